This is an optimization exercise on Yosys and OpenROAD, whose aim is a short achievable clock period and few clock cycles, not a production implementation. At most, simulation tests tie the RTL to the original design; equivalence was not proved. Order is by start time. A run may have started before the one above it ended, and the first run may already hold edits. Not every run is shown, and edits may drop behaviour that the tests do not exercise. Function not checked in runs 1 and 2: the RTL went through the layout flow alone. No activity file was given, so power comes from the tool's default toggle rates.

==> flow/design.v <==
package isa_pkg;
    typedef logic [32-1:0]     word_t;
    typedef logic [5-1:0]   reg_idx_t;
    typedef logic [17-1:0]    imm_t;
    typedef logic [27-1:0] target_t;
    typedef enum logic [5-1:0] {
        op_alu  = 5'd0,
        op_j    = 5'd1,
        op_bne  = 5'd2,
        op_jal  = 5'd3,
        op_jr   = 5'd4,
        op_addi = 5'd5,
        op_blt  = 5'd6,
        op_sw   = 5'd7,
        op_lw   = 5'd8
    } opcode_e;
    typedef enum logic [5-1:0] {
        alu_add = 5'd0,
        alu_sub = 5'd1,
        alu_and = 5'd2,
        alu_or  = 5'd3,
        alu_sll = 5'd4,
        alu_sra = 5'd5
    } alu_op_e;
    typedef struct packed {
        logic is_alu;      
        logic is_j;
        logic is_bne;
        logic is_jal;
        logic is_jr;
        logic is_addi;
        logic is_blt;
        logic is_sw;
        logic is_lw;
        logic reg_write;   
        reg_idx_t dest;
    } ctrl_t;
endpackage
`timescale 1ns/1ps
module instr_decoder (
    input  isa_pkg::word_t instr,
    output isa_pkg::ctrl_t ctrl
);
    logic [5-1:0]     op;
    logic [5-1:0] aop;
    isa_pkg::reg_idx_t        f_rd;
    assign op   = instr[27 +: 5];
    assign aop  = instr[2 +: 5];
    assign f_rd = instr[22 +: 5];
    always_comb begin
        ctrl         = '0;
        ctrl.is_alu  = (op == isa_pkg::op_alu) && (aop <= isa_pkg::alu_sra);
        ctrl.is_j    = (op == isa_pkg::op_j);
        ctrl.is_bne  = (op == isa_pkg::op_bne);
        ctrl.is_jal  = (op == isa_pkg::op_jal);
        ctrl.is_jr   = (op == isa_pkg::op_jr);
        ctrl.is_addi = (op == isa_pkg::op_addi);
        ctrl.is_blt  = (op == isa_pkg::op_blt);
        ctrl.is_sw   = (op == isa_pkg::op_sw);
        ctrl.is_lw   = (op == isa_pkg::op_lw);
        ctrl.dest    = ctrl.is_jal ? 5'd31 : f_rd;
        ctrl.reg_write = ctrl.is_jal ||
                         ((ctrl.is_alu || ctrl.is_addi || ctrl.is_lw) && (f_rd != '0));
    end
endmodule
`timescale 1ns/1ps
module alu (
    input  isa_pkg::word_t    a,
    input  isa_pkg::word_t    b,
    input  logic [4:0]        op,
    input  isa_pkg::reg_idx_t shamt,
    output isa_pkg::word_t    result
);
    always_comb begin
        case (op)
            isa_pkg::alu_add: result = a + b;
            isa_pkg::alu_sub: result = a - b;
            isa_pkg::alu_and: result = a & b;
            isa_pkg::alu_or:  result = a | b;
            isa_pkg::alu_sll: result = a << shamt;
            default:          result = isa_pkg::word_t'($signed(a) >>> shamt);
        endcase
    end
endmodule
`timescale 1ns/1ps
module reg_file (
    input  logic              clock,
    input  logic              rst,
    input  isa_pkg::reg_idx_t rd_idx_a,
    input  isa_pkg::reg_idx_t rd_idx_b,
    input  isa_pkg::reg_idx_t rd_idx_c,
    input  isa_pkg::reg_idx_t wr_idx,
    input  logic              wr_en,
    input  isa_pkg::word_t    wr_data,
    output isa_pkg::word_t    rd_data_a,
    output isa_pkg::word_t    rd_data_b,
    output isa_pkg::word_t    rd_data_c
);
    isa_pkg::word_t regs [1:32-1];
    always_ff @(posedge clock) begin
        if (rst) begin
            for (int i = 1; i < 32; i++) begin
                regs[i] <= '0;
            end
        end else if (wr_en && wr_idx != '0) begin
            regs[wr_idx] <= wr_data;
        end
    end
    assign rd_data_a = (rd_idx_a == '0) ? '0 : regs[rd_idx_a];
    assign rd_data_b = (rd_idx_b == '0) ? '0 : regs[rd_idx_b];
    assign rd_data_c = (rd_idx_c == '0) ? '0 : regs[rd_idx_c];
endmodule
`timescale 1ns/1ps
module hazard_unit (
    input  isa_pkg::reg_idx_t src,
    input  isa_pkg::word_t    reg_val,
    input  logic              m_write,
    input  isa_pkg::reg_idx_t m_rd,
    input  isa_pkg::word_t    m_val,
    output isa_pkg::word_t    value
);
    assign value = (m_write && (m_rd == src)) ? m_val : reg_val;
endmodule
`timescale 1ns/1ps
module cpu_core (
    input  logic           clock,
    input  logic           rst,
    output isa_pkg::word_t address_imem,
    input  isa_pkg::word_t instr,
    output isa_pkg::word_t address_dmem,
    output isa_pkg::word_t data,
    output logic           wren,
    input  isa_pkg::word_t q_dmem
);
    isa_pkg::word_t    pc;
    isa_pkg::word_t    pc_next;
    logic              m_write;    
    logic              m_load;
    isa_pkg::reg_idx_t m_rd;
    isa_pkg::word_t    m_result;
    isa_pkg::word_t    m_addr;
    isa_pkg::word_t    m_data;
    logic              m_store;
    isa_pkg::ctrl_t    ctrl;
    isa_pkg::reg_idx_t f_rd;
    isa_pkg::reg_idx_t f_rs;
    isa_pkg::reg_idx_t f_rt;
    isa_pkg::reg_idx_t f_shamt;
    logic [4:0]        f_aop;
    isa_pkg::word_t    imm;
    isa_pkg::word_t    target;
    isa_pkg::word_t    rf_rs;
    isa_pkg::word_t    rf_rt;
    isa_pkg::word_t    rf_rd;
    isa_pkg::word_t    m_val;
    isa_pkg::word_t    v_rs;
    isa_pkg::word_t    v_rt;
    isa_pkg::word_t    v_rd;
    isa_pkg::word_t    alu_result;
    isa_pkg::word_t    sum_imm;
    isa_pkg::word_t    pc_inc;
    isa_pkg::word_t    pc_branch;
    isa_pkg::word_t    result;
    logic              taken;
    assign f_rd    = instr[22 +: 5];
    assign f_rs    = instr[17 +: 5];
    assign f_rt    = instr[12 +: 5];
    assign f_shamt = instr[7 +: 5];
    assign f_aop   = instr[2 +: 5];
    assign imm     = {{(32-17){instr[17-1]}}, instr[17-1:0]};
    assign target  = {{(32-27){1'b0}}, instr[27-1:0]};
    assign address_imem = pc;
    instr_decoder dec (
        .instr (instr),
        .ctrl  (ctrl)
    );
    reg_file u_reg_file (
        .clock     (clock),
        .rst       (rst),
        .rd_idx_a  (f_rs),
        .rd_idx_b  (f_rt),
        .rd_idx_c  (f_rd),
        .wr_idx    (m_rd),
        .wr_en     (m_write),
        .wr_data   (m_val),
        .rd_data_a (rf_rs),
        .rd_data_b (rf_rt),
        .rd_data_c (rf_rd)
    );
    assign m_val = m_load ? q_dmem : m_result;
    hazard_unit byp_rs (.src(f_rs), .reg_val(rf_rs), .m_write(m_write), .m_rd(m_rd), .m_val(m_val), .value(v_rs));
    hazard_unit byp_rt (.src(f_rt), .reg_val(rf_rt), .m_write(m_write), .m_rd(m_rd), .m_val(m_val), .value(v_rt));
    hazard_unit byp_rd (.src(f_rd), .reg_val(rf_rd), .m_write(m_write), .m_rd(m_rd), .m_val(m_val), .value(v_rd));
    alu u_alu (
        .a      (v_rs),
        .b      (v_rt),
        .op     (f_aop),
        .shamt  (f_shamt),
        .result (alu_result)
    );
    assign sum_imm = v_rs + imm;
    assign result = ctrl.is_jal  ? pc_inc :
                    ctrl.is_addi ? sum_imm :
                                   alu_result;
    assign taken = (ctrl.is_bne && (v_rd != v_rs)) ||
                   (ctrl.is_blt && ($signed(v_rd) < $signed(v_rs)));
    assign pc_inc    = pc + 32'd1;
    assign pc_branch = pc_inc + imm;
    always_comb begin
        if (ctrl.is_j || ctrl.is_jal) begin
            pc_next = target;
        end else if (ctrl.is_jr) begin
            pc_next = v_rd;
        end else if (taken) begin
            pc_next = pc_branch;
        end else begin
            pc_next = pc_inc;
        end
    end
    always_ff @(posedge clock) begin
        if (rst) begin
            pc <= 32'd0;
        end else begin
            pc <= pc_next;
        end
    end
    always_ff @(posedge clock) begin
        if (rst) begin
            m_write <= 1'b0;
            m_store <= 1'b0;
        end else begin
            m_write <= ctrl.reg_write;
            m_store <= ctrl.is_sw;
        end
        m_load   <= ctrl.is_lw;
        m_rd     <= ctrl.dest;
        m_result <= result;
        m_addr   <= sum_imm;
        m_data   <= v_rd;
    end
    assign address_dmem = m_addr;
    assign data         = m_data;
    assign wren         = m_store;
endmodule
==> flow/run.sh <==
#!/bin/bash
# synth_recipe.tcl (not shown) runs the flow's synth.tcl, then flattens the netlist and writes it again
# the make line also repeats each setting of config.mk as NAME=value (left out here)
make -C /OpenROAD-flow-scripts/flow DESIGN_CONFIG=/design/flow/config.mk WORK_HOME=/design/flow/orfs CLKGATE_MAP_FILE= SYNTH_SCRIPT=/design/flow/synth_recipe.tcl finish
==> flow/config.mk <==
export PLATFORM = sky130hd
export DESIGN_NAME = cpu_core
export DESIGN_NICKNAME = cpu_core
export VERILOG_FILES = /design/flow/design.v
export SDC_FILE = /design/flow/constraint.sdc
export NUM_CORES = 4
export LEC_CHECK = 0
export CAP_MARGIN = 20
export CORE_MARGIN = 2
export CORE_UTILIZATION = 40
export SLEW_MARGIN = 20
==> flow/constraint.sdc <==
create_clock -name core_clock -period 8.0 [get_ports {clock}]
set_input_delay 1.6000 -clock core_clock [delete_from_list [all_inputs] [get_ports {clock}]]
set_output_delay 1.6000 -clock core_clock [all_outputs]
set_load 0.01 [all_outputs]
==> summary.md, run 1 <==
| Metric | Value |
|---|---|
| Status | `no timing/DRC/antenna violations` |
| Clock Skew | `47.4 ps` |
| CP startpoint kind | `primary input` |
| Core area | `192000 sq um` |
| Row count | `161` |
| Post-synth EDFFs | `1024` |
| Required @ worst endpoint | `8670 ps` |
| CP Buf/Inv Count | `5` |
| Pre-antenna DRT Iters | `7` |
| Most numerous cell in the Yosys netlist | `nor2_1` |
| Worst R2R Setup Slack | `1420 ps` |
| Largest area contributor in the netlist | `edfxtp_1` |
| Final setup violation count | `0` |
| Hold Buf Count CTS | `0` |
| Die height | `443 um` |
| First-pass GRT wire length | `498000 um` |
| Post-CTS Setup Bufs | `0` |
| Inst Count DP | `9212` |
| Cell family with most CP delay | `compound AO/OA/AOI/OAI gates` |
| Largest cells by area after synthesis | `edfxtp_1, mux4_2, mux2i_1` |
| FF-to-FF Start | `u_reg_file.regs[23][3]$_SDFFCE_PN0P_` |
| Period utilization | `95.4%` |
| Mapped Area | `77000 sq um` |
| Initial core utilization | `40.1%` |
| Post-synth top cells | `nor2_1, edfxtp_1, mux4_2` |
| Initial DRC Count | `11100` |
| CTS Sinks | `1160` |
| Async SR Flop Fraction | `0%` |
| WL per Instance | `38.2 um` |
| CP max-delay cell | `a221oi_1` |
| # IOs | `163` |
| Chip width | `443 um` |
| Arrival @ worst endpoint | `8300 ps` |
| All-Layer GR Usage | `36.0%` |
| Worst relative slew slack | `10.0%` |
| WHS | `673 ps` |
| Filler cells | `17300` |
| Placed Area | `84500 sq um` |
| Max_cap viols | `0` |
| Post_cts resized | `0` |
| Total power | `18.2 mW` |
| Final-report max-slew violation count | `0` |
| Fmax | `131 MHz` |
| CTS clk-pin slew, worst paths | `70 ps` |
| Final instance area | `88900 sq um` |
| Max H-tree Level | `4` |
| Share of the synthesized area in the top cell type | `40.0%` |
| ANT nets after route | `0` |
| Dpl ws | `-182 ps` |
| CP Capture Type | `flip-flop` |
| Layout cell share with drive strength beyond 1 | `24.5%` |
| Finished Layout Cells | `9468` |
| Hold Crit Class | `flip-flop to flip-flop` |
| Hold path depth | `2` |
| Final min period | `7630 ps` |
| Deepest clock path buffer count | `3` |
| Crit-path max FO | `15` |
| Unrepaired setup endpoints after global routing | `false` |
| CTS tree | `built` |
| Input/output buffers | `162` |
| Vias per Instance | `6.93` |
| Clk Latency, worst-skew pair | `820 ps` |
| Number of global-route vias before repair | `63200` |
| P per Cell Area | `204 nW/um^2` |
| Ys flop type | `edfxtp_1` |
| Peak supply drop | `228 uV` |
| Ys Warns | `4` |
| Root Buffer | `clkbuf_16` |
| Hold path start | `m_result[14]$_DFF_P_` |
| Total number of cells along the worst setup path | `26` |
| Via count | `65600` |
| Worst setup margin | `372 ps` |
| Register area share after synthesis | `43.5%` |
| GRT overflow | `0` |
| Total Nets Final | `7021` |
| Worst Setup Path Type | `primary input to flip-flop` |
| Die area | `196000 sq um` |
| Worst Tran Pin Value | `1340 ps` |
| Dpl hpwl | `247000 um` |
| Distinct cells, synth | `107` |
| Worst path max stage delay | `880 ps` |
| Largest net degree at the start of global routing | `78` |
| Synth Instances | `6565` |
| GPL Wtd Cong | `1.02` |
| Avg Synthesized Cell Area | `11.7 sq um` |
| DRC errors left | `0` |
| Final hold violations | `0` |
| Leak pwr | `33.2 nW` |
| Worst Setup SP | `instr[12]` |
| Cts bufs inserted | `134` |
| Seq cells post-synth | `1160` |
| Worst-case reg-to-reg path depth | `23` |
| WL final | `362000 um` |
| Initial antenna violation count | `25` |
| Synth-to-Final Area Change | `15.5%` |
[report_power, final]
part / switching [mW] / leakage, nW / internal [mW] / total (mW)
clock: 2.69 / 2.09 / 3.55 / 6.24
combinational: 2.98 / 19.4 / 1.79 / 4.77
sequential: 0.240 / 11.7 / 6.91 / 7.16
total: 5.91 / 33.2 / 12.3 / 18.2
[state kept, by name, summed over array words and instances, names as in the netlist]
name	cells
m_load	1
m_data	32
pc	32
m_write	1
m_addr	32
m_rd	5
m_result	32
u_reg_file.regs	1024
m_store	1
[cell type report]
| class | instances | area [sq um] | share of cell area (%) |
|---|---|---|---|
| Tap cell | 2526 | 3160 | 3.56 |
| Clock buffer | 167 | 3590 | 4.04 |
| Clock inverter | 76 | 717 | 0.807 |
| Timing Repair Buffer | 698 | 6200 | 6.98 |
| Inverter | 112 | 420 | 0.473 |
| Sequential cell | 1160 | 33500 | 37.7 |
| Multi-Input combinational cell | 4717 | 41300 | 46.4 |
| Antenna cell | 12 | 30.0 | 0.0338 |
[metrics by stage]
step	TNS, ps	utilization, %
finish	0	46.3
global route	0	46.3
CTS	0	46.3
detailed placement	-259	44.1
global placement	-533	44.1
floorplan	0	-
[worst reg2reg max path: stages, from the launching register on]
cell and delay, ps:
edfxtp_1 420, mux4_2 480, a22o_1 240, a221oi_1 880, buf_4 240, a2111oi_0 130, a21oi_2 150, nand3_1 170
or3_1 520, or3_4 460, nor2_1 220, a21oi_1 120, xor2_1 160, ha_1 310, buf_4 160, o21ai_0 110
nand2b_1 90, a31o_2 250, a222oi_1 340, a21oi_1 170, and2_1 190, a32o_1 250, o31ai_1 290, a221oi_2 100
[layout by cell type, fill, tap and decap left out, drive strengths merged, types with 103 or more instances in the layout]
master,instances
nor2,1183
edfxtp,1024
mux4,619
buf,554
mux2i,488
nand2,293
a21oi,262
o21ai,184
clkbuf,168
mux2,159
clkdlybuf4s50,143
dfxtp,136
a22oi,135
ha,129
inv,118
nand3,103
[path summary, 6_finish.rpt]
check                                                   endpoint
worst max-delay path                        m_result[31]$_DFF_P_
worst min-delay path            u_reg_file.regs[0][14]$_DFFE_PP_
worst max register to register              m_result[31]$_DFF_P_
worst min register to register  u_reg_file.regs[0][14]$_DFFE_PP_
[metal layers]
metal,part of all wire (%),up-vias,track usage (%)
met5,0.044,-,0
met4,7.5,28,22.6
met3,14,1319,12.7
met2,43,5534,54.0
met1,35,32800,44.4
li1,-,25900,-
[cells by family after synthesis]
group / after synthesis / share of synthesized area, %
AO/OA/AOI/OAI: 1162 / 10.5
other: 1 / 0.00487
multiplexers: 1266 / 26.8
XOR/XNOR: 150 / 1.71
buffers and inverters: 719 / 4.07
flip-flops: 1160 / 43.5
adder cells (fa/ha/maj): 161 / 2.55
AND/OR/NAND/NOR: 1946 / 10.9
==> inputs of run 2 (changes only) <==
--- a/flow/design.v
+++ b/flow/design.v
@@ -64,23 +64,94 @@
     end
 endmodule
 `timescale 1ns/1ps
+module ks_add #(
+    parameter int W = 32
+) (
+    input  logic [W-1:0] a,
+    input  logic [W-1:0] b,
+    input  logic         cin,
+    output logic [W-1:0] sum
+);
+    localparam int L = $clog2(W);
+    logic [W-1:0] g [0:L];
+    logic [W-1:0] p [0:L];
+    logic [W-1:0] carry;
+    assign g[0] = (a & b) | {{(W-1){1'b0}}, cin & (a[0] ^ b[0])};
+    assign p[0] = a ^ b;
+    for (genvar l = 0; l < L; l++) begin : lvl
+        for (genvar i = 0; i < W; i++) begin : bit_
+            if (i >= (1 << l)) begin : merge
+                assign g[l+1][i] = g[l][i] | (p[l][i] & g[l][i-(1<<l)]);
+                assign p[l+1][i] = p[l][i] & p[l][i-(1<<l)];
+            end else begin : pass
+                assign g[l+1][i] = g[l][i];
+                assign p[l+1][i] = p[l][i];
+            end
+        end
+    end
+    assign carry = {g[L][W-2:0], cin};
+    assign sum   = p[0] ^ carry;
+endmodule
+module lt_signed #(
+    parameter int W = 32
+) (
+    input  logic [W-1:0] a,
+    input  logic [W-1:0] b,
+    output logic         lt
+);
+    localparam int L = $clog2(W);
+    logic [W-1:0] x;
+    logic [W-1:0] y;
+    logic [W-1:0] g [0:L];
+    logic [W-1:0] p [0:L];
+    assign x = {~a[W-1], a[W-2:0]};
+    assign y = {b[W-1], ~b[W-2:0]};
+    assign g[0] = x & y;
+    assign p[0] = x | y;
+    for (genvar l = 0; l < L; l++) begin : lvl
+        for (genvar i = 0; i < W; i++) begin : bit_
+            if (i >= (1 << l)) begin : merge
+                assign g[l+1][i] = g[l][i] | (p[l][i] & g[l][i-(1<<l)]);
+                assign p[l+1][i] = p[l][i] & p[l][i-(1<<l)];
+            end else begin : pass
+                assign g[l+1][i] = g[l][i];
+                assign p[l+1][i] = p[l][i];
+            end
+        end
+    end
+    assign lt = !(g[L][W-1] | p[L][W-1]);
+endmodule
 module alu (
     input  isa_pkg::word_t    a,
     input  isa_pkg::word_t    b,
+    input  isa_pkg::word_t    imm,
+    input  isa_pkg::word_t    link,
     input  logic [4:0]        op,
     input  isa_pkg::reg_idx_t shamt,
-    output isa_pkg::word_t    result
+    input  logic              is_addi,
+    input  logic              is_jal,
+    output isa_pkg::word_t    result,
+    output isa_pkg::word_t    sum_imm
 );
+    isa_pkg::word_t sum;
+    isa_pkg::word_t diff;
+    isa_pkg::word_t alu_res;
+    ks_add #(.W(32)) add_rr  (.a(a), .b(b),   .cin(1'b0), .sum(sum));
+    ks_add #(.W(32)) sub_rr  (.a(a), .b(~b),  .cin(1'b1), .sum(diff));
+    ks_add #(.W(32)) add_imm (.a(a), .b(imm), .cin(1'b0), .sum(sum_imm));
     always_comb begin
         case (op)
-            isa_pkg::alu_add: result = a + b;
-            isa_pkg::alu_sub: result = a - b;
-            isa_pkg::alu_and: result = a & b;
-            isa_pkg::alu_or:  result = a | b;
-            isa_pkg::alu_sll: result = a << shamt;
-            default:          result = isa_pkg::word_t'($signed(a) >>> shamt);
+            isa_pkg::alu_add: alu_res = sum;
+            isa_pkg::alu_sub: alu_res = diff;
+            isa_pkg::alu_and: alu_res = a & b;
+            isa_pkg::alu_or:  alu_res = a | b;
+            isa_pkg::alu_sll: alu_res = a << shamt;
+            default:          alu_res = isa_pkg::word_t'($signed(a) >>> shamt);
         endcase
     end
+    assign result = is_jal  ? link :
+                    is_addi ? sum_imm :
+                              alu_res;
 endmodule
 `timescale 1ns/1ps
 module reg_file (
@@ -114,11 +185,15 @@
 module hazard_unit (
     input  isa_pkg::reg_idx_t src,
     input  isa_pkg::word_t    reg_val,
+    input  logic              e_write,
+    input  isa_pkg::reg_idx_t e_rd,
     input  logic              m_write,
     input  isa_pkg::reg_idx_t m_rd,
     input  isa_pkg::word_t    m_val,
-    output isa_pkg::word_t    value
+    output isa_pkg::word_t    value,
+    output logic              fwd_e
 );
+    assign fwd_e = e_write && (e_rd == src);
     assign value = (m_write && (m_rd == src)) ? m_val : reg_val;
 endmodule
 `timescale 1ns/1ps
@@ -132,44 +207,65 @@
     output logic           wren,
     input  isa_pkg::word_t q_dmem
 );
-    isa_pkg::word_t    pc;
+    isa_pkg::word_t    pc;         
+    isa_pkg::word_t    pc_port;    
+    isa_pkg::word_t    link_pred;  
     isa_pkg::word_t    pc_next;
-    logic              m_write;    
-    logic              m_load;
-    isa_pkg::reg_idx_t m_rd;
-    isa_pkg::word_t    m_result;
-    isa_pkg::word_t    m_addr;
-    isa_pkg::word_t    m_data;
-    logic              m_store;
     isa_pkg::ctrl_t    ctrl;
     isa_pkg::reg_idx_t f_rd;
     isa_pkg::reg_idx_t f_rs;
     isa_pkg::reg_idx_t f_rt;
-    isa_pkg::reg_idx_t f_shamt;
-    logic [4:0]        f_aop;
     isa_pkg::word_t    imm;
     isa_pkg::word_t    target;
     isa_pkg::word_t    rf_rs;
     isa_pkg::word_t    rf_rt;
     isa_pkg::word_t    rf_rd;
-    isa_pkg::word_t    m_val;
-    isa_pkg::word_t    v_rs;
-    isa_pkg::word_t    v_rt;
-    isa_pkg::word_t    v_rd;
-    isa_pkg::word_t    alu_result;
-    isa_pkg::word_t    sum_imm;
+    isa_pkg::word_t    d_rs;
+    isa_pkg::word_t    d_rt;
+    isa_pkg::word_t    d_rd;
+    logic              d_fwd_rs;
+    logic              d_fwd_rt;
+    logic              d_fwd_rd;
     isa_pkg::word_t    pc_inc;
     isa_pkg::word_t    pc_branch;
-    isa_pkg::word_t    result;
-    logic              taken;
-    assign f_rd    = instr[22 +: 5];
-    assign f_rs    = instr[17 +: 5];
-    assign f_rt    = instr[12 +: 5];
-    assign f_shamt = instr[7 +: 5];
-    assign f_aop   = instr[2 +: 5];
-    assign imm     = {{(32-17){instr[17-1]}}, instr[17-1:0]};
-    assign target  = {{(32-27){1'b0}}, instr[27-1:0]};
-    assign address_imem = pc;
+    logic              pred_taken;
+    isa_pkg::ctrl_t    e_ctrl;
+    isa_pkg::word_t    e_pc_inc;
+    isa_pkg::word_t    e_alt;      
+    isa_pkg::word_t    e_link;     
+    logic              e_pred;     
+    isa_pkg::word_t    e_imm;
+    isa_pkg::reg_idx_t e_shamt;
+    logic [4:0]        e_aop;
+    isa_pkg::word_t    e_rs_r;
+    isa_pkg::word_t    e_rt_r;
+    isa_pkg::word_t    e_rd_r;
+    logic              e_fwd_rs;
+    logic              e_fwd_rt;
+    logic              e_fwd_rd;
+    isa_pkg::word_t    e_rs;
+    isa_pkg::word_t    e_rt;
+    isa_pkg::word_t    e_rd;
+    isa_pkg::word_t    e_result;
+    logic              e_taken;
+    logic              e_less;
+    isa_pkg::word_t    e_addr;
+    logic              mispredict;
+    isa_pkg::word_t    redirect_pc;
+    logic              m_write;    
+    logic              m_load;
+    isa_pkg::reg_idx_t m_rd;
+    isa_pkg::word_t    m_result;
+    isa_pkg::word_t    m_addr;
+    isa_pkg::word_t    m_data;
+    logic              m_store;
+    isa_pkg::word_t    m_val;
+    assign f_rd   = instr[22 +: 5];
+    assign f_rs   = instr[17 +: 5];
+    assign f_rt   = instr[12 +: 5];
+    assign imm    = {{(32-17){instr[17-1]}}, instr[17-1:0]};
+    assign target = {{(32-27){1'b0}}, instr[27-1:0]};
+    assign address_imem = pc_port;
     instr_decoder dec (
         .instr (instr),
         .ctrl  (ctrl)
@@ -187,31 +283,23 @@
         .rd_data_b (rf_rt),
         .rd_data_c (rf_rd)
     );
-    assign m_val = m_load ? q_dmem : m_result;
-    hazard_unit byp_rs (.src(f_rs), .reg_val(rf_rs), .m_write(m_write), .m_rd(m_rd), .m_val(m_val), .value(v_rs));
-    hazard_unit byp_rt (.src(f_rt), .reg_val(rf_rt), .m_write(m_write), .m_rd(m_rd), .m_val(m_val), .value(v_rt));
-    hazard_unit byp_rd (.src(f_rd), .reg_val(rf_rd), .m_write(m_write), .m_rd(m_rd), .m_val(m_val), .value(v_rd));
-    alu u_alu (
-        .a      (v_rs),
-        .b      (v_rt),
-        .op     (f_aop),
-        .shamt  (f_shamt),
-        .result (alu_result)
-    );
-    assign sum_imm = v_rs + imm;
-    assign result = ctrl.is_jal  ? pc_inc :
-                    ctrl.is_addi ? sum_imm :
-                                   alu_result;
-    assign taken = (ctrl.is_bne && (v_rd != v_rs)) ||
-                   (ctrl.is_blt && ($signed(v_rd) < $signed(v_rs)));
-    assign pc_inc    = pc + 32'd1;
-    assign pc_branch = pc_inc + imm;
+    hazard_unit hz_rs (.src(f_rs), .reg_val(rf_rs), .e_write(e_ctrl.reg_write), .e_rd(e_ctrl.dest),
+                       .m_write(m_write), .m_rd(m_rd), .m_val(m_val), .value(d_rs), .fwd_e(d_fwd_rs));
+    hazard_unit hz_rt (.src(f_rt), .reg_val(rf_rt), .e_write(e_ctrl.reg_write), .e_rd(e_ctrl.dest),
+                       .m_write(m_write), .m_rd(m_rd), .m_val(m_val), .value(d_rt), .fwd_e(d_fwd_rt));
+    hazard_unit hz_rd (.src(f_rd), .reg_val(rf_rd), .e_write(e_ctrl.reg_write), .e_rd(e_ctrl.dest),
+                       .m_write(m_write), .m_rd(m_rd), .m_val(m_val), .value(d_rd), .fwd_e(d_fwd_rd));
+    assign pc_inc     = pc + 32'd1;
+    assign pc_branch  = pc_inc + imm;
+    assign pred_taken = ctrl.is_bne || (ctrl.is_blt && instr[17-1]);
     always_comb begin
-        if (ctrl.is_j || ctrl.is_jal) begin
+        if (mispredict) begin
+            pc_next = redirect_pc;
+        end else if (ctrl.is_j || ctrl.is_jal) begin
             pc_next = target;
         end else if (ctrl.is_jr) begin
-            pc_next = v_rd;
-        end else if (taken) begin
+            pc_next = link_pred;
+        end else if (pred_taken) begin
             pc_next = pc_branch;
         end else begin
             pc_next = pc_inc;
@@ -219,25 +307,72 @@
     end
     always_ff @(posedge clock) begin
         if (rst) begin
-            pc <= 32'd0;
+            pc        <= 32'd0;
+            pc_port   <= 32'd0;
+            link_pred <= '0;
+        end else begin
+            pc        <= pc_next;
+            pc_port   <= pc_next;
+            if (ctrl.is_jal) begin
+                link_pred <= pc_inc;
+            end
+        end
+    end
+    always_ff @(posedge clock) begin
+        if (rst || mispredict) begin
+            e_ctrl <= '0;
         end else begin
-            pc <= pc_next;
+            e_ctrl <= ctrl;
         end
+        e_pc_inc <= pc_inc;
+        e_alt    <= pred_taken ? pc_inc : pc_branch;
+        e_pred   <= pred_taken;
+        e_link   <= link_pred;
+        e_imm    <= imm;
+        e_shamt  <= instr[7 +: 5];
+        e_aop    <= instr[2 +: 5];
+        e_rs_r   <= d_rs;
+        e_rt_r   <= d_rt;
+        e_rd_r   <= d_rd;
+        e_fwd_rs <= d_fwd_rs;
+        e_fwd_rt <= d_fwd_rt;
+        e_fwd_rd <= d_fwd_rd;
     end
+    assign e_rs = e_fwd_rs ? m_val : e_rs_r;
+    assign e_rt = e_fwd_rt ? m_val : e_rt_r;
+    assign e_rd = e_fwd_rd ? m_val : e_rd_r;
+    alu u_alu (
+        .a       (e_rs),
+        .b       (e_rt),
+        .imm     (e_imm),
+        .link    (e_pc_inc),
+        .op      (e_aop),
+        .shamt   (e_shamt),
+        .is_addi (e_ctrl.is_addi),
+        .is_jal  (e_ctrl.is_jal),
+        .result  (e_result),
+        .sum_imm (e_addr)
+    );
+    lt_signed #(.W(32)) cmp (.a(e_rd), .b(e_rs), .lt(e_less));
+    assign e_taken = e_ctrl.is_bne ? (e_rd != e_rs) : e_less;
+    assign mispredict = ((e_ctrl.is_bne || e_ctrl.is_blt) && (e_taken != e_pred)) ||
+                        (e_ctrl.is_jr && (e_rd != e_link));
+    assign redirect_pc = e_ctrl.is_jr ? e_rd : e_alt;
     always_ff @(posedge clock) begin
         if (rst) begin
             m_write <= 1'b0;
             m_store <= 1'b0;
         end else begin
-            m_write <= ctrl.reg_write;
-            m_store <= ctrl.is_sw;
+            m_write <= e_ctrl.reg_write;
+            m_store <= e_ctrl.is_sw;
         end
-        m_load   <= ctrl.is_lw;
-        m_rd     <= ctrl.dest;
-        m_result <= result;
-        m_addr   <= sum_imm;
-        m_data   <= v_rd;
+        m_load   <= e_ctrl.is_lw;
+        m_rd     <= e_ctrl.dest;
+        m_result <= e_result;
+        m_addr   <= e_addr;
+        m_data   <= e_rd;
     end
+    assign m_val        = m_load ? q_dmem : m_result;
     assign address_dmem = m_addr;
     assign data         = m_data;
     assign wren         = m_store;
--- a/flow/config.mk
+++ b/flow/config.mk
@@ -8,4 +8,5 @@
 export CAP_MARGIN = 20
 export CORE_MARGIN = 2
 export CORE_UTILIZATION = 40
+export SETUP_SLACK_MARGIN = 5
 export SLEW_MARGIN = 20
==> summary.md, run 2 <==
| Metric | Value |
|---|---|
| Status | `no timing/DRC/antenna violations` |
| Most common cell after layout, fill and taps aside | `nor2_1` |
| Crit-path max FO | `7 (-8)` |
| Die area | `226000 sq um (+15%)` |
| Post-synth EDFFs | `1024 (unchanged)` |
| Final setup violation count | `0 (unchanged)` |
| Core area | `220000 sq um (+15%)` |
| Max H-tree Level | `4 (unchanged)` |
| # IOs | `163 (unchanged)` |
| WL final | `496000 um (+37%)` |
| Largest net degree at the start of global routing | `93 (+19%)` |
| Max_cap viols | `0 (unchanged)` |
| Initial DRC Count | `14200 (+28%)` |
| Hold Crit Class | `flip-flop to flip-flop` |
| DRC errors left | `0 (unchanged)` |
| GPL Wtd Cong | `1.05 (+2.2%)` |
| Worst Setup Path Type | `primary input to flip-flop` |
| Vias per Instance | `7.09 (+2.3%)` |
| Die height | `475 um (+7.3%)` |
| Avg Synthesized Cell Area | `11.0 sq um (-6.2%)` |
| Total Nets Final | `9014 (+28%)` |
| CTS Sinks | `1418 (+22%)` |
| Commonest cells after routing, fill and taps aside | `nor2_1, edfxtp_1, mux4_2` |
| Final min period | `4420 ps (-3210 ps)` |
| Initial antenna violation count | `37 (+48%)` |
| Internal power | `16.1 mW (+32%)` |
| Arrival @ worst endpoint | `5150 ps (-3150 ps)` |
| Clock Skew | `31.4 ps (-15.9 ps)` |
| Sequential Power Share | `35.0% (-4.4 points)` |
| Cts bufs inserted | `163 (+22%)` |
| Register area share after synthesis | `43.6% (+0.075 points)` |
| Synth Instances | `8063 (+23%)` |
| Chip width | `475 um (+7.3%)` |
| Clock network fraction of total power | `30.2% (-4.2 points)` |
| Largest cells by area after synthesis | `edfxtp_1, mux4_2, dfxtp_1` |
| Leak pwr | `45.1 nW (+36%)` |
| Root Buffer | `clkbuf_16` |
| Peak supply drop | `206 uV (-9.6%)` |
| Period utilization | `55.3% (-40 points)` |
| Max reg flops | `1024 (unchanged)` |
| Final-report max-slew violation count | `0 (unchanged)` |
| Fmax | `226 MHz (+73%)` |
| Pre-antenna DRT Iters | `8 (+1)` |
| All-Layer GR Usage | `41.2% (+5.2 points)` |
| Initial core utilization | `40.3% (+0.19 points)` |
| CTS clk-pin slew, worst paths | `60 ps (about the same)` |
| WL per Instance | `42.0 um (+9.8%)` |
| First-pass GRT wire length | `641000 um (+29%)` |
| Post-synth top cells | `nor2_1, edfxtp_1, mux4_2` |
| Dpl hpwl | `279000 um (+13%)` |
| Most numerous cell in the Yosys netlist | `nor2_1` |
| Worst Tran Pin Value | `1130 ps (-215 ps)` |
| Seq cells post-synth | `1418 (+22%)` |
| Total power | `25.2 mW (+39%)` |
| Ys flop type | `edfxtp_1` |
| Final Util | `53.5% (+7.2 points)` |
| Switching part of the total power | `35.8% (+3.3 points)` |
| Synth-to-Final Area Change | `32.8%` |
| Layout cell share with drive strength beyond 1 | `36.9% (+12 points)` |
| Async SR Flop Fraction | `0% (unchanged)` |
| Ys Warns | `10 (+6)` |
| Number of global-route vias before repair | `77800 (+23%)` |
| Final hold violations | `0 (unchanged)` |
| Row count | `172 (+6.8%)` |
| Via count | `83700 (+28%)` |
| Worst relative slew slack | `22.6% (+13 points)` |
| Deepest clock path buffer count | `3 (unchanged)` |
| Clk Latency, worst-skew pair | `870 ps (+50 ps)` |
| Hold Buf Count CTS | `0 (unchanged)` |
| Biggest register | `u_reg_file.regs` |
| Mapped Area | `88700 sq um (+15%)` |
| Required @ worst endpoint | `8730 ps (+60 ps)` |
| Setup TNS | `0 ps (unchanged)` |
| Distinct cells, synth | `87 (-19%)` |
| P per Cell Area | `214 nW/um^2 (+4.6%)` |
| Switching power | `9.02 mW (+53%)` |
| Input/output buffers | `162 (unchanged)` |
| Worst setup margin | `3580 ps (+3210 ps)` |
| Gate power share | `34.8% (+8.5 points)` |
| GRT overflow | `0 (unchanged)` |
| Dpl ws | `1390 ps (+1570 ps)` |
| WHS | `375 ps (-298 ps)` |
| Largest area contributor in the netlist | `edfxtp_1` |
| ANT nets after route | `0 (unchanged)` |
| CP Capture Type | `flip-flop` |
| Share of the synthesized area in the top cell type | `34.7% (-5.3 points)` |
| CP startpoint kind | `primary input` |
| CTS tree | `built` |
| Unrepaired setup endpoints after global routing | `true` |
run 2: cell count changes after synthesis, moves of 77 or more:
cell | previous run | this run
a221oi_1 | 42 | 164
dfxtp_1 | 136 | 394
nor2_1 | 1182 | 1466
clkbuf_1 | 410 | 505
buf_1 | 55 | 187
o22ai_1 | 63 | 140
o211ai_1 | 31 | 118
a21oi_1 | 260 | 344
inv_1 | 109 | 251
a21o_1 | 39 | 133
ha_1 | 129 | 236
o21ai_0 | 178 | 441
run 2: cells by family (layout without fill, tap and decap cells):
family	count (synthesis)	in the layout	share of synthesized area (%)
adder cells (fa/ha/maj)	240	240	3.42
buffers and inverters	997	1714	4.33
multiplexers	1299	1299	23.6
AO/OA/AOI/OAI	1814	1815	13.4
flip-flops	1418	1418	43.6
AND/OR/NAND/NOR	2149	2175	10.2
other	1	52	0.00423
XOR/XNOR	145	145	1.43
run 2: repair_timing:
item                                    4_1_cts  5_1_grt
pin swaps                                   317      299
endpoints found under the setup margin     1282     1106
resized for setup                          1822      525
setup buffers                               488      222
cloned                                       91       51
run 2: worst paths after layout:
| path | to | cells after the start | slack [ps] | startpoint |
|---|---|---|---|---|
| hold / removal | e_link[30]$_DFF_P_ | 0 | 380 | link_pred[30]$_SDFFE_PP0P_ |
| hold reg to reg | e_link[30]$_DFF_P_ | 0 | 380 | link_pred[30]$_SDFFE_PP0P_ |
| setup reg to reg | pc_port[6]$_SDFF_PP0_ | 20 | 3650 | m_load$_DFF_P_ |
| setup / recovery | m_result[31]$_DFF_P_ | 15 | 3580 | q_dmem[28] |
run 2: final cells by class:
cell class                      instances  area [sq um]
Fill cell                           18400        102000
Antenna cell                           20          50.0
Clock buffer                          204          4340
Inverter                              256          1180
Tap cell                             2958          3700
Clock inverter                         91           911
Sequential cell                      1418         38800
Timing Repair Buffer                 1163         14700
Multi-Input combinational cell       5706         54100
run 2: critical path, stage by stage:
cell        delay, ps
clkbuf_2          110
mux2i_4           300
buf_4             180
a21o_4            140
clkinvlp_4        190
buf_4             200
ha_4              250
a21o_1            250
a21o_1            200
a21o_1            180
nand2_1           110
o21ai_2           100
a222oi_1          720
o2111ai_1         200
or3b_1            400
run 2: layer usage:
layer	vias to the layer above	global-route usage [%]	part of all wire, %
met5	-	0	0.029
met4	20	33.0	11
met3	2392	14.0	15
met2	8215	60.9	42
met1	41100	48.9	32
li1	32000	-	-
run 2: power by group through the flow:
stage / Sequential, mW / Combinational, mW / Clock (mW)
floorplan: 8.74 / 3.43 / 0
global placement: 8.90 / 5.78 / 0
detailed placement: 8.92 / 5.74 / 0
CTS: 8.76 / 7.66 / 7.58
global route: 8.81 / 8.82 / 7.86
finish: 8.80 / 8.76 / 7.61
run 2: per-stage QoR:
stage	instance area, sq um	cells
global placement	94600	10600
floorplan	91800	8094
global route	118000	11800
CTS	112000	11500
detailed placement	94600	10600
finish	118000	11800
==> inputs of run 3 (changes only) <==
--- a/flow/design.v
+++ b/flow/design.v
@@ -72,7 +72,7 @@
     input  logic         cin,
     output logic [W-1:0] sum
 );
-    localparam int L = $clog2(W);
+    localparam int L = (W > 16) ? 5 : (W > 8) ? 4 : (W > 4) ? 3 : (W > 2) ? 2 : 1;
     logic [W-1:0] g [0:L];
     logic [W-1:0] p [0:L];
     logic [W-1:0] carry;
@@ -99,7 +99,7 @@
     input  logic [W-1:0] b,
     output logic         lt
 );
-    localparam int L = $clog2(W);
+    localparam int L = (W > 16) ? 5 : (W > 8) ? 4 : (W > 4) ? 3 : (W > 2) ? 2 : 1;
     logic [W-1:0] x;
     logic [W-1:0] y;
     logic [W-1:0] g [0:L];
==> summary.md, run 3 <==
| Metric | Value |
|---|---|
| Most numerous cell in the Yosys netlist | `nor2_1` |
| Largest area contributor in the netlist | `edfxtp_1` |
| Final setup violation count | `0 (unchanged)` |
| Initial core utilization | `40.3% (unchanged)` |
| Register area share after synthesis | `43.6% (unchanged)` |
| CP startpoint kind | `primary input` |
| Final min period | `4420 ps (unchanged)` |
| # IOs | `163 (unchanged)` |
| CTS Sinks | `1418 (unchanged)` |
| Post-synth top cells | `nor2_1, edfxtp_1, mux4_2` |
| Vias per Instance | `7.09 (unchanged)` |
| Synth Instances | `8063 (unchanged)` |
| Clock network fraction of total power | `30.2% (about the same)` |
| Clk Latency, worst-skew pair | `870 ps (about the same)` |
| Crit-path max FO | `7 (unchanged)` |
| Post-synth EDFFs | `1024 (unchanged)` |
| Root Buffer | `clkbuf_16` |
| Fmax | `226 MHz (unchanged)` |
| First-pass GRT wire length | `641000 um (unchanged)` |
| ANT nets after route | `0 (unchanged)` |
| Clock Skew | `31.4 ps (unchanged)` |
| Initial antenna violation count | `37 (unchanged)` |
| Synth-to-Final Area Change | `32.8% (unchanged)` |
| Setup TNS | `0 ps (unchanged)` |
| P per Cell Area | `214 nW/um^2 (unchanged)` |
| Cts bufs inserted | `163 (unchanged)` |
| Worst relative slew slack | `22.6% (unchanged)` |
| Sequential Power Share | `35.0% (about the same)` |
| Peak supply drop | `206 uV (unchanged)` |
| Max reg flops | `1024 (unchanged)` |
| CP max-delay cell | `a222oi_1` |
| Gate power share | `34.8% (about the same)` |
| Distinct cells, synth | `87 (unchanged)` |
| Layout cell share with drive strength beyond 1 | `36.9% (unchanged)` |
| Worst Tran Pin Value | `1130 ps (unchanged)` |
| DRC errors left | `0 (unchanged)` |
| Unrepaired setup endpoints after global routing | `true` |
| CP Capture Type | `flip-flop` |
| Arrival @ worst endpoint | `5150 ps (about the same)` |
| Chip width | `475 um (unchanged)` |
| Initial DRC Count | `14200 (unchanged)` |
| GRT overflow | `0 (unchanged)` |
| Period utilization | `55.3% (unchanged)` |
| Ys flop type | `edfxtp_1` |
| Max H-tree Level | `4 (unchanged)` |
| Deepest clock path buffer count | `3 (unchanged)` |
| Commonest cells after routing, fill and taps aside | `nor2_1, edfxtp_1, mux4_2` |
| Hold Crit Class | `flip-flop to flip-flop` |
| WL final | `496000 um (unchanged)` |
| Row count | `172 (unchanged)` |
| Seq cells post-synth | `1418 (unchanged)` |
| Ys Warns | `10 (unchanged)` |
| GPL Wtd Cong | `1.05 (unchanged)` |
| Input/output buffers | `162 (unchanged)` |
| Worst Setup Path Type | `primary input to flip-flop` |
| Async SR Flop Fraction | `0% (unchanged)` |
| Most common cell after layout, fill and taps aside | `nor2_1` |
| WL per Instance | `42.0 um (unchanged)` |
| Dpl hpwl | `279000 um (unchanged)` |
| Switching part of the total power | `35.8% (unchanged)` |
| Avg Synthesized Cell Area | `11.0 sq um (unchanged)` |
| Die area | `226000 sq um (unchanged)` |
| Crit-path cells | `clkbuf_2 -> mux2i_4 -> buf_4 -> a21o_4 -> clkinvlp_4 -> buf_4 -> ha_4 -> a21o_1 -> a21o_1 -> a21o_1 -> nand2_1 -> o21ai_2 -> a222oi_1 -> o2111ai_1 -> or3b_1` |
| Total power | `25.2 mW (unchanged)` |
| Pre-antenna DRT Iters | `8 (unchanged)` |
| Switching power | `9.02 mW (unchanged)` |
| Worst path max stage delay | `720 ps (about the same)` |
| Worst path most repeated cell | `a21o_1` |
| Final-report max-slew violation count | `0 (unchanged)` |
| CTS clk-pin slew, worst paths | `60 ps (about the same)` |
| Leak pwr | `45.1 nW (unchanged)` |
| Share of the synthesized area in the top cell type | `34.7% (unchanged)` |
| Largest cells by area after synthesis | `edfxtp_1, mux4_2, dfxtp_1` |
| Final hold violations | `0 (unchanged)` |
| Core area | `220000 sq um (unchanged)` |
| Via count | `83700 (unchanged)` |
| Number of global-route vias before repair | `77800 (unchanged)` |
| Total Nets Final | `9014 (unchanged)` |
| Max_cap viols | `0 (unchanged)` |
| CTS tree | `built` |
| Biggest register | `u_reg_file.regs` |
| Worst R2R Setup Slack | `3650 ps (about the same)` |
| Status | `no timing/DRC/antenna violations` |
| Die height | `475 um (unchanged)` |
| Mapped Area | `88700 sq um (unchanged)` |
| All-Layer GR Usage | `41.2% (unchanged)` |
| Internal power | `16.1 mW (unchanged)` |
| Required @ worst endpoint | `8730 ps (about the same)` |
| Largest net degree at the start of global routing | `93 (unchanged)` |
| Filler cells | `18400 (unchanged)` |
-- run 3: area by class of cell --
cell class                 instances  area (sq um)  share of cell area (%)
inverter                         256          1180                   0.999
multi-input combinational       5706         54100                    45.9
clock buffer                     204          4340                    3.68
sequential                      1418         38800                    33.0
antenna                           20          50.0                  0.0425
tap                             2958          3700                    3.14
clock inverter                    91           911                   0.773
timing repair buffer            1163         14700                    12.5
-- run 3: cells by family (layout without fill, tap and decap cells) --
group                    count (synthesis)  count (layout)  synth area share, %
adder cells (fa/ha/maj)                240             240                 3.42
buffers and inverters                  997            1714                 4.33
XOR/XNOR                               145             145                 1.43
multiplexers                          1299            1299                 23.6
AO/OA/AOI/OAI                         1814            1815                 13.4
other                                    1              52              0.00423
AND/OR/NAND/NOR                       2149            2175                 10.2
flip-flops                            1418            1418                 43.6
-- run 3: worst paths after layout --
kind	end	start	depth (start not counted)
worst max-delay path	m_result[31]$_DFF_P_	q_dmem[28]	15
worst max register to register	pc_port[6]$_SDFF_PP0_	m_load$_DFF_P_	20
worst min-delay path	e_link[30]$_DFF_P_	link_pred[30]$_SDFFE_PP0P_	0
worst min register to register	e_link[30]$_DFF_P_	link_pred[30]$_SDFFE_PP0P_	0
-- run 3: through the flow --
| stage | hold WS (ps) | setup WS [ps] | area (sq um) | std cells | utilization [%] |
|---|---|---|---|---|---|
| after CTS | 370 | 3720 | 112000 | 11500 | 51.0 |
| after global routing | 380 | 3560 | 118000 | 11800 | 53.5 |
| final | 375 | 3580 | 118000 | 11800 | 53.5 |
| after global placement | 360 | 963 | 94600 | 10600 | 43.0 |
| after floorplan | 310 | 3440 | 91800 | 8094 | - |
| after detailed placement | 362 | 1390 | 94600 | 10600 | 43.0 |
-- run 3: power by group through the flow --
stage               Sequential, mW  Clock, mW  Combinational, mW
CTS                           8.76       7.58               7.66
global route                  8.81       7.86               8.82
finish                        8.80       7.61               8.76
global placement              8.90          0               5.78
detailed placement            8.92          0               5.74
floorplan                     8.74          0               3.43
-- run 3: per-layer routing --
layer	vias to the layer above	share of wire (%)	track usage (%)	routed length, um
met3	2392	15	14.0	73700
met2	8215	42	60.9	208000
li1	32000	-	-	-
met4	20	11	33.0	52800
met5	-	0.029	0	146
met1	41100	32	48.9	161000
-- run 3: timing repair --
action | CTS | global route
pin swaps | 317 | 299
gates cloned | 91 | 51
setup buffers | 488 | 222
endpoints found under the setup margin | 1282 | 1106
hold buffers | 0 | 0
gates resized for setup | 1822 | 525
-- run 3: critical path, delay by kind of cell --
family	cells	cell delay [ps]
compound gates	7	1790
buf+inv	4	680
simple gates	2	510
mux	1	300
fa+ha+maj	1	250
Testbench counts for the RTL of run 3, summed over its fixed seeds: cycles 37,529.
==> inputs of run 4 (changes only) <==
==> flow/design.v (replaced) <==
package isa_pkg;
    typedef logic [32-1:0]     word_t;
    typedef logic [5-1:0]   reg_idx_t;
    typedef logic [17-1:0]    imm_t;
    typedef logic [27-1:0] target_t;
    typedef enum logic [5-1:0] {
        op_alu  = 5'd0,
        op_j    = 5'd1,
        op_bne  = 5'd2,
        op_jal  = 5'd3,
        op_jr   = 5'd4,
        op_addi = 5'd5,
        op_blt  = 5'd6,
        op_sw   = 5'd7,
        op_lw   = 5'd8
    } opcode_e;
    typedef enum logic [5-1:0] {
        alu_add = 5'd0,
        alu_sub = 5'd1,
        alu_and = 5'd2,
        alu_or  = 5'd3,
        alu_sll = 5'd4,
        alu_sra = 5'd5
    } alu_op_e;
    typedef struct packed {
        logic     is_j;
        logic     is_bne;
        logic     is_jal;
        logic     is_jr;
        logic     is_blt;
        logic     is_sw;
        logic     is_lw;
        logic     reg_write;   
        reg_idx_t dest;
        logic     sel_add;     
        logic     sel_sub;     
        logic     sel_addi;    
        logic     sel_logic;   
        logic     sel_shift;   
        logic     is_and;      
        logic     is_sll;      
    } ctrl_t;
endpackage
`timescale 1ns/1ps
module instr_decoder (
    input  isa_pkg::word_t instr,
    output isa_pkg::ctrl_t ctrl
);
    logic [5-1:0]     op;
    logic [5-1:0] aop;
    isa_pkg::reg_idx_t        f_rd;
    logic                     is_alu;
    assign op     = instr[27 +: 5];
    assign aop    = instr[2 +: 5];
    assign f_rd   = instr[22 +: 5];
    assign is_alu = (op == isa_pkg::op_alu);
    always_comb begin
        ctrl           = '0;
        ctrl.is_j      = (op == isa_pkg::op_j);
        ctrl.is_bne    = (op == isa_pkg::op_bne);
        ctrl.is_jal    = (op == isa_pkg::op_jal);
        ctrl.is_jr     = (op == isa_pkg::op_jr);
        ctrl.is_blt    = (op == isa_pkg::op_blt);
        ctrl.is_sw     = (op == isa_pkg::op_sw);
        ctrl.is_lw     = (op == isa_pkg::op_lw);
        ctrl.sel_add   = is_alu && (aop == isa_pkg::alu_add);
        ctrl.sel_sub   = is_alu && (aop == isa_pkg::alu_sub);
        ctrl.sel_logic = is_alu && (aop == isa_pkg::alu_and || aop == isa_pkg::alu_or);
        ctrl.sel_shift = is_alu && (aop == isa_pkg::alu_sll || aop == isa_pkg::alu_sra);
        ctrl.sel_addi  = (op == isa_pkg::op_addi);
        ctrl.is_and    = (aop == isa_pkg::alu_and);
        ctrl.is_sll    = (aop == isa_pkg::alu_sll);
        ctrl.dest      = ctrl.is_jal ? 5'd31 : f_rd;
        ctrl.reg_write = ctrl.is_jal ||
                         ((ctrl.sel_add || ctrl.sel_sub || ctrl.sel_logic || ctrl.sel_shift ||
                           ctrl.sel_addi || ctrl.is_lw) && (f_rd != '0));
    end
endmodule
`timescale 1ns/1ps
module ks_add #(
    parameter int W   = 32,
    parameter bit CIN = 1'b0
) (
    input  logic [W-1:0] a,
    input  logic [W-1:0] b,
    output logic [W-1:0] sum
);
    localparam int L = (W > 16) ? 5 : (W > 8) ? 4 : (W > 4) ? 3 : (W > 2) ? 2 : 1;
    logic [W-1:0] g [0:L];
    logic [W-1:0] p [0:L];
    logic [W-1:0] carry;
    assign g[0] = (a & b) | {{(W-1){1'b0}}, CIN & (a[0] ^ b[0])};
    assign p[0] = a ^ b;
    for (genvar l = 0; l < L; l++) begin : lvl
        for (genvar i = 0; i < W; i++) begin : bit_
            if (i >= (1 << l)) begin : merge
                assign g[l+1][i] = g[l][i] | (p[l][i] & g[l][i-(1<<l)]);
                assign p[l+1][i] = p[l][i] & p[l][i-(1<<l)];
            end else begin : pass
                assign g[l+1][i] = g[l][i];
                assign p[l+1][i] = p[l][i];
            end
        end
    end
    assign carry = {g[L][W-2:0], CIN};
    assign sum   = p[0] ^ carry;
endmodule
module lt_signed #(
    parameter int W = 32
) (
    input  logic [W-1:0] a,
    input  logic [W-1:0] b,
    output logic         lt
);
    localparam int L = (W > 16) ? 5 : (W > 8) ? 4 : (W > 4) ? 3 : (W > 2) ? 2 : 1;
    logic [W-1:0] x;
    logic [W-1:0] y;
    logic [W-1:0] g [0:L];
    logic [W-1:0] p [0:L];
    assign x = {~a[W-1], a[W-2:0]};
    assign y = {b[W-1], ~b[W-2:0]};
    assign g[0] = x & y;
    assign p[0] = x | y;
    for (genvar l = 0; l < L; l++) begin : lvl
        for (genvar i = 0; i < W; i++) begin : bit_
            if (i >= (1 << l)) begin : merge
                assign g[l+1][i] = g[l][i] | (p[l][i] & g[l][i-(1<<l)]);
                assign p[l+1][i] = p[l][i] & p[l][i-(1<<l)];
            end else begin : pass
                assign g[l+1][i] = g[l][i];
                assign p[l+1][i] = p[l][i];
            end
        end
    end
    assign lt = !(g[L][W-1] | p[L][W-1]);
endmodule
module alu (
    input  isa_pkg::word_t    a,
    input  isa_pkg::word_t    b,
    input  isa_pkg::word_t    imm,
    input  isa_pkg::reg_idx_t shamt,
    input  logic              is_and,
    input  logic              is_sll,
    output isa_pkg::word_t    sum,
    output isa_pkg::word_t    diff,
    output isa_pkg::word_t    sum_imm,
    output isa_pkg::word_t    logic_res,
    output isa_pkg::word_t    shift_res
);
    ks_add #(.W(32), .CIN(1'b0)) add_rr  (.a(a), .b(b),   .sum(sum));
    ks_add #(.W(32), .CIN(1'b1)) sub_rr  (.a(a), .b(~b),  .sum(diff));
    ks_add #(.W(32), .CIN(1'b0)) add_imm (.a(a), .b(imm), .sum(sum_imm));
    assign logic_res = is_and ? (a & b) : (a | b);
    assign shift_res = is_sll ? (a << shamt) : isa_pkg::word_t'($signed(a) >>> shamt);
endmodule
module branch_cmp (
    input  isa_pkg::word_t reg_rd,
    input  isa_pkg::word_t reg_rs,
    input  isa_pkg::word_t m_val,
    input  logic           fwd_rd,
    input  logic           fwd_rs,
    output logic           ne,
    output logic           lt
);
    logic lt_rr;
    logic lt_mr;
    logic lt_rm;
    lt_signed #(.W(32)) c_rr (.a(reg_rd), .b(reg_rs), .lt(lt_rr));
    lt_signed #(.W(32)) c_mr (.a(m_val),  .b(reg_rs), .lt(lt_mr));
    lt_signed #(.W(32)) c_rm (.a(reg_rd), .b(m_val),  .lt(lt_rm));
    always_comb begin
        case ({fwd_rd, fwd_rs})
            2'b00:   begin ne = (reg_rd != reg_rs); lt = lt_rr; end
            2'b10:   begin ne = (m_val != reg_rs);  lt = lt_mr; end
            2'b01:   begin ne = (reg_rd != m_val);  lt = lt_rm; end
            default: begin ne = 1'b0;               lt = 1'b0;  end
        endcase
    end
endmodule
`timescale 1ns/1ps
module reg_file (
    input  logic              clock,
    input  logic              rst,
    input  isa_pkg::reg_idx_t rd_idx_a,
    input  isa_pkg::reg_idx_t rd_idx_b,
    input  isa_pkg::reg_idx_t rd_idx_c,
    input  isa_pkg::reg_idx_t wr_idx,
    input  logic              wr_en,
    input  isa_pkg::word_t    wr_data,
    output isa_pkg::word_t    rd_data_a,
    output isa_pkg::word_t    rd_data_b,
    output isa_pkg::word_t    rd_data_c
);
    isa_pkg::word_t regs [1:32-1];
    always_ff @(posedge clock) begin
        if (rst) begin
            for (int i = 1; i < 32; i++) begin
                regs[i] <= '0;
            end
        end else if (wr_en && wr_idx != '0) begin
            regs[wr_idx] <= wr_data;
        end
    end
    assign rd_data_a = (rd_idx_a == '0) ? '0 : regs[rd_idx_a];
    assign rd_data_b = (rd_idx_b == '0) ? '0 : regs[rd_idx_b];
    assign rd_data_c = (rd_idx_c == '0) ? '0 : regs[rd_idx_c];
endmodule
`timescale 1ns/1ps
module hazard_unit (
    input  isa_pkg::reg_idx_t src,
    input  isa_pkg::word_t    reg_val,
    input  logic              e_write,
    input  isa_pkg::reg_idx_t e_rd,
    input  logic              m_write,
    input  isa_pkg::reg_idx_t m_rd,
    input  isa_pkg::word_t    m_val,
    input  logic              w_write,
    input  isa_pkg::reg_idx_t w_rd,
    input  isa_pkg::word_t    w_val,
    output isa_pkg::word_t    value,
    output logic              fwd_e
);
    logic m_hit;
    logic w_hit;
    assign fwd_e = e_write && (e_rd == src);
    assign m_hit = m_write && (m_rd == src);
    assign w_hit = w_write && (w_rd == src);
    always_comb begin
        if (m_hit) begin
            value = m_val;
        end else if (w_hit) begin
            value = w_val;
        end else begin
            value = reg_val;
        end
    end
endmodule
`timescale 1ns/1ps
module cpu_core (
    input  logic           clock,
    input  logic           rst,
    output isa_pkg::word_t address_imem,
    input  isa_pkg::word_t instr,
    output isa_pkg::word_t address_dmem,
    output isa_pkg::word_t data,
    output logic           wren,
    input  isa_pkg::word_t q_dmem
);
    localparam int BP_BITS = 6;
    localparam int BP_N    = 1 << BP_BITS;
    isa_pkg::word_t     pc;         
    isa_pkg::word_t     link_pred;  
    isa_pkg::word_t     pc_pred;
    isa_pkg::word_t     pc_next;
    logic [1:0]         bp_ctr [BP_N];
    logic [BP_N-1:0]    bp_valid;
    logic [BP_BITS-1:0] f_idx;
    isa_pkg::ctrl_t     ctrl;
    isa_pkg::reg_idx_t  f_rd;
    isa_pkg::reg_idx_t  f_rs;
    isa_pkg::reg_idx_t  f_rt;
    isa_pkg::word_t     imm;
    isa_pkg::word_t     target;
    isa_pkg::word_t     rf_rs;
    isa_pkg::word_t     rf_rt;
    isa_pkg::word_t     rf_rd;
    isa_pkg::word_t     d_rs;
    isa_pkg::word_t     d_rt;
    isa_pkg::word_t     d_rd;
    logic               d_fwd_rs;
    logic               d_fwd_rt;
    logic               d_fwd_rd;
    isa_pkg::word_t     pc_inc;
    isa_pkg::word_t     pc_branch;
    logic               static_taken;
    logic               pred_taken;
    isa_pkg::ctrl_t     e_ctrl;
    isa_pkg::word_t     e_pc_inc;
    isa_pkg::word_t     e_alt;      
    isa_pkg::word_t     e_link;     
    logic               e_pred;     
    logic               e_static;   
    logic [BP_BITS-1:0] e_idx;
    isa_pkg::word_t     e_imm;
    isa_pkg::reg_idx_t  e_shamt;
    isa_pkg::word_t     e_rs_r;
    isa_pkg::word_t     e_rt_r;
    isa_pkg::word_t     e_rd_r;
    logic               e_fwd_rs;
    logic               e_fwd_rt;
    logic               e_fwd_rd;
    isa_pkg::word_t     e_rs;
    isa_pkg::word_t     e_rt;
    isa_pkg::word_t     e_rd;
    isa_pkg::word_t     e_sum;
    isa_pkg::word_t     e_diff;
    isa_pkg::word_t     e_addr;
    isa_pkg::word_t     e_logic;
    isa_pkg::word_t     e_shift;
    logic               e_ne;
    logic               e_lt;
    logic               e_taken;
    logic               e_jr_miss;
    logic               mispredict;
    isa_pkg::word_t     redirect_pc;
    logic               t_branch;
    logic               t_taken;
    logic               t_static;
    logic [BP_BITS-1:0] t_idx;
    logic [1:0]         t_ctr;
    logic [1:0]         t_ctr_new;
    logic               m_write;    
    logic               m_load;
    logic               m_store;
    isa_pkg::reg_idx_t  m_rd;
    logic               m_sel_add;
    logic               m_sel_sub;
    logic               m_sel_addi;
    logic               m_sel_logic;
    logic               m_sel_shift;
    logic               m_sel_link;
    isa_pkg::word_t     m_sum;
    logic [31:1]        m_diff;     
    isa_pkg::word_t     m_addr;     
    isa_pkg::word_t     m_logic;
    isa_pkg::word_t     m_shift;
    isa_pkg::word_t     m_link;
    isa_pkg::word_t     m_data;
    isa_pkg::word_t     m_result;
    isa_pkg::word_t     m_val;
    logic               w_write;
    isa_pkg::reg_idx_t  w_rd;
    isa_pkg::word_t     w_val;
    assign f_rd   = instr[22 +: 5];
    assign f_rs   = instr[17 +: 5];
    assign f_rt   = instr[12 +: 5];
    assign imm    = {{(32-17){instr[17-1]}}, instr[17-1:0]};
    assign target = {{(32-27){1'b0}}, instr[27-1:0]};
    assign address_imem = pc;
    instr_decoder dec (
        .instr (instr),
        .ctrl  (ctrl)
    );
    reg_file u_reg_file (
        .clock     (clock),
        .rst       (rst),
        .rd_idx_a  (f_rs),
        .rd_idx_b  (f_rt),
        .rd_idx_c  (f_rd),
        .wr_idx    (w_rd),
        .wr_en     (w_write),
        .wr_data   (w_val),
        .rd_data_a (rf_rs),
        .rd_data_b (rf_rt),
        .rd_data_c (rf_rd)
    );
    hazard_unit hz_rs (
        .src(f_rs), .reg_val(rf_rs), .e_write(e_ctrl.reg_write), .e_rd(e_ctrl.dest),
        .m_write(m_write), .m_rd(m_rd), .m_val(m_val),
        .w_write(w_write), .w_rd(w_rd), .w_val(w_val),
        .value(d_rs), .fwd_e(d_fwd_rs)
    );
    hazard_unit hz_rt (
        .src(f_rt), .reg_val(rf_rt), .e_write(e_ctrl.reg_write), .e_rd(e_ctrl.dest),
        .m_write(m_write), .m_rd(m_rd), .m_val(m_val),
        .w_write(w_write), .w_rd(w_rd), .w_val(w_val),
        .value(d_rt), .fwd_e(d_fwd_rt)
    );
    hazard_unit hz_rd (
        .src(f_rd), .reg_val(rf_rd), .e_write(e_ctrl.reg_write), .e_rd(e_ctrl.dest),
        .m_write(m_write), .m_rd(m_rd), .m_val(m_val),
        .w_write(w_write), .w_rd(w_rd), .w_val(w_val),
        .value(d_rd), .fwd_e(d_fwd_rd)
    );
    assign pc_inc = pc + 32'd1;
    ks_add #(.W(32), .CIN(1'b1)) add_target (.a(pc), .b(imm), .sum(pc_branch));
    assign f_idx        = pc[BP_BITS-1:0];
    assign static_taken = ctrl.is_bne || instr[17-1];
    assign pred_taken   = (ctrl.is_bne || ctrl.is_blt) &&
                          (bp_valid[f_idx] ? bp_ctr[f_idx][1] : static_taken);
    always_comb begin
        if (ctrl.is_j || ctrl.is_jal) begin
            pc_pred = target;
        end else if (ctrl.is_jr) begin
            pc_pred = link_pred;
        end else if (pred_taken) begin
            pc_pred = pc_branch;
        end else begin
            pc_pred = pc_inc;
        end
    end
    assign pc_next = mispredict ? redirect_pc : pc_pred;
    always_ff @(posedge clock) begin
        if (rst) begin
            pc        <= 32'd0;
            link_pred <= '0;
        end else begin
            pc <= pc_next;
            if (ctrl.is_jal) begin
                link_pred <= pc_inc;
            end
        end
    end
    always_ff @(posedge clock) begin
        if (rst || mispredict) begin
            e_ctrl <= '0;
        end else begin
            e_ctrl <= ctrl;
        end
        e_pc_inc <= pc_inc;
        e_alt    <= pred_taken ? pc_inc : pc_branch;
        e_pred   <= pred_taken;
        e_static <= static_taken;
        e_idx    <= f_idx;
        e_link   <= link_pred;
        e_imm    <= imm;
        e_shamt  <= instr[7 +: 5];
        e_rs_r   <= d_rs;
        e_rt_r   <= d_rt;
        e_rd_r   <= d_rd;
        e_fwd_rs <= d_fwd_rs;
        e_fwd_rt <= d_fwd_rt;
        e_fwd_rd <= d_fwd_rd;
    end
    assign e_rs = e_fwd_rs ? m_val : e_rs_r;
    assign e_rt = e_fwd_rt ? m_val : e_rt_r;
    assign e_rd = e_fwd_rd ? m_val : e_rd_r;
    alu u_alu (
        .a         (e_rs),
        .b         (e_rt),
        .imm       (e_imm),
        .shamt     (e_shamt),
        .is_and    (e_ctrl.is_and),
        .is_sll    (e_ctrl.is_sll),
        .sum       (e_sum),
        .diff      (e_diff),
        .sum_imm   (e_addr),
        .logic_res (e_logic),
        .shift_res (e_shift)
    );
    branch_cmp u_cmp (
        .reg_rd (e_rd_r),
        .reg_rs (e_rs_r),
        .m_val  (m_val),
        .fwd_rd (e_fwd_rd),
        .fwd_rs (e_fwd_rs),
        .ne     (e_ne),
        .lt     (e_lt)
    );
    assign e_taken   = e_ctrl.is_bne ? e_ne : e_lt;
    assign e_jr_miss = e_fwd_rd ? (m_val != e_link) : (e_rd_r != e_link);
    assign mispredict = ((e_ctrl.is_bne || e_ctrl.is_blt) && (e_taken != e_pred)) ||
                        (e_ctrl.is_jr && e_jr_miss);
    assign redirect_pc = e_ctrl.is_jr ? e_rd : e_alt;
    always_ff @(posedge clock) begin
        if (rst) begin
            t_branch <= 1'b0;
        end else begin
            t_branch <= e_ctrl.is_bne || e_ctrl.is_blt;
        end
        t_taken  <= e_taken;
        t_static <= e_static;
        t_idx    <= e_idx;
    end
    assign t_ctr = bp_valid[t_idx] ? bp_ctr[t_idx] : (t_static ? 2'd2 : 2'd1);
    always_comb begin
        if (t_taken) begin
            t_ctr_new = (t_ctr == 2'd3) ? 2'd3 : t_ctr + 2'd1;
        end else begin
            t_ctr_new = (t_ctr == 2'd0) ? 2'd0 : t_ctr - 2'd1;
        end
    end
    always_ff @(posedge clock) begin
        if (rst) begin
            bp_valid <= '0;
            for (int i = 0; i < BP_N; i++) begin
                bp_ctr[i] <= 2'd0;
            end
        end else if (t_branch) begin
            bp_valid[t_idx] <= 1'b1;
            bp_ctr[t_idx]   <= t_ctr_new;
        end
    end
    always_ff @(posedge clock) begin
        if (rst) begin
            m_write <= 1'b0;
            m_store <= 1'b0;
        end else begin
            m_write <= e_ctrl.reg_write;
            m_store <= e_ctrl.is_sw;
        end
        m_load      <= e_ctrl.is_lw;
        m_rd        <= e_ctrl.dest;
        m_sel_add   <= e_ctrl.sel_add;
        m_sel_sub   <= e_ctrl.sel_sub;
        m_sel_addi  <= e_ctrl.sel_addi;
        m_sel_logic <= e_ctrl.sel_logic;
        m_sel_shift <= e_ctrl.sel_shift;
        m_sel_link  <= e_ctrl.is_jal;
        m_sum       <= e_sum;
        m_diff      <= e_diff[31:1];
        m_addr      <= e_addr;
        m_logic     <= e_logic;
        m_shift     <= e_shift;
        m_link      <= e_pc_inc;
        m_data      <= e_rd;
    end
    assign m_result = ({32{m_sel_add}}   & m_sum)              |
                      ({32{m_sel_sub}}   & {m_diff, m_sum[0]}) |
                      ({32{m_sel_addi}}  & m_addr)             |
                      ({32{m_sel_logic}} & m_logic)            |
                      ({32{m_sel_shift}} & m_shift)            |
                      ({32{m_sel_link}}  & m_link);
    assign m_val        = m_load ? q_dmem : m_result;
    assign address_dmem = m_addr;
    assign data         = m_data;
    assign wren         = m_store;
    always_ff @(posedge clock) begin
        if (rst) begin
            w_write <= 1'b0;
        end else begin
            w_write <= m_write;
        end
        w_rd  <= m_rd;
        w_val <= m_val;
    end
endmodule
--- a/flow/config.mk
+++ b/flow/config.mk
@@ -5,8 +5,10 @@
 export SDC_FILE = /design/flow/constraint.sdc
 export NUM_CORES = 4
 export LEC_CHECK = 0
+export ABC_AREA = 1
 export CAP_MARGIN = 20
 export CORE_MARGIN = 2
 export CORE_UTILIZATION = 40
 export SETUP_SLACK_MARGIN = 5
 export SLEW_MARGIN = 20
+export SYNTH_HIERARCHICAL = 1
==> summary.md, run 4 <==
| Metric | Value |
|---|---|
| Status | `no timing/DRC/antenna violations` |
| All-Layer GR Usage | `38.3% (-2.9 points)` |
| Final instance area | `143000 sq um (+21%)` |
| Max H-tree Level | `4 (unchanged)` |
| Max reg flops | `1024 (unchanged)` |
| Period utilization | `44.5% (-11 points)` |
| Worst Tran Pin Value | `1220 ps (+94.1 ps)` |
| Hold Crit Class | `flip-flop to flip-flop` |
| Pre-antenna DRT Iters | `12 (+4)` |
| CP Capture Type | `flip-flop` |
| CTS Sinks | `1803 (+27%)` |
| Crit-path cells | `clkdlybuf4s15_2 -> or2_4 -> nand2_4 -> inv_6 -> inv_2 -> o211ai_2 -> nor2_2 -> nand3_1 -> and2b_1 -> a21oi_2 -> nand2_1 -> o21ai_2 -> mux2_4 -> xor2_1 -> o21ai_1 -> buf_6 -> nand2_8 -> nor2_4 -> nand2_2 -> a21oi_2` |
| Row count | `199 (+16%)` |
| Via count | `133000 (+59%)` |
| Clock network fraction of total power | `35.0% (+4.8 points)` |
| Avg Synthesized Cell Area | `6.58 sq um (-40%)` |
| Sequential Power Share | `38.9% (+3.9 points)` |
| Leak pwr | `62.8 nW (+39%)` |
| Initial antenna violation count | `32 (-14%)` |
| Largest net degree at the start of global routing | `85 (-8.6%)` |
| Initial core utilization | `40.2% (-0.096 points)` |
| First-pass GRT wire length | `842000 um (+31%)` |
| Arrival @ worst endpoint | `4410 ps (-740 ps)` |
| Core area | `294000 sq um (+34%)` |
| Clock Skew | `50.2 ps (+18.7 ps)` |
| Die height | `548 um (+15%)` |
| Biggest register | `u_reg_file.regs` |
| Synth Instances | `18000 (+120%)` |
| Max_cap viols | `0 (unchanged)` |
| Internal power | `18.6 mW (+15%)` |
| CTS tree | `built` |
| GRT met2 Usage | `54.2% (-6.7 points)` |
| Synth-to-Final Area Change | `20.4%` |
| Deepest clock path buffer count | `4 (+1)` |
| Final-report max-slew violation count | `0 (unchanged)` |
| Peak supply drop | `172 uV (-16%)` |
| Worst Setup Path Type | `primary input to flip-flop` |
| Crit-path max FO | `9 (+2)` |
| Reg2reg end | `pc[29]$_SDFF_PP0_` |
| Gate power share | `26.1% (-8.7 points)` |
| Die area | `300000 sq um (+33%)` |
| Most common cell after layout, fill and taps aside | `nand2_1` |
| Final setup violation count | `0 (unchanged)` |
| Placed Area | `123000 sq um (+30%)` |
| Mapped Area | `118000 sq um (+33%)` |
| Setup TNS | `0 ps (unchanged)` |
| # IOs | `163 (unchanged)` |
| Vias per Instance | `6.03 (-15%)` |
| P per Cell Area | `202 nW/um^2 (-5.5%)` |
| Clk Latency, worst-skew pair | `980 ps (+110 ps)` |
| DRC errors left | `0 (unchanged)` |
| Initial DRC Count | `23800 (+68%)` |
| CP startpoint kind | `primary input` |
| CP max-delay cell | `mux2_4` |
| Cts bufs inserted | `212 (+30%)` |
| Dpl hpwl | `342000 um (+23%)` |
| Worst path most repeated cell | `a21oi_2` |
| Input/output buffers | `162 (unchanged)` |
| Worst relative slew slack | `17.8% (-4.7 points)` |
| Required @ worst endpoint | `8840 ps (+110 ps)` |
| Worst R2R Setup Slack | `4440 ps (+790 ps)` |
| CTS clk-pin slew, worst paths | `60 ps (about the same)` |
| Ys Warns | `20 (+10)` |
| Final hold violations | `0 (unchanged)` |
| Unrepaired setup endpoints after global routing | `true` |
| Layout cell share with drive strength beyond 1 | `12.8% (-24 points)` |
| ANT nets after route | `0 (unchanged)` |
| GRT busiest layer | `met2` |
| Switching power | `10.2 mW (+13%)` |
| Grt met3 use | `13.4% (-0.53 points)` |
| Root Buffer | `clkbuf_16` |
| GPL Wtd Cong | `0.985 (-5.9%)` |
| Critical Path End | `pc[29]$_SDFF_PP0_` |
| Worst Setup SP | `q_dmem[22]` |
| Total Nets Final | `18200 (+100%)` |
| Chip width | `548 um (+15%)` |
| WL final | `623000 um (+26%)` |
| Worst-case reg-to-reg path depth | `24 (+20%)` |
| Fmax | `281 MHz (+24%)` |
| Final min period | `3560 ps (-859 ps)` |
| GRT met1 Usage | `48.8% (-0.051 points)` |
| WL per Instance | `28.2 um (-33%)` |
| Biggest regs | `u_reg_file.regs x1024, bp_ctr x128, bp_valid x64` |
| Worst path max stage delay | `320 ps (-400 ps)` |
| Switching part of the total power | `35.5% (-0.35 points)` |
| Number of global-route vias before repair | `118000 (+52%)` |
| Commonest cells after routing, fill and taps aside | `nand2_1, nand3_1, nor2_1` |
| FF-to-FF Start | `m_sel_addi$_DFF_P_` |
| GRT overflow | `0 (unchanged)` |
run 4: metrics by stage:
stage / power (mW) / instances / hold slack [ps] / worst slack [ps] / util, %
2_1_floorplan: 14.8 / 18000 / 310 / 4160 / -
6_report: 28.8 / 22100 / 325 / 4440 / 48.4
4_1_cts: 27.8 / 21900 / 324 / 4420 / 46.8
5_1_grt: 29.4 / 22100 / 328 / 4280 / 48.4
3_3_place_gp: 17.3 / 21200 / 310 / 2170 / 41.7
3_5_place_dp: 17.3 / 21200 / 312 / 2180 / 41.7
run 4: power groups by stage:
| stage | Sequential (mW) | Clock, mW | Combinational [mW] |
|---|---|---|---|
| 2_1_floorplan | 11.0 | 0 | 3.73 |
| 3_3_place_gp | 11.3 | 0 | 5.94 |
| 3_5_place_dp | 11.3 | 0 | 5.93 |
| 4_1_cts | 11.2 | 10.0 | 6.67 |
| 5_1_grt | 11.2 | 10.4 | 7.82 |
| 6_report | 11.2 | 10.1 | 7.51 |
run 4: metal layers:
metal / share of wire (%) / up-vias
met5: 0.13 / -
met4: 8.4 / 36
met3: 16 / 2790
met2: 40 / 11200
met1: 36 / 61000
li1: - / 58100
run 4: area by class of cell:
class	instances	area, sq um
Timing Repair inverter	27	269
Fill cell	29200	152000
Timing Repair Buffer	840	11600
Inverter	1422	5960
Clock buffer	275	5790
Antenna cell	9	22.5
Multi-Input combinational cell	13700	65000
Sequential cell	1803	47900
Clock inverter	109	1120
Tap cell	3919	4900
run 4: how the worst min path moves through the flow:
| stage | from | endpoint | cells after the start |
|---|---|---|---|
| detailed placement | e_pc_inc[31]$_DFF_P_ | m_link[31]$_DFF_P_ | 0 |
| floorplan | e_pc_inc[0]$_DFF_P_ | m_link[0]$_DFF_P_ | 0 |
| global route | e_idx[1]$_DFF_P_ | t_idx[1]$_DFF_P_ | 0 |
| CTS | e_pc_inc[27]$_DFF_P_ | m_link[27]$_DFF_P_ | 0 |
| finish | e_idx[1]$_DFF_P_ | t_idx[1]$_DFF_P_ | 0 |
| global placement | e_idx[0]$_DFF_P_ | t_idx[0]$_DFF_P_ | 0 |
run 4: what timing repair did:
| action | 4_1_cts | 5_1_grt |
|---|---|---|
| hold buffers | 0 | 0 |
| pin swaps | 131 | 178 |
| gates cloned | 122 | 67 |
| setup endpoints to repair | 2696 | 1784 |
| resized for setup | 1567 | 603 |
| setup buffers | 169 | 150 |
run 4: critical path, delay by kind of cell:
kind,cells,cell delay (ps)
muxes,1,320
AOI/OAI and AO/OA,5,410
buffers and inverters,4,530
and+or+nand+nor,9,1350
xor gates and xnor gates,1,150
Testbench counts for the RTL of run 4, summed over its fixed seeds: cycles 37,199.
==> inputs of run 5 (changes only) <==
--- a/flow/design.v
+++ b/flow/design.v
@@ -40,6 +40,15 @@
         logic     is_and;      
         logic     is_sll;      
     } ctrl_t;
+    typedef struct packed {
+        logic  load;
+        word_t sum;
+        word_t diff;
+        word_t addi;
+        word_t logic_res;
+        word_t shift_res;
+        word_t link;
+    } m_src_t;
 endpackage
 `timescale 1ns/1ps
 module instr_decoder (
@@ -77,33 +86,95 @@
     end
 endmodule
 `timescale 1ns/1ps
-module ks_add #(
+module pg_init_n #(
     parameter int W   = 32,
     parameter bit CIN = 1'b0
 ) (
     input  logic [W-1:0] a,
     input  logic [W-1:0] b,
-    output logic [W-1:0] sum
+    output logic [W-1:0] gn,
+    output logic [W-1:0] pn
 );
-    localparam int L = (W > 16) ? 5 : (W > 8) ? 4 : (W > 4) ? 3 : (W > 2) ? 2 : 1;
-    logic [W-1:0] g [0:L];
-    logic [W-1:0] p [0:L];
-    logic [W-1:0] carry;
-    assign g[0] = (a & b) | {{(W-1){1'b0}}, CIN & (a[0] ^ b[0])};
-    assign p[0] = a ^ b;
-    for (genvar l = 0; l < L; l++) begin : lvl
-        for (genvar i = 0; i < W; i++) begin : bit_
-            if (i >= (1 << l)) begin : merge
-                assign g[l+1][i] = g[l][i] | (p[l][i] & g[l][i-(1<<l)]);
-                assign p[l+1][i] = p[l][i] & p[l][i-(1<<l)];
-            end else begin : pass
-                assign g[l+1][i] = g[l][i];
-                assign p[l+1][i] = p[l][i];
-            end
+    assign gn[W-1:1] = ~(a[W-1:1] & b[W-1:1]);
+    assign pn[W-1:1] = ~(a[W-1:1] | b[W-1:1]);
+    assign gn[0]     = CIN ? ~(a[0] | b[0]) : ~(a[0] & b[0]);
+    assign pn[0]     = CIN ? 1'b1 : ~(a[0] | b[0]);
+endmodule
+module pg_level_n #(
+    parameter int W = 32,
+    parameter int D = 1
+) (
+    input  logic [W-1:0] g,
+    input  logic [W-1:0] p,
+    output logic [W-1:0] gn,
+    output logic [W-1:0] pn
+);
+    for (genvar i = 0; i < W; i++) begin : bit_
+        if (i >= D) begin : merge
+            assign gn[i] = ~(g[i] | (p[i] & g[i-D]));
+            assign pn[i] = ~(p[i] & p[i-D]);
+        end else begin : pass
+            assign gn[i] = ~g[i];
+            assign pn[i] = ~p[i];
+        end
+    end
+endmodule
+module pg_level_p #(
+    parameter int W = 32,
+    parameter int D = 1
+) (
+    input  logic [W-1:0] gn,
+    input  logic [W-1:0] pn,
+    output logic [W-1:0] g,
+    output logic [W-1:0] p
+);
+    for (genvar i = 0; i < W; i++) begin : bit_
+        if (i >= D) begin : merge
+            assign g[i] = ~(gn[i] & (pn[i] | gn[i-D]));
+            assign p[i] = ~(pn[i] | pn[i-D]);
+        end else begin : pass
+            assign g[i] = ~gn[i];
+            assign p[i] = ~pn[i];
         end
     end
-    assign carry = {g[L][W-2:0], CIN};
-    assign sum   = p[0] ^ carry;
+endmodule
+module carry_tree #(
+    parameter bit CIN = 1'b0
+) (
+    input  logic [31:0] a,
+    input  logic [31:0] b,
+    output logic [31:0] gg
+);
+    logic [31:0] gn0, pn0, g1, p1, gn2, pn2, g3, p3, gn4, pn4, p5;
+    pg_init_n  #(.W(32), .CIN(CIN)) l0 (.a(a), .b(b), .gn(gn0), .pn(pn0));
+    pg_level_p #(.W(32), .D(1))     l1 (.gn(gn0), .pn(pn0), .g(g1),   .p(p1));
+    pg_level_n #(.W(32), .D(2))     l2 (.g(g1),   .p(p1),   .gn(gn2), .pn(pn2));
+    pg_level_p #(.W(32), .D(4))     l3 (.gn(gn2), .pn(pn2), .g(g3),   .p(p3));
+    pg_level_n #(.W(32), .D(8))     l4 (.g(g3),   .p(p3),   .gn(gn4), .pn(pn4));
+    pg_level_p #(.W(32), .D(16))    l5 (.gn(gn4), .pn(pn4), .g(gg),   .p(p5));
+endmodule
+module xor_vec #(
+    parameter int W = 32
+) (
+    input  logic [W-1:0] a,
+    input  logic [W-1:0] b,
+    output logic [W-1:0] y
+);
+    assign y = a ^ b;
+endmodule
+module ks_add #(
+    parameter int W   = 32,
+    parameter bit CIN = 1'b0
+) (
+    input  logic [W-1:0] a,
+    input  logic [W-1:0] b,
+    output logic [W-1:0] sum
+);
+    logic [31:0] gg;
+    logic [31:0] x;
+    carry_tree #(.CIN(CIN)) ct (.a(a), .b(b), .gg(gg));
+    xor_vec #(.W(32)) hx (.a(a), .b(b), .y(x));
+    xor_vec #(.W(32)) sx (.a(x), .b({gg[30:0], CIN}), .y(sum));
 endmodule
 module lt_signed #(
     parameter int W = 32
@@ -112,27 +183,48 @@
     input  logic [W-1:0] b,
     output logic         lt
 );
-    localparam int L = (W > 16) ? 5 : (W > 8) ? 4 : (W > 4) ? 3 : (W > 2) ? 2 : 1;
-    logic [W-1:0] x;
-    logic [W-1:0] y;
-    logic [W-1:0] g [0:L];
-    logic [W-1:0] p [0:L];
-    assign x = {~a[W-1], a[W-2:0]};
-    assign y = {b[W-1], ~b[W-2:0]};
-    assign g[0] = x & y;
-    assign p[0] = x | y;
-    for (genvar l = 0; l < L; l++) begin : lvl
-        for (genvar i = 0; i < W; i++) begin : bit_
-            if (i >= (1 << l)) begin : merge
-                assign g[l+1][i] = g[l][i] | (p[l][i] & g[l][i-(1<<l)]);
-                assign p[l+1][i] = p[l][i] & p[l][i-(1<<l)];
-            end else begin : pass
-                assign g[l+1][i] = g[l][i];
-                assign p[l+1][i] = p[l][i];
-            end
-        end
+    logic [31:0] gg;
+    carry_tree #(.CIN(1'b1)) ct (.a({~a[31], a[30:0]}), .b({b[31], ~b[30:0]}), .gg(gg));
+    assign lt = !gg[31];
+endmodule
+module or_level_n #(
+    parameter int W = 32
+) (
+    input  logic [W-1:0]   x,
+    output logic [W/2-1:0] yn
+);
+    for (genvar i = 0; i < W/2; i++) begin : bit_
+        assign yn[i] = ~(x[2*i] | x[2*i+1]);
+    end
+endmodule
+module or_level_p #(
+    parameter int W = 32
+) (
+    input  logic [W-1:0]   xn,
+    output logic [W/2-1:0] y
+);
+    for (genvar i = 0; i < W/2; i++) begin : bit_
+        assign y[i] = ~(xn[2*i] & xn[2*i+1]);
     end
-    assign lt = !(g[L][W-1] | p[L][W-1]);
+endmodule
+module ne_cmp (
+    input  logic [31:0] a,
+    input  logic [31:0] b,
+    output logic        ne
+);
+    logic [31:0] x;
+    logic [15:0] n1;
+    logic [7:0]  o2;
+    logic [3:0]  n3;
+    logic [1:0]  o4;
+    logic [0:0]  n5;
+    xor_vec #(.W(32)) dx (.a(a), .b(b), .y(x));
+    or_level_n #(.W(32)) r1 (.x(x),   .yn(n1));
+    or_level_p #(.W(16)) r2 (.xn(n1), .y(o2));
+    or_level_n #(.W(8))  r3 (.x(o2),  .yn(n3));
+    or_level_p #(.W(4))  r4 (.xn(n3), .y(o4));
+    or_level_n #(.W(2))  r5 (.x(o4),  .yn(n5));
+    assign ne = !n5[0];
 endmodule
 module alu (
     input  isa_pkg::word_t    a,
@@ -153,57 +245,164 @@
     assign logic_res = is_and ? (a & b) : (a | b);
     assign shift_res = is_sll ? (a << shamt) : isa_pkg::word_t'($signed(a) >>> shamt);
 endmodule
-module branch_cmp (
+module m_value (
+    input  isa_pkg::m_src_t src,
+    input  isa_pkg::word_t  q_dmem,
+    output isa_pkg::word_t  value
+);
+    assign value = ({32{src.load}} & q_dmem) | src.sum | src.diff | src.addi |
+                   src.logic_res | src.shift_res | src.link;
+endmodule
+module branch_unit (
     input  isa_pkg::word_t reg_rd,
     input  isa_pkg::word_t reg_rs,
-    input  isa_pkg::word_t m_val,
+    input  isa_pkg::m_src_t m_src,
+    input  isa_pkg::word_t q_dmem,
     input  logic           fwd_rd,
     input  logic           fwd_rs,
-    output logic           ne,
-    output logic           lt
+    input  logic           is_bne,
+    input  logic           is_blt,
+    input  logic           is_jr,
+    input  logic           pred,       
+    input  isa_pkg::word_t link,       
+    output logic           taken,
+    output logic           mispredict
 );
     logic lt_rr;
     logic lt_mr;
     logic lt_rm;
+    logic ne_rr;
+    logic ne_mr;
+    logic ne_rm;
+    logic jr_miss_r;
+    logic jr_miss_m;
+    logic case_rr;
+    logic case_mr;
+    logic case_rm;
+    logic case_mm;
+    logic early_miss;
+    logic [8:0] k;
+    isa_pkg::word_t m_val;
+    m_value u_m_val (.src(m_src), .q_dmem(q_dmem), .value(m_val));
     lt_signed #(.W(32)) c_rr (.a(reg_rd), .b(reg_rs), .lt(lt_rr));
     lt_signed #(.W(32)) c_mr (.a(m_val),  .b(reg_rs), .lt(lt_mr));
     lt_signed #(.W(32)) c_rm (.a(reg_rd), .b(m_val),  .lt(lt_rm));
+    ne_cmp e_rr (.a(reg_rd), .b(reg_rs), .ne(ne_rr));
+    ne_cmp e_mr (.a(m_val),  .b(reg_rs), .ne(ne_mr));
+    ne_cmp e_rm (.a(reg_rd), .b(m_val),  .ne(ne_rm));
+    ne_cmp j_r (.a(reg_rd), .b(link), .ne(jr_miss_r));
+    ne_cmp j_m (.a(m_val),  .b(link), .ne(jr_miss_m));
+    assign case_rr = !fwd_rd && !fwd_rs;
+    assign case_mr =  fwd_rd && !fwd_rs;
+    assign case_rm = !fwd_rd &&  fwd_rs;
+    assign case_mm =  fwd_rd &&  fwd_rs;
     always_comb begin
         case ({fwd_rd, fwd_rs})
-            2'b00:   begin ne = (reg_rd != reg_rs); lt = lt_rr; end
-            2'b10:   begin ne = (m_val != reg_rs);  lt = lt_mr; end
-            2'b01:   begin ne = (reg_rd != m_val);  lt = lt_rm; end
-            default: begin ne = 1'b0;               lt = 1'b0;  end
+            2'b00:   taken = is_bne ? ne_rr : lt_rr;
+            2'b10:   taken = is_bne ? ne_mr : lt_mr;
+            2'b01:   taken = is_bne ? ne_rm : lt_rm;
+            default: taken = 1'b0;
         endcase
     end
+    assign early_miss = (case_rr && is_bne && (ne_rr != pred)) ||
+                        (case_rr && is_blt && (lt_rr != pred)) ||
+                        (case_mm && (is_bne || is_blt) && pred) ||
+                        (!fwd_rd && is_jr && jr_miss_r);
+    assign k[0] = case_mr && is_bne && !pred;
+    assign k[1] = case_mr && is_bne &&  pred;
+    assign k[2] = case_mr && is_blt && !pred;
+    assign k[3] = case_mr && is_blt &&  pred;
+    assign k[4] = case_rm && is_bne && !pred;
+    assign k[5] = case_rm && is_bne &&  pred;
+    assign k[6] = case_rm && is_blt && !pred;
+    assign k[7] = case_rm && is_blt &&  pred;
+    assign k[8] = fwd_rd && is_jr;
+    miss_or u_miss (
+        .early (early_miss),
+        .k     (k),
+        .late  ({jr_miss_m, lt_rm, ne_rm, lt_mr, ne_mr}),
+        .miss  (mispredict)
+    );
+endmodule
+module miss_or (
+    input  logic       early,
+    input  logic [8:0] k,
+    input  logic [4:0] late,
+    output logic       miss
+);
+    assign miss = early ||
+                  (k[0] && late[0]) || (k[1] && !late[0]) ||
+                  (k[2] && late[1]) || (k[3] && !late[1]) ||
+                  (k[4] && late[2]) || (k[5] && !late[2]) ||
+                  (k[6] && late[3]) || (k[7] && !late[3]) ||
+                  (k[8] && late[4]);
+endmodule
+module pc_select (
+    input  logic           mispredict,
+    input  isa_pkg::word_t redirect_pc,
+    input  isa_pkg::word_t pred_pc,
+    output isa_pkg::word_t pc_next
+);
+    assign pc_next = mispredict ? redirect_pc : pred_pc;
 endmodule
 `timescale 1ns/1ps
+module rf_read_slice #(
+    parameter int W = 16
+) (
+    input  isa_pkg::reg_idx_t             idx,
+    input  logic [(32-1)*W-1:0] regs,
+    output logic [W-1:0]                  data
+);
+    always_comb begin
+        data = '0;
+        for (int i = 1; i < 32; i++) begin
+            if (idx == i[5-1:0]) begin
+                data = data | regs[(i-1)*W +: W];
+            end
+        end
+    end
+endmodule
 module reg_file (
     input  logic              clock,
     input  logic              rst,
     input  isa_pkg::reg_idx_t rd_idx_a,
     input  isa_pkg::reg_idx_t rd_idx_b,
     input  isa_pkg::reg_idx_t rd_idx_c,
-    input  isa_pkg::reg_idx_t wr_idx,
-    input  logic              wr_en,
+    input  logic [32-1:1] wr_sel,
     input  isa_pkg::word_t    wr_data,
     output isa_pkg::word_t    rd_data_a,
     output isa_pkg::word_t    rd_data_b,
     output isa_pkg::word_t    rd_data_c
 );
+    localparam int H = 32 / 2;
     isa_pkg::word_t regs [1:32-1];
+    logic [(32-1)*H-1:0] regs_lo;
+    logic [(32-1)*H-1:0] regs_hi;
     always_ff @(posedge clock) begin
         if (rst) begin
             for (int i = 1; i < 32; i++) begin
                 regs[i] <= '0;
             end
-        end else if (wr_en && wr_idx != '0) begin
-            regs[wr_idx] <= wr_data;
+        end else begin
+            for (int i = 1; i < 32; i++) begin
+                if (wr_sel[i]) begin
+                    regs[i] <= wr_data;
+                end
+            end
         end
     end
-    assign rd_data_a = (rd_idx_a == '0) ? '0 : regs[rd_idx_a];
-    assign rd_data_b = (rd_idx_b == '0) ? '0 : regs[rd_idx_b];
-    assign rd_data_c = (rd_idx_c == '0) ? '0 : regs[rd_idx_c];
+    always_comb begin
+        for (int i = 1; i < 32; i++) begin
+            regs_lo[(i-1)*H +: H] = regs[i][H-1:0];
+            regs_hi[(i-1)*H +: H] = regs[i][32-1:H];
+        end
+    end
+    rf_read_slice #(.W(H)) a_lo (.idx(rd_idx_a), .regs(regs_lo), .data(rd_data_a[H-1:0]));
+    rf_read_slice #(.W(H)) a_hi (.idx(rd_idx_a), .regs(regs_hi), .data(rd_data_a[32-1:H]));
+    rf_read_slice #(.W(H)) b_lo (.idx(rd_idx_b), .regs(regs_lo), .data(rd_data_b[H-1:0]));
+    rf_read_slice #(.W(H)) b_hi (.idx(rd_idx_b), .regs(regs_hi), .data(rd_data_b[32-1:H]));
+    rf_read_slice #(.W(H)) c_lo (.idx(rd_idx_c), .regs(regs_lo), .data(rd_data_c[H-1:0]));
+    rf_read_slice #(.W(H)) c_hi (.idx(rd_idx_c), .regs(regs_hi), .data(rd_data_c[32-1:H]));
 endmodule
 `timescale 1ns/1ps
 module hazard_unit (
@@ -235,6 +434,25 @@
         end
     end
 endmodule
+module exec_operands (
+    input  isa_pkg::word_t  rs_r,
+    input  isa_pkg::word_t  rt_r,
+    input  isa_pkg::word_t  rd_r,
+    input  logic            fwd_rs,
+    input  logic            fwd_rt,
+    input  logic            fwd_rd,
+    input  isa_pkg::m_src_t m_src,
+    input  isa_pkg::word_t  q_dmem,
+    output isa_pkg::word_t  rs,
+    output isa_pkg::word_t  rt,
+    output isa_pkg::word_t  rd
+);
+    isa_pkg::word_t m_val;
+    m_value u_m_val (.src(m_src), .q_dmem(q_dmem), .value(m_val));
+    assign rs = fwd_rs ? m_val : rs_r;
+    assign rt = fwd_rt ? m_val : rt_r;
+    assign rd = fwd_rd ? m_val : rd_r;
+endmodule
 `timescale 1ns/1ps
 module cpu_core (
     input  logic           clock,
@@ -273,13 +491,14 @@
     isa_pkg::word_t     pc_inc;
     isa_pkg::word_t     pc_branch;
     logic               static_taken;
+    logic [1:0]         f_ctr;      
     logic               pred_taken;
     isa_pkg::ctrl_t     e_ctrl;
     isa_pkg::word_t     e_pc_inc;
     isa_pkg::word_t     e_alt;      
     isa_pkg::word_t     e_link;     
     logic               e_pred;     
-    logic               e_static;   
+    logic [1:0]         e_ctr;      
     logic [BP_BITS-1:0] e_idx;
     isa_pkg::word_t     e_imm;
     isa_pkg::reg_idx_t  e_shamt;
@@ -297,40 +516,34 @@
     isa_pkg::word_t     e_addr;
     isa_pkg::word_t     e_logic;
     isa_pkg::word_t     e_shift;
-    logic               e_ne;
-    logic               e_lt;
+    logic               e_valid;    
+    logic               e_write;
     logic               e_taken;
-    logic               e_jr_miss;
     logic               mispredict;
     isa_pkg::word_t     redirect_pc;
     logic               t_branch;
     logic               t_taken;
-    logic               t_static;
     logic [BP_BITS-1:0] t_idx;
-    logic [1:0]         t_ctr;
+    logic [1:0]         t_ctr;      
     logic [1:0]         t_ctr_new;
     logic               m_write;    
     logic               m_load;
     logic               m_store;
     isa_pkg::reg_idx_t  m_rd;
-    logic               m_sel_add;
-    logic               m_sel_sub;
-    logic               m_sel_addi;
-    logic               m_sel_logic;
-    logic               m_sel_shift;
-    logic               m_sel_link;
     isa_pkg::word_t     m_sum;
-    logic [31:1]        m_diff;     
-    isa_pkg::word_t     m_addr;     
+    isa_pkg::word_t     m_diff;
+    isa_pkg::word_t     m_addi;
     isa_pkg::word_t     m_logic;
     isa_pkg::word_t     m_shift;
     isa_pkg::word_t     m_link;
+    isa_pkg::word_t     m_addr;     
     isa_pkg::word_t     m_data;
-    isa_pkg::word_t     m_result;
+    isa_pkg::m_src_t    m_src;
     isa_pkg::word_t     m_val;
     logic               w_write;
     isa_pkg::reg_idx_t  w_rd;
     isa_pkg::word_t     w_val;
+    logic [32-1:1] w_sel;   
     assign f_rd   = instr[22 +: 5];
     assign f_rs   = instr[17 +: 5];
     assign f_rt   = instr[12 +: 5];
@@ -347,27 +560,26 @@
         .rd_idx_a  (f_rs),
         .rd_idx_b  (f_rt),
         .rd_idx_c  (f_rd),
-        .wr_idx    (w_rd),
-        .wr_en     (w_write),
+        .wr_sel    (w_sel),
         .wr_data   (w_val),
         .rd_data_a (rf_rs),
         .rd_data_b (rf_rt),
         .rd_data_c (rf_rd)
     );
     hazard_unit hz_rs (
-        .src(f_rs), .reg_val(rf_rs), .e_write(e_ctrl.reg_write), .e_rd(e_ctrl.dest),
+        .src(f_rs), .reg_val(rf_rs), .e_write(e_write), .e_rd(e_ctrl.dest),
         .m_write(m_write), .m_rd(m_rd), .m_val(m_val),
         .w_write(w_write), .w_rd(w_rd), .w_val(w_val),
         .value(d_rs), .fwd_e(d_fwd_rs)
     );
     hazard_unit hz_rt (
-        .src(f_rt), .reg_val(rf_rt), .e_write(e_ctrl.reg_write), .e_rd(e_ctrl.dest),
+        .src(f_rt), .reg_val(rf_rt), .e_write(e_write), .e_rd(e_ctrl.dest),
         .m_write(m_write), .m_rd(m_rd), .m_val(m_val),
         .w_write(w_write), .w_rd(w_rd), .w_val(w_val),
         .value(d_rt), .fwd_e(d_fwd_rt)
     );
     hazard_unit hz_rd (
-        .src(f_rd), .reg_val(rf_rd), .e_write(e_ctrl.reg_write), .e_rd(e_ctrl.dest),
+        .src(f_rd), .reg_val(rf_rd), .e_write(e_write), .e_rd(e_ctrl.dest),
         .m_write(m_write), .m_rd(m_rd), .m_val(m_val),
         .w_write(w_write), .w_rd(w_rd), .w_val(w_val),
         .value(d_rd), .fwd_e(d_fwd_rd)
@@ -376,8 +588,8 @@
     ks_add #(.W(32), .CIN(1'b1)) add_target (.a(pc), .b(imm), .sum(pc_branch));
     assign f_idx        = pc[BP_BITS-1:0];
     assign static_taken = ctrl.is_bne || instr[17-1];
-    assign pred_taken   = (ctrl.is_bne || ctrl.is_blt) &&
-                          (bp_valid[f_idx] ? bp_ctr[f_idx][1] : static_taken);
+    assign f_ctr        = bp_valid[f_idx] ? bp_ctr[f_idx] : (static_taken ? 2'd2 : 2'd1);
+    assign pred_taken   = (ctrl.is_bne || ctrl.is_blt) && f_ctr[1];
     always_comb begin
         if (ctrl.is_j || ctrl.is_jal) begin
             pc_pred = target;
@@ -389,7 +601,12 @@
             pc_pred = pc_inc;
         end
     end
-    assign pc_next = mispredict ? redirect_pc : pc_pred;
+    pc_select u_pc_select (
+        .mispredict  (mispredict),
+        .redirect_pc (redirect_pc),
+        .pred_pc     (pc_pred),
+        .pc_next     (pc_next)
+    );
     always_ff @(posedge clock) begin
         if (rst) begin
             pc        <= 32'd0;
@@ -402,15 +619,17 @@
         end
     end
     always_ff @(posedge clock) begin
-        if (rst || mispredict) begin
-            e_ctrl <= '0;
+        if (rst) begin
+            e_ctrl  <= '0;
+            e_valid <= 1'b0;
         end else begin
-            e_ctrl <= ctrl;
+            e_ctrl  <= ctrl;
+            e_valid <= !mispredict;
         end
         e_pc_inc <= pc_inc;
         e_alt    <= pred_taken ? pc_inc : pc_branch;
         e_pred   <= pred_taken;
-        e_static <= static_taken;
+        e_ctr    <= f_ctr;
         e_idx    <= f_idx;
         e_link   <= link_pred;
         e_imm    <= imm;
@@ -422,9 +641,19 @@
         e_fwd_rt <= d_fwd_rt;
         e_fwd_rd <= d_fwd_rd;
     end
-    assign e_rs = e_fwd_rs ? m_val : e_rs_r;
-    assign e_rt = e_fwd_rt ? m_val : e_rt_r;
-    assign e_rd = e_fwd_rd ? m_val : e_rd_r;
+    exec_operands u_ops (
+        .rs_r   (e_rs_r),
+        .rt_r   (e_rt_r),
+        .rd_r   (e_rd_r),
+        .fwd_rs (e_fwd_rs),
+        .fwd_rt (e_fwd_rt),
+        .fwd_rd (e_fwd_rd),
+        .m_src  (m_src),
+        .q_dmem (q_dmem),
+        .rs     (e_rs),
+        .rt     (e_rt),
+        .rd     (e_rd)
+    );
     alu u_alu (
         .a         (e_rs),
         .b         (e_rt),
@@ -438,31 +667,33 @@
         .logic_res (e_logic),
         .shift_res (e_shift)
     );
-    branch_cmp u_cmp (
-        .reg_rd (e_rd_r),
-        .reg_rs (e_rs_r),
-        .m_val  (m_val),
-        .fwd_rd (e_fwd_rd),
-        .fwd_rs (e_fwd_rs),
-        .ne     (e_ne),
-        .lt     (e_lt)
+    assign e_write = e_valid && e_ctrl.reg_write;
+    branch_unit u_branch (
+        .reg_rd     (e_rd_r),
+        .reg_rs     (e_rs_r),
+        .m_src      (m_src),
+        .q_dmem     (q_dmem),
+        .fwd_rd     (e_fwd_rd),
+        .fwd_rs     (e_fwd_rs),
+        .is_bne     (e_valid && e_ctrl.is_bne),
+        .is_blt     (e_valid && e_ctrl.is_blt),
+        .is_jr      (e_valid && e_ctrl.is_jr),
+        .pred       (e_pred),
+        .link       (e_link),
+        .taken      (e_taken),
+        .mispredict (mispredict)
     );
-    assign e_taken   = e_ctrl.is_bne ? e_ne : e_lt;
-    assign e_jr_miss = e_fwd_rd ? (m_val != e_link) : (e_rd_r != e_link);
-    assign mispredict = ((e_ctrl.is_bne || e_ctrl.is_blt) && (e_taken != e_pred)) ||
-                        (e_ctrl.is_jr && e_jr_miss);
     assign redirect_pc = e_ctrl.is_jr ? e_rd : e_alt;
     always_ff @(posedge clock) begin
         if (rst) begin
             t_branch <= 1'b0;
         end else begin
-            t_branch <= e_ctrl.is_bne || e_ctrl.is_blt;
+            t_branch <= e_valid && (e_ctrl.is_bne || e_ctrl.is_blt);
         end
         t_taken  <= e_taken;
-        t_static <= e_static;
+        t_ctr    <= e_ctr;
         t_idx    <= e_idx;
     end
-    assign t_ctr = bp_valid[t_idx] ? bp_ctr[t_idx] : (t_static ? 2'd2 : 2'd1);
     always_comb begin
         if (t_taken) begin
             t_ctr_new = (t_ctr == 2'd3) ? 2'd3 : t_ctr + 2'd1;
@@ -486,40 +717,42 @@
             m_write <= 1'b0;
             m_store <= 1'b0;
         end else begin
-            m_write <= e_ctrl.reg_write;
-            m_store <= e_ctrl.is_sw;
+            m_write <= e_write;
+            m_store <= e_valid && e_ctrl.is_sw;
         end
         m_load      <= e_ctrl.is_lw;
         m_rd        <= e_ctrl.dest;
-        m_sel_add   <= e_ctrl.sel_add;
-        m_sel_sub   <= e_ctrl.sel_sub;
-        m_sel_addi  <= e_ctrl.sel_addi;
-        m_sel_logic <= e_ctrl.sel_logic;
-        m_sel_shift <= e_ctrl.sel_shift;
-        m_sel_link  <= e_ctrl.is_jal;
-        m_sum       <= e_sum;
-        m_diff      <= e_diff[31:1];
+        m_sum       <= {32{e_ctrl.sel_add}}   & e_sum;
+        m_diff      <= {32{e_ctrl.sel_sub}}   & e_diff;
+        m_addi      <= {32{e_ctrl.sel_addi}}  & e_addr;
+        m_logic     <= {32{e_ctrl.sel_logic}} & e_logic;
+        m_shift     <= {32{e_ctrl.sel_shift}} & e_shift;
+        m_link      <= {32{e_ctrl.is_jal}}    & e_pc_inc;
         m_addr      <= e_addr;
-        m_logic     <= e_logic;
-        m_shift     <= e_shift;
-        m_link      <= e_pc_inc;
         m_data      <= e_rd;
     end
-    assign m_result = ({32{m_sel_add}}   & m_sum)              |
-                      ({32{m_sel_sub}}   & {m_diff, m_sum[0]}) |
-                      ({32{m_sel_addi}}  & m_addr)             |
-                      ({32{m_sel_logic}} & m_logic)            |
-                      ({32{m_sel_shift}} & m_shift)            |
-                      ({32{m_sel_link}}  & m_link);
-    assign m_val        = m_load ? q_dmem : m_result;
+    always_comb begin
+        m_src.load      = m_load;
+        m_src.sum       = m_sum;
+        m_src.diff      = m_diff;
+        m_src.addi      = m_addi;
+        m_src.logic_res = m_logic;
+        m_src.shift_res = m_shift;
+        m_src.link      = m_link;
+    end
+    m_value u_m_val (.src(m_src), .q_dmem(q_dmem), .value(m_val));
     assign address_dmem = m_addr;
     assign data         = m_data;
     assign wren         = m_store;
     always_ff @(posedge clock) begin
         if (rst) begin
             w_write <= 1'b0;
+            w_sel   <= '0;
         end else begin
             w_write <= m_write;
+            for (int i = 1; i < 32; i++) begin
+                w_sel[i] <= m_write && (m_rd == i[5-1:0]);
+            end
         end
         w_rd  <= m_rd;
         w_val <= m_val;
--- a/flow/config.mk
+++ b/flow/config.mk
@@ -9,6 +9,6 @@
 export CAP_MARGIN = 20
 export CORE_MARGIN = 2
 export CORE_UTILIZATION = 40
-export SETUP_SLACK_MARGIN = 5
+export SETUP_SLACK_MARGIN = 4.8
 export SLEW_MARGIN = 20
 export SYNTH_HIERARCHICAL = 1
==> summary.md, run 5 <==
| Metric | Value |
|---|---|
| All-Layer GR Usage | `38.2% (-0.041 points)` |
| Initial core utilization | `40.2% (about the same)` |
| WHS | `321 ps (-3.72 ps)` |
| Avg Synthesized Cell Area | `5.57 sq um (-15%)` |
| Biggest register | `u_reg_file.regs` |
| CP Capture Type | `flip-flop` |
| Crit-path cells | `buf_8 -> buf_12 -> inv_2 -> nand2_1 -> nand2_1 -> nor2_8 -> nand3_4 -> nand2_1 -> nand3_1 -> nand2_1` |
| Max reg flops | `992 (-3.1%)` |
| WL final | `656000 um (+5.3%)` |
| Worst Setup Path Type | `primary input to flip-flop` |
| Worst relative slew slack | `6.45% (-11 points)` |
| Largest net degree at the start of global routing | `180 (+110%)` |
| Row count | `206 (+3.5%)` |
| Vias per Instance | `5.70 (-5.4%)` |
| Worst R2R Setup Slack | `4780 ps (+340 ps)` |
| Crit-path max FO | `18 (+9)` |
| Biggest regs | `u_reg_file.regs x992, bp_ctr x128, bp_valid x64` |
| DRC errors left | `0 (unchanged)` |
| Core area | `315000 sq um (+7.0%)` |
| Die area | `321000 sq um (+7.0%)` |
| Commonest cells after routing, fill and taps aside | `nand2_1, nor2_1, nand3_1` |
| Hold Buf Count CTS | `0 (unchanged)` |
| Synth-to-Final Area Change | `14.6%` |
| Initial antenna violation count | `48 (+50%)` |
| Filler cells | `33700 (+15%)` |
| Unrepaired setup endpoints after global routing | `true` |
| Initial DRC Count | `24000 (+0.63%)` |
| Most common cell after layout, fill and taps aside | `nand2_1` |
| Clk Latency, worst-skew pair | `990 ps (about the same)` |
| Synth Instances | `22700 (+26%)` |
| Peak supply drop | `189 uV (+9.8%)` |
| Deepest clock path buffer count | `4 (unchanged)` |
| Final min period | `3340 ps (-224 ps)` |
| Period utilization | `41.7% (-2.8 points)` |
| Max H-tree Level | `4 (unchanged)` |
| Total power | `24.9 mW (-13%)` |
| Cts bufs inserted | `216 (+1.9%)` |
| Worst setup margin | `4660 ps (+224 ps)` |
| CTS Sinks | `1832 (+1.6%)` |
| Die height | `567 um (+3.4%)` |
| Via count | `153000 (+15%)` |
| Worst path most repeated cell | `nand2_1` |
| Final hold violations | `0 (unchanged)` |
| Layout cell share with drive strength beyond 1 | `10.1% (-2.7 points)` |
| Leak pwr | `70.5 nW (+12%)` |
| P per Cell Area | `172 nW/um^2 (-15%)` |
| Final-report max-slew violation count | `0 (unchanged)` |
| Setup TNS | `0 ps (unchanged)` |
| Hold Crit Class | `flip-flop to flip-flop` |
| CTS clk-pin slew, worst paths | `60 ps (about the same)` |
| ANT nets after route | `0 (unchanged)` |
| Required @ worst endpoint | `8810 ps (-30 ps)` |
| Number of global-route vias before repair | `132000 (+12%)` |
| Final setup violation count | `0 (unchanged)` |
| Root Buffer | `clkbuf_16` |
| Dpl hpwl | `406000 um (+19%)` |
| # IOs | `163 (unchanged)` |
| Worst Tran Pin Value | `1400 ps (+180 ps)` |
| Worst path max stage delay | `630 ps (+310 ps)` |
| CTS tree | `built` |
| Ys Warns | `13 (-35%)` |
| Pre-antenna DRT Iters | `10 (-2)` |
| GRT overflow | `0 (unchanged)` |
| CP startpoint kind | `primary input` |
| Status | `no timing/DRC/antenna violations` |
| CP max-delay cell | `nor2_8` |
| Max_cap viols | `0 (unchanged)` |
| Chip width | `567 um (+3.4%)` |
| Dpl ws | `2540 ps (+356 ps)` |
| GPL Wtd Cong | `1.00 (+1.8%)` |
| Input/output buffers | `162 (unchanged)` |
| Mapped Area | `127000 sq um (+7.0%)` |
| Total Nets Final | `22500 (+23%)` |
| Arrival @ worst endpoint | `4150 ps (-260 ps)` |
| Fmax | `300 MHz (+6.7%)` |
| Clock Skew | `132 ps (+81.7 ps)` |
| WL per Instance | `24.5 um (-13%)` |
| First-pass GRT wire length | `920000 um (+9.3%)` |
## run 5: stage by stage
step,cells,area (sq um),util [%]
final,26800,145000,46.1
after global routing,26700,145000,46.1
after CTS,26600,141000,44.9
after detailed placement,26000,129000,41.0
after global placement,25900,129000,41.0
after floorplan,22700,127000,-
## run 5: metal layers
layer	track usage [%]	vias to the layer above	wire length (um)
met5	0	-	125
met4	26.3	20	53600
met3	9.24	2478	87400
met2	55.1	10700	263000
met1	49.9	69000	252000
li1	-	70300	-
## run 5: path summary, 6_finish.rpt
| check | end | startpoint | cells past startpoint |
|---|---|---|---|
| setup / recovery | e_rt_r[26]$_DFF_P_ | instr[15] | 10 |
| hold / removal | t_idx[2]$_DFF_P_ | e_idx[2]$_DFF_P_ | 0 |
| setup reg to reg | t_taken$_DFF_P_ | m_load$_DFF_P_ | 22 |
| hold reg to reg | t_idx[2]$_DFF_P_ | e_idx[2]$_DFF_P_ | 0 |
## run 5: cell type report
cell class	count	area (sq um)	area share, %
tap	4160	5200	3.59
antenna	31	77.6	0.0534
sequential	1832	38200	26.3
inverter	2403	9310	6.42
multi-input combinational	17100	77000	53.1
clock buffer	288	6090	4.20
clock inverter	108	1220	0.838
timing repair buffer	780	7980	5.50
timing repair inverter	4	67.6	0.0465
## run 5: repair_timing
action,CTS,global route
pin swaps,116,181
setup buffers,197,112
resized for setup,1023,772
endpoints found under the setup margin,442,285
gates cloned,35,27
## run 5: report_power, final
group          switching (mW)  internal, mW
Clock                    4.54          6.05
Combinational            3.43          1.23
Sequential              0.188          9.47
## run 5: worst max-delay path, delay by kind of cell
kind,cells,cell delay (ps)
AND/OR/NAND/NOR,7,1990
buffers and inverters,3,510
Testbench counts for the RTL of run 5, summed over its fixed seeds: cycles 37,199.
==> inputs of run 6 (changes only) <==
--- a/flow/design.v
+++ b/flow/design.v
@@ -227,8 +227,10 @@
     assign ne = !n5[0];
 endmodule
 module alu (
-    input  isa_pkg::word_t    a,
+    input  isa_pkg::word_t    a,       
     input  isa_pkg::word_t    b,
+    input  isa_pkg::word_t    la,      
+    input  isa_pkg::word_t    lb,
     input  isa_pkg::word_t    imm,
     input  isa_pkg::reg_idx_t shamt,
     input  logic              is_and,
@@ -242,8 +244,8 @@
     ks_add #(.W(32), .CIN(1'b0)) add_rr  (.a(a), .b(b),   .sum(sum));
     ks_add #(.W(32), .CIN(1'b1)) sub_rr  (.a(a), .b(~b),  .sum(diff));
     ks_add #(.W(32), .CIN(1'b0)) add_imm (.a(a), .b(imm), .sum(sum_imm));
-    assign logic_res = is_and ? (a & b) : (a | b);
-    assign shift_res = is_sll ? (a << shamt) : isa_pkg::word_t'($signed(a) >>> shamt);
+    assign logic_res = is_and ? (la & lb) : (la | lb);
+    assign shift_res = is_sll ? (la << shamt) : isa_pkg::word_t'($signed(la) >>> shamt);
 endmodule
 module m_value (
     input  isa_pkg::m_src_t src,
@@ -266,7 +268,8 @@
     input  logic           pred,       
     input  isa_pkg::word_t link,       
     output logic           taken,
-    output logic           mispredict
+    output logic           mispredict,
+    output logic [1:0]     mispredict_pc   
 );
     logic lt_rr;
     logic lt_mr;
@@ -323,6 +326,18 @@
         .late  ({jr_miss_m, lt_rm, ne_rm, lt_mr, ne_mr}),
         .miss  (mispredict)
     );
+    miss_or u_miss_lo (
+        .early (early_miss),
+        .k     (k),
+        .late  ({jr_miss_m, lt_rm, ne_rm, lt_mr, ne_mr}),
+        .miss  (mispredict_pc[0])
+    );
+    miss_or u_miss_hi (
+        .early (early_miss),
+        .k     (k),
+        .late  ({jr_miss_m, lt_rm, ne_rm, lt_mr, ne_mr}),
+        .miss  (mispredict_pc[1])
+    );
 endmodule
 module miss_or (
     input  logic       early,
@@ -337,11 +352,13 @@
                   (k[6] && late[3]) || (k[7] && !late[3]) ||
                   (k[8] && late[4]);
 endmodule
-module pc_select (
-    input  logic           mispredict,
-    input  isa_pkg::word_t redirect_pc,
-    input  isa_pkg::word_t pred_pc,
-    output isa_pkg::word_t pc_next
+module pc_select #(
+    parameter int W = 16
+) (
+    input  logic         mispredict,
+    input  logic [W-1:0] redirect_pc,
+    input  logic [W-1:0] pred_pc,
+    output logic [W-1:0] pc_next
 );
     assign pc_next = mispredict ? redirect_pc : pred_pc;
 endmodule
@@ -511,6 +528,9 @@
     isa_pkg::word_t     e_rs;
     isa_pkg::word_t     e_rt;
     isa_pkg::word_t     e_rd;
+    isa_pkg::word_t     e_rs2;      
+    isa_pkg::word_t     e_rt2;      
+    isa_pkg::word_t     e_rd_a;     
     isa_pkg::word_t     e_sum;
     isa_pkg::word_t     e_diff;
     isa_pkg::word_t     e_addr;
@@ -520,6 +540,7 @@
     logic               e_write;
     logic               e_taken;
     logic               mispredict;
+    logic [1:0]         mispredict_pc;
     isa_pkg::word_t     redirect_pc;
     logic               t_branch;
     logic               t_taken;
@@ -539,6 +560,10 @@
     isa_pkg::word_t     m_addr;     
     isa_pkg::word_t     m_data;
     isa_pkg::m_src_t    m_src;
+    isa_pkg::m_src_t    m_src_x;    
+    isa_pkg::m_src_t    m_src_b;    
+    logic               x_load;
+    logic               b_load;
     isa_pkg::word_t     m_val;
     logic               w_write;
     isa_pkg::reg_idx_t  w_rd;
@@ -601,11 +626,17 @@
             pc_pred = pc_inc;
         end
     end
-    pc_select u_pc_select (
-        .mispredict  (mispredict),
-        .redirect_pc (redirect_pc),
-        .pred_pc     (pc_pred),
-        .pc_next     (pc_next)
+    pc_select #(.W(16)) u_pc_lo (
+        .mispredict  (mispredict_pc[0]),
+        .redirect_pc (redirect_pc[15:0]),
+        .pred_pc     (pc_pred[15:0]),
+        .pc_next     (pc_next[15:0])
+    );
+    pc_select #(.W(16)) u_pc_hi (
+        .mispredict  (mispredict_pc[1]),
+        .redirect_pc (redirect_pc[31:16]),
+        .pred_pc     (pc_pred[31:16]),
+        .pc_next     (pc_next[31:16])
     );
     always_ff @(posedge clock) begin
         if (rst) begin
@@ -640,6 +671,9 @@
         e_fwd_rs <= d_fwd_rs;
         e_fwd_rt <= d_fwd_rt;
         e_fwd_rd <= d_fwd_rd;
+        x_load   <= e_ctrl.is_lw && (d_fwd_rs || d_fwd_rt || d_fwd_rd);
+        b_load   <= e_ctrl.is_lw && (d_fwd_rs || d_fwd_rd) &&
+                    (ctrl.is_bne || ctrl.is_blt || ctrl.is_jr);
     end
     exec_operands u_ops (
         .rs_r   (e_rs_r),
@@ -648,15 +682,30 @@
         .fwd_rs (e_fwd_rs),
         .fwd_rt (e_fwd_rt),
         .fwd_rd (e_fwd_rd),
-        .m_src  (m_src),
+        .m_src  (m_src_x),
         .q_dmem (q_dmem),
         .rs     (e_rs),
         .rt     (e_rt),
+        .rd     (e_rd_a)
+    );
+    exec_operands u_ops2 (
+        .rs_r   (e_rs_r),
+        .rt_r   (e_rt_r),
+        .rd_r   (e_rd_r),
+        .fwd_rs (e_fwd_rs),
+        .fwd_rt (e_fwd_rt),
+        .fwd_rd (e_fwd_rd),
+        .m_src  (m_src_x),
+        .q_dmem (q_dmem),
+        .rs     (e_rs2),
+        .rt     (e_rt2),
         .rd     (e_rd)
     );
     alu u_alu (
         .a         (e_rs),
         .b         (e_rt),
+        .la        (e_rs2),
+        .lb        (e_rt2),
         .imm       (e_imm),
         .shamt     (e_shamt),
         .is_and    (e_ctrl.is_and),
@@ -671,7 +720,7 @@
     branch_unit u_branch (
         .reg_rd     (e_rd_r),
         .reg_rs     (e_rs_r),
-        .m_src      (m_src),
+        .m_src      (m_src_b),
         .q_dmem     (q_dmem),
         .fwd_rd     (e_fwd_rd),
         .fwd_rs     (e_fwd_rs),
@@ -681,7 +730,8 @@
         .pred       (e_pred),
         .link       (e_link),
         .taken      (e_taken),
-        .mispredict (mispredict)
+        .mispredict (mispredict),
+        .mispredict_pc (mispredict_pc)
     );
     assign redirect_pc = e_ctrl.is_jr ? e_rd : e_alt;
     always_ff @(posedge clock) begin
@@ -740,6 +790,12 @@
         m_src.shift_res = m_shift;
         m_src.link      = m_link;
     end
+    always_comb begin
+        m_src_x      = m_src;
+        m_src_x.load = x_load;
+        m_src_b      = m_src;
+        m_src_b.load = b_load;
+    end
     m_value u_m_val (.src(m_src), .q_dmem(q_dmem), .value(m_val));
     assign address_dmem = m_addr;
     assign data         = m_data;
==> summary.md, run 6 <==
| Metric | Value |
|---|---|
| Finished Layout Cells | `27500 (+2.9%)` |
| CTS tree | `built` |
| Arrival @ worst endpoint | `4220 ps (+70 ps)` |
| CP startpoint kind | `primary input` |
| Hold path start | `e_idx[1]$_DFF_P_` |
| Final min period | `3360 ps (+19.7 ps)` |
| Cell family with most CP delay | `simple AND/OR/NAND/NOR gates` |
| CP max-delay cell | `buf_6` |
| Setup TNS | `0 ps (unchanged)` |
| First-pass GRT wire length | `972000 um (+5.6%)` |
| Worst-case reg-to-reg path depth | `21 (-4.5%)` |
| Clk Latency, worst-skew pair | `980 ps (about the same)` |
| Final-report max-slew violation count | `0 (unchanged)` |
| Total power | `25.1 mW (+0.62%)` |
| Ys Warns | `13 (unchanged)` |
| Max_cap viols | `0 (unchanged)` |
| Unrepaired setup endpoints after global routing | `true` |
| Max reg flops | `992 (unchanged)` |
| CTS Sinks | `1834 (+0.11%)` |
| Initial antenna violation count | `64 (+33%)` |
| Via count | `156000 (+2.4%)` |
| Total Nets Final | `23100 (+2.8%)` |
| Chip width | `573 um (+1.0%)` |
| Max H-tree Level | `4 (unchanged)` |
| Vias per Instance | `5.67 (-0.51%)` |
| Die area | `328000 sq um (+2.0%)` |
| ANT nets after route | `0 (unchanged)` |
| Hold path depth | `0 (unchanged)` |
| Worst path most repeated cell | `nand2_1` |
| Biggest regs | `u_reg_file.regs x992, bp_ctr x128, bp_valid x64` |
| CP Buf/Inv Count | `5 (+2)` |
| Worst R2R Setup Slack | `4780 ps (about the same)` |
| Row count | `208 (+0.97%)` |
| Worst Setup Path Type | `primary input to flip-flop` |
| Leak pwr | `72.2 nW (+2.5%)` |
| Root Buffer | `clkbuf_16` |
| Hold Buf Count CTS | `0 (unchanged)` |
| Crit-path cells | `buf_16 -> buf_4 -> inv_16 -> buf_6 -> nand4_1 -> nand2_1 -> nor2_1 -> nand2_1 -> nor2_1 -> nand2_1 -> inv_1 -> nand2_1 -> nand3_1 -> nand2_1` |
| GRT overflow | `0 (unchanged)` |
| Die height | `573 um (+1.0%)` |
| Final hold violations | `0 (unchanged)` |
| Cts bufs inserted | `221 (+2.3%)` |
| Initial core utilization | `40.2% (about the same)` |
| Largest net degree at the start of global routing | `174 (-3.3%)` |
| Commonest cells after routing, fill and taps aside | `nand2_1, nor2_1, inv_1` |
| Inst Count DP | `26800 (+3.1%)` |
| Pre-antenna DRT Iters | `9 (-1)` |
| Status | `no timing/DRC/antenna violations` |
| Clock Skew | `91.4 ps (-40.4 ps)` |
| Required @ worst endpoint | `8860 ps (+50 ps)` |
| Period utilization | `42.0% (+0.25 points)` |
| Deepest clock path buffer count | `4 (unchanged)` |
| Synth-to-Final Area Change | `14.4%` |
| Initial DRC Count | `25300 (+5.5%)` |
| Worst path max stage delay | `450 ps (-180 ps)` |
| Avg Synthesized Cell Area | `5.53 sq um (-0.70%)` |
| DRC errors left | `0 (unchanged)` |
| All-Layer GR Usage | `40.6% (+2.3 points)` |
| Most common cell after layout, fill and taps aside | `nand2_1` |
| Final setup violation count | `0 (unchanged)` |
| GPL Wtd Cong | `1.00 (about the same)` |
| Peak supply drop | `188 uV (-0.73%)` |
| WL per Instance | `25.5 um (+4.0%)` |
| Sink of the worst hold path | `t_idx[1]$_DFF_P_` |
| FF-to-FF Start | `m_link[29]$_DFF_P_` |
| Biggest register | `u_reg_file.regs` |
| Worst relative slew slack | `11.6% (+5.2 points)` |
| Hold Crit Class | `flip-flop to flip-flop` |
| WL final | `702000 um (+7.0%)` |
| Layout cell share with drive strength beyond 1 | `9.58% (-0.54 points)` |
| Fmax | `298 MHz (-0.59%)` |
| CTS clk-pin slew, worst paths | `60 ps (about the same)` |
| Synth Instances | `23400 (+2.8%)` |
| Mapped Area | `129000 sq um (+2.0%)` |
| Reg2reg end | `pc[21]$_SDFF_PP0_` |
| CP Capture Type | `flip-flop` |
| Number of global-route vias before repair | `135000 (+2.5%)` |
| # IOs | `163 (unchanged)` |
| P per Cell Area | `169 nW/um^2 (-1.3%)` |
| Dpl hpwl | `441000 um (+8.5%)` |
| Worst Tran Pin Value | `1320 ps (-80.5 ps)` |
| Core area | `321000 sq um (+2.0%)` |
| Crit-path max FO | `65 (+47)` |
| Input/output buffers | `162 (unchanged)` |
==> run 6: where the power goes <==
part	internal, mW	total, mW	switching (mW)
logic	1.18	4.42	3.24
clock network	6.40	11.0	4.64
registers	9.45	9.61	0.166
==> run 6: how the worst max path moves through the flow <==
stage	slack [ps]	cells past startpoint	end	start
after global routing	4680	19	pc[27]$_SDFF_PP0_	instr[3]
after CTS	4690	18	pc[24]$_SDFF_PP0_	instr[0]
after floorplan	4620	23	pc[10]$_SDFF_PP0_	q_dmem[31]
final	4640	14	e_rt_r[18]$_DFF_P_	instr[16]
after detailed placement	2330	21	pc[24]$_SDFF_PP0_	q_dmem[12]
after global placement	2310	21	pc[25]$_SDFF_PP0_	q_dmem[12]
==> run 6: layer usage <==
metal  track usage [%]  wire length, um  vias up
met5             0.250              338        -
met2              58.2           278000    10700
met1              53.2           274000    70900
met4              24.7            53500       36
li1                  -                -    71900
met3              11.9            96000     2566
==> run 6: cell type report <==
| type | instances | area, sq um |
|---|---|---|
| timing repair buffer | 786 | 8360 |
| multi-input combinational | 17600 | 78100 |
| sequential | 1834 | 38400 |
| antenna | 31 | 77.6 |
| tap | 4305 | 5390 |
| timing repair inverter | 3 | 33.8 |
| clock buffer | 283 | 6190 |
| inverter | 2580 | 9970 |
| fill | 34200 | 173000 |
| clock inverter | 124 | 1520 |
==> run 6: stage by stage <==
step / setup WS (ps) / util [%] / cell area, sq um / hold WS [ps]
6_report: 4640 / 46.0 / 148000 / 327
5_1_grt: 4680 / 46.0 / 148000 / 332
4_1_cts: 4690 / 44.9 / 144000 / 327
3_5_place_dp: 2330 / 41.1 / 132000 / 312
3_3_place_gp: 2310 / 41.1 / 132000 / 310
2_1_floorplan: 4620 / - / 129000 / 310
==> run 6: what timing repair did <==
item,CTS,global route
pin swaps,86,135
setup endpoints to repair,674,347
gates cloned,42,23
setup buffers,170,99
resized for setup,962,768
Testbench counts for the RTL of run 6, summed over its fixed seeds: cycles 37,199.
==> inputs of run 7 (changes only) <==
--- a/flow/config.mk
+++ b/flow/config.mk
@@ -9,6 +9,6 @@
 export CAP_MARGIN = 20
 export CORE_MARGIN = 2
 export CORE_UTILIZATION = 40
-export SETUP_SLACK_MARGIN = 4.8
+export SETUP_SLACK_MARGIN = 5
 export SLEW_MARGIN = 20
 export SYNTH_HIERARCHICAL = 1
==> summary.md, run 7 <==
| Metric | Value |
|---|---|
| Status | `no timing/DRC/antenna violations` |
| Final instance area | `151000 sq um (+1.9%)` |
| CP Capture Type | `flip-flop` |
| Hold Crit Class | `flip-flop to flip-flop` |
| Final-report max-slew violation count | `0 (unchanged)` |
| Pre-antenna DRT Iters | `10 (+1)` |
| Biggest regs | `u_reg_file.regs x992, bp_ctr x128, bp_valid x64` |
| Layout cell share with drive strength beyond 1 | `11.9% (+2.4 points)` |
| GPL Wtd Cong | `1.02 (+1.6%)` |
| CTS Sinks | `1834 (unchanged)` |
| Avg Synthesized Cell Area | `5.53 sq um (unchanged)` |
| DRC errors left | `0 (unchanged)` |
| Root Buffer | `clkbuf_16` |
| Filler cells | `34200 (-0.015%)` |
| CTS clk-pin slew, worst paths | `60 ps (about the same)` |
| Max reg flops | `992 (unchanged)` |
| Clock Skew | `75.8 ps (-15.7 ps)` |
| # IOs | `163 (unchanged)` |
| Largest net degree at the start of global routing | `196 (+13%)` |
| Setup TNS | `0 ps (unchanged)` |
| Initial antenna violation count | `57 (-11%)` |
| Synth Instances | `23400 (unchanged)` |
| Unrepaired setup endpoints after global routing | `true` |
| Commonest cells after routing, fill and taps aside | `nand2_1, nor2_1, inv_1` |
| CP startpoint kind | `primary input` |
| CP Buf/Inv Count | `4 (-1)` |
| All-Layer GR Usage | `39.7% (-0.88 points)` |
| Cts bufs inserted | `223 (+0.90%)` |
| Cell family with most CP delay | `simple AND/OR/NAND/NOR gates` |
| Fmax | `304 MHz (+2.2%)` |
| Clk Latency, worst-skew pair | `1010 ps (+30 ps)` |
| Worst relative slew slack | `12.8% (+1.2 points)` |
| Vias per Instance | `5.68 (+0.13%)` |
| Initial DRC Count | `24800 (-2.0%)` |
| Input/output buffers | `162 (unchanged)` |
| ANT nets after route | `0 (unchanged)` |
| Worst Tran Pin Value | `1310 ps (-14.7 ps)` |
| Deepest clock path buffer count | `4 (unchanged)` |
| Row count | `208 (unchanged)` |
| Number of global-route vias before repair | `136000 (+0.23%)` |
| Final hold violations | `0 (unchanged)` |
| Leak pwr | `73.3 nW (+1.5%)` |
| Worst Setup Path Type | `primary input to flip-flop` |
| WL per Instance | `25.0 um (-2.1%)` |
| Final setup violation count | `0 (unchanged)` |
| Worst path most repeated cell | `nand2_1` |
| Period utilization | `41.1% (-0.92 points)` |
| Required @ worst endpoint | `8830 ps (-30 ps)` |
| Via count | `157000 (+0.39%)` |
| CTS tree | `built` |
| First-pass GRT wire length | `959000 um (-1.4%)` |
| Placed Area | `133000 sq um (+0.41%)` |
| Max_cap viols | `0 (unchanged)` |
| Die height | `573 um (unchanged)` |
| Biggest register | `u_reg_file.regs` |
| Crit-path max FO | `105 (+62%)` |
| Die area | `328000 sq um (unchanged)` |
| Hold Buf Count CTS | `0 (unchanged)` |
| Max H-tree Level | `4 (unchanged)` |
| Peak supply drop | `191 uV (+1.6%)` |
| Chip width | `573 um (unchanged)` |
| CP max-delay cell | `nand4_1` |
| GRT overflow | `0 (unchanged)` |
| Synth-to-Final Area Change | `16.7%` |
| Crit-path cells | `buf_4 -> buf_12 -> nor2_4 -> buf_16 -> nand4_1 -> nand2_1 -> nor2_1 -> nand2_1 -> nor2_2 -> nand2_1 -> inv_1 -> nand2_1 -> nand3_1 -> nand2_1` |
| Most common cell after layout, fill and taps aside | `nand2_1` |
| Arrival @ worst endpoint | `4110 ps (-110 ps)` |
| Core area | `321000 sq um (unchanged)` |
| Ys Warns | `13 (unchanged)` |
| Initial core utilization | `40.2% (unchanged)` |
| WL final | `689000 um (-1.8%)` |
| Total Nets Final | `23200 (+0.32%)` |
| Inst Count DP | `26700 (-0.097%)` |
| Worst path max stage delay | `340 ps (-110 ps)` |
| Dpl hpwl | `431000 um (-2.3%)` |
| Final min period | `3280 ps (-73.8 ps)` |
| P per Cell Area | `167 nW/um^2 (-1.3%)` |
| Finished Layout Cells | `27600 (+0.25%)` |
| Mapped Area | `129000 sq um (unchanged)` |
-- run 7: where the power goes --
group	total [mW]	switching, mW	internal (mW)
clock network	11.0	4.66	6.36
registers	9.61	0.164	9.45
logic	4.59	3.27	1.32
-- run 7: path summary, 6_finish.rpt --
kind / start / endpoint / slack [ps] / cells past startpoint
min: e_ctr[1]$_DFF_P_ / t_ctr[1]$_DFF_P_ / 330 / 0
min reg2reg: e_ctr[1]$_DFF_P_ / t_ctr[1]$_DFF_P_ / 330 / 0
max reg2reg: e_rs_r[1]$_DFF_P_ / pc[2]$_SDFF_PP0_ / 4760 / 22
max: instr[20] / e_rs_r[0]$_DFF_P_ / 4720 / 14
-- run 7: metrics by stage --
step,util (%),power (mW),setup WS (ps),hold slack [ps]
after floorplan,-,12.1,4620,310
after global placement,41.2,13.3,2260,310
after detailed placement,41.3,13.4,2300,312
after CTS,45.5,24.8,4780,326
after global routing,46.9,25.8,4720,335
final,46.9,25.2,4720,326
-- run 7: timing repair --
item / in CTS / in global routing
cloned: 58 / 26
setup buffers: 223 / 124
pin swaps: 159 / 185
gates resized for setup: 1566 / 815
setup endpoints to repair: 523 / 400
-- run 7: cell type report --
| cell class | count | area, sq um | area share [%] |
|---|---|---|---|
| diodes | 28 | 70.1 | 0.0465 |
| flip-flops and latches | 1834 | 38400 | 25.4 |
| repair inverters | 6 | 62.6 | 0.0415 |
| repair buffers | 851 | 9440 | 6.26 |
| inverters | 2580 | 10000 | 6.63 |
| multi-input cells | 17600 | 79800 | 52.9 |
| clock buffers | 301 | 6370 | 4.22 |
| clock inverters | 108 | 1330 | 0.881 |
| well taps | 4305 | 5390 | 3.57 |
-- run 7: layer usage --
layer,track usage (%),vias to the layer above,part of all wire (%)
li1,-,72200,-
met1,51.9,71100,38
met2,56.6,11000,40
met3,10.3,2541,14
met4,27.3,20,8.4
met5,0,-,0.020
-- run 7: worst reg2reg max path, cell delays in order, from the launching register on --
cell and delay (ps):
dfxtp_4 540, inv_1 110, nor2_1 110, o21ai_1 90, a21oi_1 160, o21ai_1 100
a21oi_2 330, o21ai_1 110, inv_1 150, nand2_1 70, inv_1 60, nor2_1 40
nand2_1 60, nand3_1 130, inv_1 100, nand2_2 60, a21oi_4 220, nand3_4 200
buf_6 190, nand2_2 40, nand2_1 50, inv_1 60, nor2_1 50
==> inputs of run 8 (changes only) <==
--- a/flow/design.v
+++ b/flow/design.v
@@ -391,10 +391,10 @@
     output isa_pkg::word_t    rd_data_b,
     output isa_pkg::word_t    rd_data_c
 );
-    localparam int H = 32 / 2;
+    localparam int S = 4;                
+    localparam int H = 32 / S;    
     isa_pkg::word_t regs [1:32-1];
-    logic [(32-1)*H-1:0] regs_lo;
-    logic [(32-1)*H-1:0] regs_hi;
+    logic [(32-1)*H-1:0] regs_s [S];
     always_ff @(posedge clock) begin
         if (rst) begin
             for (int i = 1; i < 32; i++) begin
@@ -409,17 +409,17 @@
         end
     end
     always_comb begin
-        for (int i = 1; i < 32; i++) begin
-            regs_lo[(i-1)*H +: H] = regs[i][H-1:0];
-            regs_hi[(i-1)*H +: H] = regs[i][32-1:H];
+        for (int k = 0; k < S; k++) begin
+            for (int i = 1; i < 32; i++) begin
+                regs_s[k][(i-1)*H +: H] = regs[i][k*H +: H];
+            end
         end
     end
-    rf_read_slice #(.W(H)) a_lo (.idx(rd_idx_a), .regs(regs_lo), .data(rd_data_a[H-1:0]));
-    rf_read_slice #(.W(H)) a_hi (.idx(rd_idx_a), .regs(regs_hi), .data(rd_data_a[32-1:H]));
-    rf_read_slice #(.W(H)) b_lo (.idx(rd_idx_b), .regs(regs_lo), .data(rd_data_b[H-1:0]));
-    rf_read_slice #(.W(H)) b_hi (.idx(rd_idx_b), .regs(regs_hi), .data(rd_data_b[32-1:H]));
-    rf_read_slice #(.W(H)) c_lo (.idx(rd_idx_c), .regs(regs_lo), .data(rd_data_c[H-1:0]));
-    rf_read_slice #(.W(H)) c_hi (.idx(rd_idx_c), .regs(regs_hi), .data(rd_data_c[32-1:H]));
+    for (genvar k = 0; k < S; k++) begin : slice
+        rf_read_slice #(.W(H)) rd_a (.idx(rd_idx_a), .regs(regs_s[k]), .data(rd_data_a[k*H +: H]));
+        rf_read_slice #(.W(H)) rd_b (.idx(rd_idx_b), .regs(regs_s[k]), .data(rd_data_b[k*H +: H]));
+        rf_read_slice #(.W(H)) rd_c (.idx(rd_idx_c), .regs(regs_s[k]), .data(rd_data_c[k*H +: H]));
+    end
 endmodule
 `timescale 1ns/1ps
 module hazard_unit (
==> summary.md, run 8 <==
| Metric | Value |
|---|---|
| Cts bufs inserted | `220 (-1.3%)` |
| Via count | `156000 (-0.31%)` |
| Dpl ws | `1980 ps (-319 ps)` |
| Worst setup margin | `4760 ps (+42.5 ps)` |
| Internal power | `17.1 mW (-0.33%)` |
| Final hold violations | `0 (unchanged)` |
| Most common cell after layout, fill and taps aside | `nand2_1` |
| Peak supply drop | `271 uV (+42%)` |
| Switching power | `8.04 mW (-0.71%)` |
| # IOs | `163 (unchanged)` |
| Deepest clock path buffer count | `4 (unchanged)` |
| Synth-to-Final Area Change | `17.0%` |
| Core area | `324000 sq um (+0.72%)` |
| Period utilization | `40.5% (-0.53 points)` |
| Input/output buffers | `162 (unchanged)` |
| Switching part of the total power | `32.0% (-0.083 points)` |
| Top Layer Used | `met5` |
| Worst Tran Pin Value | `1250 ps (-57.7 ps)` |
| Required @ worst endpoint | `8810 ps (-20 ps)` |
| Crit-path max FO | `8 (-92%)` |
| FF-to-FF Start | `b_load$_DFF_P_` |
| Ys Warns | `16 (+3)` |
| Arrival @ worst endpoint | `4050 ps (-60 ps)` |
| Mapped Area | `130000 sq um (+0.53%)` |
| Initial DRC Count | `25600 (+3.5%)` |
| Worst Setup SP | `b_load$_DFF_P_` |
| Filler cells | `34600 (+1.2%)` |
| Biggest regs | `u_reg_file.regs x992, bp_ctr x128, bp_valid x64` |
| CTS Sinks | `1834 (unchanged)` |
| Worst R2R Setup Slack | `4760 ps (about the same)` |
| Die height | `574 um (+0.26%)` |
| Max H-tree Level | `4 (unchanged)` |
| Chip width | `574 um (+0.26%)` |
| Register area | `38400 sq um (about the same)` |
| Biggest register | `u_reg_file.regs` |
| Final setup violation count | `0 (unchanged)` |
| Sequential Power Share | `38.4% (+0.3 points)` |
| Die area | `330000 sq um (+0.53%)` |
| Clk Latency, worst-skew pair | `1000 ps (about the same)` |
| Met2 routed WL | `268000 um (-1.8%)` |
| Hold Crit Class | `flip-flop to flip-flop` |
| P per Cell Area | `165 nW/um^2 (-1.2%)` |
| Final Util | `47.0% (about the same)` |
| Clock Skew | `79.2 ps (+3.39 ps)` |
| Pre-antenna DRT Iters | `10 (unchanged)` |
| Max reg flops | `992 (unchanged)` |
| CTS tree | `built` |
| Max_cap viols | `0 (unchanged)` |
| WHS | `326 ps (+0.0320 ps)` |
| Largest net degree at the start of global routing | `205 (+4.6%)` |
| Initial core utilization | `40.1% (-0.076 points)` |
| All-Layer GR Usage | `38.0% (-1.7 points)` |
| Unrepaired setup endpoints after global routing | `true` |
| Reg2reg end | `pc[30]$_SDFF_PP0_` |
| GPL Wtd Cong | `1.02 (-0.33%)` |
| ANT nets after route | `0 (unchanged)` |
| Vias per Instance | `5.59 (-1.5%)` |
| DRC errors left | `0 (unchanged)` |
| Avg Synthesized Cell Area | `5.54 sq um (+0.17%)` |
| GRT overflow | `0 (unchanged)` |
| Worst relative slew slack | `16.6% (+3.8 points)` |
| Dpl hpwl | `434000 um (+0.73%)` |
| Number of global-route vias before repair | `134000 (-1.1%)` |
| M1 WL | `269000 um (+2.0%)` |
| First-pass GRT wire length | `936000 um (-2.4%)` |
| Synth Instances | `23500 (+0.36%)` |
| Leak pwr | `73.9 nW (+0.80%)` |
| Final-report max-slew violation count | `0 (unchanged)` |
| Routed wl met3 | `92200 um (-2.8%)` |
| Area of the multi-input gates | `79800 sq um (about the same)` |
| Gate power share | `17.7% (-0.5 points)` |
| Commonest cells after routing, fill and taps aside | `nand2_1, nor2_1, nand3_1` |
| CP Capture Type | `flip-flop` |
| Root Buffer | `clkbuf_16` |
| Worst-case reg-to-reg path depth | `22 (unchanged)` |
| Final min period | `3240 ps (-42.5 ps)` |
| Layout cell share with drive strength beyond 1 | `12.0% (+0.078 points)` |
| Hold Buf Count CTS | `0 (unchanged)` |
| Fmax | `308 MHz (+1.3%)` |
| WL final | `674000 um (-2.2%)` |
| Initial antenna violation count | `52 (-8.8%)` |
| WL per Instance | `24.1 um (-3.4%)` |
| Clock network fraction of total power | `43.9% (+0.2 points)` |
| Row count | `209 (+0.48%)` |
| Total Nets Final | `23500 (+1.4%)` |
| Status | `no timing/DRC/antenna violations` |
| Critical Path End | `pc[30]$_SDFF_PP0_` |
| CTS clk-pin slew, worst paths | `60 ps (about the same)` |
| Setup TNS | `0 ps (unchanged)` |
| Worst Setup Path Type | `flip-flop to flip-flop` |
| CP startpoint kind | `flip-flop` |
[run 8: power by group through the flow]
stage	clock (mW)	combinational, mW	sequential, mW
after floorplan	0	2.30	9.78
after global placement	0	3.41	9.94
after detailed placement	0	3.41	9.94
after CTS	11.1	4.00	9.65
after global routing	11.4	4.64	9.66
final	11.0	4.44	9.65
[run 8: layout make-up]
cell class,instances,share of cell area (%)
diodes,32,0.0527
clock buffers,296,4.07
clock inverters,112,0.971
inverters,2618,6.72
multi-input cells,17800,52.5
flip-flops and latches,1834,25.2
well taps,4325,3.56
repair buffers,944,6.92
repair inverters,1,0.00576
[run 8: worst min path at each step]
stage          depth (start not counted)                to             start  slack [ps]
6_report                               0  t_idx[1]$_DFF_P_  e_idx[1]$_DFF_P_         330
5_1_grt                                0  t_idx[3]$_DFF_P_  e_idx[3]$_DFF_P_         330
4_1_cts                                0  t_idx[5]$_DFF_P_  e_idx[5]$_DFF_P_         330
3_5_place_dp                           0  t_idx[3]$_DFF_P_  e_idx[3]$_DFF_P_         310
3_3_place_gp                           0  t_ctr[1]$_DFF_P_  e_ctr[1]$_DFF_P_         310
2_1_floorplan                          0  t_ctr[0]$_DFF_P_  e_ctr[0]$_DFF_P_         310
[run 8: through the flow]
| stage | power [mW] | cell area [sq um] | std cells |
|---|---|---|---|
| 2_1_floorplan | 12.1 | 131000 | 23500 |
| 3_3_place_gp | 13.4 | 133000 | 26900 |
| 3_5_place_dp | 13.4 | 133000 | 26900 |
| 4_1_cts | 24.7 | 147000 | 27600 |
| 5_1_grt | 25.7 | 152000 | 27900 |
| 6_report | 25.1 | 152000 | 27900 |
[run 8: what timing repair did]
| action | CTS | global route |
|---|---|---|
| pin swaps | 127 | 201 |
| endpoints found under the hold margin | 0 | 0 |
| endpoints found under the setup margin | 483 | 415 |
| cloned | 40 | 32 |
| gates resized for setup | 1337 | 809 |
| setup buffers | 295 | 221 |
[run 8: critical path, stage by stage (launching register included)]
cell	delay (ps)
dfxtp_4	450
buf_6	140
buf_16	180
nand2_2	70
nand2_2	70
inv_2	40
nand2_4	90
nor2_1	60
nor2_1	150
a21oi_2	90
o21ai_2	190
a21oi_4	120
o21ai_4	350
inv_4	100
inv_2	70
nand2_2	40
a21oi_2	160
nand3_4	230
buf_12	230
nand2_2	50
nand2_1	40
inv_1	50
nor2_1	30
[run 8: routing by layer]
layer	track usage, %	up-vias
li1	-	72700
met1	51.1	71000
met2	54.1	10400
met3	11.2	2089
met4	20.4	30
met5	0.301	-
Testbench counts for the RTL of run 8, summed over its fixed seeds: cycles 37,199.
==> inputs of run 9 (changes only) <==
--- a/flow/design.v
+++ b/flow/design.v
@@ -754,12 +754,13 @@
     always_ff @(posedge clock) begin
         if (rst) begin
             bp_valid <= '0;
-            for (int i = 0; i < BP_N; i++) begin
-                bp_ctr[i] <= 2'd0;
-            end
         end else if (t_branch) begin
             bp_valid[t_idx] <= 1'b1;
-            bp_ctr[t_idx]   <= t_ctr_new;
+        end
+    end
+    always_ff @(posedge clock) begin
+        if (t_branch) begin
+            bp_ctr[t_idx] <= t_ctr_new;
         end
     end
     always_ff @(posedge clock) begin
==> summary.md, run 9 <==
| Metric | Value |
|---|---|
| Die height | `572 um (-0.31%)` |
| # IOs | `163 (unchanged)` |
| Clock network fraction of total power | `43.3% (-0.6 points)` |
| Mapped Area | `129000 sq um (-0.61%)` |
| GPL Wtd Cong | `1.03 (+0.91%)` |
| Deepest clock path buffer count | `4 (unchanged)` |
| Final-report max-slew violation count | `0 (unchanged)` |
| WL per Instance | `24.6 um (+2.0%)` |
| Die area | `328000 sq um (-0.61%)` |
| CP startpoint kind | `flip-flop` |
| Switching power | `8.12 mW (+1.0%)` |
| CTS clk-pin slew, worst paths | `60 ps (about the same)` |
| Setup TNS | `0 ps (unchanged)` |
| Worst-case reg-to-reg path depth | `24 (+9.1%)` |
| GRT overflow | `0 (unchanged)` |
| Dpl hpwl | `428000 um (-1.3%)` |
| Unrepaired setup endpoints after global routing | `true` |
| Sequential Power Share | `37.9% (-0.5 points)` |
| Core area | `321000 sq um (-0.80%)` |
| Total Nets Final | `23300 (-0.58%)` |
| Switching part of the total power | `31.7% (-0.29 points)` |
| Crit-path max FO | `8 (unchanged)` |
| CP max-delay cell | `dfxtp_4` |
| Worst setup margin | `4710 ps (-45.0 ps)` |
| Synth Instances | `23200 (-0.90%)` |
| DRC errors left | `0 (unchanged)` |
| Internal power | `17.5 mW (+2.4%)` |
| Period utilization | `41.1% (+0.56 points)` |
| Via count | `156000 (-0.024%)` |
| Filler cells | `34200 (-1.0%)` |
| WL final | `684000 um (+1.4%)` |
| Hold Crit Class | `flip-flop to flip-flop` |
| Final min period | `3290 ps (+45.0 ps)` |
| All-Layer GR Usage | `38.9% (+0.90 points)` |
| Final hold violations | `0 (unchanged)` |
| Largest net degree at the start of global routing | `160 (-22%)` |
| Required @ worst endpoint | `8860 ps (+50 ps)` |
| ANT nets after route | `0 (unchanged)` |
| Finished Layout Cells | `27800 (-0.57%)` |
| Chip width | `572 um (-0.31%)` |
| Inst Count DP | `26700 (-0.81%)` |
| Most common cell after layout, fill and taps aside | `nand2_1` |
| Avg Synthesized Cell Area | `5.56 sq um (+0.29%)` |
| CTS tree | `built` |
| Placed Area | `132000 sq um (-0.63%)` |
| Total power | `25.6 mW (+2.0%)` |
| Gate power share | `18.8% (+1.1 points)` |
| Worst Setup Path Type | `flip-flop to flip-flop` |
| Worst relative slew slack | `17.2% (+0.52 points)` |
| Peak supply drop | `236 uV (-13%)` |
| Vias per Instance | `5.62 (+0.55%)` |
| Dpl ws | `2430 ps (+444 ps)` |
| Ys Warns | `16 (unchanged)` |
| Max H-tree Level | `4 (unchanged)` |
| Crit-path cells | `buf_12 -> buf_16 -> nand2_4 -> nand2_2 -> inv_2 -> nand2_4 -> inv_4 -> nor2_4 -> nor2_4 -> buf_6 -> a21oi_4 -> o21ai_2 -> a21oi_4 -> o21ai_4 -> inv_2 -> nand2_2 -> a21oi_4 -> nand3_4 -> buf_12 -> buf_16 -> nand2_2 -> nand2_1 -> inv_1 -> nor2_1` |
| P per Cell Area | `167 nW/um^2 (+1.0%)` |
| Number of global-route vias before repair | `133000 (-0.65%)` |
| Arrival @ worst endpoint | `4140 ps (+90 ps)` |
| CTS Sinks | `1834 (unchanged)` |
| Layout cell share with drive strength beyond 1 | `13.2% (+1.1 points)` |
| Fmax | `304 MHz (-1.4%)` |
| Hold path depth | `0 (unchanged)` |
| Clock Skew | `97.7 ps (+18.5 ps)` |
| Row count | `208 (-0.48%)` |
| Biggest register | `u_reg_file.regs` |
| Biggest regs | `u_reg_file.regs x992, bp_ctr x128, bp_valid x64` |
| Synth-to-Final Area Change | `18.8%` |
| Pre-antenna DRT Iters | `13 (+3)` |
| Leak pwr | `74.4 nW (+0.59%)` |
| Root Buffer | `clkbuf_16` |
| Worst Tran Pin Value | `1240 ps (-7.87 ps)` |
| Max_cap viols | `0 (unchanged)` |
| Clk Latency, worst-skew pair | `1000 ps (about the same)` |
| Initial antenna violation count | `56 (+7.7%)` |
| Status | `no timing/DRC/antenna violations` |
| Cts bufs inserted | `218 (-0.91%)` |
| Commonest cells after routing, fill and taps aside | `nand2_1, nor2_1, nand3_1` |
| First-pass GRT wire length | `940000 um (+0.41%)` |
| Max reg flops | `992 (unchanged)` |
| Input/output buffers | `162 (unchanged)` |
| CP Capture Type | `flip-flop` |
| Worst path max stage delay | `450 ps (about the same)` |
| Initial DRC Count | `25400 (-0.91%)` |
| Initial core utilization | `40.2% (+0.075 points)` |
| Final instance area | `153000 sq um (+0.93%)` |
| Worst R2R Setup Slack | `4710 ps (-40 ps)` |
| Final setup violation count | `0 (unchanged)` |
-- run 9: worst max-delay path: cells and delay by family, from the launching register on --
family,cells,cell delay (ps)
compound gates,5,780
simple gates,10,820
flops,1,450
buf+inv,9,1060
-- run 9: power by group through the flow --
stage          combinational [mW]  clock [mW]  sequential (mW)
6_report                     4.81        11.1             9.71
5_1_grt                      5.01        11.5             9.71
4_1_cts                      4.16        11.1             9.70
3_5_place_dp                 3.45           0             9.95
3_3_place_gp                 3.45           0             9.95
2_1_floorplan                2.27           0             9.87
-- run 9: final timing paths --
| path | start | end |
|---|---|---|
| setup / recovery | b_load$_DFF_P_ | pc[14]$_SDFF_PP0_ |
| hold / removal | e_idx[4]$_DFF_P_ | t_idx[4]$_DFF_P_ |
| setup reg to reg | b_load$_DFF_P_ | pc[14]$_SDFF_PP0_ |
| hold reg to reg | e_idx[4]$_DFF_P_ | t_idx[4]$_DFF_P_ |
-- run 9: layout make-up --
class / instances / area, sq um / share of cell area (%)
sequential: 1834 / 38300 / 25.0
tap: 4305 / 5390 / 3.51
clock buffer: 294 / 6230 / 4.06
timing repair buffer: 982 / 11300 / 7.38
timing repair inverter: 3 / 43.8 / 0.0285
antenna: 31 / 77.6 / 0.0506
inverter: 2617 / 10200 / 6.65
clock inverter: 108 / 1520 / 0.990
multi-input combinational: 17600 / 80400 / 52.4
-- run 9: stage by stage --
| stage | utilization [%] | hold WS (ps) |
|---|---|---|
| 2_1_floorplan | - | 310 |
| 5_1_grt | 47.8 | 330 |
| 3_5_place_dp | 41.1 | 312 |
| 3_3_place_gp | 41.1 | 310 |
| 6_report | 47.8 | 322 |
| 4_1_cts | 45.7 | 326 |
-- run 9: timing repair --
item                        CTS  global route
gates cloned                 67            45
hold buffers                  0             0
setup buffers               297           247
setup endpoints to repair   457           394
gates resized for setup    1490           966
pin swaps                   139           202
-- run 9: layer usage --
layer  global-route usage [%]  part of all wire, %  up-vias
li1                         -                    -    72300
met1                     51.8                   39    70800
met2                     54.1                   39    10900
met3                     12.2                   15     2230
met4                     23.8                  7.5       24
met5                        0                0.034        -
Testbench counts for the RTL of run 9, summed over its fixed seeds: cycles 37,199.
==> inputs of run 10 (changes only) <==
--- a/flow/design.v
+++ b/flow/design.v
@@ -285,16 +285,36 @@
     logic case_mm;
     logic early_miss;
     logic [8:0] k;
-    isa_pkg::word_t m_val;
-    m_value u_m_val (.src(m_src), .q_dmem(q_dmem), .value(m_val));
-    lt_signed #(.W(32)) c_rr (.a(reg_rd), .b(reg_rs), .lt(lt_rr));
-    lt_signed #(.W(32)) c_mr (.a(m_val),  .b(reg_rs), .lt(lt_mr));
-    lt_signed #(.W(32)) c_rm (.a(reg_rd), .b(m_val),  .lt(lt_rm));
-    ne_cmp e_rr (.a(reg_rd), .b(reg_rs), .ne(ne_rr));
-    ne_cmp e_mr (.a(m_val),  .b(reg_rs), .ne(ne_mr));
-    ne_cmp e_rm (.a(reg_rd), .b(m_val),  .ne(ne_rm));
-    ne_cmp j_r (.a(reg_rd), .b(link), .ne(jr_miss_r));
-    ne_cmp j_m (.a(m_val),  .b(link), .ne(jr_miss_m));
+    isa_pkg::m_src_t m_alu;
+    isa_pkg::word_t  m_res;
+    logic lt_mr_q, lt_mr_a;
+    logic lt_rm_q, lt_rm_a;
+    logic ne_mr_q, ne_mr_a;
+    logic ne_rm_q, ne_rm_a;
+    logic jr_miss_q, jr_miss_a;
+    always_comb begin
+        m_alu      = m_src;
+        m_alu.load = 1'b0;
+    end
+    m_value u_m_res (.src(m_alu), .q_dmem(q_dmem), .value(m_res));
+    lt_signed #(.W(32)) c_rr  (.a(reg_rd), .b(reg_rs), .lt(lt_rr));
+    lt_signed #(.W(32)) c_mrq (.a(q_dmem), .b(reg_rs), .lt(lt_mr_q));
+    lt_signed #(.W(32)) c_mra (.a(m_res),  .b(reg_rs), .lt(lt_mr_a));
+    lt_signed #(.W(32)) c_rmq (.a(reg_rd), .b(q_dmem), .lt(lt_rm_q));
+    lt_signed #(.W(32)) c_rma (.a(reg_rd), .b(m_res),  .lt(lt_rm_a));
+    ne_cmp e_rr  (.a(reg_rd), .b(reg_rs), .ne(ne_rr));
+    ne_cmp e_mrq (.a(q_dmem), .b(reg_rs), .ne(ne_mr_q));
+    ne_cmp e_mra (.a(m_res),  .b(reg_rs), .ne(ne_mr_a));
+    ne_cmp e_rmq (.a(reg_rd), .b(q_dmem), .ne(ne_rm_q));
+    ne_cmp e_rma (.a(reg_rd), .b(m_res),  .ne(ne_rm_a));
+    ne_cmp j_r  (.a(reg_rd), .b(link), .ne(jr_miss_r));
+    ne_cmp j_mq (.a(q_dmem), .b(link), .ne(jr_miss_q));
+    ne_cmp j_ma (.a(m_res),  .b(link), .ne(jr_miss_a));
+    assign lt_mr     = m_src.load ? lt_mr_q   : lt_mr_a;
+    assign lt_rm     = m_src.load ? lt_rm_q   : lt_rm_a;
+    assign ne_mr     = m_src.load ? ne_mr_q   : ne_mr_a;
+    assign ne_rm     = m_src.load ? ne_rm_q   : ne_rm_a;
+    assign jr_miss_m = m_src.load ? jr_miss_q : jr_miss_a;
     assign case_rr = !fwd_rd && !fwd_rs;
     assign case_mr =  fwd_rd && !fwd_rs;
     assign case_rm = !fwd_rd &&  fwd_rs;
==> summary.md, run 10 <==
| Metric | Value |
|---|---|
| Status | `no timing/DRC/antenna violations` |
| CTS tree | `built` |
| Final-report max-slew violation count | `0 (unchanged)` |
| Pre-antenna DRT Iters | `10 (-3)` |
| Fmax | `306 MHz (+0.69%)` |
| WL final | `671000 um (-1.9%)` |
| Root Buffer | `clkbuf_16` |
| Mapped Area | `133000 sq um (+2.7%)` |
| First-pass GRT wire length | `940000 um (about the same)` |
| WL per Instance | `23.4 um (-5.0%)` |
| Peak supply drop | `187 uV (-21%)` |
| Switching power | `7.57 mW (-6.8%)` |
| Largest net degree at the start of global routing | `191 (+19%)` |
| Final hold violations | `0 (unchanged)` |
| Max H-tree Level | `4 (unchanged)` |
| Clock network fraction of total power | `45.5% (+2.2 points)` |
| Required @ worst endpoint | `6400 ps (-2460 ps)` |
| Hold Crit Class | `flip-flop to flip-flop` |
| Row count | `211 (+1.4%)` |
| Input/output buffers | `162 (unchanged)` |
| Worst-case reg-to-reg path depth | `22 (-8.3%)` |
| Unrepaired setup endpoints after global routing | `true` |
| Total power | `24.6 mW (-4.0%)` |
| Number of global-route vias before repair | `138000 (+3.6%)` |
| Initial core utilization | `40.2% (-0.074 points)` |
| Vias per Instance | `5.56 (-1.1%)` |
| Worst R2R Setup Slack | `4780 ps (+70 ps)` |
| Dpl hpwl | `433000 um (+1.3%)` |
| Die area | `336000 sq um (+2.6%)` |
| Setup TNS | `0 ps (unchanged)` |
| CTS clk-pin slew, worst paths | `60 ps (about the same)` |
| WHS | `310 ps (-11.9 ps)` |
| Initial DRC Count | `23900 (-5.8%)` |
| Cts bufs inserted | `223 (+2.3%)` |
| Final Util | `47.7% (-0.052 points)` |
| Chip width | `580 um (+1.3%)` |
| Hold path start | `e_ctr[1]$_DFF_P_` |
| Final min period | `3260 ps (-22.4 ps)` |
| Worst relative slew slack | `16.7% (-0.46 points)` |
| Via count | `160000 (+2.2%)` |
| GRT overflow | `0 (unchanged)` |
| P per Cell Area | `156 nW/um^2 (-6.5%)` |
| ANT nets after route | `0 (unchanged)` |
| Final setup violation count | `0 (unchanged)` |
| Leak pwr | `76.7 nW (+3.2%)` |
| Layout cell share with drive strength beyond 1 | `13.3% (+0.16 points)` |
| Max_cap viols | `0 (unchanged)` |
| DRC errors left | `0 (unchanged)` |
| Max reg flops | `992 (unchanged)` |
| Hold path depth | `0 (unchanged)` |
| Total Nets Final | `24200 (+3.7%)` |
| Worst Tran Pin Value | `1250 ps (+6.96 ps)` |
| Most common cell after layout, fill and taps aside | `nand2_1` |
| Avg Synthesized Cell Area | `5.50 sq um (-1.1%)` |
| Sequential Power Share | `38.9% (+1.0 points)` |
| Deepest clock path buffer count | `4 (unchanged)` |
| FF-to-FF Start | `e_rs_r[7]$_DFF_P_` |
| # IOs | `163 (unchanged)` |
| Sink of the worst hold path | `t_ctr[1]$_DFF_P_` |
| Worst Setup Path Type | `flip-flop to output pin` |
| Period utilization | `40.8% (-0.28 points)` |
| Switching part of the total power | `30.8% (-0.92 points)` |
| CP Capture Type | `output pin` |
| Initial antenna violation count | `42 (-25%)` |
| All-Layer GR Usage | `37.0% (-1.8 points)` |
| Arrival @ worst endpoint | `1660 ps (-2480 ps)` |
| Biggest regs | `u_reg_file.regs x992, bp_ctr x128, bp_valid x64` |
| Gate power share | `15.6% (-3.2 points)` |
| Reg2reg end | `pc[26]$_SDFF_PP0_` |
| Core area | `330000 sq um (+2.8%)` |
| GPL Wtd Cong | `1.04 (+1.5%)` |
| Synth Instances | `24100 (+3.8%)` |
| Die height | `580 um (+1.3%)` |
| Synth-to-Final Area Change | `18.9% (about the same)` |
| Clock Skew | `118 ps (+20.7 ps)` |
| Clk Latency, worst-skew pair | `1010 ps (about the same)` |
| Crit-path max FO | `5 (-3)` |
| CTS Sinks | `1834 (unchanged)` |
| Internal power | `17.0 mW (-2.7%)` |
| Ys Warns | `16 (unchanged)` |
| Biggest register | `u_reg_file.regs` |
| CP startpoint kind | `flip-flop` |
| Hold Buf Count CTS | `0 (unchanged)` |
| Commonest cells after routing, fill and taps aside | `nand2_1, nor2_1, inv_1` |
==> run 10: cell count changes in the layout (fill, tap and decap cells not counted), sizes merged, moves of 5 or more <==
| cell | previous run | this run |
|---|---|---|
| nand2 | 8496 | 8889 |
| inv | 2569 | 2854 |
| nor2 | 4579 | 4717 |
| o21ai | 455 | 498 |
| a21oi | 406 | 427 |
| buf | 912 | 930 |
| diode | 31 | 18 |
| clkbuf | 327 | 318 |
| clkdlybuf4s15 | 11 | 4 |
| clkinv | 81 | 74 |
| clkdlybuf4s50 | 8 | 2 |
| conb | 8 | 13 |
==> run 10: how the worst max path moves through the flow <==
| stage | start | end | slack (ps) | depth (start not counted) |
|---|---|---|---|---|
| 6_report | pc[0]$_SDFF_PP0_ | address_imem[0] | 4740 | 2 |
| 4_1_cts | pc[2]$_SDFF_PP0_ | address_imem[2] | 4760 | 2 |
| 5_1_grt | e_rs_r[0]$_DFF_P_ | pc[6]$_SDFF_PP0_ | 4670 | 24 |
| 3_3_place_gp | q_dmem[31] | pc[26]$_SDFF_PP0_ | 2320 | 23 |
| 2_1_floorplan | q_dmem[10] | pc[23]$_SDFF_PP0_ | 4790 | 25 |
| 3_5_place_dp | q_dmem[31] | pc[26]$_SDFF_PP0_ | 2460 | 23 |
==> run 10: timing repair <==
action,4_1_cts,5_1_grt
pin swaps,123,292
gates cloned,26,38
endpoints found under the setup margin,451,398
gates resized for setup,1662,1229
setup buffers,301,230
==> run 10: stage by stage <==
stage / worst slack, ps / cell area [sq um] / instances
6_report: 4740 / 158000 / 28700
5_1_grt: 4670 / 158000 / 28700
4_1_cts: 4760 / 150000 / 28400
3_5_place_dp: 2460 / 136000 / 27700
3_3_place_gp: 2320 / 136000 / 27700
2_1_floorplan: 4790 / 133000 / 24100
==> run 10: power groups by stage <==
| stage | Sequential, mW | Combinational [mW] | Clock (mW) |
|---|---|---|---|
| detailed placement | 9.80 | 2.97 | 0 |
| CTS | 9.55 | 3.38 | 11.3 |
| floorplan | 9.76 | 1.97 | 0 |
| global route | 9.57 | 4.03 | 11.6 |
| global placement | 9.80 | 2.97 | 0 |
| finish | 9.56 | 3.84 | 11.2 |
==> run 10: final cells by class <==
class                   count  area [sq um]
fillers                 34600        173000
multi-input cells       18200         83400
flip-flops and latches   1834         38500
inverters                2880         11200
repair buffers            976         11100
clock buffers             293          6120
well taps                4366          5460
clock inverters           125          1720
diodes                     18          45.0
repair inverters            3          35.0
==> run 10: worst max-delay path, cell delays in order, from the launching register on <==
cell and delay [ps]:
dfxtp_4 450, buf_6 140, buf_6 90
==> run 10: layer usage <==
metal,track usage [%],wire length (um)
met5,0,146
met4,23.3,50500
met3,9.25,85100
met2,53.6,270000
met1,48.9,265000
Testbench counts for the RTL of run 10, summed over its fixed seeds: cycles 37,199.
==> inputs of run 11 (changes only) <==
--- a/flow/config.mk
+++ b/flow/config.mk
@@ -9,6 +9,7 @@
 export CAP_MARGIN = 20
 export CORE_MARGIN = 2
 export CORE_UTILIZATION = 40
+export PLACE_DENSITY = 0.65
 export SETUP_SLACK_MARGIN = 5
 export SLEW_MARGIN = 20
 export SYNTH_HIERARCHICAL = 1
==> summary.md, run 11 <==
| Metric | Value |
|---|---|
| Switching power | `7.39 mW (-2.4%)` |
| First-pass GRT wire length | `915000 um (-2.6%)` |
| Worst-case reg-to-reg path depth | `18 (-18%)` |
| GRT overflow | `0 (unchanged)` |
| Sequential Power Share | `39.3% (+0.4 points)` |
| Internal power | `16.9 mW (-0.58%)` |
| Unrepaired setup endpoints after global routing | `true` |
| Final setup violation count | `0 (unchanged)` |
| Biggest regs | `u_reg_file.regs x992, bp_ctr x128, bp_valid x64` |
| Biggest register | `u_reg_file.regs` |
| Most common cell after layout, fill and taps aside | `nand2_1` |
| Status | `no timing/DRC/antenna violations` |
| P per Cell Area | `154 nW/um^2 (-0.95%)` |
| ANT nets after route | `0 (unchanged)` |
| CP startpoint kind | `primary input` |
| Worst path max stage delay | `640 ps (+190 ps)` |
| Dpl hpwl | `417000 um (-3.7%)` |
| CP max-delay cell | `nor2_2` |
| Setup TNS | `0 ps (unchanged)` |
| CP Buf/Inv Count | `5 (+3)` |
| Die area | `336000 sq um (unchanged)` |
| CTS Sinks | `1834 (unchanged)` |
| Cell family with most CP delay | `simple AND/OR/NAND/NOR gates` |
| CTS clk-pin slew, worst paths | `60 ps (about the same)` |
| Fmax | `290 MHz (-5.5%)` |
| Total Nets Final | `24300 (+0.28%)` |
| Initial DRC Count | `26400 (+10%)` |
| Mapped Area | `133000 sq um (unchanged)` |
| Vias per Instance | `5.61 (+0.80%)` |
| All-Layer GR Usage | `35.8% (-1.2 points)` |
| Max reg flops | `992 (unchanged)` |
| CTS tree | `built` |
| Worst Tran Pin Value | `1260 ps (+14.0 ps)` |
| Crit-path cells | `buf_6 -> buf_12 -> inv_1 -> nand2_4 -> nor2_4 -> buf_8 -> nand3_1 -> nand2_1 -> nor2_1 -> nand2_1 -> nor2_2 -> nand2_1 -> inv_1 -> nand2_1 -> nand3_1 -> nand2_1` |
| Worst Setup Path Type | `primary input to flip-flop` |
| Clock network fraction of total power | `44.7% (-0.8 points)` |
| Deepest clock path buffer count | `4 (unchanged)` |
| Worst relative slew slack | `15.8% (-0.93 points)` |
| Required @ worst endpoint | `8820 ps (+2420 ps)` |
| Final min period | `3450 ps (+189 ps)` |
| Pre-antenna DRT Iters | `14 (+4)` |
| Avg Synthesized Cell Area | `5.50 sq um (unchanged)` |
| Hold Buf Count CTS | `0 (unchanged)` |
| Row count | `211 (unchanged)` |
| Sink of the worst hold path | `e_link[6]$_DFF_P_` |
| Initial antenna violation count | `49 (+17%)` |
| Max H-tree Level | `4 (unchanged)` |
| Cts bufs inserted | `216 (-3.1%)` |
| Period utilization | `43.2% (+2.4 points)` |
| CP Capture Type | `flip-flop` |
| WL per Instance | `22.9 um (-2.0%)` |
| Number of global-route vias before repair | `138000 (+0.19%)` |
| Initial core utilization | `40.2% (unchanged)` |
| FF-to-FF Start | `x_load$_DFF_P_` |
| Commonest cells after routing, fill and taps aside | `nand2_1, nor2_1, inv_1` |
| Final hold violations | `0 (unchanged)` |
| # IOs | `163 (unchanged)` |
| Root Buffer | `clkbuf_16` |
| Hold path start | `link_pred[6]$_SDFFE_PP0P_` |
| Synth-to-Final Area Change | `18.6%` |
| Final instance area | `157000 sq um (-0.19%)` |
| Peak supply drop | `184 uV (-1.8%)` |
| Clock Skew | `94.8 ps (-23.5 ps)` |
| Via count | `161000 (+1.0%)` |
| Chip width | `580 um (unchanged)` |
| Arrival @ worst endpoint | `4270 ps (+2610 ps)` |
| Input/output buffers | `162 (unchanged)` |
| Synth Instances | `24100 (unchanged)` |
| Max_cap viols | `0 (unchanged)` |
| Worst path most repeated cell | `nand2_1` |
| DRC errors left | `0 (unchanged)` |
| Hold path depth | `0 (unchanged)` |
| GPL Wtd Cong | `1.04 (-0.21%)` |
| Crit-path max FO | `9 (+4)` |
| Placed Area | `136000 sq um (about the same)` |
| Gate power share | `15.9% (+0.3 points)` |
| Largest net degree at the start of global routing | `204 (+6.8%)` |
| Core area | `330000 sq um (unchanged)` |
| Die height | `580 um (unchanged)` |
| Layout cell share with drive strength beyond 1 | `13.2% (-0.086 points)` |
| Ys Warns | `16 (unchanged)` |
| Reg2reg end | `m_shift[0]$_DFF_P_` |
| WL final | `659000 um (-1.8%)` |
| Hold Crit Class | `flip-flop to flip-flop` |
| Leak pwr | `76.7 nW (about the same)` |
| Worst R2R Setup Slack | `4980 ps (+200 ps)` |
| Switching part of the total power | `30.4% (-0.39 points)` |
| Final-report max-slew violation count | `0 (unchanged)` |
| Clk Latency, worst-skew pair | `990 ps (-20 ps)` |
-- run 11: power groups by stage --
stage	Sequential (mW)	Clock, mW	Combinational (mW)
floorplan	9.76	0	1.97
global placement	9.82	0	2.91
detailed placement	9.82	0	2.92
CTS	9.57	10.9	3.30
global route	9.57	11.3	4.05
finish	9.56	10.9	3.87
-- run 11: how the worst max path moves through the flow --
stage / from / endpoint / slack, ps / depth (start not counted)
finish: instr[17] / e_rs_r[9]$_DFF_P_ / 4550 / 16
global route: instr[17] / e_rs_r[9]$_DFF_P_ / 4560 / 16
floorplan: q_dmem[10] / pc[23]$_SDFF_PP0_ / 4790 / 25
global placement: q_dmem[31] / pc[21]$_SDFF_PP0_ / 2310 / 23
detailed placement: q_dmem[31] / pc[24]$_SDFF_PP0_ / 2390 / 23
CTS: pc[0]$_SDFF_PP0_ / address_imem[0] / 4810 / 2
-- run 11: metal layers --
layer,up-vias,GRT usage [%],share of wire (%)
li1,74800,-,-
met1,72500,46.4,38
met2,11200,52.7,41
met3,2723,9.10,13
met4,44,22.6,8.0
met5,-,0.0709,0.075
-- run 11: area by class of cell --
class	instances	area [sq um]
Clock buffer	281	6070
Clock inverter	115	1520
Inverter	2880	11300
Fill cell	34200	173000
Timing Repair inverter	5	62.6
Timing Repair Buffer	1038	11800
Tap cell	4366	5460
Antenna cell	26	65.1
Sequential cell	1834	38500
Multi-Input combinational cell	18200	82600
-- run 11: through the flow --
step / setup WS (ps) / std cells / util, % / hold WS [ps] / power (mW)
CTS: 4810 / 28300 / 45.0 / 315 / 23.8
floorplan: 4790 / 24100 / - / 310 / 11.7
global placement: 2310 / 27600 / 41.0 / 310 / 12.7
global route: 4560 / 28700 / 47.6 / 305 / 24.9
finish: 4550 / 28800 / 47.6 / 316 / 24.3
detailed placement: 2390 / 27600 / 41.0 / 312 / 12.7
-- run 11: timing repair --
action | 4_1_cts | 5_1_grt
cloned | 26 | 48
setup endpoints to repair | 441 | 348
setup buffers | 254 | 361
gates resized for setup | 1412 | 1254
pin swaps | 84 | 229
==> inputs of run 12 (changes only) <==
--- a/flow/design.v
+++ b/flow/design.v
@@ -256,8 +256,8 @@
                    src.logic_res | src.shift_res | src.link;
 endmodule
 module branch_unit (
-    input  isa_pkg::word_t reg_rd,
-    input  isa_pkg::word_t reg_rs,
+    input  isa_pkg::word_t reg_rd_n,   
+    input  isa_pkg::word_t reg_rs_n,   
     input  isa_pkg::m_src_t m_src,
     input  isa_pkg::word_t q_dmem,
     input  logic           fwd_rd,
@@ -287,6 +287,10 @@
     logic [8:0] k;
     isa_pkg::m_src_t m_alu;
     isa_pkg::word_t  m_res;
+    isa_pkg::word_t  reg_rd;
+    isa_pkg::word_t  reg_rs;
+    assign reg_rd = ~reg_rd_n;
+    assign reg_rs = ~reg_rs_n;
     logic lt_mr_q, lt_mr_a;
     logic lt_rm_q, lt_rm_a;
     logic ne_mr_q, ne_mr_a;
@@ -542,6 +546,8 @@
     isa_pkg::word_t     e_rs_r;
     isa_pkg::word_t     e_rt_r;
     isa_pkg::word_t     e_rd_r;
+    isa_pkg::word_t     e_rd_bn;
+    isa_pkg::word_t     e_rs_bn;
     logic               e_fwd_rs;
     logic               e_fwd_rt;
     logic               e_fwd_rd;
@@ -686,8 +692,10 @@
         e_imm    <= imm;
         e_shamt  <= instr[7 +: 5];
         e_rs_r   <= d_rs;
+        e_rs_bn  <= ~d_rs;
         e_rt_r   <= d_rt;
         e_rd_r   <= d_rd;
+        e_rd_bn  <= ~d_rd;
         e_fwd_rs <= d_fwd_rs;
         e_fwd_rt <= d_fwd_rt;
         e_fwd_rd <= d_fwd_rd;
@@ -738,8 +746,8 @@
     );
     assign e_write = e_valid && e_ctrl.reg_write;
     branch_unit u_branch (
-        .reg_rd     (e_rd_r),
-        .reg_rs     (e_rs_r),
+        .reg_rd_n   (e_rd_bn),
+        .reg_rs_n   (e_rs_bn),
         .m_src      (m_src_b),
         .q_dmem     (q_dmem),
         .fwd_rd     (e_fwd_rd),
--- a/flow/config.mk
+++ b/flow/config.mk
@@ -9,7 +9,6 @@
 export CAP_MARGIN = 20
 export CORE_MARGIN = 2
 export CORE_UTILIZATION = 40
-export PLACE_DENSITY = 0.65
 export SETUP_SLACK_MARGIN = 5
 export SLEW_MARGIN = 20
 export SYNTH_HIERARCHICAL = 1
==> summary.md, run 12 <==
| Metric | Value |
|---|---|
| Status | `no timing/DRC/antenna violations` |
| Die area | `340000 sq um (+1.3%)` |
| Final min period | `3200 ps (-254 ps)` |
| Register area | `39700 sq um (+3.0%)` |
| P per Cell Area | `157 nW/um^2 (+1.8%)` |
| WL final | `693000 um (+5.3%)` |
| GRT overflow | `0 (unchanged)` |
| Final hold violations | `0 (unchanged)` |
| Ys Warns | `16 (unchanged)` |
| All-Layer GR Usage | `38.4% (+2.6 points)` |
| Max_cap viols | `0 (unchanged)` |
| Deepest clock path buffer count | `4 (unchanged)` |
| Placed Area | `137000 sq um (+1.3%)` |
| Required @ worst endpoint | `6400 ps (-2420 ps)` |
| Gate power share | `15.3% (-0.6 points)` |
| Max reg flops | `992 (unchanged)` |
| Worst relative slew slack | `17.1% (+1.3 points)` |
| Final setup violation count | `0 (unchanged)` |
| GPL Wtd Cong | `1.07 (+2.8%)` |
| Crit-path cells | `buf_12 -> buf_6` |
| Avg Synthesized Cell Area | `5.52 sq um (+0.51%)` |
| Hold Buf Count CTS | `0 (unchanged)` |
| Worst Setup Path Type | `flip-flop to output pin` |
| CP Buf/Inv Count | `2 (-3)` |
| Cts bufs inserted | `227 (+5.1%)` |
| WL per Instance | `24.0 um (+4.6%)` |
| Switching power | `7.66 mW (+3.7%)` |
| CTS Sinks | `1898 (+3.5%)` |
| Setup TNS | `0 ps (unchanged)` |
| Leak pwr | `77.3 nW (+0.78%)` |
| Biggest regs | `u_reg_file.regs x992, bp_ctr x128, bp_valid x64` |
| Fmax | `313 MHz (+7.9%)` |
| Layout cell share with drive strength beyond 1 | `12.5% (-0.77 points)` |
| Internal power | `17.3 mW (+2.3%)` |
| Cell family with most CP delay | `flip-flops` |
| Arrival @ worst endpoint | `1600 ps (-2670 ps)` |
| Initial DRC Count | `24500 (-7.2%)` |
| Hold Crit Class | `flip-flop to flip-flop` |
| Pre-antenna DRT Iters | `10 (-4)` |
| Worst Tran Pin Value | `1240 ps (-19.5 ps)` |
| Mapped Area | `134000 sq um (+1.3%)` |
| DRC errors left | `0 (unchanged)` |
| Number of global-route vias before repair | `139000 (+0.99%)` |
| Total Nets Final | `24400 (+0.70%)` |
| CTS clk-pin slew, worst paths | `60 ps (about the same)` |
| Chip width | `584 um (+0.65%)` |
| # IOs | `163 (unchanged)` |
| Largest net degree at the start of global routing | `179 (-12%)` |
| Worst path max stage delay | `370 ps (-270 ps)` |
| Via count | `160000 (-0.49%)` |
| CTS tree | `built` |
| Most common cell after layout, fill and taps aside | `nand2_1` |
| Dpl hpwl | `452000 um (+8.2%)` |
| Max H-tree Level | `4 (unchanged)` |
| Clk Latency, worst-skew pair | `1000 ps (about the same)` |
| Input/output buffers | `162 (unchanged)` |
| Final-report max-slew violation count | `0 (unchanged)` |
| Initial antenna violation count | `36 (-27%)` |
| Core area | `334000 sq um (+1.1%)` |
| Crit-path max FO | `3 (-6)` |
| Filler cells | `35100 (+2.7%)` |
| Period utilization | `40.0% (-3.2 points)` |
| Unrepaired setup endpoints after global routing | `true` |
| Initial core utilization | `40.2% (+0.076 points)` |
| CP Capture Type | `output pin` |
| Biggest register | `u_reg_file.regs` |
| First-pass GRT wire length | `972000 um (+6.2%)` |
| Clock Skew | `81.3 ps (-13.5 ps)` |
| Synth-to-Final Area Change | `18.1%` |
| Commonest cells after routing, fill and taps aside | `nand2_1, nor2_1, inv_1` |
| Vias per Instance | `5.54 (-1.2%)` |
| ANT nets after route | `0 (unchanged)` |
| CP max-delay cell | `dfxtp_4` |
| Row count | `212 (+0.47%)` |
| Die height | `584 um (+0.65%)` |
| Clock network fraction of total power | `45.1% (+0.4 points)` |
| Sequential Power Share | `39.6% (+0.3 points)` |
| Peak supply drop | `191 uV (+4.0%)` |
| Area of the multi-input gates | `82200 sq um (-0.39%)` |
| CP startpoint kind | `flip-flop` |
| Root Buffer | `clkbuf_16` |
| Synth Instances | `24300 (+0.79%)` |
| Final instance area | `159000 sq um (+0.87%)` |
| Switching part of the total power | `30.7% (+0.28 points)` |
==> run 12: cell types whose count changed in the layout (fill, tap and decap cells not counted), sizes merged, moves of 7 or more <==
cell,previous run,this run
nor3,23,33
diode,26,17
nor2,4722,4711
clkdlybuf4s50,1,9
inv,2845,2938
dfxtp,1706,1770
clkinvlp,51,89
buf,983,954
clkinv,73,82
nand4,996,1003
==> run 12: worst register-to-register path, stage by stage (launching register included) <==
cell and delay [ps]:
dfxtp_1 310, buf_4 620, inv_4 470, nand2_1 290, nand2_1 600, mux2_2 590
nand2_1 70, nand2_1 50, inv_1 40, nor2_1 30
==> run 12: metrics by stage <==
step / hold slack (ps) / util, % / cells / power, mW / setup WS (ps)
6_report: 320 / 47.5 / 28900 / 25.0 / 4800
5_1_grt: 329 / 47.5 / 28900 / 25.6 / 4750
4_1_cts: 324 / 45.8 / 28700 / 24.6 / 4750
3_5_place_dp: 313 / 41.1 / 27900 / 13.1 / 2420
3_3_place_gp: 311 / 41.1 / 27900 / 13.1 / 2370
2_1_floorplan: 310 / - / 24300 / 12.0 / 4790
==> run 12: cell type report <==
| cell class | instances | area share (%) |
|---|---|---|
| multi-input combinational | 18200 | 51.8 |
| sequential | 1898 | 25.0 |
| inverter | 3012 | 7.47 |
| timing repair buffer | 1007 | 7.21 |
| clock buffer | 297 | 4.03 |
| tap | 4387 | 3.46 |
| clock inverter | 120 | 0.945 |
| antenna | 17 | 0.0268 |
| timing repair inverter | 3 | 0.0197 |
==> run 12: layer usage <==
| metal | vias to the layer above | routed length (um) | GRT usage, % |
|---|---|---|---|
| met5 | - | 192 | 0 |
| met4 | 22 | 55500 | 24.9 |
| met3 | 2208 | 89500 | 10.0 |
| met2 | 10300 | 276000 | 54.9 |
| met1 | 72700 | 273000 | 50.6 |
| li1 | 75200 | - | - |
==> run 12: timing repair <==
action                      CTS  global route
setup buffers               371           216
pin swaps                   148           178
setup endpoints to repair   521           442
cloned                       45            29
gates resized for setup    1598           888
==> run 12: final timing paths <==
kind | start | to | slack [ps] | cells after the start
max | pc[1]$_SDFF_PP0_ | address_imem[1] | 4800 | 2
min | e_idx[2]$_DFF_P_ | t_idx[2]$_DFF_P_ | 320 | 0
max reg2reg | e_fwd_rd$_DFF_P_ | pc[22]$_SDFF_PP0_ | 4820 | 9
min reg2reg | e_idx[2]$_DFF_P_ | t_idx[2]$_DFF_P_ | 320 | 0
==> run 12: power groups by stage <==
stage | clock network, mW | logic, mW | registers, mW
2_1_floorplan | 0 | 1.94 | 10.1
3_3_place_gp | 0 | 2.95 | 10.1
3_5_place_dp | 0 | 2.95 | 10.1
4_1_cts | 11.3 | 3.41 | 9.87
5_1_grt | 11.7 | 4.01 | 9.89
6_report | 11.3 | 3.82 | 9.88
Testbench counts for the RTL of run 12, summed over its fixed seeds: cycles 37,199.

[separate check: timing with driven ports]
No port has a modelled driver above. Below, the same layouts with a new extraction and two added sets of constraints. Step 1, drivers: a clkbuf_16 drives clock and a buf_2 each remaining input, both assumed. Step 2 adds t to the input delays and takes it off the output delays; t is the mean of the earliest and latest rising clock arrival at the registers after step 1. Input paths then give back, and output paths get back, about the clock's delay inside the block. a / b / c = ideal / step 1 / step 2; a / b = the first two.
| run | t (ns) | slack for setup (ns) | worst slew at a driven data input, ns |
|---|---|---|---|
| run 1 | 0.883 | 0.372 / 0.404 / -0.479 | 0.17 |
| run 2 | 0.944 | 3.579 / 3.648 / 2.705 | 0.49 |
| run 3 | 0.944 | 3.579 / 3.648 / 2.705 | 0.49 |
| run 4 | 1.039 | 4.438 / 4.442 / 3.464 | 0.60 |
| run 5 | 1.027 | 4.662 / 4.604 / 3.577 | 0.33 |
| run 6 | 1.041 | 4.642 / 4.271 / 3.230 | 0.66 |
| run 7 | 1.067 | 4.716 / 4.453 / 3.386 | 0.63 |
| run 8 | 1.069 | 4.758 / 4.610 / 3.541 | 0.42 |
| run 9 | 1.075 | 4.713 / 4.579 / 3.504 | 0.67 |
| run 10 | 1.064 | 4.736 / 4.590 / 3.526 | 0.52 |
| run 11 | 1.070 | 4.547 / 4.547 / 3.477 | 0.46 |
| run 12 | 1.065 | 4.801 / 4.694 / 3.629 | 0.37 |
Met with ideal ports but missed after step 2: setup timing in run 1. For run 6, which loses most, drivers alone change the setup slack by -0.371 ns; drivers and shift together by -1.412 ns.
